Context: an optimization exercise on an open-source flow, tuned for small area, a short achievable clock period and few clock cycles per item. The choices shown serve that exercise and are no tape-out recipe.
Only simulation tests tie the RTL to the original design; equivalence was not proved.
The runs stand in the order in which they began. Some may have run side by side, so a run need not build on the results above it, and the first need not be the original design.
Not every run is shown, and edits may drop behaviour that the tests do not exercise.
No activity file was given, so power comes from the tool's default toggle rates.

--- flow/run.sh ---
#!/bin/bash
# synth_recipe.tcl (not shown) runs the flow's synth.tcl, then flattens the netlist and writes it again
# the make line also repeats each setting of config.mk as NAME=value (left out here)
make -C /OpenROAD-flow-scripts/flow DESIGN_CONFIG=/design/flow/config.mk WORK_HOME=/design/flow/orfs CLKGATE_MAP_FILE= SYNTH_SCRIPT=/design/flow/synth_recipe.tcl finish
--- flow/config.mk ---
export PLATFORM = sky130hd
export DESIGN_NAME = tracking_wheel_odometry
export DESIGN_NICKNAME = tracking_wheel_odometry
export VERILOG_FILES = /design/flow/design.v
export SDC_FILE = /design/flow/constraint.sdc
export NUM_CORES = 4
export LEC_CHECK = 0
export CAP_MARGIN = 20
export CORE_MARGIN = 2
export CORE_UTILIZATION = 40
export SLEW_MARGIN = 20
--- flow/constraint.sdc ---
create_clock -name core_clock -period 10.0 [get_ports {i_clk}]
set_input_delay 2.0000 -clock core_clock [delete_from_list [all_inputs] [get_ports {i_clk}]]
set_output_delay 2.0000 -clock core_clock [all_outputs]
set_load 0.01 [all_outputs]
--- flow/design.v ---
package two_pkg;
    localparam int ANGLE_BITS = 16;
    localparam int CFG_W   = 24;
    localparam int ANG_W   = 32;
    localparam int HEAD_W  = 16;
    localparam int POS_W   = 40;
    localparam int DELTA_W = ANG_W + 1;
    localparam int MUL_A_W   = 57;
    localparam int MUL_B_W   = 33;
    localparam int PROD_W    = MUL_A_W + MUL_B_W;
    localparam int MUL_DIG   = 4;
    localparam int MUL_STEPS = (MUL_B_W + MUL_DIG - 1) / MUL_DIG;
    localparam int MUL_CNT_W = $clog2(MUL_STEPS);
    localparam int DW    = 46;
    localparam int SUM_W = 48;
    localparam int WHEEL_SHIFT = 40;
    localparam int OFF_SHIFT   = 28 + ANGLE_BITS;
    localparam int TRIG_SHIFT  = 32;
    localparam logic [MUL_B_W-1:0] WHEEL_K   = MUL_B_W'(95950490);
    localparam logic [MUL_B_W-1:0] TWOPI_Q28 = MUL_B_W'(1686629713);
    localparam int CORDIC_N  = 30;
    localparam int CRD_CNT_W = $clog2(CORDIC_N);
    localparam int CRD_W     = 35;
    localparam int CRDZ_W    = 33;
    localparam int TRIG_W    = 34;
    localparam logic signed [CRD_W-1:0] CORDIC_X0 = CRD_W'(64'd2608131496);
    localparam logic [CFG_W-1:0] DIAM_RESET = CFG_W'(180224);
    typedef enum logic [1:0] {
        CFG_FWD_DIAM = 2'd0,
        CFG_SIDE_DIAM = 2'd1,
        CFG_FWD_OFF = 2'd2,
        CFG_SIDE_OFF = 2'd3
    } t_cfg_idx;
    typedef struct packed {
        logic               start;
        logic [MUL_A_W-1:0] a;
        logic [MUL_B_W-1:0] b;
    } t_mul_req;
    typedef struct packed {
        logic signed [TRIG_W-1:0] c;
        logic signed [TRIG_W-1:0] s;
    } t_trig;
endpackage
import two_pkg::*;
module two_mul (
    input  logic                          i_clk,
    input  logic                          i_rst_n,
    input  two_pkg::t_mul_req             i_req,
    output logic                          o_done,
    output logic [two_pkg::PROD_W-1:0]    o_prod
);
    logic                 r_busy;
    logic                 r_done;
    logic [MUL_CNT_W-1:0] r_cnt;
    logic [PROD_W-1:0]    r_a;
    logic [MUL_B_W-1:0]   r_b;
    logic [PROD_W-1:0]    r_acc;
    always_ff @(posedge i_clk) begin
        if (!i_rst_n) begin
            r_busy <= 1'b0;
            r_done <= 1'b0;
            r_cnt  <= '0;
        end else begin
            r_done <= 1'b0;
            if (i_req.start) begin
                r_busy <= 1'b1;
                r_cnt  <= '0;
                r_a    <= PROD_W'(i_req.a);
                r_b    <= i_req.b;
                r_acc  <= '0;
            end else if (r_busy) begin
                r_acc <= r_acc + r_a * PROD_W'(r_b[MUL_DIG-1:0]);
                r_a   <= r_a << MUL_DIG;
                r_b   <= r_b >> MUL_DIG;
                r_cnt <= r_cnt + 1'b1;
                if (r_cnt == MUL_CNT_W'(MUL_STEPS - 1)) begin
                    r_busy <= 1'b0;
                    r_done <= 1'b1;
                end
            end
        end
    end
    assign o_done = r_done;
    assign o_prod = r_acc;
endmodule
import two_pkg::*;
module two_cordic (
    input  logic                        i_clk,
    input  logic                        i_rst_n,
    input  logic                        i_start,
    input  logic [two_pkg::ANG_W-1:0]   i_angle,
    output logic                        o_done,
    output two_pkg::t_trig              o_trig
);
    typedef enum logic [1:0] {QD_0 = 2'd0, QD_1 = 2'd1, QD_2 = 2'd2, QD_3 = 2'd3} t_quad;
    logic                     r_busy;
    logic                     r_done;
    logic [CRD_CNT_W-1:0]     r_i;
    logic [1:0]               r_q;
    logic signed [CRD_W-1:0]  r_x;
    logic signed [CRD_W-1:0]  r_y;
    logic signed [CRDZ_W-1:0] r_z;
    two_pkg::t_trig                  r_trig;
    logic signed [CRD_W-1:0]  n_x, n_y, xs, ys;
    logic signed [CRDZ_W-1:0] n_z, at;
    logic [TRIG_W-2:0]        cx, cy;
    logic [31:0]              at_raw;
    two_pkg::t_trig                  n_trig;
    localparam logic signed [CRD_W-1:0] ONE_Q32 = CRD_W'(64'h1_0000_0000);
    always_comb begin
        case (r_i)
            5'd0:    at_raw = 32'h20000000;
            5'd1:    at_raw = 32'h12E4051E;
            5'd2:    at_raw = 32'h09FB385B;
            5'd3:    at_raw = 32'h051111D4;
            5'd4:    at_raw = 32'h028B0D43;
            5'd5:    at_raw = 32'h0145D7E1;
            5'd6:    at_raw = 32'h00A2F61E;
            5'd7:    at_raw = 32'h00517C55;
            5'd8:    at_raw = 32'h0028BE53;
            5'd9:    at_raw = 32'h00145F2F;
            5'd10:   at_raw = 32'h000A2F98;
            5'd11:   at_raw = 32'h000517CC;
            5'd12:   at_raw = 32'h00028BE6;
            5'd13:   at_raw = 32'h000145F3;
            5'd14:   at_raw = 32'h0000A2FA;
            5'd15:   at_raw = 32'h0000517D;
            5'd16:   at_raw = 32'h000028BE;
            5'd17:   at_raw = 32'h0000145F;
            5'd18:   at_raw = 32'h00000A30;
            5'd19:   at_raw = 32'h00000518;
            5'd20:   at_raw = 32'h0000028C;
            5'd21:   at_raw = 32'h00000146;
            5'd22:   at_raw = 32'h000000A3;
            5'd23:   at_raw = 32'h00000051;
            5'd24:   at_raw = 32'h00000029;
            5'd25:   at_raw = 32'h00000014;
            5'd26:   at_raw = 32'h0000000A;
            5'd27:   at_raw = 32'h00000005;
            5'd28:   at_raw = 32'h00000003;
            5'd29:   at_raw = 32'h00000001;
            default: at_raw = 32'h00000000;
        endcase
    end
    always_comb begin
        xs = r_x >>> r_i;
        ys = r_y >>> r_i;
        at = $signed({1'b0, at_raw});
        if (!r_z[CRDZ_W-1]) begin
            n_x = r_x - ys;
            n_y = r_y + xs;
            n_z = r_z - at;
        end else begin
            n_x = r_x + ys;
            n_y = r_y - xs;
            n_z = r_z + at;
        end
        cx = n_x[CRD_W-1] ? '0 : (n_x > ONE_Q32 ? ONE_Q32[TRIG_W-2:0] : n_x[TRIG_W-2:0]);
        cy = n_y[CRD_W-1] ? '0 : (n_y > ONE_Q32 ? ONE_Q32[TRIG_W-2:0] : n_y[TRIG_W-2:0]);
        case (r_q)
            QD_0: begin
                n_trig.c = $signed({1'b0, cx});
                n_trig.s = $signed({1'b0, cy});
            end
            QD_1: begin
                n_trig.c = -$signed({1'b0, cy});
                n_trig.s = $signed({1'b0, cx});
            end
            QD_2: begin
                n_trig.c = -$signed({1'b0, cx});
                n_trig.s = -$signed({1'b0, cy});
            end
            default: begin
                n_trig.c = $signed({1'b0, cy});
                n_trig.s = -$signed({1'b0, cx});
            end
        endcase
    end
    always_ff @(posedge i_clk) begin
        if (!i_rst_n) begin
            r_busy <= 1'b0;
            r_done <= 1'b0;
            r_i    <= '0;
        end else begin
            r_done <= 1'b0;
            if (i_start) begin
                r_busy <= 1'b1;
                r_i    <= '0;
                r_q    <= i_angle[ANG_W-1 -: 2];
                r_x    <= CORDIC_X0;
                r_y    <= '0;
                r_z    <= $signed({3'b000, i_angle[ANG_W-3:0]});
            end else if (r_busy) begin
                r_x <= n_x;
                r_y <= n_y;
                r_z <= n_z;
                r_i <= r_i + 1'b1;
                if (r_i == CRD_CNT_W'(CORDIC_N - 1)) begin
                    r_busy <= 1'b0;
                    r_done <= 1'b1;
                    r_trig <= n_trig;
                end
            end
        end
    end
    assign o_done = r_done;
    assign o_trig = r_trig;
endmodule
import two_pkg::*;
module tracking_wheel_odometry (
    input  logic                        i_clk,
    input  logic                        i_rst_n,
    input  logic                        i_cfg_we,
    input  logic [1:0]                  i_cfg_idx,
    input  logic [two_pkg::CFG_W-1:0]   i_cfg_data,
    input  logic                        i_in_valid,
    output logic                        o_in_ready,
    input  logic [two_pkg::ANG_W-1:0]   i_in_forward_wheel_angle,
    input  logic [two_pkg::ANG_W-1:0]   i_in_side_wheel_angle,
    input  logic [two_pkg::ANG_W-1:0]   i_in_unwrapped_rotation,
    input  logic [two_pkg::HEAD_W-1:0]  i_in_wrapped_heading,
    output logic                        o_out_valid,
    input  logic                        i_out_ready,
    output logic [two_pkg::POS_W-1:0]   o_out_pos_x,
    output logic [two_pkg::POS_W-1:0]   o_out_pos_y,
    output logic                        o_out_primed
);
    typedef enum logic [2:0] {S_IDLE, S_MUL, S_WAIT, S_ACC} t_state;
    typedef enum logic [3:0] {
        OP_F_RAW, OP_F_SCL, OP_S_RAW, OP_S_SCL,
        OP_FO_RAW, OP_FO_SCL, OP_SO_RAW, OP_SO_SCL,
        OP_X_FC, OP_X_SS, OP_Y_FS, OP_Y_SC
    } t_op;
    t_state                     r_state;
    logic [3:0]                 r_op;
    logic [CFG_W-1:0]           r_fdiam, r_sdiam;
    logic signed [CFG_W-1:0]    r_foff, r_soff;
    logic signed [ANG_W-1:0]    r_last_f, r_last_s, r_last_rot;
    logic signed [POS_W-1:0]    r_accx, r_accy;
    logic                       r_have, r_primed, r_trig_ok;
    logic signed [DELTA_W-1:0]  r_dfd, r_dsd, r_drot;
    logic [MUL_A_W-1:0]         r_raw;
    logic                       r_raw_neg;
    logic signed [DW-1:0]       r_df, r_ds, r_sx, r_sy;
    logic                       r_out_valid, r_out_primed;
    logic signed [POS_W-1:0]    r_out_x, r_out_y;
    two_pkg::t_mul_req                mul_req;
    logic                       mul_done;
    logic [PROD_W-1:0]          mul_prod;
    logic                       crd_start, crd_done;
    two_pkg::t_trig                    trig;
    logic [ANG_W-1:0]           crd_angle;
    logic [HEAD_W-1:0]          head_m;
    logic                       in_acc, out_free, mul_go;
    logic [MUL_A_W-1:0]         n_a;
    logic [MUL_B_W-1:0]         n_b;
    logic                       n_neg;
    logic [DELTA_W-1:0]         fmag, smag, rmag;
    logic [CFG_W-1:0]           fomag, somag;
    logic [DW-1:0]              dfmag, dsmag;
    logic [MUL_B_W-1:0]         cmag, smg;
    logic [PROD_W-1:0]          n_r40, n_r44, n_r32;
    logic [DW-1:0]              n_mag;
    logic signed [DW-1:0]       n_val;
    logic signed [SUM_W-1:0]    n_sumx, n_sumy;
    logic signed [POS_W-1:0]    n_accx, n_accy;
    localparam logic signed [SUM_W-1:0] POS_MAX = 48'sh007F_FFFF_FFFF;
    localparam logic signed [SUM_W-1:0] POS_MIN = 48'shFF80_0000_0000;
    assign in_acc    = i_in_valid && o_in_ready;
    assign o_in_ready = (r_state == S_IDLE);
    assign out_free  = !r_out_valid || i_out_ready;
    assign crd_start = in_acc && r_have;
    assign head_m    = i_in_wrapped_heading & HEAD_W'((64'd1 << ANGLE_BITS) - 1);
    assign crd_angle = ANG_W'(ANG_W'(head_m) << (ANG_W - ANGLE_BITS));
    assign mul_go    = (r_state == S_MUL) && (r_op < OP_X_FC || r_trig_ok);
    always_comb begin
        fmag  = r_dfd[DELTA_W-1] ? DELTA_W'(-r_dfd) : DELTA_W'(r_dfd);
        smag  = r_dsd[DELTA_W-1] ? DELTA_W'(-r_dsd) : DELTA_W'(r_dsd);
        rmag  = r_drot[DELTA_W-1] ? DELTA_W'(-r_drot) : DELTA_W'(r_drot);
        fomag = r_foff[CFG_W-1] ? CFG_W'(-r_foff) : CFG_W'(r_foff);
        somag = r_soff[CFG_W-1] ? CFG_W'(-r_soff) : CFG_W'(r_soff);
        dfmag = r_df[DW-1] ? DW'(-r_df) : DW'(r_df);
        dsmag = r_ds[DW-1] ? DW'(-r_ds) : DW'(r_ds);
        cmag  = trig.c[TRIG_W-1] ? MUL_B_W'(-trig.c) : MUL_B_W'(trig.c);
        smg   = trig.s[TRIG_W-1] ? MUL_B_W'(-trig.s) : MUL_B_W'(trig.s);
        case (r_op)
            OP_F_RAW: begin
                n_a = MUL_A_W'(fmag); n_b = MUL_B_W'(r_fdiam); n_neg = r_dfd[DELTA_W-1];
            end
            OP_S_RAW: begin
                n_a = MUL_A_W'(smag); n_b = MUL_B_W'(r_sdiam); n_neg = r_dsd[DELTA_W-1];
            end
            OP_FO_RAW: begin
                n_a = MUL_A_W'(fomag); n_b = rmag;
                n_neg = r_foff[CFG_W-1] ^ r_drot[DELTA_W-1];
            end
            OP_SO_RAW: begin
                n_a = MUL_A_W'(somag); n_b = rmag;
                n_neg = r_soff[CFG_W-1] ^ r_drot[DELTA_W-1];
            end
            OP_F_SCL, OP_S_SCL: begin
                n_a = r_raw; n_b = WHEEL_K; n_neg = r_raw_neg;
            end
            OP_FO_SCL, OP_SO_SCL: begin
                n_a = r_raw; n_b = TWOPI_Q28; n_neg = r_raw_neg;
            end
            OP_X_FC: begin
                n_a = MUL_A_W'(dfmag); n_b = cmag; n_neg = r_df[DW-1] ^ trig.c[TRIG_W-1];
            end
            OP_X_SS: begin
                n_a = MUL_A_W'(dsmag); n_b = smg; n_neg = r_ds[DW-1] ^ trig.s[TRIG_W-1];
            end
            OP_Y_FS: begin
                n_a = MUL_A_W'(dfmag); n_b = smg; n_neg = r_df[DW-1] ^ trig.s[TRIG_W-1];
            end
            OP_Y_SC: begin
                n_a = MUL_A_W'(dsmag); n_b = cmag; n_neg = r_ds[DW-1] ^ trig.c[TRIG_W-1];
            end
            default: begin
                n_a = '0; n_b = '0; n_neg = 1'b0;
            end
        endcase
        n_r40 = (mul_prod + (PROD_W'(1) << (WHEEL_SHIFT - 1))) >> WHEEL_SHIFT;
        n_r44 = (mul_prod + (PROD_W'(1) << (OFF_SHIFT - 1))) >> OFF_SHIFT;
        n_r32 = (mul_prod + (PROD_W'(1) << (TRIG_SHIFT - 1))) >> TRIG_SHIFT;
        case (r_op)
            OP_F_SCL, OP_S_SCL:   n_mag = n_r40[DW-1:0];
            OP_FO_SCL, OP_SO_SCL: n_mag = n_r44[DW-1:0];
            default:              n_mag = n_r32[DW-1:0];
        endcase
        n_val = r_raw_neg ? -$signed(n_mag) : $signed(n_mag);
        n_sumx = $signed({{(SUM_W-POS_W){r_accx[POS_W-1]}}, r_accx})
               + $signed({{(SUM_W-DW){r_sx[DW-1]}}, r_sx});
        n_sumy = $signed({{(SUM_W-POS_W){r_accy[POS_W-1]}}, r_accy})
               + $signed({{(SUM_W-DW){r_sy[DW-1]}}, r_sy});
        n_accx = n_sumx > POS_MAX ? POS_MAX[POS_W-1:0]
               : (n_sumx < POS_MIN ? POS_MIN[POS_W-1:0] : n_sumx[POS_W-1:0]);
        n_accy = n_sumy > POS_MAX ? POS_MAX[POS_W-1:0]
               : (n_sumy < POS_MIN ? POS_MIN[POS_W-1:0] : n_sumy[POS_W-1:0]);
        mul_req.start = mul_go;
        mul_req.a     = n_a;
        mul_req.b     = n_b;
    end
    two_mul u_mul (
        .i_clk   (i_clk),
        .i_rst_n (i_rst_n),
        .i_req   (mul_req),
        .o_done  (mul_done),
        .o_prod  (mul_prod)
    );
    two_cordic u_cordic (
        .i_clk   (i_clk),
        .i_rst_n (i_rst_n),
        .i_start (crd_start),
        .i_angle (crd_angle),
        .o_done  (crd_done),
        .o_trig  (trig)
    );
    always_ff @(posedge i_clk) begin
        if (!i_rst_n) begin
            r_state     <= S_IDLE;
            r_op        <= OP_F_RAW;
            r_fdiam     <= DIAM_RESET;
            r_sdiam     <= DIAM_RESET;
            r_foff      <= '0;
            r_soff      <= '0;
            r_last_f    <= '0;
            r_last_s    <= '0;
            r_last_rot  <= '0;
            r_accx      <= '0;
            r_accy      <= '0;
            r_have      <= 1'b0;
            r_primed    <= 1'b0;
            r_trig_ok   <= 1'b0;
            r_out_valid <= 1'b0;
        end else begin
            if (i_cfg_we) begin
                case (i_cfg_idx)
                    CFG_FWD_DIAM:  r_fdiam <= i_cfg_data;
                    CFG_SIDE_DIAM: r_sdiam <= i_cfg_data;
                    CFG_FWD_OFF:   r_foff  <= $signed(i_cfg_data);
                    CFG_SIDE_OFF:  r_soff  <= $signed(i_cfg_data);
                    default: ;
                endcase
            end
            if (crd_done) begin
                r_trig_ok <= 1'b1;
            end
            if (r_out_valid && i_out_ready && r_state != S_ACC) begin
                r_out_valid <= 1'b0;
            end
            case (r_state)
                S_IDLE: begin
                    if (in_acc) begin
                        r_dfd <= $signed({i_in_forward_wheel_angle[ANG_W-1],
                                          i_in_forward_wheel_angle})
                               - $signed({r_last_f[ANG_W-1], r_last_f});
                        r_dsd <= $signed({i_in_side_wheel_angle[ANG_W-1],
                                          i_in_side_wheel_angle})
                               - $signed({r_last_s[ANG_W-1], r_last_s});
                        r_drot <= $signed({i_in_unwrapped_rotation[ANG_W-1],
                                           i_in_unwrapped_rotation})
                                - $signed({r_last_rot[ANG_W-1], r_last_rot});
                        r_last_f   <= i_in_forward_wheel_angle;
                        r_last_s   <= i_in_side_wheel_angle;
                        r_last_rot <= i_in_unwrapped_rotation;
                        r_have     <= 1'b1;
                        r_primed   <= r_have;
                        r_op       <= OP_F_RAW;
                        r_trig_ok  <= 1'b0;
                        r_state    <= r_have ? S_MUL : S_ACC;
                    end
                end
                S_MUL: begin
                    if (mul_go) begin
                        r_raw_neg <= n_neg;
                        r_state   <= S_WAIT;
                    end
                end
                S_WAIT: begin
                    if (mul_done) begin
                        case (r_op)
                            OP_F_RAW, OP_S_RAW, OP_FO_RAW, OP_SO_RAW:
                                r_raw <= mul_prod[MUL_A_W-1:0];
                            OP_F_SCL:  r_df <= n_val;
                            OP_S_SCL:  r_ds <= n_val;
                            OP_FO_SCL: r_df <= r_df - n_val;
                            OP_SO_SCL: r_ds <= r_ds + n_val;
                            OP_X_FC:   r_sx <= n_val;
                            OP_X_SS:   r_sx <= r_sx - n_val;
                            OP_Y_FS:   r_sy <= n_val;
                            OP_Y_SC:   r_sy <= r_sy + n_val;
                            default: ;
                        endcase
                        if (r_op == OP_Y_SC) begin
                            r_state <= S_ACC;
                        end else begin
                            r_op    <= r_op + 1'b1;
                            r_state <= S_MUL;
                        end
                    end
                end
                S_ACC: begin
                    if (out_free) begin
                        if (r_primed) begin
                            r_accx  <= n_accx;
                            r_accy  <= n_accy;
                            r_out_x <= n_accx;
                            r_out_y <= n_accy;
                        end else begin
                            r_out_x <= r_accx;
                            r_out_y <= r_accy;
                        end
                        r_out_primed <= r_primed;
                        r_out_valid  <= 1'b1;
                        r_state      <= S_IDLE;
                    end
                end
                default: r_state <= S_IDLE;
            endcase
        end
    end
    assign o_out_valid  = r_out_valid;
    assign o_out_pos_x  = r_out_x;
    assign o_out_pos_y  = r_out_y;
    assign o_out_primed = r_out_primed;
endmodule
==> qor.csv, run 1 <==
metric;value;unit
clk slew on worst S/H paths;0.06;ns
maximum clock path buffer count;3;
Area growth, synth to finish;12.5;%
site row count;183;
DP HPWL;300000;µm
grt ovf;0;
Filler Cells Inserted;24200;
fraction of layout cells with a size suffix above 1;7.81;%
largest net degree at the start of global routing;176;
synthesized cell area;100000;µm²
Synth area leaders;edfxtp_1 24%, ha_1 7.5%, dfxtp_1 6.5%;
Total Die Area;255000;µm²
Hold WC Path Type;register to register;
initial core utilization;40.3;%
Die H;505;µm
Crit Path Max Fanout;13;
vias per cell;6.03;
RSZ-0062 raised after global routing;no;
Reg2Reg Setup Slack;0.46;ns
cell taking the most area after synthesis;edfxtp_1;
sequential area share after synthesis;30.7;%
cell count along the critical path;33;
Final TNS setup;0;ns
HP Start;r_last_rot[7];
drt initial violations;9154;
top-area cell type share of the netlist area;24.2;%
Slew HR;22.9;%
dpl ws;0.177;ns
H-Tree Depth;4;
Placer Congestion;0.999;
die width;505;µm
initial antenna violation count;20;
via count;92300;
WL final;387000;µm
Max Clk Rate;105;MHz
TritonCTS clock tree;done;
CTS Buf Count;150;
Worst Setup SP;u_cordic.r_i[0];
Mapped Nets;12700;
Layout Nets;12900;
Top cell by count, worst path;buf_4;
Pwr Density;184;nW/µm²
# port buffers;225;
final critical-path share of the clock period;95.4;%
clock latency on the worst-skew pair;0.86;ns
Pre-antenna DRT Iters;8;
average size of a mapped cell;8.61;µm²
Num Clock Sinks;1133;
core region area;249000;µm²
most frequent cells in the layout;1522 x nand2_1, 1080 x a21oi_1, 827 x nor2_1, 808 x edfxtp_1, 750 x o21ai_0;
CP Launch Type;register;
Ys Warns;3;
global-route wire length before repair;572000;µm
CTS Root Buffer Type;clkbuf_16;
RR Endpoint;u_cordic.r_trig[62];
final worst path period need;9.54;ns
delay of the slowest cell on the worst path;0.57;ns
worst setup margin;0.460;ns
Routed Antenna Nets;0;
CP Capture Type;register;
commonest non-fill, non-tap cell in the layout;nand2_1;
Static Leakage;44.1;nW
number of synthesized flops with an enable pin;808;
critical path class;register to register;
All-Layer GR Usage;29.4;%
final setup fails;0;
cell count after synthesis;11700;
Netlist cell types;112;
maxcap violations;0;
Yosys reg bits;1133;
clock skew;0.0647;ns
Setup crit end;u_cordic.r_trig[62];
final number of hold-violating endpoints;0;
CP Data Required Time;10.60;ns
R2R depth;33;
Least-Margin Pin Slew;1.15;ns
Crit-path slowest cell;or4_1;
Crit path buffers/inverters;5;
Synth Flop Type;edfxtp_1;
VDD IR max;0.000163;V
Top Family by Delay on Critical Path;simple AND/OR/NAND/NOR gates;
DRC viols;0;
CP arrival;10.14;ns
wire per inst;25.3;µm
vias in the first global route;88300;
Crit Reg-Reg Startpoint;u_cordic.r_i[0];
number of I/O pins;226;
Slew Viols, Final;0;
outcome;complete, no violations;
Synth async-reset ratio;0;%
flip-flops by register name, indices dropped and copies added (netlist names), 46 cells and up:
signal / count
u_mul.r_a: 90
u_mul.r_acc: 90
u_cordic.r_trig: 68
r_raw: 57
r_df: 46
r_ds: 46
r_sx: 46
r_sy: 46
what timing repair did:
item                                    4_1_cts  5_1_grt
endpoints found under the setup margin        0       35
hold buffers                                  0        0
setup buffers                                 0        2
gates resized for setup                       0        3
power by group:
group	switching (mW)	total, mW	internal [mW]
combinational	5.61	9.24	3.63
clock	2.37	5.61	3.24
sequential	0.321	5.89	5.57
total	8.30	20.7	12.4
synth_stat cells, types with 155 or more instances:
library cell and number:
nor2_1 837, ha_1 599, edfxtp_1 808, nand3_1 216, and2_1 214, fa_1 272
nor3_1 187, inv_1 561, xnor2_1 548, nand2_1 1524, dfxtp_1 325, o21ai_0 752
nand2b_1 155, a21oi_1 1080, clkbuf_1 453, a21o_1 292, xor2_1 423
worst min-delay path by stage:
stage	to	slack [ns]	cells after the start
floorplan	r_out_primed	0.41	0
global placement	r_raw[1]	0.44	0
detailed placement	r_sdiam[16]	0.45	2
CTS	r_sdiam[16]	0.45	2
global route	r_last_s[24]	0.47	2
finish	r_last_rot[7]	0.45	2
metrics by stage:
stage               power [mW]  area [µm²]  instances  hold WS (ns)  utilization [%]
finish                    20.7      113000      15300         0.453             45.3
floorplan                 12.1      100000      11700         0.406                -
global route              21.9      113000      15300         0.468             45.3
detailed placement        15.0      108000      15000         0.446             43.2
global placement          14.9      108000      15000         0.441             43.2
CTS                       20.7      113000      15300         0.454             45.3
routing by layer:
metal / routed length [µm] / track usage [%]
met1: 158000 / 37.2
met2: 178000 / 47.7
met3: 31200 / 6.55
met4: 19000 / 13.1
met5: 56 / 0
logic make-up after synthesis:
group | Yosys count | synth area share (%)
AND/OR/NAND/NOR | 3828 | 17.9
flip-flops | 1133 | 30.7
multiplexers | 280 | 3.82
buffers and inverters | 1146 | 4.43
AO/OA/AOI/OAI | 3423 | 21.7
adder cells (fa/ha/maj) | 871 | 12.9
XOR/XNOR | 973 | 8.52
worst min-delay path, delay by kind of cell (launching register included):
kind / cells / cell delay [ns]
and+or+nand+nor: 1 / 0.05
DFF: 1 / 0.31
AOI/OAI and AO/OA: 1 / 0.05
final cells by class:
class	count	area [µm²]	area share, %
clock buffer	201	4220	3.74
antenna	9	22.5	0.0200
tap	3330	4170	3.69
clock inverter	80	880	0.780
timing repair buffer	609	5320	4.71
inverter	569	2140	1.90
sequential	1133	30800	27.3
multi-input combinational	9375	65300	57.9
Testbench counts, summed over its fixed seeds: cycles 67,560, items 512.
==> run 2: too many edits to list; what changed since run 1 <==
flow/design.v: 467 -> 2278 lines; modules unchanged: 0
  two_mul: edited, 41 -> 1844 lines, shown in part
  tracking_wheel_odometry: edited, 258 -> 434 lines
  removed: two_cordic
  code outside the modules changed too, not shown
==> module two_mul, changes in run 2, first 52 of 1883 lines <==
@@ -1,41 +1,1844 @@
 module two_mul (
-    input  logic                          i_clk,
-    input  logic                          i_rst_n,
-    input  two_pkg::t_mul_req             i_req,
-    output logic                          o_done,
-    output logic [two_pkg::PROD_W-1:0]    o_prod
+    input  logic [54:0] i_a,
+    input  logic [10:0] i_dig,
+    input  logic [55:0] i_rs,
+    input  logic [55:0] i_rc,
+    input  logic        i_cin,
+    output logic [66:0] o_s,
+    output logic [66:0] o_c
 );
-    logic                 r_busy;
-    logic                 r_done;
-    logic [MUL_CNT_W-1:0] r_cnt;
-    logic [PROD_W-1:0]    r_a;
-    logic [MUL_B_W-1:0]   r_b;
-    logic [PROD_W-1:0]    r_acc;
-    always_ff @(posedge i_clk) begin
-        if (!i_rst_n) begin
-            r_busy <= 1'b0;
-            r_done <= 1'b0;
-            r_cnt  <= '0;
-        end else begin
-            r_done <= 1'b0;
-            if (i_req.start) begin
-                r_busy <= 1'b1;
-                r_cnt  <= '0;
-                r_a    <= PROD_W'(i_req.a);
-                r_b    <= i_req.b;
-                r_acc  <= '0;
-            end else if (r_busy) begin
-                r_acc <= r_acc + r_a * PROD_W'(r_b[MUL_DIG-1:0]);
-                r_a   <= r_a << MUL_DIG;
-                r_b   <= r_b >> MUL_DIG;
-                r_cnt <= r_cnt + 1'b1;
-                if (r_cnt == MUL_CNT_W'(MUL_STEPS - 1)) begin
-                    r_busy <= 1'b0;
-                    r_done <= 1'b1;
-                end
-            end
-        end
-    end
-    assign o_done = r_done;
-    assign o_prod = r_acc;
+    wire [54:0] pp0 = i_a & {55{i_dig[0]}};
+    wire [54:0] pp1 = i_a & {55{i_dig[1]}};
+    wire [54:0] pp2 = i_a & {55{i_dig[2]}};
+    wire [54:0] pp3 = i_a & {55{i_dig[3]}};
==> module tracking_wheel_odometry as of run 2 <==
module tracking_wheel_odometry (
    input  logic        i_clk,
    input  logic        i_rst_n,
    input  logic        i_cfg_we,
    input  logic [1:0]  i_cfg_idx,
    input  logic [23:0] i_cfg_data,
    input  logic        i_in_valid,
    output logic        o_in_ready,
    input  logic [31:0] i_in_forward_wheel_angle,
    input  logic [31:0] i_in_side_wheel_angle,
    input  logic [31:0] i_in_unwrapped_rotation,
    input  logic [15:0] i_in_wrapped_heading,
    output logic        o_out_valid,
    input  logic        i_out_ready,
    output logic [39:0] o_out_pos_x,
    output logic [39:0] o_out_pos_y,
    output logic        o_out_primed
);
    localparam logic [4:0] LAST = 5'd26;
    localparam logic [26:0] K1 = 27'd95950490;
    localparam logic [30:0] K2 = 31'd1686629713;
    logic [4:0]  r_t;                     
    logic        r_busya, r_busyb;        
    logic        r_cfgm;                  
    logic        r_dirty;                 
    logic        r_have;
    logic [23:0] r_fd, r_sd, r_fo, r_so;  
    logic [50:0] r_fdk, r_sdk;            
    logic [54:0] r_fok, r_sok;            
    logic [31:0] r_lf, r_ls, r_lr;
    logic [32:0] r_df, r_ds, r_dr;        
    logic [15:0] r_h;                     
    logic [33:0] r_x, r_y;                
    logic [27:0] r_z;
    logic [2:0]  r_d;                     
    logic [32:0] r_cm, r_sm;              
    logic        r_negc, r_negs;
    logic [44:0] r_dfm, r_dsm;            
    logic [39:0] r_px, r_py;              
    logic        r_outv, r_outp;
    logic [47:0] r_w;                     
    logic [54:0] m_a;
    logic [10:0] m_dig;
    logic        m_on, m_first, m_last, m_corr, m_cfg;
    logic [2:0]  m_p, m_rc;
    logic [55:0] m_s, m_c;
    logic        m_cy;
    logic        c_on, c_cfg, c_p32;
    logic [2:0]  c_p;
    logic [44:0] a_t;
    logic        a_on, a_neg;
    logic [2:0]  a_p;
    logic run, acc_in, roll, take, cfg_go, start;
    assign run        = !((r_t == 5'd8) && r_busyb && r_outv && !r_cfgm);
    assign o_in_ready = (r_t == LAST) && !r_dirty;
    assign acc_in     = i_in_valid && o_in_ready;
    assign roll       = (r_t == LAST);
    assign take       = r_outv && i_out_ready;
    assign cfg_go     = roll && r_dirty && !i_cfg_we && !r_busya;
    assign start      = r_busya || (acc_in && r_have);
    always_ff @(posedge i_clk) begin
        if (!i_rst_n) begin
            r_t     <= LAST;
            r_busya <= 1'b0;
            r_busyb <= 1'b0;
            r_cfgm  <= 1'b0;
            r_dirty <= 1'b0;
            r_have  <= 1'b0;
            r_outv  <= 1'b0;
            r_outp  <= 1'b0;
        end else begin
            if (i_cfg_we) r_dirty <= 1'b1;
            else if (cfg_go) r_dirty <= 1'b0;
            if (acc_in) r_have <= 1'b1;
            if (take) r_outv <= 1'b0;
            if (run) begin
                if (roll) begin
                    r_busyb <= r_busya;
                    r_busya <= acc_in && r_have;
                    if (cfg_go) begin
                        r_cfgm <= 1'b1;
                        r_t    <= 5'd0;
                    end else if (start) begin
                        r_t <= 5'd0;
                    end
                    if (acc_in && !r_have) begin
                        r_outv <= 1'b1;           
                        r_outp <= 1'b0;
                    end
                end else if (r_cfgm && r_t == 5'd13) begin
                    r_cfgm <= 1'b0;
                    r_t    <= LAST;
                end else begin
                    r_t <= r_t + 5'd1;
                end
                if (a_on && a_p == 3'd3 && r_busyb) begin
                    r_outv <= 1'b1;               
                    r_outp <= 1'b1;
                end
            end
        end
    end
    always_ff @(posedge i_clk) begin
        if (!i_rst_n) begin
            r_fd <= 24'd180224;
            r_sd <= 24'd180224;
            r_fo <= 24'd0;
            r_so <= 24'd0;
        end else if (i_cfg_we) begin
            case (i_cfg_idx)
                2'd0: r_fd <= i_cfg_data;
                2'd1: r_sd <= i_cfg_data;
                2'd2: r_fo <= i_cfg_data;
                default: r_so <= i_cfg_data;
            endcase
        end
    end
    always_ff @(posedge i_clk) begin
        if (acc_in) begin
            r_lf <= i_in_forward_wheel_angle;
            r_ls <= i_in_side_wheel_angle;
            r_lr <= i_in_unwrapped_rotation;
            r_df <= {i_in_forward_wheel_angle[31], i_in_forward_wheel_angle} - {r_lf[31], r_lf};
            r_ds <= {i_in_side_wheel_angle[31], i_in_side_wheel_angle} - {r_ls[31], r_ls};
            r_dr <= {i_in_unwrapped_rotation[31], i_in_unwrapped_rotation} - {r_lr[31], r_lr};
            r_h  <= i_in_wrapped_heading;
        end
    end
    logic [31:0] z0, z1, z2, z3, z4w;
    logic [27:0] z4, z5, z6, zn;
    logic        d1, d2, d3, d4, d5, dc;
    logic [33:0] tx, ty, xs, ys, xn, yn;
    logic [4:0]  ci;
    logic [27:0] ct;
    logic [32:0] cu, cv;
    always_comb begin
        z0 = {2'b00, r_h[13:0], 16'd0};
        z1 = z0 - 32'h20000000;
        d1 = !z1[31];
        z2 = d1 ? z1 - 32'h12E4051E : z1 + 32'h12E4051E;
        d2 = !z2[31];
        z3 = d2 ? z2 - 32'h09FB385B : z2 + 32'h09FB385B;
        d3 = !z3[31];
        z4w = d3 ? z3 - 32'h051111D4 : z3 + 32'h051111D4;
        z4 = r_z;                         
        d4 = !z4[27];
        z5 = d4 ? z4 - 28'h28B0D43 : z4 + 28'h28B0D43;
        d5 = !z5[27];
        z6 = d5 ? z5 - 28'h145D7E1 : z5 + 28'h145D7E1;
        case ({d5, d4, r_d})
            5'd0: begin tx = 34'h0fd68d4bd; ty = 34'h3dbf7d3f4; end
            5'd1: begin tx = 34'h0b4df0948; ty = 34'h0b51bc2f9; end
            5'd2: begin tx = 34'h0f08d8526; ty = 34'h057756a6e; end
            5'd3: begin tx = 34'h04a5d6126; ty = 34'h0f4eadd95; end
            5'd4: begin tx = 34'h0fe7b4f32; ty = 34'h01b745872; end
            5'd5: begin tx = 34'h082b9b591; ty = 34'h0dc0edad3; end
            5'd6: begin tx = 34'h0d39f769c; ty = 34'h08ffb09e5; end
            5'd7: begin tx = 34'h00bca0c0d; ty = 34'h0ffafcb3b; end
            5'd8: begin tx = 34'h0ffec84e7; ty = 34'h3fbcd298d; end
            5'd9: begin tx = 34'h09ce9c819; ty = 34'h0ca38500e; end
            5'd10: begin tx = 34'h0e3ca7fd5; ty = 34'h074baeabd; end
            5'd11: begin tx = 34'h02b4a5db6; ty = 34'h0fc455982; end
            5'd12: begin tx = 34'h0f91533a3; ty = 34'h03aed609e; end
            5'd13: begin tx = 34'h0664ed1b0; ty = 34'h0ea9f6346; end
            5'd14: begin tx = 34'h0c00c6981; ty = 34'h0a935c7e6; end
            5'd15: begin tx = 34'h3ebdc6c2e; ty = 34'h0ff2a32bd; end
            5'd16: begin tx = 34'h0ff2a32bd; ty = 34'h3ebdc6c2e; end
            5'd17: begin tx = 34'h0a935c7e6; ty = 34'h0c00c6981; end
            5'd18: begin tx = 34'h0ea9f6346; ty = 34'h0664ed1b0; end
            5'd19: begin tx = 34'h03aed609e; ty = 34'h0f91533a3; end
            5'd20: begin tx = 34'h0fc455982; ty = 34'h02b4a5db6; end
            5'd21: begin tx = 34'h074baeabd; ty = 34'h0e3ca7fd5; end
            5'd22: begin tx = 34'h0ca38500e; ty = 34'h09ce9c819; end
            5'd23: begin tx = 34'h3fbcd298d; ty = 34'h0ffec84e7; end
            5'd24: begin tx = 34'h0ffafcb3b; ty = 34'h00bca0c0d; end
            5'd25: begin tx = 34'h08ffb09e5; ty = 34'h0d39f769c; end
            5'd26: begin tx = 34'h0dc0edad3; ty = 34'h082b9b591; end
            5'd27: begin tx = 34'h01b745872; ty = 34'h0fe7b4f32; end
            5'd28: begin tx = 34'h0f4eadd95; ty = 34'h04a5d6126; end
            5'd29: begin tx = 34'h057756a6e; ty = 34'h0f08d8526; end
            5'd30: begin tx = 34'h0b51bc2f9; ty = 34'h0b4df0948; end
            5'd31: begin tx = 34'h3dbf7d3f4; ty = 34'h0fd68d4bd; end
            default: begin tx = 'x; ty = 'x; end
        endcase
        ci = r_t + 5'd4;                  
        case (ci)
            5'd6: ct = 28'h0a2f61e;
            5'd7: ct = 28'h0517c55;
            5'd8: ct = 28'h028be53;
            5'd9: ct = 28'h0145f2f;
            5'd10: ct = 28'h00a2f98;
            5'd11: ct = 28'h00517cc;
            5'd12: ct = 28'h0028be6;
            5'd13: ct = 28'h00145f3;
            5'd14: ct = 28'h000a2fa;
            5'd15: ct = 28'h000517d;
            5'd16: ct = 28'h00028be;
            5'd17: ct = 28'h000145f;
            5'd18: ct = 28'h0000a30;
            5'd19: ct = 28'h0000518;
            5'd20: ct = 28'h000028c;
            5'd21: ct = 28'h0000146;
            5'd22: ct = 28'h00000a3;
            5'd23: ct = 28'h0000051;
            5'd24: ct = 28'h0000029;
            5'd25: ct = 28'h0000014;
            5'd26: ct = 28'h000000a;
            5'd27: ct = 28'h0000005;
            5'd28: ct = 28'h0000003;
            5'd29: ct = 28'h0000001;
            default: ct = 28'd0;
        endcase
        dc = !r_z[27];
        xs = $signed(r_x) >>> ci;
        ys = $signed(r_y) >>> ci;
        xn = r_x + (ys ^ {34{dc}}) + {33'd0, dc};
        yn = r_y + (xs ^ {34{!dc}}) + {33'd0, !dc};
        zn = dc ? r_z - ct : r_z + ct;
        cu = (r_x[32] && (r_x[31:0] != 32'd0)) ? 33'h100000000 : r_x[32:0];
        cv = (r_y[32] && (r_y[31:0] != 32'd0)) ? 33'h100000000 : r_y[32:0];
    end
    always_ff @(posedge i_clk) begin
        if (run) begin
            if (r_t == 5'd0) begin
                r_z <= z4w[27:0];
                r_d <= {d3, d2, d1};
            end else if (r_t == 5'd1) begin
                r_x <= tx;
                r_y <= ty;
                r_z <= z6;
            end else if (r_t >= 5'd2 && r_t <= 5'd25) begin
                r_x <= xn;
                r_y <= yn;
                r_z <= zn;
            end
            if (roll && !r_cfgm) begin
                r_cm   <= r_h[14] ? cv : cu;
                r_sm   <= r_h[14] ? cu : cv;
                r_negc <= r_h[15] ^ r_h[14];
                r_negs <= r_h[15];
            end
        end
    end
    logic [2:0]  pp;
    logic [1:0]  pk;
    logic        pon;
    logic [54:0] pa;
    logic [32:0] pb;
    logic        psb;
    logic [2:0]  prc;
    logic [44:0] dfa, dsa;
    always_comb begin
        pon = 1'b0; pp = 3'd0; pk = 2'd0;
        case (r_t)
            5'd0: begin pon = 1'b1; pp = 3'd0; pk = 2'd0; end
            5'd1: begin pon = 1'b1; pp = 3'd0; pk = 2'd1; end
            5'd2: begin pon = 1'b1; pp = 3'd0; pk = 2'd2; end
            5'd3: begin pon = 1'b1; pp = 3'd1; pk = 2'd0; end
            5'd4: begin pon = 1'b1; pp = 3'd1; pk = 2'd1; end
            5'd5: begin pon = 1'b1; pp = 3'd1; pk = 2'd2; end
            5'd6: begin pon = 1'b1; pp = 3'd2; pk = 2'd0; end
            5'd7: begin pon = 1'b1; pp = 3'd2; pk = 2'd1; end
            5'd8: begin pon = 1'b1; pp = 3'd2; pk = 2'd2; end
            5'd9: begin pon = 1'b1; pp = 3'd3; pk = 2'd0; end
            5'd10: begin pon = 1'b1; pp = 3'd3; pk = 2'd1; end
            5'd11: begin pon = 1'b1; pp = 3'd3; pk = 2'd2; end
            5'd12: begin pon = 1'b1; pp = 3'd4; pk = 2'd0; end
            5'd13: begin pon = 1'b1; pp = 3'd4; pk = 2'd1; end
            5'd14: begin pon = 1'b1; pp = 3'd4; pk = 2'd2; end
            5'd15: begin pon = 1'b1; pp = 3'd5; pk = 2'd0; end
            5'd16: begin pon = 1'b1; pp = 3'd5; pk = 2'd1; end
            5'd17: begin pon = 1'b1; pp = 3'd5; pk = 2'd2; end
            5'd18: begin pon = 1'b1; pp = 3'd6; pk = 2'd0; end
            5'd19: begin pon = 1'b1; pp = 3'd6; pk = 2'd1; end
            5'd20: begin pon = 1'b1; pp = 3'd6; pk = 2'd2; end
            5'd21: begin pon = 1'b1; pp = 3'd7; pk = 2'd0; end
            5'd22: begin pon = 1'b1; pp = 3'd7; pk = 2'd1; end
            5'd23: begin pon = 1'b1; pp = 3'd7; pk = 2'd2; end
            default: ;
        endcase
        if (r_cfgm && pp[2]) pon = 1'b0;
        if (roll) pon = 1'b0;
        dfa = r_dfm[44] ? 45'd0 - r_dfm : r_dfm;
        dsa = r_dsm[44] ? 45'd0 - r_dsm : r_dsm;
        pa = '0; pb = '0; psb = 1'b0; prc = 3'b000;
        if (r_cfgm) begin
            case (pp[1:0])
                2'd0: begin pa = 55'(K1); pb = 33'(r_fd); end
                2'd1: begin pa = 55'(K2); pb = {{9{r_fo[23]}}, r_fo}; psb = r_fo[23]; end
                2'd2: begin pa = 55'(K1); pb = 33'(r_sd); end
                default: begin pa = 55'(K2); pb = {{9{r_so[23]}}, r_so}; psb = r_so[23]; end
            endcase
        end else begin
            case (pp)
                3'd0: begin pa = 55'(dfa[43:0]); pb = r_cm; prc = 3'b001; end
                3'd1: begin pa = 55'(dsa[43:0]); pb = r_sm; prc = 3'b001; end
                3'd2: begin pa = 55'(dfa[43:0]); pb = r_sm; prc = 3'b001; end
                3'd3: begin pa = 55'(dsa[43:0]); pb = r_cm; prc = 3'b001; end
                3'd4: begin pa = 55'(r_fdk); pb = r_df; psb = r_df[32]; prc = 3'b010; end
                3'd5: begin pa = r_fok;      pb = r_dr; psb = r_dr[32]; prc = 3'b100; end
                3'd6: begin pa = 55'(r_sdk); pb = r_ds; psb = r_ds[32]; prc = 3'b010; end
                default: begin pa = r_sok;   pb = r_dr; psb = r_dr[32]; prc = 3'b100; end
            endcase
        end
    end
    logic [32:0] pbx;
    assign pbx = pb ^ {33{psb}};
    always_ff @(posedge i_clk) begin
        if (!i_rst_n) begin
            m_on <= 1'b0;
            c_on <= 1'b0;
            a_on <= 1'b0;
        end else if (run) begin
            m_on <= pon;
            c_on <= m_on && m_last;
            a_on <= c_on && !c_cfg;
        end
    end
    always_ff @(posedge i_clk) begin
        if (run) begin
            if (pk == 2'd0) m_a <= pa;
            m_dig   <= (pk == 2'd0) ? pbx[10:0] : (pk == 2'd1) ? pbx[21:11] : pbx[32:22];
            m_first <= (pk == 2'd0);
            m_last  <= (pk == 2'd2);
            m_corr  <= (pk == 2'd0) && psb;
            m_rc    <= (pk == 2'd0) ? prc : 3'b000;
            m_p     <= pp;
            m_cfg   <= r_cfgm;
        end
    end
    logic [55:0] rs, rc;
    logic [66:0] to_s, to_c;
    logic [11:0] lo;
    always_comb begin
        rs = m_first ? (m_corr ? {1'b0, m_a} : 56'd0) : m_s;
        rc = m_first ? ((56'(m_rc[0]) << 31) | (56'(m_rc[1]) << 39) | (56'(m_rc[2]) << 43)) : m_c;
        lo = {1'b0, to_s[10:0]} + {1'b0, to_c[10:0]};
    end
    two_mul u_mul (
        .i_a(m_a), .i_dig(m_dig), .i_rs(rs), .i_rc(rc), .i_cin(m_first ? 1'b0 : m_cy),
        .o_s(to_s), .o_c(to_c)
    );
    always_ff @(posedge i_clk) begin
        if (run && m_on) begin
            m_s  <= to_s[66:11];
            m_c  <= to_c[66:11];
            m_cy <= lo[11];
            if (m_last) begin
                c_p   <= m_p;
                c_cfg <= m_cfg;
                c_p32 <= lo[10];
            end
        end
    end
    logic [55:0] hi;
    logic [44:0] ct_sel;
    logic        cneg;
    always_comb begin
        hi = m_s + m_c + {55'd0, m_cy};
        case (c_p)
            3'd0, 3'd1, 3'd2, 3'd3: ct_sel = {hi[43:0], c_p32};
            3'd4, 3'd6:             ct_sel = {2'b00, hi[49:7]};
            default:                ct_sel = {2'b00, hi[53:11]};
        endcase
        case (c_p)
            3'd0: cneg = r_dfm[44] ^ r_negc;
            3'd1: cneg = !(r_dsm[44] ^ r_negs);
            3'd2: cneg = r_dfm[44] ^ r_negs;
            3'd3: cneg = r_dsm[44] ^ r_negc;
            3'd4: cneg = r_df[32];
            3'd5: cneg = !(r_fo[23] ^ r_dr[32]);
            3'd6: cneg = r_ds[32];
            default: cneg = r_so[23] ^ r_dr[32];
        endcase
    end
    always_ff @(posedge i_clk) begin
        if (!i_rst_n) begin
            r_fdk <= 51'(64'd17292581109760);
            r_sdk <= 51'(64'd17292581109760);
            r_fok <= 55'd0;
            r_sok <= 55'd0;
        end else if (run && c_on) begin
            a_t   <= ct_sel;
            a_neg <= cneg;
            a_p   <= c_p;
            if (c_cfg) begin
                case (c_p[1:0])
                    2'd0: r_fdk <= {hi[17:0], r_w[32:0]};
                    2'd1: r_fok <= {hi[21:0], r_w[32:0]};
                    2'd2: r_sdk <= {hi[17:0], r_w[32:0]};
                    default: r_sok <= {hi[21:0], r_w[32:0]};
                endcase
            end
        end
    end
    logic [47:0] base, asum;
    logic [39:0] asat;
    always_comb begin
        case (a_p)
            3'd0: base = {{8{r_px[39]}}, r_px};
            3'd2: base = {{8{r_py[39]}}, r_py};
            3'd1, 3'd3: base = r_w;
            3'd5: base = {{3{r_dfm[44]}}, r_dfm};
            3'd7: base = {{3{r_dsm[44]}}, r_dsm};
            default: base = 48'd0;
        endcase
        asum = base + ({3'd0, a_t} ^ {48{a_neg}}) + {47'd0, a_neg};
        asat = (asum[47:39] != {9{asum[47]}}) ? (asum[47] ? 40'h8000000000 : 40'h7fffffffff) : asum[39:0];
    end
    always_ff @(posedge i_clk) begin
        if (!i_rst_n) begin
            r_px <= 40'd0;
            r_py <= 40'd0;
        end else if (run && a_on) begin
            case (a_p)
                3'd0, 3'd2: ;
                3'd1: if (r_busyb) r_px <= asat;
                3'd3: if (r_busyb) r_py <= asat;
                3'd4, 3'd5: r_dfm <= asum[44:0];
                default: r_dsm <= asum[44:0];
            endcase
        end
    end
    always_ff @(posedge i_clk) begin
        if (run) begin
            if (m_on && m_cfg) r_w[32:0] <= {lo[10:0], r_w[32:11]};
            if (a_on && (a_p == 3'd0 || a_p == 3'd2)) r_w <= asum;
        end
    end
    assign o_out_valid  = r_outv;
    assign o_out_pos_x  = r_px;
    assign o_out_pos_y  = r_py;
    assign o_out_primed = r_outp;
endmodule
==> run 2 against run 1 <==
Against the previous run:
- clock skew shrank 0.0071 ns
- first-iteration DRC count shrank 10%
- fmax is 26% higher
- global-route usage shrank 1.8 points
- setup slack better by 2.0 ns
- largest cell class unchanged
- non-clock buffer count down 247
- critical path depth decreased by 10
- count of clock-buffer cells in the layout up 17
- hold slack lost 0.046 ns
- synthesized cell count decreased by 9.2%
- synthesized area down 4.7%
- still clean on timing, DRC and antenna
==> qor.csv, run 2 <==
metric;value;unit;change
drt initial violations;8209;;-10%
WL final;342000;µm;-12%
grt ovf;0;;unchanged
Slew Viols, Final;0;;unchanged
PostCTS Resize Cnt;0;;unchanged
via count;79700;;-14%
die width;493;µm;-2.3%
Die H;493;µm;-2.3%
global-route wire length before repair;508000;µm;-11%
clock skew;0.0576;ns;-0.00707 ns
vias per cell;5.81;;-3.7%
met2 global-route usage;45.0;%;-2.7 points
clock latency on the worst-skew pair;0.83;ns;-0.03 ns
final setup fails;0;;unchanged
Hold WC Path Type;register to register;;
Slew HR;15.9;%;-7.0 points
cell count after synthesis;10600;;-9.2%
Netlist cell types;90;;-20%
All-Layer GR Usage;27.5;%;-1.8 points
Final TNS setup;0;ns;unchanged
Least-Margin Pin Slew;1.25;ns;+0.0956 ns
final number of hold-violating endpoints;0;;unchanged
DP HPWL;249000;µm;-17%
HP Start;m_p[0];;
Worst Hold Path Cells;0;;-2
DRC viols;0;;unchanged
maximum clock path buffer count;3;;unchanged
outcome;complete, no violations;;
Crit Path Max Fanout;73;;+60
final critical-path share of the clock period;75.9;%;-20 points
initial core utilization;40.2;%;-0.10 points
core region area;238000;µm²;-4.4%
Area growth, synth to finish;10.5;%;
most frequent cell after synthesis;nand2_1;;
site row count;179;;-2.2%
Yosys reg bits;1165;;+2.8%
most used routing layer;met2;;
postcts setup bufs;0;;unchanged
TritonCTS clock tree;done;;
CP Data Required Time;10.54;ns;-0.06 ns
Routed Antenna Nets;0;;unchanged
Synth async-reset ratio;0;%;unchanged
CP arrival;8.13;ns;-2.01 ns
H-Tree Depth;4;;unchanged
wire per inst;24.9;µm;-1.6%
initial antenna violation count;14;;-30%
largest net degree at the start of global routing;161;;-8.5%
CTS Root Buffer Type;clkbuf_16;;
grt met3 use;4.00;%;-2.6 points
Num Clock Sinks;1165;;+2.8%
R2R depth;23;;-30%
Post-synth top cells;1463 x nand2_1, 916 x inv_1, 756 x edfxtp_1;;
met1 usage;35.7;%;-1.5 points
Synth Flop Type;edfxtp_1;;
cell taking the most area after synthesis;edfxtp_1;;
Multi-input gate area;59000;µm²;-9.6%
Layout Nets;11600;;-9.6%
RR Endpoint;r_z[25];;
average size of a mapped cell;9.04;µm²;+5.0%
# port buffers;225;;unchanged
CP Launch Type;register;;
Filler Cells Inserted;22900;;-5.3%
Worst Hold End;c_p[0];;
Reg2Reg Setup Slack;2.41;ns;+1.95 ns
top-area cell type share of the netlist area;23.7;%;-0.45 points
Pre-antenna DRT Iters;8;;unchanged
final worst path period need;7.59;ns;-1.95 ns
CTS Buf Count;144;;-4.0%
Total Die Area;243000;µm²;-4.6%
Mapped Nets;11800;;-7.2%
commonest non-fill, non-tap cell in the layout;nand2_1;;
most frequent cells in the layout;1459 x nand2_1, 913 x inv_1, 756 x edfxtp_1, 747 x o21ai_0, 614 x a21oi_1;;
number of synthesized flops with an enable pin;756;;-6.4%
Ys Warns;1;;-2
Crit Reg-Reg Startpoint;r_t[2];;
Max Clk Rate;132;MHz;+26%
RSZ-0062 raised after global routing;no;;
sequential area share after synthesis;32.3;%;+1.6 points
Post-CTS Hold Buffers;0;;unchanged
Placer Congestion;0.964;;-3.5%
storage element area;30900;µm²;+0.40%
clk slew on worst S/H paths;0.06;ns;about the same
synthesized cell area;95600;µm²;-4.7%
critical path class;register to register;;
maxcap violations;0;;unchanged
vias in the first global route;78300;;-11%
Synth area leaders;edfxtp_1 24%, fa_1 13%, dfxtp_1 8.6%;;
fraction of layout cells with a size suffix above 1;5.93;%;-1.9 points
number of I/O pins;226;;unchanged
CP Capture Type;register;;
[run 2: logic make-up after synthesis]
kind of cell | Yosys count | share of synthesized area (%)
AO/OA/AOI/OAI | 2628 | 17.4
XOR/XNOR | 571 | 5.23
adder cells (fa/ha/maj) | 1034 | 18.2
buffers and inverters | 1575 | 6.19
flip-flops | 1165 | 32.3
multiplexers | 339 | 4.68
AND/OR/NAND/NOR | 3266 | 15.9
[run 2: how the worst max path moves through the flow]
stage               slack, ns       to   start
finish                   2.41  r_z[25]  r_t[2]
global route             1.89  r_z[27]  r_t[2]
CTS                      2.58  r_z[25]  r_t[2]
detailed placement       2.61  r_z[25]  r_t[2]
global placement         2.70  r_z[27]  r_h[0]
floorplan                2.47  r_y[32]  r_t[2]
[run 2: cell type report]
cell class	count	share of cell area [%]
multi-input combinational	7838	55.9
sequential	1165	29.3
clock buffer	218	4.12
tap	3167	3.75
inverter	924	3.29
timing repair buffer	362	3.13
clock inverter	49	0.526
antenna	6	0.0142
[run 2: per-stage QoR]
stage | instances | hold slack [ns] | setup slack [ns] | utilization [%] | area (µm²)
after floorplan | 10600 | 0.400 | 2.47 | - | 95600
after global placement | 13500 | 0.402 | 2.70 | 42.3 | 101000
after detailed placement | 13500 | 0.406 | 2.61 | 42.3 | 101000
after CTS | 13700 | 0.410 | 2.58 | 44.4 | 106000
after global routing | 13700 | 0.414 | 1.89 | 44.4 | 106000
final | 13700 | 0.406 | 2.41 | 44.4 | 106000
[run 2: routing by layer]
| layer | up-vias | part of all wire [%] |
|---|---|---|
| met5 | - | 0.012 |
| met4 | 6 | 5.7 |
| met3 | 776 | 7.0 |
| met1 | 39400 | 41 |
| met2 | 3403 | 47 |
| li1 | 36200 | - |
[run 2: critical path: stages, from the launching register on]
cell and delay (ns):
dfxtp_4 0.56, clkinv_1 0.21, ha_4 0.79, clkinv_1 0.44, nor2_1 0.48, o21ai_0 0.16
o21ai_0 0.18, nor3b_1 0.11, and2_1 0.19, a21oi_1 0.77, xnor2_1 0.18, ha_1 0.35
o21a_1 0.21, nor2_1 0.13, nor2b_1 0.08, and3_1 0.18, a221o_1 0.37, o41ai_1 0.50
o22ai_1 0.26, o41a_1 0.43, a21o_1 0.20, a211o_1 0.29, a21oi_1 0.15, a22oi_1 0.09
Testbench counts for the RTL of run 2, summed over its fixed seeds: cycles 13,936, items 512.
Power of run 2 is left out: the tool's default activity adds up to more than one toggle a clock period on the data nets, which glitch-free logic cannot reach.
==> run 3, diff against run 2 <==
--- a/flow/design.v
+++ b/flow/design.v
@@ -1862,3 +1862,4 @@
 );
-    localparam logic [4:0] LAST = 5'd26;
+    localparam logic [4:0] LAST = 5'd24;
+    localparam logic [4:0] IDLE = 5'd25;
     localparam logic [26:0] K1 = 27'd95950490;
@@ -1866,9 +1867,11 @@
     logic [4:0]  r_t;                     
+    logic [1:0]  r_qb;                    
     logic        r_busya, r_busyb;        
     logic        r_cfgm;                  
-    logic        r_dirty;                 
+    logic [3:0]  r_rf;                    
     logic        r_have;
-    logic [23:0] r_fd, r_sd, r_fo, r_so;  
     logic [50:0] r_fdk, r_sdk;            
     logic [54:0] r_fok, r_sok;            
+    logic        r_fos, r_sos;            
+    logic [4:0]  r_ci;                    
     logic [31:0] r_lf, r_ls, r_lr;
@@ -1877,6 +1880,5 @@
     logic [33:0] r_x, r_y;                
-    logic [27:0] r_z;
-    logic [2:0]  r_d;                     
+    logic [28:0] r_z;
+    logic [4:0]  r_d;                     
     logic [32:0] r_cm, r_sm;              
-    logic        r_negc, r_negs;
     logic [44:0] r_dfm, r_dsm;            
@@ -1887,3 +1889,3 @@
     logic [10:0] m_dig;
-    logic        m_on, m_first, m_last, m_corr, m_cfg;
+    logic        m_on, m_first, m_last, m_corr, m_cfg, m_neg, c_neg;
     logic [2:0]  m_p, m_rc;
@@ -1896,13 +1898,52 @@
     logic [2:0]  a_p;
-    logic run, acc_in, roll, take, cfg_go, start;
-    assign run        = !((r_t == 5'd8) && r_busyb && r_outv && !r_cfgm);
-    assign o_in_ready = (r_t == LAST) && !r_dirty;
+    logic run, acc_in, roll, take, cfg_go, start, real_in, restart;
+    logic r_run;                          
+    logic [4:0] n_t;
+    logic n_busya, n_busyb, n_cfgm, n_outv, n_outp;
+    assign run        = r_run;
+    assign roll       = (r_t == LAST) || (r_t == IDLE);
+    assign o_in_ready = r_have ? (roll && (r_rf == 4'd0)) : !r_outv;
     assign acc_in     = i_in_valid && o_in_ready;
-    assign roll       = (r_t == LAST);
+    assign real_in    = acc_in && r_have;
     assign take       = r_outv && i_out_ready;
-    assign cfg_go     = roll && r_dirty && !i_cfg_we && !r_busya;
-    assign start      = r_busya || (acc_in && r_have);
+    assign cfg_go     = roll && (r_rf != 4'd0) && !i_cfg_we && !r_busya;
+    assign restart    = r_cfgm && i_cfg_we;   
+    assign start      = r_busya || real_in;
+    always_comb begin
+        n_t = r_t; n_busya = r_busya; n_busyb = r_busyb; n_cfgm = r_cfgm;
+        n_outv = r_outv; n_outp = r_outp;
+        if (take) n_outv = 1'b0;
+        if (acc_in && !r_have) begin
+            n_outv = 1'b1;                        
+            n_outp = 1'b0;
+        end
+        if (run) begin
+            if (roll) begin
+                n_busyb = r_busya;
+                n_busya = real_in;
+                if (cfg_go) begin
+                    n_cfgm = 1'b1;
+                    n_t    = 5'd0;
+                end else if (start) begin
+                    n_t = 5'd0;
+                end else begin
+                    n_t = IDLE;
+                end
+            end else if (restart) begin
+                n_t = 5'd0;
+            end else if (r_cfgm && r_t == 5'd13) begin
+                n_cfgm = 1'b0;
+                n_t    = IDLE;
+            end else begin
+                n_t = r_t + 5'd1;
+            end
+            if (a_on && a_p == 3'd3 && r_busyb) begin
+                n_outv = 1'b1;                    
+                n_outp = 1'b1;
+            end
+        end
+    end
     always_ff @(posedge i_clk) begin
         if (!i_rst_n) begin
-            r_t     <= LAST;
+            r_t     <= IDLE;
             r_busya <= 1'b0;
@@ -1910,3 +1951,2 @@
             r_cfgm  <= 1'b0;
-            r_dirty <= 1'b0;
             r_have  <= 1'b0;
@@ -1914,47 +1954,12 @@
             r_outp  <= 1'b0;
+            r_run   <= 1'b1;
         end else begin
-            if (i_cfg_we) r_dirty <= 1'b1;
-            else if (cfg_go) r_dirty <= 1'b0;
             if (acc_in) r_have <= 1'b1;
-            if (take) r_outv <= 1'b0;
-            if (run) begin
-                if (roll) begin
-                    r_busyb <= r_busya;
-                    r_busya <= acc_in && r_have;
-                    if (cfg_go) begin
-                        r_cfgm <= 1'b1;
-                        r_t    <= 5'd0;
-                    end else if (start) begin
-                        r_t <= 5'd0;
-                    end
-                    if (acc_in && !r_have) begin
-                        r_outv <= 1'b1;           
-                        r_outp <= 1'b0;
-                    end
-                end else if (r_cfgm && r_t == 5'd13) begin
-                    r_cfgm <= 1'b0;
-                    r_t    <= LAST;
-                end else begin
-                    r_t <= r_t + 5'd1;
-                end
-                if (a_on && a_p == 3'd3 && r_busyb) begin
-                    r_outv <= 1'b1;               
-                    r_outp <= 1'b1;
-                end
-            end
-        end
-    end
-    always_ff @(posedge i_clk) begin
-        if (!i_rst_n) begin
-            r_fd <= 24'd180224;
-            r_sd <= 24'd180224;
-            r_fo <= 24'd0;
-            r_so <= 24'd0;
-        end else if (i_cfg_we) begin
-            case (i_cfg_idx)
-                2'd0: r_fd <= i_cfg_data;
-                2'd1: r_sd <= i_cfg_data;
-                2'd2: r_fo <= i_cfg_data;
-                default: r_so <= i_cfg_data;
-            endcase
+            r_t     <= n_t;
+            r_busya <= n_busya;
+            r_busyb <= n_busyb;
+            r_cfgm  <= n_cfgm;
+            r_outv  <= n_outv;
+            r_outp  <= n_outp;
+            r_run   <= !((n_t == 5'd8) && n_busyb && n_outv && !n_cfgm);
         end
@@ -1966,11 +1971,17 @@
             r_lr <= i_in_unwrapped_rotation;
-            r_df <= {i_in_forward_wheel_angle[31], i_in_forward_wheel_angle} - {r_lf[31], r_lf};
-            r_ds <= {i_in_side_wheel_angle[31], i_in_side_wheel_angle} - {r_ls[31], r_ls};
-            r_dr <= {i_in_unwrapped_rotation[31], i_in_unwrapped_rotation} - {r_lr[31], r_lr};
+            r_df <= {r_lf[31], r_lf};         
+            r_ds <= {r_ls[31], r_ls};
+            r_dr <= {r_lr[31], r_lr};
             r_h  <= i_in_wrapped_heading;
+            r_d  <= dv;                       
+        end else if (r_t == 5'd0) begin
+            r_df <= {r_lf[31], r_lf} - r_df;
+            r_ds <= {r_ls[31], r_ls} - r_ds;
+            r_dr <= {r_lr[31], r_lr} - r_dr;
         end
     end
-    logic [31:0] z0, z1, z2, z3, z4w;
-    logic [27:0] z4, z5, z6, zn;
-    logic        d1, d2, d3, d4, d5, dc;
+    logic [31:0] z0, zc, z6w;
+    logic [28:0] zn;
+    logic [4:0]  dv;
+    logic        dc;
     logic [33:0] tx, ty, xs, ys, xn, yn;
@@ -1979,17 +1990,90 @@
     logic [32:0] cu, cv;
+    logic [13:0] hh;
+    assign hh = i_in_wrapped_heading[13:0];
+    logic [0:0] dc1;
+    assign dc1[0] = (hh >= 14'd8192);
+    logic dd1;
+    assign dd1 = dc1[0];
+    logic [1:0] dc2;
+    assign dc2[0] = (hh >= 14'd3356);
+    assign dc2[1] = (hh >= 14'd13029);
+    logic dd2;
+    assign dd2 = dc2[{dd1}];
+    logic [3:0] dc3;
+    assign dc3[0] = (hh >= 14'd801);
+    assign dc3[1] = (hh >= 14'd10473);
+    assign dc3[2] = (hh >= 14'd5912);
+    assign dc3[3] = (hh >= 14'd15584);
+    logic dd3;
+    assign dd3 = dc3[{dd2, dd1}];
+    logic [7:0] dc4;
+    assign dc4[0] = 1'b1;
+    assign dc4[1] = (hh >= 14'd9176);
+    assign dc4[2] = (hh >= 14'd4615);
+    assign dc4[3] = (hh >= 14'd14287);
+    assign dc4[4] = (hh >= 14'd2098);
+    assign dc4[5] = (hh >= 14'd11770);
+    assign dc4[6] = (hh >= 14'd7209);
+    assign dc4[7] = 1'b0;
+    logic dd4;
+    assign dd4 = dc4[{dd3, dd2, dd1}];
+    logic [15:0] dc5;
+    assign dc5[0] = 1'b1;
+    assign dc5[1] = (hh >= 14'd8525);
+    assign dc5[2] = (hh >= 14'd3964);
+    assign dc5[3] = (hh >= 14'd13636);
+    assign dc5[4] = (hh >= 14'd1447);
+    assign dc5[5] = (hh >= 14'd11119);
+    assign dc5[6] = (hh >= 14'd6558);
+    assign dc5[7] = (hh >= 14'd16230);
+    assign dc5[8] = (hh >= 14'd155);
+    assign dc5[9] = (hh >= 14'd9827);
+    assign dc5[10] = (hh >= 14'd5266);
+    assign dc5[11] = (hh >= 14'd14938);
+    assign dc5[12] = (hh >= 14'd2749);
+    assign dc5[13] = (hh >= 14'd12421);
+    assign dc5[14] = (hh >= 14'd7860);
+    assign dc5[15] = 1'b0;
+    logic dd5;
+    assign dd5 = dc5[{dd4, dd3, dd2, dd1}];
+    assign dv = {dd5, dd4, dd3, dd2, dd1};
     always_comb begin
         z0 = {2'b00, r_h[13:0], 16'd0};
-        z1 = z0 - 32'h20000000;
-        d1 = !z1[31];
-        z2 = d1 ? z1 - 32'h12E4051E : z1 + 32'h12E4051E;
-        d2 = !z2[31];
-        z3 = d2 ? z2 - 32'h09FB385B : z2 + 32'h09FB385B;
-        d3 = !z3[31];
-        z4w = d3 ? z3 - 32'h051111D4 : z3 + 32'h051111D4;
-        z4 = r_z;                         
-        d4 = !z4[27];
-        z5 = d4 ? z4 - 28'h28B0D43 : z4 + 28'h28B0D43;
-        d5 = !z5[27];
-        z6 = d5 ? z5 - 28'h145D7E1 : z5 + 28'h145D7E1;
-        case ({d5, d4, r_d})
+        case (r_d)
+            5'd0: zc = 32'hfa3ecb8f;
+            5'd1: zc = 32'h2006d5cb;
+            5'd2: zc = 32'h0e353c45;
+            5'd3: zc = 32'h33fd4681;
+            5'd4: zc = 32'h0460ef37;
+            5'd5: zc = 32'h2a28f973;
+            5'd6: zc = 32'h18575fed;
+            5'd7: zc = 32'h3e1f6a29;
+            5'd8: zc = 32'hff54e615;
+            5'd9: zc = 32'h251cf051;
+            5'd10: zc = 32'h134b56cb;
+            5'd11: zc = 32'h39136107;
+            5'd12: zc = 32'h097709bd;
+            5'd13: zc = 32'h2f3f13f9;
+            5'd14: zc = 32'h1d6d7a73;
+            5'd15: zc = 32'h433584af;
+            5'd16: zc = 32'hfcca7b51;
+            5'd17: zc = 32'h2292858d;
+            5'd18: zc = 32'h10c0ec07;
+            5'd19: zc = 32'h3688f643;
+            5'd20: zc = 32'h06ec9ef9;
+            5'd21: zc = 32'h2cb4a935;
+            5'd22: zc = 32'h1ae30faf;
+            5'd23: zc = 32'h40ab19eb;
+            5'd24: zc = 32'h01e095d7;
+            5'd25: zc = 32'h27a8a013;
+            5'd26: zc = 32'h15d7068d;
+            5'd27: zc = 32'h3b9f10c9;
+            5'd28: zc = 32'h0c02b97f;
+            5'd29: zc = 32'h31cac3bb;
+            5'd30: zc = 32'h1ff92a35;
+            5'd31: zc = 32'h45c13471;
+            default: zc = 'x;
+        endcase
+        z6w = z0 - zc;
+        case (r_d)
             5'd0: begin tx = 34'h0fd68d4bd; ty = 34'h3dbf7d3f4; end
@@ -2028,3 +2112,3 @@
         endcase
-        ci = r_t + 5'd4;                  
+        ci = r_ci;                        
         case (ci)
@@ -2056,3 +2140,3 @@
         endcase
-        dc = !r_z[27];
+        dc = !r_z[28];
         xs = $signed(r_x) >>> ci;
@@ -2068,18 +2152,16 @@
             if (r_t == 5'd0) begin
-                r_z <= z4w[27:0];
-                r_d <= {d3, d2, d1};
-            end else if (r_t == 5'd1) begin
-                r_x <= tx;
-                r_y <= ty;
-                r_z <= z6;
-            end else if (r_t >= 5'd2 && r_t <= 5'd25) begin
-                r_x <= xn;
-                r_y <= yn;
-                r_z <= zn;
+                r_x  <= tx;
+                r_y  <= ty;
+                r_z  <= z6w[28:0];
+                r_ci <= 5'd6;
+            end else if (r_t >= 5'd1 && r_t <= 5'd24) begin
+                r_x  <= xn;
+                r_y  <= yn;
+                r_z  <= zn;
+                r_ci <= r_ci + 5'd1;
             end
-            if (roll && !r_cfgm) begin
-                r_cm   <= r_h[14] ? cv : cu;
-                r_sm   <= r_h[14] ? cu : cv;
-                r_negc <= r_h[15] ^ r_h[14];
-                r_negs <= r_h[15];
+            if (roll) r_qb <= r_h[15:14];
+            if (r_t == 5'd0) begin        
+                r_cm   <= r_qb[0] ? cv : cu;
+                r_sm   <= r_qb[0] ? cu : cv;
             end
@@ -2094,2 +2176,3 @@
     logic [2:0]  prc;
+    logic        pneg;                    
     logic [44:0] dfa, dsa;
@@ -2124,3 +2207,4 @@
         endcase
-        if (r_cfgm && pp[2]) pon = 1'b0;
+        if (r_cfgm && (pp[2] || !r_rf[{pp[0], pp[1]}])) pon = 1'b0;
+        if (restart) pon = 1'b0;
         if (roll) pon = 1'b0;
@@ -2128,9 +2212,9 @@
         dsa = r_dsm[44] ? 45'd0 - r_dsm : r_dsm;
-        pa = '0; pb = '0; psb = 1'b0; prc = 3'b000;
+        pa = '0; pb = '0; psb = 1'b0; prc = 3'b000; pneg = 1'b0;
         if (r_cfgm) begin
             case (pp[1:0])
-                2'd0: begin pa = 55'(K1); pb = 33'(r_fd); end
-                2'd1: begin pa = 55'(K2); pb = {{9{r_fo[23]}}, r_fo}; psb = r_fo[23]; end
-                2'd2: begin pa = 55'(K1); pb = 33'(r_sd); end
-                default: begin pa = 55'(K2); pb = {{9{r_so[23]}}, r_so}; psb = r_so[23]; end
+                2'd0: begin pa = 55'(K1); pb = 33'(r_fdk[23:0]); end
+                2'd1: begin pa = 55'(K2); pb = {{9{r_fok[23]}}, r_fok[23:0]}; psb = r_fok[23]; end
+                2'd2: begin pa = 55'(K1); pb = 33'(r_sdk[23:0]); end
+                default: begin pa = 55'(K2); pb = {{9{r_sok[23]}}, r_sok[23:0]}; psb = r_sok[23]; end
             endcase
@@ -2138,10 +2222,11 @@
             case (pp)
-                3'd0: begin pa = 55'(dfa[43:0]); pb = r_cm; prc = 3'b001; end
-                3'd1: begin pa = 55'(dsa[43:0]); pb = r_sm; prc = 3'b001; end
-                3'd2: begin pa = 55'(dfa[43:0]); pb = r_sm; prc = 3'b001; end
-                3'd3: begin pa = 55'(dsa[43:0]); pb = r_cm; prc = 3'b001; end
-                3'd4: begin pa = 55'(r_fdk); pb = r_df; psb = r_df[32]; prc = 3'b010; end
-                3'd5: begin pa = r_fok;      pb = r_dr; psb = r_dr[32]; prc = 3'b100; end
-                3'd6: begin pa = 55'(r_sdk); pb = r_ds; psb = r_ds[32]; prc = 3'b010; end
-                default: begin pa = r_sok;   pb = r_dr; psb = r_dr[32]; prc = 3'b100; end
+                3'd0: begin pa = 55'(dfa[43:0]); pb = (r_t == 5'd0) ? (r_qb[0] ? cv : cu) : r_cm; prc = 3'b001;
+                            pneg = r_dfm[44] ^ r_qb[1] ^ r_qb[0]; end
+                3'd1: begin pa = 55'(dsa[43:0]); pb = r_sm; prc = 3'b001; pneg = !(r_dsm[44] ^ r_qb[1]); end
+                3'd2: begin pa = 55'(dfa[43:0]); pb = r_sm; prc = 3'b001; pneg = r_dfm[44] ^ r_qb[1]; end
+                3'd3: begin pa = 55'(dsa[43:0]); pb = r_cm; prc = 3'b001; pneg = r_dsm[44] ^ r_qb[1] ^ r_qb[0]; end
+                3'd4: begin pa = 55'(r_fdk); pb = r_df; psb = r_df[32]; prc = 3'b010; pneg = r_df[32]; end
+                3'd5: begin pa = r_fok;      pb = r_dr; psb = r_dr[32]; prc = 3'b100; pneg = !(r_fos ^ r_dr[32]); end
+                3'd6: begin pa = 55'(r_sdk); pb = r_ds; psb = r_ds[32]; prc = 3'b010; pneg = r_ds[32]; end
+                default: begin pa = r_sok;   pb = r_dr; psb = r_dr[32]; prc = 3'b100; pneg = r_sos ^ r_dr[32]; end
             endcase
@@ -2158,3 +2243,3 @@
             m_on <= pon;
-            c_on <= m_on && m_last;
+            c_on <= m_on && m_last && !restart;
             a_on <= c_on && !c_cfg;
@@ -2171,2 +2256,3 @@
             m_p     <= pp;
+            if (pk == 2'd0) m_neg <= pneg;
             m_cfg   <= r_cfgm;
@@ -2193,2 +2279,3 @@
                 c_p   <= m_p;
+                c_neg <= m_neg;
                 c_cfg <= m_cfg;
@@ -2208,12 +2295,10 @@
         endcase
-        case (c_p)
-            3'd0: cneg = r_dfm[44] ^ r_negc;
-            3'd1: cneg = !(r_dsm[44] ^ r_negs);
-            3'd2: cneg = r_dfm[44] ^ r_negs;
-            3'd3: cneg = r_dsm[44] ^ r_negc;
-            3'd4: cneg = r_df[32];
-            3'd5: cneg = !(r_fo[23] ^ r_dr[32]);
-            3'd6: cneg = r_ds[32];
-            default: cneg = r_so[23] ^ r_dr[32];
-        endcase
+        cneg = c_neg;
+    end
+    always_ff @(posedge i_clk) begin
+        if (run && c_on) begin
+            a_t   <= ct_sel;
+            a_neg <= cneg;
+            a_p   <= c_p;
+        end
     end
@@ -2225,12 +2310,21 @@
             r_sok <= 55'd0;
-        end else if (run && c_on) begin
-            a_t   <= ct_sel;
-            a_neg <= cneg;
-            a_p   <= c_p;
-            if (c_cfg) begin
+            r_fos <= 1'b0;
+            r_sos <= 1'b0;
+            r_rf  <= 4'd0;
+        end else begin
+            if (run && c_on && c_cfg) begin
                 case (c_p[1:0])
-                    2'd0: r_fdk <= {hi[17:0], r_w[32:0]};
-                    2'd1: r_fok <= {hi[21:0], r_w[32:0]};
-                    2'd2: r_sdk <= {hi[17:0], r_w[32:0]};
-                    default: r_sok <= {hi[21:0], r_w[32:0]};
+                    2'd0: begin r_fdk <= {hi[17:0], r_w[32:0]}; r_rf[0] <= 1'b0; end
+                    2'd1: begin r_fok <= {hi[21:0], r_w[32:0]}; r_rf[2] <= 1'b0; end
+                    2'd2: begin r_sdk <= {hi[17:0], r_w[32:0]}; r_rf[1] <= 1'b0; end
+                    default: begin r_sok <= {hi[21:0], r_w[32:0]}; r_rf[3] <= 1'b0; end
+                endcase
+            end
+            if (i_cfg_we) begin
+                r_rf[i_cfg_idx] <= 1'b1;
+                case (i_cfg_idx)
+                    2'd0: r_fdk <= 51'(i_cfg_data);
+                    2'd1: r_sdk <= 51'(i_cfg_data);
+                    2'd2: begin r_fok <= 55'(i_cfg_data); r_fos <= i_cfg_data[23]; end
+                    default: begin r_sok <= 55'(i_cfg_data); r_sos <= i_cfg_data[23]; end
                 endcase
--- a/flow/config.mk
+++ b/flow/config.mk
@@ -10,2 +10,3 @@
 export CORE_UTILIZATION = 40
+export SETUP_SLACK_MARGIN = 5
 export SLEW_MARGIN = 20
==> run 3 against run 2 <==
Against the previous run:
- critical path depth shrank 4
- clock skew shrank 0.017 ns
- sequential share of layout area grew 0.12 points
- still clean
- count of clock-buffer cells in the layout shrank 35
- critical endpoint is now r_px[38]
- hold slack gained 0.013 ns
- synthesized area shrank 1.7%
- setup slack gained 2.1 ns
- global-route usage grew 0.97 points
- first-iteration DRC count grew 13%
- synthesized cell count shrank 1.8%
- sequential cell count grew 36
- routed wire length grew 2.3%
==> qor.csv, run 3 <==
metric;value;unit;change
complex-gate fraction of the synthesized area;17.8;%;+0.40 points
placed cells;13200;;-2.0%
simple-gate portion of the synthesized area;15.4;%;-0.51 points
final design utilization;46.3;%;+1.9 points
Worst Hold Path Cells;0;;unchanged
Crit Reg-Reg Startpoint;a_neg;;
grt ovf;0;;unchanged
Slew Viols, Final;0;;unchanged
Total Die Area;239000;µm²;-1.7%
# port buffers;225;;unchanged
CTS Root Buffer Type;clkbuf_16;;
Cell Chain, Critical Path;buf_6, xor2_1, ha_4, a21o_1, a21oi_1, nor2b_1, o41a_1, a31o_2, o31ai_4, a211oi_2, a211o_1, xnor2_2, nor4b_2, or4b_4, mux2i_4, buf_6, buf_12, clkbuf_16, a31oi_1;;
Routed Antenna Nets;0;;unchanged
met1 usage;38.5;%;+2.8 points
Post-synth top cells;1211 x nand2_1, 898 x inv_1, 807 x nor2_1;;
clock skew;0.0408;ns;-0.0168 ns
wire per inst;25.6;µm;+2.8%
synthesized cell area;94000;µm²;-1.7%
Crit Path Max Fanout;48;;-34%
number of synthesized flops with an enable pin;765;;+1.2%
H-Tree Depth;4;;unchanged
sequential area share after synthesis;33.7;%;+1.4 points
grt met3 use;4.78;%;+0.78 points
dpl ws;2.96;ns;+0.354 ns
CP Data Required Time;10.66;ns;+0.12 ns
RSZ-0062 raised after global routing;yes;;
CP Launch Type;register;;
worst setup margin;4.51;ns;+2.10 ns
largest net degree at the start of global routing;138;;-14%
commonest non-fill, non-tap cell in the layout;nand2_1;;
Pre-antenna DRT Iters;10;;+2
DRC viols;0;;unchanged
non-filler instance count after layout;13700;;-0.45%
RR Endpoint;r_px[38];;
post-synthesis mux area share;4.44;%;-0.23 points
Reg2Reg Setup Slack;4.51;ns;+2.10 ns
Die H;489;µm;-0.83%
clk slew on worst S/H paths;0.06;ns;about the same
Max Clk Rate;182;MHz;+38%
Filler Cells Inserted;22000;;-4.0%
CTS Buf Count;141;;-2.1%
clock latency on the worst-skew pair;0.83;ns;about the same
combinational family with the most area after synthesis;compound AO/OA/AOI/OAI gates;;
HP Start;m_p[1];;
maximum clock path buffer count;3;;unchanged
die width;489;µm;-0.83%
maxcap violations;0;;unchanged
Worst Setup SP;a_neg;;
Synth Flop Type;edfxtp_1;;
top-area cell type share of the netlist area;24.4;%;+0.69 points
vias in the first global route;79500;;+1.5%
CP Capture Type;register;;
global-route wire length before repair;515000;µm;+1.4%
DP HPWL;243000;µm;-2.1%
number of I/O pins;226;;unchanged
WL final;349000;µm;+2.3%
Mapped Nets;11500;;-2.2%
Ys Warns;1;;unchanged
Least-Margin Pin Slew;1.20;ns;-0.0467 ns
cell count after synthesis;10400;;-1.8%
outcome;complete, no violations;;
Num Clock Sinks;1201;;+3.1%
delay of the slowest cell on the worst path;0.62;ns;-0.17 ns
Slew HR;19.9;%;+4.0 points
Layout Nets;11500;;-0.81%
Crit-path slowest cell;xor2_1;;
Final TNS setup;0;ns;unchanged
Hold WC Path Type;register to register;;
vias per cell;5.94;;+2.3%
final critical-path share of the clock period;54.9;%;-21 points
Placer Congestion;0.958;;-0.66%
TritonCTS clock tree;done;;
Synth area leaders;edfxtp_1 24%, fa_1 13%, dfxtp_1 9.3%;;
average size of a mapped cell;9.05;µm²;+0.15%
core region area;233000;µm²;-2.0%
Yosys reg bits;1201;;+3.1%
All-Layer GR Usage;28.5;%;+0.97 points
Area growth, synth to finish;14.8;%;
CP arrival;6.14;ns;-1.99 ns
initial core utilization;40.3;%;+0.12 points
initial antenna violation count;11;;-3
fraction of layout cells with a size suffix above 1;10.1;%;+4.2 points
met2 global-route usage;44.6;%;-0.36 points
most frequent cells in the layout;1199 x nand2_1, 889 x inv_1, 779 x nor2_1, 765 x edfxtp_1, 709 x o21ai_0;;
R2R depth;19;;-17%
final number of hold-violating endpoints;0;;unchanged
most frequent cell after synthesis;nand2_1;;
Netlist cell types;96;;+6.7%
final worst path period need;5.49;ns;-2.10 ns
site row count;177;;-1.1%
Worst Hold End;c_p[1];;
Adder-Cell Fraction of Synth Area;17.6;%;-0.65 points
drt initial violations;9295;;+13%
via count;81200;;+1.9%
xor/xnor share of the synthesized area;4.68;%;-0.56 points
Synth async-reset ratio;0;%;unchanged
most used routing layer;met2;;
cell taking the most area after synthesis;edfxtp_1;;
final setup fails;0;;unchanged
Top cell by count, worst path;buf_6;;
critical path class;register to register;;
[run 3: worst max-delay path by stage]
stage	end	slack (ns)	depth (start not counted)
2_1_floorplan	r_y[33]	4.97	22
3_3_place_gp	tx[26]	2.89	15
3_5_place_dp	tx[26]	2.96	15
4_1_cts	r_py[29]	4.51	22
5_1_grt	r_px[1]	4.36	24
6_report	r_px[38]	4.51	19
[run 3: routing by layer]
metal | wire, µm | share of wire, %
met1 | 143000 | 41
met2 | 157000 | 45
met3 | 31000 | 8.9
met4 | 18000 | 5.2
met5 | 37 | 0.011
[run 3: what timing repair did]
item | in CTS | in global routing
pin swaps | 75 | 133
endpoints found under the setup margin | 296 | 203
gates cloned | 27 | 8
setup buffers | 120 | 54
hold buffers | 0 | 0
gates resized for setup | 269 | 239
[run 3: final cells by class]
type / instances / area [µm²] / share of cell area, %
multi-input combinational: 7614 / 58300 / 54.0
sequential: 1201 / 31700 / 29.4
timing repair buffer: 547 / 5700 / 5.28
tap: 3132 / 3920 / 3.63
clock buffer: 183 / 3910 / 3.62
inverter: 904 / 3440 / 3.19
clock inverter: 77 / 941 / 0.872
antenna: 7 / 17.5 / 0.0162
timing repair inverter: 2 / 13.8 / 0.0128
[run 3: critical path, delay by kind of cell (launching register included)]
kind | cells | cell delay, ns
adders and majority gates | 1 | 0.32
DFF | 1 | 0.34
buffers and inverters | 4 | 0.94
muxes | 1 | 0.17
AOI/OAI and AO/OA | 8 | 1.84
and+or+nand+nor | 3 | 0.81
xor gates and xnor gates | 2 | 0.83
[run 3: cells by family (layout without fill, tap and decap cells)]
| family | count (synthesis) | in the layout |
|---|---|---|
| simple gates | 3139 | 3141 |
| buf+inv | 1577 | 1713 |
| flops | 1201 | 1201 |
| compound gates | 2678 | 2682 |
| other cells | 0 | 7 |
| fa+ha+maj | 964 | 964 |
| mux | 326 | 326 |
| xor+xnor | 501 | 501 |
[run 3: per-stage QoR]
stage,hold WS (ns),area [µm²]
2_1_floorplan,0.400,94300
3_3_place_gp,0.403,98800
3_5_place_dp,0.405,98900
4_1_cts,0.420,106000
5_1_grt,0.427,108000
6_report,0.419,108000
Testbench counts for the RTL of run 3, summed over its fixed seeds: cycles 12,840, items 512.
Power of run 3 is not shown: the default activity estimate is doubtful for this run.
==> run 4, diff against run 3 <==
--- a/flow/design.v
+++ b/flow/design.v
@@ -1876,2 +1876,4 @@
     logic [4:0]  r_ci;                    
+    logic [4:0]  r_cj;                    
+    logic        r_dn;                    
     logic [31:0] r_lf, r_ls, r_lr;
@@ -1898,2 +1900,6 @@
     logic [2:0]  a_p;
+    logic        a_bx, a_by, a_bw, a_bf, a_bs;
+    logic        s_on, s_y;               
+    logic        g_on, g_s;               
+    logic        r_sdf, r_sds;            
     logic run, acc_in, roll, take, cfg_go, start, real_in, restart;
@@ -1939,3 +1945,3 @@
             end
-            if (a_on && a_p == 3'd3 && r_busyb) begin
+            if (s_on && s_y && r_busyb) begin
                 n_outv = 1'b1;                    
@@ -1963,3 +1969,3 @@
             r_outp  <= n_outp;
-            r_run   <= !((n_t == 5'd8) && n_busyb && n_outv && !n_cfgm);
+            r_run   <= !((n_t == 5'd9) && n_busyb && n_outv && !n_cfgm);
         end
@@ -2141,6 +2147,6 @@
         dc = !r_z[28];
-        xs = $signed(r_x) >>> ci;
+        xs = $signed(r_x) >>> (~r_cj);
         ys = $signed(r_y) >>> ci;
         xn = r_x + (ys ^ {34{dc}}) + {33'd0, dc};
-        yn = r_y + (xs ^ {34{!dc}}) + {33'd0, !dc};
+        yn = r_y + (xs ^ {34{!r_dn}}) + {33'd0, !r_dn};
         zn = dc ? r_z - ct : r_z + ct;
@@ -2155,3 +2161,5 @@
                 r_z  <= z6w[28:0];
+                r_dn <= !z6w[28];
                 r_ci <= 5'd6;
+                r_cj <= ~5'd6;
             end else if (r_t >= 5'd1 && r_t <= 5'd24) begin
@@ -2160,3 +2168,5 @@
                 r_z  <= zn;
+                r_dn <= !zn[28];
                 r_ci <= r_ci + 5'd1;
+                r_cj <= r_cj - 5'd1;
             end
@@ -2177,3 +2187,3 @@
     logic        pneg;                    
-    logic [44:0] dfa, dsa;
+    logic [44:0] dsel;
     always_comb begin
@@ -2210,4 +2220,3 @@
         if (roll) pon = 1'b0;
-        dfa = r_dfm[44] ? 45'd0 - r_dfm : r_dfm;
-        dsa = r_dsm[44] ? 45'd0 - r_dsm : r_dsm;
+        dsel = pp[0] ? r_dsm : r_dfm;     
         pa = '0; pb = '0; psb = 1'b0; prc = 3'b000; pneg = 1'b0;
@@ -2222,7 +2231,7 @@
             case (pp)
-                3'd0: begin pa = 55'(dfa[43:0]); pb = (r_t == 5'd0) ? (r_qb[0] ? cv : cu) : r_cm; prc = 3'b001;
-                            pneg = r_dfm[44] ^ r_qb[1] ^ r_qb[0]; end
-                3'd1: begin pa = 55'(dsa[43:0]); pb = r_sm; prc = 3'b001; pneg = !(r_dsm[44] ^ r_qb[1]); end
-                3'd2: begin pa = 55'(dfa[43:0]); pb = r_sm; prc = 3'b001; pneg = r_dfm[44] ^ r_qb[1]; end
-                3'd3: begin pa = 55'(dsa[43:0]); pb = r_cm; prc = 3'b001; pneg = r_dsm[44] ^ r_qb[1] ^ r_qb[0]; end
+                3'd0: begin pa = 55'(dsel[43:0]); pb = (r_t == 5'd0) ? (r_qb[0] ? cv : cu) : r_cm; prc = 3'b001;
+                            pneg = r_sdf ^ r_qb[1] ^ r_qb[0]; end
+                3'd1: begin pa = 55'(dsel[43:0]); pb = r_sm; prc = 3'b001; pneg = !(r_sds ^ r_qb[1]); end
+                3'd2: begin pa = 55'(dsel[43:0]); pb = r_sm; prc = 3'b001; pneg = r_sdf ^ r_qb[1]; end
+                3'd3: begin pa = 55'(dsel[43:0]); pb = r_cm; prc = 3'b001; pneg = r_sds ^ r_qb[1] ^ r_qb[0]; end
                 3'd4: begin pa = 55'(r_fdk); pb = r_df; psb = r_df[32]; prc = 3'b010; pneg = r_df[32]; end
@@ -2241,2 +2250,4 @@
             a_on <= 1'b0;
+            s_on <= 1'b0;
+            g_on <= 1'b0;
         end else if (run) begin
@@ -2245,2 +2256,6 @@
             a_on <= c_on && !c_cfg;
+            s_on <= a_on && !a_p[2] && a_p[0];
+            s_y  <= a_p[1];
+            g_on <= a_on && a_p[2] && a_p[0];
+            g_s  <= a_p[1];
         end
@@ -2302,2 +2317,7 @@
             a_p   <= c_p;
+            a_bx  <= (c_p == 3'd0);
+            a_by  <= (c_p == 3'd2);
+            a_bw  <= (c_p == 3'd1) || (c_p == 3'd3);
+            a_bf  <= (c_p == 3'd5);
+            a_bs  <= (c_p == 3'd7);
         end
@@ -2334,14 +2354,12 @@
     logic [47:0] base, asum;
-    logic [39:0] asat;
+    logic [39:0] wsat;
+    logic [44:0] gsel, gabs;
     always_comb begin
-        case (a_p)
-            3'd0: base = {{8{r_px[39]}}, r_px};
-            3'd2: base = {{8{r_py[39]}}, r_py};
-            3'd1, 3'd3: base = r_w;
-            3'd5: base = {{3{r_dfm[44]}}, r_dfm};
-            3'd7: base = {{3{r_dsm[44]}}, r_dsm};
-            default: base = 48'd0;
-        endcase
+        base = ({48{a_bx}} & {{8{r_px[39]}}, r_px}) | ({48{a_by}} & {{8{r_py[39]}}, r_py})
+             | ({48{a_bw}} & r_w) | ({48{a_bf}} & {{3{r_dfm[44]}}, r_dfm})
+             | ({48{a_bs}} & {{3{r_dsm[44]}}, r_dsm});
         asum = base + ({3'd0, a_t} ^ {48{a_neg}}) + {47'd0, a_neg};
-        asat = (asum[47:39] != {9{asum[47]}}) ? (asum[47] ? 40'h8000000000 : 40'h7fffffffff) : asum[39:0];
+        wsat = (r_w[47:39] != {9{r_w[47]}}) ? (r_w[47] ? 40'h8000000000 : 40'h7fffffffff) : r_w[39:0];
+        gsel = g_s ? r_dsm : r_dfm;
+        gabs = gsel[44] ? 45'd0 - gsel : gsel;
     end
@@ -2351,10 +2369,5 @@
             r_py <= 40'd0;
-        end else if (run && a_on) begin
-            case (a_p)
-                3'd0, 3'd2: ;
-                3'd1: if (r_busyb) r_px <= asat;
-                3'd3: if (r_busyb) r_py <= asat;
-                3'd4, 3'd5: r_dfm <= asum[44:0];
-                default: r_dsm <= asum[44:0];
-            endcase
+        end else if (run && s_on && r_busyb) begin
+            if (s_y) r_py <= wsat;
+            else     r_px <= wsat;
         end
@@ -2363,4 +2376,8 @@
         if (run) begin
+            if (a_on && a_p[2] && !a_p[1]) r_dfm <= asum[44:0];
+            if (a_on && a_p[2] && a_p[1])  r_dsm <= asum[44:0];
+            if (g_on && !g_s) begin r_dfm <= gabs; r_sdf <= r_dfm[44]; end
+            if (g_on && g_s)  begin r_dsm <= gabs; r_sds <= r_dsm[44]; end
             if (m_on && m_cfg) r_w[32:0] <= {lo[10:0], r_w[32:11]};
-            if (a_on && (a_p == 3'd0 || a_p == 3'd2)) r_w <= asum;
+            if (a_on && !a_p[2]) r_w <= asum;
         end
==> run 4 against run 3 <==
Against the previous run:
- highest routed layer unchanged
- sequential share of layout area rose by 0.30 points
- non-clock buffer count decreased by 5
- synthesized area grew 2.0%
- routed wire length decreased by 0.88%
- via count increased by 0.68%
- critical path depth rose by 1
==> qor.csv, run 4 <==
metric;value;unit;change
initial antenna violation count;14;;+3
die width;494;µm;+0.98%
Slew Viols, Final;0;;unchanged
placed instance area;101000;µm²;+1.9%
Placer Congestion;0.943;;-1.6%
via count;81800;;+0.68%
drt initial violations;8879;;-4.5%
Num Clock Sinks;1217;;+1.3%
fraction of layout cells with a size suffix above 1;8.61;%;-1.5 points
Layout Nets;11700;;+1.3%
cell count after synthesis;10600;;+1.7%
Crit Path Max Fanout;7;;-85%
commonest non-fill, non-tap cell in the layout;nand2_1;;
Crit-path slowest cell;edfxtp_1;;
Pre-antenna DRT Iters;8;;-2
vias per cell;5.90;;-0.66%
Area growth, synth to finish;13.0;%;
largest net degree at the start of global routing;98;;-29%
xor/xnor share of the synthesized area;4.34;%;-0.34 points
sequential area share after synthesis;33.5;%;-0.17 points
TritonCTS clock tree;done;;
most frequent cells in the layout;1364 x nand2_1, 841 x inv_1, 779 x edfxtp_1, 753 x a21oi_1, 688 x o21ai_0;;
DP HPWL;240000;µm;-1.2%
Adder-Cell Fraction of Synth Area;17.2;%;-0.34 points
grt ovf;0;;unchanged
number of synthesized flops with an enable pin;779;;+1.8%
combinational family with the most area after synthesis;compound AO/OA/AOI/OAI gates;;
CTS Buf Count;145;;+2.8%
Mapped Nets;11700;;+1.5%
Max Clk Rate;200;MHz;+9.5%
clock skew;0.0444;ns;+0.00364 ns
simple-gate portion of the synthesized area;15.8;%;+0.44 points
worst setup margin;4.99;ns;+0.478 ns
final number of hold-violating endpoints;0;;unchanged
CP Launch Type;register;;
maxcap violations;0;;unchanged
critical path class;register to register;;
Post-synth top cells;1383 x nand2_1, 849 x inv_1, 779 x edfxtp_1;;
delay of the slowest cell on the worst path;0.73;ns;+0.11 ns
vias in the first global route;80300;;+1.0%
wire per inst;25.0;µm;-2.2%
Die H;494;µm;+0.98%
# port buffers;225;;unchanged
dpl ws;2.61;ns;-0.346 ns
Least-Margin Pin Slew;1.11;ns;-0.0898 ns
Synth area leaders;edfxtp_1 24%, fa_1 12%, dfxtp_1 9.1%;;
Final TNS setup;0;ns;unchanged
Netlist cell types;101;;+5.2%
cell taking the most area after synthesis;edfxtp_1;;
Slew HR;25.8;%;+5.9 points
post-synthesis mux area share;5.44;%;+1.0 points
top-area cell type share of the netlist area;24.4;%;-0.036 points
outcome;complete, no violations;;
WL final;346000;µm;-0.88%
most frequent cell after synthesis;nand2_1;;
number of I/O pins;226;;unchanged
core region area;238000;µm²;+2.1%
site row count;179;;+1.1%
final worst hold slack;0.422;ns;+0.00284 ns
DRC viols;0;;unchanged
Total Die Area;244000;µm²;+2.0%
maximum clock path buffer count;3;;unchanged
All-Layer GR Usage;27.5;%;-0.95 points
H-Tree Depth;4;;unchanged
Ys Warns;1;;unchanged
post-route cell area;108000;µm²;+0.41%
RSZ-0062 raised after global routing;yes;;
Post-CTS Hold Buffers;0;;unchanged
Synth Flop Type;edfxtp_1;;
synthesized cell area;95900;µm²;+2.0%
final worst path period need;5.01;ns;-0.478 ns
Hold WC Path Type;register to register;;
global-route wire length before repair;512000;µm;-0.59%
initial core utilization;40.3;%;-0.043 points
final critical-path share of the clock period;50.1;%;-4.8 points
Yosys reg bits;1217;;+1.3%
Crit path buffers/inverters;0;;-4
CP Data Required Time;10.51;ns;-0.15 ns
clk slew on worst S/H paths;0.06;ns;about the same
final setup fails;0;;unchanged
Synth async-reset ratio;0;%;unchanged
Top cell by count, worst path;mux2i_1;;
CTS Root Buffer Type;clkbuf_16;;
CP Capture Type;register;;
average size of a mapped cell;9.08;µm²;+0.30%
CP arrival;5.52;ns;-0.62 ns
Routed Antenna Nets;0;;unchanged
clock latency on the worst-skew pair;0.82;ns;about the same
complex-gate fraction of the synthesized area;17.4;%;-0.41 points
Cell Chain, Critical Path;mux2i_1, nand2_1, o21ai_0, o21ai_1, mux2i_1, mux2i_1, xnor2_1, ha_1, a211o_1, o32a_1, nand3_2, a211oi_2, o21a_1, o41a_1, o41ai_4, o21ai_2, a221o_1, a21oi_2, xor2_1, o21ai_1;;
Top Family by Delay on Critical Path;compound AO/OA/AOI/OAI gates;;
-- run 4: repair_timing --
item	4_1_cts	5_1_grt
resized for setup	162	146
setup buffers	96	69
pin swaps	28	62
gates cloned	17	8
endpoints found under the setup margin	149	130
-- run 4: worst register-to-register path: stages (launching register included) --
cell and delay, ns:
edfxtp_1 0.73, mux2i_1 0.19, nand2_1 0.10, o21ai_0 0.10
o21ai_1 0.29, mux2i_1 0.13, mux2i_1 0.18, xnor2_1 0.19
ha_1 0.32, a211o_1 0.30, o32a_1 0.35, nand3_2 0.11
a211oi_2 0.07, o21a_1 0.20, o41a_1 0.38, o41ai_4 0.28
o21ai_2 0.10, a221o_1 0.35, a21oi_2 0.14, xor2_1 0.15
o21ai_1 0.07
-- run 4: cell families after synthesis --
| family | after synthesis |
|---|---|
| buffers and inverters | 1556 |
| AND/OR/NAND/NOR | 3283 |
| adder cells (fa/ha/maj) | 964 |
| flip-flops | 1217 |
| AO/OA/AOI/OAI | 2664 |
| XOR/XNOR | 475 |
| multiplexers | 401 |
-- run 4: path summary, 6_finish.rpt --
kind	from	endpoint	slack, ns	cells past startpoint
worst max register to register	r_y[31]	r_x[32]	4.99	20
worst max-delay path	r_y[31]	r_x[32]	4.99	20
worst min register to register	m_neg	c_neg	0.42	0
worst min-delay path	m_neg	c_neg	0.42	0
-- run 4: per-layer routing --
| metal | routed length [µm] | part of all wire, % | up-vias | GRT usage, % |
|---|---|---|---|---|
| li1 | - | - | 36600 | - |
| met1 | 144000 | 41 | 40400 | 37.1 |
| met2 | 155000 | 45 | 4018 | 43.0 |
| met3 | 31700 | 9.2 | 748 | 5.41 |
| met4 | 16200 | 4.7 | 12 | 11.8 |
| met5 | 73 | 0.021 | - | 0 |
-- run 4: through the flow --
stage | utilization [%] | instances
6_report | 45.5 | 13900
4_1_cts | 45.0 | 13800
2_1_floorplan | - | 10600
5_1_grt | 45.5 | 13800
3_3_place_gp | 42.3 | 13400
3_5_place_dp | 42.3 | 13400
-- run 4: final cells by class --
type                    count  area [µm²]
clock buffers             195        4110
fillers                 22500      130000
clock inverters            70         706
inverters                 860        3260
flip-flops and latches   1217       32200
multi-input cells        7791       58800
repair buffers            542        5330
diodes                      5        12.5
well taps                3167        3960
repair inverters            4        25.0
Testbench counts for the RTL of run 4, summed over its fixed seeds: cycles 12,848, items 512.
Power of run 4 is not shown: the default activity estimate is doubtful for this run.
==> run 5, diff against run 4 <==
--- a/flow/config.mk
+++ b/flow/config.mk
@@ -9,3 +9,4 @@
 export CORE_MARGIN = 2
-export CORE_UTILIZATION = 40
+export CORE_UTILIZATION = 55
+export PLACE_DENSITY = 0.65
 export SETUP_SLACK_MARGIN = 5
==> run 5 against run 4 <==
Against the previous run:
- critical endpoint unchanged
- still clean
- first-iteration DRC count grew 8.9%
- synthesized area is the same
- highest routed layer unchanged
- utilization grew 16 points
==> qor.csv, run 5 <==
metric;value;unit;change
outcome;complete, no violations;;
initial core utilization;55.2;%;+15 points
final worst path period need;5.35;ns;+0.338 ns
Slew HR;26.7;%;+0.86 points
top-area cell type share of the netlist area;24.4;%;unchanged
Routed Antenna Nets;0;;unchanged
Setup crit end;r_x[32];;
Yosys reg bits;1217;;unchanged
Num Clock Sinks;1217;;unchanged
RSZ-0062 raised after global routing;yes;;
site row count;153;;-15%
number of I/O pins;226;;unchanged
final number of hold-violating endpoints;0;;unchanged
Post-CTS Hold Buffers;0;;unchanged
WL final;339000;µm;-2.0%
# port buffers;225;;unchanged
cell taking the most area after synthesis;edfxtp_1;;
Total Die Area;178000;µm²;-27%
Layout Nets;11700;;unchanged
critical path class;register to register;;
Final TNS setup;0;ns;unchanged
Least-Margin Pin Slew;1.10;ns;-0.0144 ns
Slew Viols, Final;0;;unchanged
die width;422;µm;-15%
CP arrival;5.87;ns;+0.35 ns
Placer Congestion;0.964;;+2.3%
Worst Setup SP;r_y[19];;
Synth area leaders;edfxtp_1 24%, fa_1 12%, dfxtp_1 9.1%;;
fraction of layout cells with a size suffix above 1;8.54;%;-0.068 points
DP HPWL;237000;µm;-1.3%
Crit Reg-Reg Startpoint;r_y[19];;
DRC viols;0;;unchanged
CP Data Required Time;10.52;ns;about the same
most frequent cells in the layout;1369 x nand2_1, 841 x inv_1, 779 x edfxtp_1, 756 x a21oi_1, 686 x o21ai_0;;
TritonCTS clock tree;done;;
Post-synth top cells;1383 x nand2_1, 849 x inv_1, 779 x edfxtp_1;;
Area growth, synth to finish;12.1;%;
Pre-antenna DRT Iters;9;;+1
vias in the first global route;79500;;-1.0%
storage element area;32200;µm²;unchanged
cell count after synthesis;10600;;unchanged
vias per cell;6.33;;+7.2%
drt initial violations;9669;;+8.9%
most frequent cell after synthesis;nand2_1;;
maximum clock path buffer count;3;;unchanged
H-Tree Depth;4;;unchanged
Synth async-reset ratio;0;%;unchanged
Worst Hold Path Cells;0;;unchanged
CTS Buf Count;145;;unchanged
Hold WC Path Type;register to register;;
clock skew;0.0302;ns;-0.0142 ns
RR Endpoint;r_x[32];;
clk slew on worst S/H paths;0.06;ns;about the same
R2R depth;19;;-5.0%
number of synthesized flops with an enable pin;779;;unchanged
CP Capture Type;register;;
final setup fails;0;;unchanged
All-Layer GR Usage;37.3;%;+9.7 points
final critical-path share of the clock period;53.5;%;+3.4 points
Synth Flop Type;edfxtp_1;;
commonest non-fill, non-tap cell in the layout;nand2_1;;
Filler Cells Inserted;14800;;-34%
Max Clk Rate;187;MHz;-6.3%
Crit Path Max Fanout;8;;+1
Netlist cell types;101;;unchanged
clock latency on the worst-skew pair;0.81;ns;about the same
maxcap violations;0;;unchanged
via count;82400;;+0.70%
global-route wire length before repair;504000;µm;-1.5%
Multi-input gate area;58700;µm²;-0.16%
sequential area share after synthesis;33.5;%;unchanged
core region area;174000;µm²;-27%
wire per inst;26.1;µm;+4.3%
synthesized cell area;95900;µm²;unchanged
CP Launch Type;register;;
Ys Warns;1;;unchanged
Reg2Reg Setup Slack;4.65;ns;-0.34 ns
average size of a mapped cell;9.08;µm²;unchanged
largest net degree at the start of global routing;109;;+11%
initial antenna violation count;11;;-3
Die H;422;µm;-15%
CTS Root Buffer Type;clkbuf_16;;
grt ovf;0;;unchanged
Mapped Nets;11700;;unchanged
==> run 5: cell counts after synthesis <==
Identical to the previous run, type by type.
==> run 5: worst min path at each step <==
stage | from | to | slack [ns]
after global routing | m_p[2] | c_p[2] | 0.42
after global placement | m_p[1] | c_p[1] | 0.40
after detailed placement | m_p[2] | c_p[2] | 0.41
final | m_p[2] | c_p[2] | 0.42
after CTS | m_p[2] | c_p[2] | 0.42
after floorplan | c_neg | a_neg | 0.40
==> run 5: cell families after synthesis <==
group                    Yosys count  share of synthesized area, %
adder cells (fa/ha/maj)          964                          17.2
flip-flops                      1217                          33.5
AO/OA/AOI/OAI                   2664                          17.4
buffers and inverters           1556                          6.17
AND/OR/NAND/NOR                 3283                          15.8
multiplexers                     401                          5.44
XOR/XNOR                         475                          4.34
==> run 5: stage by stage <==
step	util, %	setup slack, ns	hold slack, ns	instance area, µm²	std cells
floorplan	-	5.00	0.400	96100	10600
global placement	57.4	2.99	0.402	99700	12600
detailed placement	57.4	3.00	0.405	99700	12600
CTS	61.2	4.84	0.419	106000	12900
global route	61.9	4.53	0.424	107000	13000
finish	61.9	4.65	0.419	107000	13000
==> run 5: what timing repair did <==
| action | CTS | global route |
|---|---|---|
| gates resized for setup | 144 | 143 |
| cloned | 11 | 8 |
| pin swaps | 16 | 49 |
| endpoints found under the setup margin | 152 | 151 |
| setup buffers | 96 | 69 |
==> run 5: area by class of cell <==
cell class              count  area share (%)
flip-flops and latches   1217            29.9
clock inverters            84           0.990
clock buffers             184            3.69
inverters                 860            3.03
well taps                2325            2.71
repair inverters            2          0.0140
diodes                      5          0.0116
repair buffers            547            5.00
multi-input cells        7788            54.6
==> run 5: worst max-delay path, cell delays in order, from the launching register on <==
cell,delay [ns]
edfxtp_1,0.68
mux4_2,0.58
nand2_1,0.08
nand2_1,0.07
a21oi_1,0.19
mux2i_2,0.14
xnor2_1,0.17
ha_1,0.36
a211o_1,0.32
o32a_1,0.39
nand3_2,0.12
a211oi_2,0.08
o21a_1,0.20
o41a_1,0.44
o41ai_4,0.30
o21ai_2,0.11
a221o_1,0.41
a21oi_2,0.17
xor2_1,0.17
o21ai_1,0.08
==> run 5: per-layer routing <==
layer	vias up	GRT usage [%]	share of wire (%)
li1	36600	-	-
met1	40500	49.8	40
met2	4354	58.1	45
met3	902	6.66	9.7
met4	14	19.3	5.8
met5	-	0	0.027
Power of run 5 is not shown: the default activity estimate is doubtful for this run.
==> run 6, diff against run 5 <==
--- a/flow/design.v
+++ b/flow/design.v
@@ -1862,12 +1862,14 @@
 );
-    localparam logic [4:0] LAST = 5'd24;
-    localparam logic [4:0] IDLE = 5'd25;
+    localparam logic [3:0] LAST = 4'd12;
+    localparam logic [3:0] IDLE = 4'd13;
     localparam logic [26:0] K1 = 27'd95950490;
     localparam logic [30:0] K2 = 31'd1686629713;
-    logic [4:0]  r_t;                     
-    logic [1:0]  r_qb;                    
-    logic        r_busya, r_busyb;        
+    logic [3:0]  r_t;                     
+    logic        r_busya, r_busym, r_busyb;  
+    logic        r_ua;                    
     logic        r_cfgm;                  
-    logic [3:0]  r_rf;                    
     logic        r_have;
+    logic        r_outv, r_outp;
+    logic        r_run;                   
+    logic [3:0]  r_rf;                    
     logic [50:0] r_fdk, r_sdk;            
@@ -1875,5 +1877,2 @@
     logic        r_fos, r_sos;            
-    logic [4:0]  r_ci;                    
-    logic [4:0]  r_cj;                    
-    logic        r_dn;                    
     logic [31:0] r_lf, r_ls, r_lr;
@@ -1881,32 +1880,18 @@
     logic [15:0] r_h;                     
-    logic [33:0] r_x, r_y;                
-    logic [28:0] r_z;
     logic [4:0]  r_d;                     
+    logic [1:0]  r_qb;                    
     logic [32:0] r_cm, r_sm;              
-    logic [44:0] r_dfm, r_dsm;            
-    logic [39:0] r_px, r_py;              
-    logic        r_outv, r_outp;
-    logic [47:0] r_w;                     
-    logic [54:0] m_a;
-    logic [10:0] m_dig;
-    logic        m_on, m_first, m_last, m_corr, m_cfg, m_neg, c_neg;
-    logic [2:0]  m_p, m_rc;
-    logic [55:0] m_s, m_c;
-    logic        m_cy;
-    logic        c_on, c_cfg, c_p32;
-    logic [2:0]  c_p;
-    logic [44:0] a_t;
-    logic        a_on, a_neg;
-    logic [2:0]  a_p;
-    logic        a_bx, a_by, a_bw, a_bf, a_bs;
-    logic        s_on, s_y;               
-    logic        g_on, g_s;               
+    logic [44:0] r_dfa, r_dsa;            
+    logic [43:0] r_dfm, r_dsm;            
+    logic        r_sdfm, r_sdsm;          
+    logic [43:0] r_dfb, r_dsb;            
     logic        r_sdf, r_sds;            
+    logic [39:0] r_px, r_py;              
     logic run, acc_in, roll, take, cfg_go, start, real_in, restart;
-    logic r_run;                          
-    logic [4:0] n_t;
-    logic n_busya, n_busyb, n_cfgm, n_outv, n_outp;
+    logic [3:0] n_t;
+    logic n_busya, n_busym, n_busyb, n_cfgm, n_outv, n_outp, n_ua;
+    logic pos_wr, n_pos_wr;               
     assign run        = r_run;
     assign roll       = (r_t == LAST) || (r_t == IDLE);
-    assign o_in_ready = r_have ? (roll && (r_rf == 4'd0)) : !r_outv;
+    assign o_in_ready = r_have ? (run && roll && (r_rf == 4'd0)) : !r_outv;
     assign acc_in     = i_in_valid && o_in_ready;
@@ -1914,7 +1899,8 @@
     assign take       = r_outv && i_out_ready;
-    assign cfg_go     = roll && (r_rf != 4'd0) && !i_cfg_we && !r_busya;
+    assign cfg_go     = roll && (r_rf != 4'd0) && !i_cfg_we && !r_busya && !r_busym;
     assign restart    = r_cfgm && i_cfg_we;   
-    assign start      = r_busya || real_in;
+    assign start      = r_busya || r_busym || real_in;
     always_comb begin
-        n_t = r_t; n_busya = r_busya; n_busyb = r_busyb; n_cfgm = r_cfgm;
+        n_t = r_t; n_busya = r_busya; n_busym = r_busym; n_busyb = r_busyb; n_cfgm = r_cfgm;
+        n_ua = r_ua;
         n_outv = r_outv; n_outp = r_outp;
@@ -1927,9 +1913,11 @@
             if (roll) begin
-                n_busyb = r_busya;
+                n_busyb = r_busym;
+                n_busym = r_busya;
                 n_busya = real_in;
+                n_ua    = !r_ua;
                 if (cfg_go) begin
                     n_cfgm = 1'b1;
-                    n_t    = 5'd0;
+                    n_t    = 4'd0;
                 end else if (start) begin
-                    n_t = 5'd0;
+                    n_t = 4'd0;
                 end else begin
@@ -1938,4 +1926,4 @@
             end else if (restart) begin
-                n_t = 5'd0;
-            end else if (r_cfgm && r_t == 5'd13) begin
+                n_t = 4'd0;
+            end else if (r_cfgm && r_t == 4'd7) begin
                 n_cfgm = 1'b0;
@@ -1943,5 +1931,5 @@
             end else begin
-                n_t = r_t + 5'd1;
+                n_t = r_t + 4'd1;
             end
-            if (s_on && s_y && r_busyb) begin
+            if (pos_wr) begin
                 n_outv = 1'b1;                    
@@ -1955,3 +1943,5 @@
             r_busya <= 1'b0;
+            r_busym <= 1'b0;
             r_busyb <= 1'b0;
+            r_ua    <= 1'b0;
             r_cfgm  <= 1'b0;
@@ -1965,3 +1955,5 @@
             r_busya <= n_busya;
+            r_busym <= n_busym;
             r_busyb <= n_busyb;
+            r_ua    <= n_ua;
             r_cfgm  <= n_cfgm;
@@ -1969,30 +1961,7 @@
             r_outp  <= n_outp;
-            r_run   <= !((n_t == 5'd9) && n_busyb && n_outv && !n_cfgm);
-        end
-    end
-    always_ff @(posedge i_clk) begin
-        if (acc_in) begin
-            r_lf <= i_in_forward_wheel_angle;
-            r_ls <= i_in_side_wheel_angle;
-            r_lr <= i_in_unwrapped_rotation;
-            r_df <= {r_lf[31], r_lf};         
-            r_ds <= {r_ls[31], r_ls};
-            r_dr <= {r_lr[31], r_lr};
-            r_h  <= i_in_wrapped_heading;
-            r_d  <= dv;                       
-        end else if (r_t == 5'd0) begin
-            r_df <= {r_lf[31], r_lf} - r_df;
-            r_ds <= {r_ls[31], r_ls} - r_ds;
-            r_dr <= {r_lr[31], r_lr} - r_dr;
+            r_run   <= !(n_pos_wr && n_outv);
         end
     end
-    logic [31:0] z0, zc, z6w;
-    logic [28:0] zn;
-    logic [4:0]  dv;
-    logic        dc;
-    logic [33:0] tx, ty, xs, ys, xn, yn;
-    logic [4:0]  ci;
-    logic [27:0] ct;
-    logic [32:0] cu, cv;
     logic [13:0] hh;
+    logic [4:0]  dv;
     assign hh = i_in_wrapped_heading[13:0];
@@ -2045,2 +2014,16 @@
     assign dv = {dd5, dd4, dd3, dd2, dd1};
+    always_ff @(posedge i_clk) begin
+        if (acc_in) begin
+            r_lf <= i_in_forward_wheel_angle;
+            r_ls <= i_in_side_wheel_angle;
+            r_lr <= i_in_unwrapped_rotation;
+            r_df <= {i_in_forward_wheel_angle[31], i_in_forward_wheel_angle} - {r_lf[31], r_lf};
+            r_ds <= {i_in_side_wheel_angle[31], i_in_side_wheel_angle} - {r_ls[31], r_ls};
+            r_dr <= {i_in_unwrapped_rotation[31], i_in_unwrapped_rotation} - {r_lr[31], r_lr};
+            r_h  <= i_in_wrapped_heading;
+            r_d  <= dv;                       
+        end
+    end
+    logic [31:0] z0, zc, z6w;
+    logic [33:0] tx, ty;
     always_comb begin
@@ -2118,60 +2101,70 @@
         endcase
-        ci = r_ci;                        
-        case (ci)
-            5'd6: ct = 28'h0a2f61e;
-            5'd7: ct = 28'h0517c55;
-            5'd8: ct = 28'h028be53;
-            5'd9: ct = 28'h0145f2f;
-            5'd10: ct = 28'h00a2f98;
-            5'd11: ct = 28'h00517cc;
-            5'd12: ct = 28'h0028be6;
-            5'd13: ct = 28'h00145f3;
-            5'd14: ct = 28'h000a2fa;
-            5'd15: ct = 28'h000517d;
-            5'd16: ct = 28'h00028be;
-            5'd17: ct = 28'h000145f;
-            5'd18: ct = 28'h0000a30;
-            5'd19: ct = 28'h0000518;
-            5'd20: ct = 28'h000028c;
-            5'd21: ct = 28'h0000146;
-            5'd22: ct = 28'h00000a3;
-            5'd23: ct = 28'h0000051;
-            5'd24: ct = 28'h0000029;
-            5'd25: ct = 28'h0000014;
-            5'd26: ct = 28'h000000a;
-            5'd27: ct = 28'h0000005;
-            5'd28: ct = 28'h0000003;
-            5'd29: ct = 28'h0000001;
-            default: ct = 28'd0;
+    end
+    logic [33:0] r_x0, r_y0;
+    logic [28:0] r_z0;
+    logic [4:0]  r_ci0;                 
+    logic [4:0]  r_cj0;                 
+    logic        r_dn0;                 
+    logic [1:0]  r_q0;                  
+    logic [27:0] uct0;
+    logic        udc0, uld0, uit0;
+    logic [33:0] uxs0, uys0, uxn0, uyn0;
+    logic [28:0] uzn0;
+    logic [33:0] kx_s0, kx_t0, ky_s0, ky_t0;
+    always_comb begin
+        case (r_ci0)
+            5'd6: uct0 = 28'h0a2f61e;
+            5'd7: uct0 = 28'h0517c55;
+            5'd8: uct0 = 28'h028be53;
+            5'd9: uct0 = 28'h0145f2f;
+            5'd10: uct0 = 28'h00a2f98;
+            5'd11: uct0 = 28'h00517cc;
+            5'd12: uct0 = 28'h0028be6;
+            5'd13: uct0 = 28'h00145f3;
+            5'd14: uct0 = 28'h000a2fa;
+            5'd15: uct0 = 28'h000517d;
+            5'd16: uct0 = 28'h00028be;
+            5'd17: uct0 = 28'h000145f;
+            5'd18: uct0 = 28'h0000a30;
+            5'd19: uct0 = 28'h0000518;
+            5'd20: uct0 = 28'h000028c;
+            5'd21: uct0 = 28'h0000146;
+            5'd22: uct0 = 28'h00000a3;
+            5'd23: uct0 = 28'h0000051;
+            5'd24: uct0 = 28'h0000029;
+            5'd25: uct0 = 28'h0000014;
+            5'd26: uct0 = 28'h000000a;
+            5'd27: uct0 = 28'h0000005;
+            5'd28: uct0 = 28'h0000003;
+            5'd29: uct0 = 28'h0000001;
+            default: uct0 = 28'd0;
         endcase
-        dc = !r_z[28];
-        xs = $signed(r_x) >>> (~r_cj);
-        ys = $signed(r_y) >>> ci;
-        xn = r_x + (ys ^ {34{dc}}) + {33'd0, dc};
-        yn = r_y + (xs ^ {34{!r_dn}}) + {33'd0, !r_dn};
-        zn = dc ? r_z - ct : r_z + ct;
-        cu = (r_x[32] && (r_x[31:0] != 32'd0)) ? 33'h100000000 : r_x[32:0];
-        cv = (r_y[32] && (r_y[31:0] != 32'd0)) ? 33'h100000000 : r_y[32:0];
+        udc0 = !r_z0[28];
+        uxs0 = $signed(r_x0) >>> (~r_cj0);
+        uys0 = $signed(r_y0) >>> r_ci0;
+        uxn0 = kx_s0 ^ ({34{udc0}} & kx_t0);
+        uyn0 = ky_s0 ^ ({34{!r_dn0}} & ky_t0);
+        uzn0 = udc0 ? r_z0 - {1'b0, uct0} : r_z0 + {1'b0, uct0};
+        uld0 = (r_ua == 1'b0) && (r_t == 4'd0);
+        uit0 = (r_ua == 1'b0) ? (r_t >= 4'd1 && r_t <= 4'd12) : (r_t <= 4'd11);
     end
+    two_ks #(.W(34)) u_kx0 (.i_a(r_x0), .i_b(uys0 ^ {34{udc0}}), .o_s0(kx_s0), .o_t(kx_t0));
+    two_ks #(.W(34)) u_ky0 (.i_a(r_y0), .i_b(uxs0 ^ {34{!r_dn0}}), .o_s0(ky_s0), .o_t(ky_t0));
     always_ff @(posedge i_clk) begin
         if (run) begin
-            if (r_t == 5'd0) begin
-                r_x  <= tx;
-                r_y  <= ty;
-                r_z  <= z6w[28:0];
-                r_dn <= !z6w[28];
-                r_ci <= 5'd6;
-                r_cj <= ~5'd6;
-            end else if (r_t >= 5'd1 && r_t <= 5'd24) begin
-                r_x  <= xn;
-                r_y  <= yn;
-                r_z  <= zn;
-                r_dn <= !zn[28];
-                r_ci <= r_ci + 5'd1;
-                r_cj <= r_cj - 5'd1;
-            end
-            if (roll) r_qb <= r_h[15:14];
-            if (r_t == 5'd0) begin        
-                r_cm   <= r_qb[0] ? cv : cu;
-                r_sm   <= r_qb[0] ? cu : cv;
+            if (uld0) begin
+                r_x0  <= tx;
+                r_y0  <= ty;
+                r_z0  <= z6w[28:0];
+                r_dn0 <= !z6w[28];
+                r_ci0 <= 5'd6;
+                r_cj0 <= ~5'd6;
+                r_q0  <= r_h[15:14];
+            end else if (uit0) begin
+                r_x0  <= uxn0;
+                r_y0  <= uyn0;
+                r_z0  <= uzn0;
+                r_dn0 <= !uzn0[28];
+                r_ci0 <= r_ci0 + 5'd1;
+                r_cj0 <= r_cj0 - 5'd1;
             end
@@ -2179,83 +2172,286 @@
     end
-    logic [2:0]  pp;
+    logic [33:0] r_x1, r_y1;
+    logic [28:0] r_z1;
+    logic [4:0]  r_ci1;                 
+    logic [4:0]  r_cj1;                 
+    logic        r_dn1;                 
+    logic [1:0]  r_q1;                  
+    logic [27:0] uct1;
+    logic        udc1, uld1, uit1;
+    logic [33:0] uxs1, uys1, uxn1, uyn1;
+    logic [28:0] uzn1;
+    logic [33:0] kx_s1, kx_t1, ky_s1, ky_t1;
+    always_comb begin
+        case (r_ci1)
+            5'd6: uct1 = 28'h0a2f61e;
+            5'd7: uct1 = 28'h0517c55;
+            5'd8: uct1 = 28'h028be53;
+            5'd9: uct1 = 28'h0145f2f;
+            5'd10: uct1 = 28'h00a2f98;
+            5'd11: uct1 = 28'h00517cc;
+            5'd12: uct1 = 28'h0028be6;
+            5'd13: uct1 = 28'h00145f3;
+            5'd14: uct1 = 28'h000a2fa;
+            5'd15: uct1 = 28'h000517d;
+            5'd16: uct1 = 28'h00028be;
+            5'd17: uct1 = 28'h000145f;
+            5'd18: uct1 = 28'h0000a30;
+            5'd19: uct1 = 28'h0000518;
+            5'd20: uct1 = 28'h000028c;
+            5'd21: uct1 = 28'h0000146;
+            5'd22: uct1 = 28'h00000a3;
+            5'd23: uct1 = 28'h0000051;
+            5'd24: uct1 = 28'h0000029;
+            5'd25: uct1 = 28'h0000014;
+            5'd26: uct1 = 28'h000000a;
+            5'd27: uct1 = 28'h0000005;
+            5'd28: uct1 = 28'h0000003;
+            5'd29: uct1 = 28'h0000001;
+            default: uct1 = 28'd0;
+        endcase
+        udc1 = !r_z1[28];
+        uxs1 = $signed(r_x1) >>> (~r_cj1);
+        uys1 = $signed(r_y1) >>> r_ci1;
+        uxn1 = kx_s1 ^ ({34{udc1}} & kx_t1);
+        uyn1 = ky_s1 ^ ({34{!r_dn1}} & ky_t1);
+        uzn1 = udc1 ? r_z1 - {1'b0, uct1} : r_z1 + {1'b0, uct1};
+        uld1 = (r_ua == 1'b1) && (r_t == 4'd0);
+        uit1 = (r_ua == 1'b1) ? (r_t >= 4'd1 && r_t <= 4'd12) : (r_t <= 4'd11);
+    end
+    two_ks #(.W(34)) u_kx1 (.i_a(r_x1), .i_b(uys1 ^ {34{udc1}}), .o_s0(kx_s1), .o_t(kx_t1));
+    two_ks #(.W(34)) u_ky1 (.i_a(r_y1), .i_b(uxs1 ^ {34{!r_dn1}}), .o_s0(ky_s1), .o_t(ky_t1));
+    always_ff @(posedge i_clk) begin
+        if (run) begin
+            if (uld1) begin
+                r_x1  <= tx;
+                r_y1  <= ty;
+                r_z1  <= z6w[28:0];
+                r_dn1 <= !z6w[28];
+                r_ci1 <= 5'd6;
+                r_cj1 <= ~5'd6;
+                r_q1  <= r_h[15:14];
+            end else if (uit1) begin
+                r_x1  <= uxn1;
+                r_y1  <= uyn1;
+                r_z1  <= uzn1;
+                r_dn1 <= !uzn1[28];
+                r_ci1 <= r_ci1 + 5'd1;
+                r_cj1 <= r_cj1 - 5'd1;
+            end
+        end
+    end
+    logic [33:0] ex_x, ex_y;
+    logic [1:0]  ex_q;
+    logic [32:0] cu, cv;
+    always_comb begin
+        ex_x = r_ua ? r_x1 : r_x0;
+        ex_y = r_ua ? r_y1 : r_y0;
+        ex_q = r_ua ? r_q1 : r_q0;
+        cu = (ex_x[32] && (ex_x[31:0] != 32'd0)) ? 33'h100000000 : ex_x[32:0];
+        cv = (ex_y[32] && (ex_y[31:0] != 32'd0)) ? 33'h100000000 : ex_y[32:0];
+    end
+    always_ff @(posedge i_clk) begin
+        if (run && r_t == 4'd0) begin     
+            r_cm <= ex_q[0] ? cv : cu;
+            r_sm <= ex_q[0] ? cu : cv;
+            r_qb <= ex_q;
+        end
+    end
+    logic [1:0]  pq;
     logic [1:0]  pk;
-    logic        pon;
-    logic [54:0] pa;
-    logic [32:0] pb;
-    logic        psb;
-    logic [2:0]  prc;
-    logic        pneg;                    
-    logic [44:0] dsel;
+    logic        pon0, pon1;
     always_comb begin
-        pon = 1'b0; pp = 3'd0; pk = 2'd0;
+        pq = 2'd0; pk = 2'd0; pon0 = 1'b0;
         case (r_t)
-            5'd0: begin pon = 1'b1; pp = 3'd0; pk = 2'd0; end
-            5'd1: begin pon = 1'b1; pp = 3'd0; pk = 2'd1; end
-            5'd2: begin pon = 1'b1; pp = 3'd0; pk = 2'd2; end
-            5'd3: begin pon = 1'b1; pp = 3'd1; pk = 2'd0; end
-            5'd4: begin pon = 1'b1; pp = 3'd1; pk = 2'd1; end
-            5'd5: begin pon = 1'b1; pp = 3'd1; pk = 2'd2; end
-            5'd6: begin pon = 1'b1; pp = 3'd2; pk = 2'd0; end
-            5'd7: begin pon = 1'b1; pp = 3'd2; pk = 2'd1; end
-            5'd8: begin pon = 1'b1; pp = 3'd2; pk = 2'd2; end
-            5'd9: begin pon = 1'b1; pp = 3'd3; pk = 2'd0; end
-            5'd10: begin pon = 1'b1; pp = 3'd3; pk = 2'd1; end
-            5'd11: begin pon = 1'b1; pp = 3'd3; pk = 2'd2; end
-            5'd12: begin pon = 1'b1; pp = 3'd4; pk = 2'd0; end
-            5'd13: begin pon = 1'b1; pp = 3'd4; pk = 2'd1; end
-            5'd14: begin pon = 1'b1; pp = 3'd4; pk = 2'd2; end
-            5'd15: begin pon = 1'b1; pp = 3'd5; pk = 2'd0; end
-            5'd16: begin pon = 1'b1; pp = 3'd5; pk = 2'd1; end
-            5'd17: begin pon = 1'b1; pp = 3'd5; pk = 2'd2; end
-            5'd18: begin pon = 1'b1; pp = 3'd6; pk = 2'd0; end
-            5'd19: begin pon = 1'b1; pp = 3'd6; pk = 2'd1; end
-            5'd20: begin pon = 1'b1; pp = 3'd6; pk = 2'd2; end
-            5'd21: begin pon = 1'b1; pp = 3'd7; pk = 2'd0; end
-            5'd22: begin pon = 1'b1; pp = 3'd7; pk = 2'd1; end
-            5'd23: begin pon = 1'b1; pp = 3'd7; pk = 2'd2; end
+            4'd0: begin pon0 = 1'b1; pq = 2'd0; pk = 2'd0; end
+            4'd1: begin pon0 = 1'b1; pq = 2'd0; pk = 2'd1; end
+            4'd2: begin pon0 = 1'b1; pq = 2'd0; pk = 2'd2; end
+            4'd3: begin pon0 = 1'b1; pq = 2'd1; pk = 2'd0; end
+            4'd4: begin pon0 = 1'b1; pq = 2'd1; pk = 2'd1; end
+            4'd5: begin pon0 = 1'b1; pq = 2'd1; pk = 2'd2; end
+            4'd6: begin pon0 = 1'b1; pq = 2'd2; pk = 2'd0; end
+            4'd7: begin pon0 = 1'b1; pq = 2'd2; pk = 2'd1; end
+            4'd8: begin pon0 = 1'b1; pq = 2'd2; pk = 2'd2; end
+            4'd9: begin pon0 = 1'b1; pq = 2'd3; pk = 2'd0; end
+            4'd10: begin pon0 = 1'b1; pq = 2'd3; pk = 2'd1; end
+            4'd11: begin pon0 = 1'b1; pq = 2'd3; pk = 2'd2; end
             default: ;
         endcase
-        if (r_cfgm && (pp[2] || !r_rf[{pp[0], pp[1]}])) pon = 1'b0;
-        if (restart) pon = 1'b0;
-        if (roll) pon = 1'b0;
-        dsel = pp[0] ? r_dsm : r_dfm;     
-        pa = '0; pb = '0; psb = 1'b0; prc = 3'b000; pneg = 1'b0;
+        pon1 = pon0;
+        if (r_cfgm && (pq[1] || !r_rf[{pq[0], 1'b0}])) pon0 = 1'b0;
+        if (r_cfgm && (pq[1] || !r_rf[{pq[0], 1'b1}])) pon1 = 1'b0;
+        if (restart) begin pon0 = 1'b0; pon1 = 1'b0; end
+    end
+    logic        negc, negs;
+    assign negc = r_qb[1] ^ r_qb[0];
+    assign negs = r_qb[1];
+    logic [54:0] m_a0;
+    logic [10:0] m_dig0;
+    logic        m_on0, m_first0, m_last0, m_corr0, m_cfg0, m_neg0, m_v0;
+    logic [1:0]  m_q0;
+    logic [2:0]  m_rc0;
+    logic [55:0] m_s0, m_c0;
+    logic        m_cy0;
+    logic        c_on0, c_cfg0, c_neg0, c_v0, c_p320;
+    logic [1:0]  c_q0;
+    logic [44:0] a_t0;
+    logic        a_on0, a_neg0, a_v0, a_b00, a_b10, a_b20, a_b30;
+    logic [1:0]  a_q0;
+    logic        s_on0, s_v0;
+    logic [47:0] w0;
+    logic [54:0] pa0;
+    logic [32:0] pb0, pbx0;
+    logic        psb0, pneg0;
+    logic [2:0]  prc0;
+    always_comb begin
+        pa0 = '0; pb0 = '0; psb0 = 1'b0; prc0 = 3'b000; pneg0 = 1'b0;
         if (r_cfgm) begin
-            case (pp[1:0])
-                2'd0: begin pa = 55'(K1); pb = 33'(r_fdk[23:0]); end
-                2'd1: begin pa = 55'(K2); pb = {{9{r_fok[23]}}, r_fok[23:0]}; psb = r_fok[23]; end
-                2'd2: begin pa = 55'(K1); pb = 33'(r_sdk[23:0]); end
-                default: begin pa = 55'(K2); pb = {{9{r_sok[23]}}, r_sok[23:0]}; psb = r_sok[23]; end
+            if (!pq[0]) begin pa0 = 55'(K1); pb0 = 33'(r_fdk[23:0]); end
+            else begin pa0 = 55'(K2); pb0 = {{9{r_fok[23]}}, r_fok[23:0]}; psb0 = r_fok[23]; end
+        end else begin
+            case (pq)
+                2'd0: begin pa0 = 55'(r_fdk); pb0 = r_df; psb0 = r_df[32]; prc0 = 3'b010; pneg0 = r_df[32]; end
+                2'd1: begin pa0 = r_fok; pb0 = r_dr; psb0 = r_dr[32]; prc0 = 3'b100; pneg0 = !(r_fos ^ r_dr[32]); end
+                2'd2: begin pa0 = 55'(r_dfb); pb0 = r_cm; prc0 = 3'b001; pneg0 = r_sdf ^ negc; end
+                default: begin pa0 = 55'(r_dsb); pb0 = r_sm; prc0 = 3'b001; pneg0 = !(r_sds ^ negs); end
             endcase
+        end
+        pbx0 = pb0 ^ {33{psb0}};
+    end
+    always_ff @(posedge i_clk) begin
+        if (!i_rst_n) begin
+            m_on0 <= 1'b0;
+            c_on0 <= 1'b0;
+            a_on0 <= 1'b0;
+            s_on0 <= 1'b0;
+        end else if (run) begin
+            m_on0 <= pon0;
+            c_on0 <= m_on0 && m_last0 && !restart;
+            a_on0 <= c_on0 && !c_cfg0;
+            s_on0 <= a_on0 && (a_q0 == 2'd3);
+        end
+    end
+    always_ff @(posedge i_clk) begin
+        if (run) begin
+            if (pk == 2'd0) begin
+                m_a0   <= pa0;
+                m_neg0 <= pneg0;
+                m_v0   <= r_busyb;
+            end
+            m_dig0   <= (pk == 2'd0) ? pbx0[10:0] : (pk == 2'd1) ? pbx0[21:11] : pbx0[32:22];
+            m_first0 <= (pk == 2'd0);
+            m_last0  <= (pk == 2'd2);
+            m_corr0  <= (pk == 2'd0) && psb0;
+            m_rc0    <= (pk == 2'd0) ? prc0 : 3'b000;
+            m_q0     <= pq;
+            m_cfg0   <= r_cfgm;
+        end
+    end
+    logic [55:0] rs0, rc0;
+    logic [66:0] to_s0, to_c0;
+    logic [11:0] lo0;
+    always_comb begin
+        rs0 = m_first0 ? (m_corr0 ? {1'b0, m_a0} : 56'd0) : m_s0;
+        rc0 = m_first0 ? ((56'(m_rc0[0]) << 31) | (56'(m_rc0[1]) << 39) | (56'(m_rc0[2]) << 43)) : m_c0;
+        lo0 = {1'b0, to_s0[10:0]} + {1'b0, to_c0[10:0]};
+    end
+    two_mul u_mul0 (
+        .i_a(m_a0), .i_dig(m_dig0), .i_rs(rs0), .i_rc(rc0), .i_cin(m_first0 ? 1'b0 : m_cy0),
+        .o_s(to_s0), .o_c(to_c0)
+    );
+    always_ff @(posedge i_clk) begin
+        if (run && m_on0) begin
+            m_s0  <= to_s0[66:11];
+            m_c0  <= to_c0[66:11];
+            m_cy0 <= lo0[11];
+            if (m_last0) begin
+                c_q0   <= m_q0;
+                c_cfg0 <= m_cfg0;
+                c_neg0 <= m_neg0;
+                c_v0   <= m_v0;
+                c_p320 <= lo0[10];
+            end
+        end
+    end
+    logic [55:0] hi0;
+    logic [44:0] ct0;
+    always_comb begin
+        hi0 = m_s0 + m_c0 + {55'd0, m_cy0};
+        case (c_q0)
+            2'd0:    ct0 = {2'b00, hi0[49:7]};
+            2'd1:    ct0 = {2'b00, hi0[53:11]};
+            default: ct0 = {hi0[43:0], c_p320};
+        endcase
+    end
+    always_ff @(posedge i_clk) begin
+        if (run && c_on0) begin
+            a_t0   <= ct0;
+            a_neg0 <= c_neg0;
+            a_q0   <= c_q0;
+            a_v0   <= c_v0;
+            a_b00  <= (c_q0 == 2'd0);
+            a_b10  <= (c_q0 == 2'd1);
+            a_b20  <= (c_q0 == 2'd2);
+            a_b30  <= (c_q0 == 2'd3);
+        end
+    end
+    logic [47:0] base0, asum0;
+    always_comb begin
+        base0 = ({48{a_b10}} & {{3{r_dfa[44]}}, r_dfa})
+                | ({48{a_b20}} & {{8{r_px[39]}}, r_px})
+                | ({48{a_b30}} & w0);
+        asum0 = base0 + ({3'd0, a_t0} ^ {48{a_neg0}}) + {47'd0, a_neg0};
+    end
+    always_ff @(posedge i_clk) begin
+        if (run) begin
+            if (a_on0 && !a_q0[1]) r_dfa <= asum0[44:0];
+            if (m_on0 && m_cfg0) w0[32:0] <= {lo0[10:0], w0[32:11]};
+            if (a_on0 && a_q0[1]) w0 <= asum0;
+            if (a_on0) s_v0 <= a_v0;
+        end
+    end
+    logic [54:0] m_a1;
+    logic [10:0] m_dig1;
+    logic        m_on1, m_first1, m_last1, m_corr1, m_cfg1, m_neg1, m_v1;
+    logic [1:0]  m_q1;
+    logic [2:0]  m_rc1;
+    logic [55:0] m_s1, m_c1;
+    logic        m_cy1;
+    logic        c_on1, c_cfg1, c_neg1, c_v1, c_p321;
+    logic [1:0]  c_q1;
+    logic [44:0] a_t1;
+    logic        a_on1, a_neg1, a_v1, a_b01, a_b11, a_b21, a_b31;
+    logic [1:0]  a_q1;
+    logic        s_on1, s_v1;
+    logic [47:0] w1;
+    logic [54:0] pa1;
+    logic [32:0] pb1, pbx1;
+    logic        psb1, pneg1;
+    logic [2:0]  prc1;
+    always_comb begin
+        pa1 = '0; pb1 = '0; psb1 = 1'b0; prc1 = 3'b000; pneg1 = 1'b0;
+        if (r_cfgm) begin
+            if (!pq[0]) begin pa1 = 55'(K1); pb1 = 33'(r_sdk[23:0]); end
+            else begin pa1 = 55'(K2); pb1 = {{9{r_sok[23]}}, r_sok[23:0]}; psb1 = r_sok[23]; end
         end else begin
-            case (pp)
-                3'd0: begin pa = 55'(dsel[43:0]); pb = (r_t == 5'd0) ? (r_qb[0] ? cv : cu) : r_cm; prc = 3'b001;
-                            pneg = r_sdf ^ r_qb[1] ^ r_qb[0]; end
-                3'd1: begin pa = 55'(dsel[43:0]); pb = r_sm; prc = 3'b001; pneg = !(r_sds ^ r_qb[1]); end
-                3'd2: begin pa = 55'(dsel[43:0]); pb = r_sm; prc = 3'b001; pneg = r_sdf ^ r_qb[1]; end
-                3'd3: begin pa = 55'(dsel[43:0]); pb = r_cm; prc = 3'b001; pneg = r_sds ^ r_qb[1] ^ r_qb[0]; end
-                3'd4: begin pa = 55'(r_fdk); pb = r_df; psb = r_df[32]; prc = 3'b010; pneg = r_df[32]; end
-                3'd5: begin pa = r_fok;      pb = r_dr; psb = r_dr[32]; prc = 3'b100; pneg = !(r_fos ^ r_dr[32]); end
-                3'd6: begin pa = 55'(r_sdk); pb = r_ds; psb = r_ds[32]; prc = 3'b010; pneg = r_ds[32]; end
-                default: begin pa = r_sok;   pb = r_dr; psb = r_dr[32]; prc = 3'b100; pneg = r_sos ^ r_dr[32]; end
+            case (pq)
+                2'd0: begin pa1 = 55'(r_sdk); pb1 = r_ds; psb1 = r_ds[32]; prc1 = 3'b010; pneg1 = r_ds[32]; end
+                2'd1: begin pa1 = r_sok; pb1 = r_dr; psb1 = r_dr[32]; prc1 = 3'b100; pneg1 = r_sos ^ r_dr[32]; end
+                2'd2: begin pa1 = 55'(r_dfb); pb1 = r_sm; prc1 = 3'b001; pneg1 = r_sdf ^ negs; end
+                default: begin pa1 = 55'(r_dsb); pb1 = r_cm; prc1 = 3'b001; pneg1 = r_sds ^ negc; end
             endcase
         end
+        pbx1 = pb1 ^ {33{psb1}};
     end
-    logic [32:0] pbx;
-    assign pbx = pb ^ {33{psb}};
     always_ff @(posedge i_clk) begin
         if (!i_rst_n) begin
-            m_on <= 1'b0;
-            c_on <= 1'b0;
-            a_on <= 1'b0;
-            s_on <= 1'b0;
-            g_on <= 1'b0;
+            m_on1 <= 1'b0;
+            c_on1 <= 1'b0;
+            a_on1 <= 1'b0;
+            s_on1 <= 1'b0;
         end else if (run) begin
-            m_on <= pon;
-            c_on <= m_on && m_last && !restart;
-            a_on <= c_on && !c_cfg;
-            s_on <= a_on && !a_p[2] && a_p[0];
-            s_y  <= a_p[1];
-            g_on <= a_on && a_p[2] && a_p[0];
-            g_s  <= a_p[1];
+            m_on1 <= pon1;
+            c_on1 <= m_on1 && m_last1 && !restart;
+            a_on1 <= c_on1 && !c_cfg1;
+            s_on1 <= a_on1 && (a_q1 == 2'd3);
         end
@@ -2264,35 +2460,39 @@
         if (run) begin
-            if (pk == 2'd0) m_a <= pa;
-            m_dig   <= (pk == 2'd0) ? pbx[10:0] : (pk == 2'd1) ? pbx[21:11] : pbx[32:22];
-            m_first <= (pk == 2'd0);
-            m_last  <= (pk == 2'd2);
-            m_corr  <= (pk == 2'd0) && psb;
-            m_rc    <= (pk == 2'd0) ? prc : 3'b000;
-            m_p     <= pp;
-            if (pk == 2'd0) m_neg <= pneg;
-            m_cfg   <= r_cfgm;
-        end
-    end
-    logic [55:0] rs, rc;
-    logic [66:0] to_s, to_c;
-    logic [11:0] lo;
-    always_comb begin
-        rs = m_first ? (m_corr ? {1'b0, m_a} : 56'd0) : m_s;
-        rc = m_first ? ((56'(m_rc[0]) << 31) | (56'(m_rc[1]) << 39) | (56'(m_rc[2]) << 43)) : m_c;
-        lo = {1'b0, to_s[10:0]} + {1'b0, to_c[10:0]};
-    end
-    two_mul u_mul (
-        .i_a(m_a), .i_dig(m_dig), .i_rs(rs), .i_rc(rc), .i_cin(m_first ? 1'b0 : m_cy),
-        .o_s(to_s), .o_c(to_c)
+            if (pk == 2'd0) begin
+                m_a1   <= pa1;
+                m_neg1 <= pneg1;
+                m_v1   <= r_busyb;
+            end
+            m_dig1   <= (pk == 2'd0) ? pbx1[10:0] : (pk == 2'd1) ? pbx1[21:11] : pbx1[32:22];
+            m_first1 <= (pk == 2'd0);
+            m_last1  <= (pk == 2'd2);
+            m_corr1  <= (pk == 2'd0) && psb1;
+            m_rc1    <= (pk == 2'd0) ? prc1 : 3'b000;
+            m_q1     <= pq;
+            m_cfg1   <= r_cfgm;
+        end
+    end
+    logic [55:0] rs1, rc1;
+    logic [66:0] to_s1, to_c1;
+    logic [11:0] lo1;
+    always_comb begin
+        rs1 = m_first1 ? (m_corr1 ? {1'b0, m_a1} : 56'd0) : m_s1;
+        rc1 = m_first1 ? ((56'(m_rc1[0]) << 31) | (56'(m_rc1[1]) << 39) | (56'(m_rc1[2]) << 43)) : m_c1;
+        lo1 = {1'b0, to_s1[10:0]} + {1'b0, to_c1[10:0]};
+    end
+    two_mul u_mul1 (
+        .i_a(m_a1), .i_dig(m_dig1), .i_rs(rs1), .i_rc(rc1), .i_cin(m_first1 ? 1'b0 : m_cy1),
+        .o_s(to_s1), .o_c(to_c1)
     );
     always_ff @(posedge i_clk) begin
-        if (run && m_on) begin
-            m_s  <= to_s[66:11];
-            m_c  <= to_c[66:11];
-            m_cy <= lo[11];
-            if (m_last) begin
-                c_p   <= m_p;
-                c_neg <= m_neg;
-                c_cfg <= m_cfg;
-                c_p32 <= lo[10];
+        if (run && m_on1) begin
+            m_s1  <= to_s1[66:11];
+            m_c1  <= to_c1[66:11];
+            m_cy1 <= lo1[11];
+            if (m_last1) begin
+                c_q1   <= m_q1;
+                c_cfg1 <= m_cfg1;
+                c_neg1 <= m_neg1;
+                c_v1   <= m_v1;
+                c_p321 <= lo1[10];
             end
@@ -2300,24 +2500,66 @@
     end
-    logic [55:0] hi;
-    logic [44:0] ct_sel;
-    logic        cneg;
-    always_comb begin
-        hi = m_s + m_c + {55'd0, m_cy};
-        case (c_p)
-            3'd0, 3'd1, 3'd2, 3'd3: ct_sel = {hi[43:0], c_p32};
-            3'd4, 3'd6:             ct_sel = {2'b00, hi[49:7]};
-            default:                ct_sel = {2'b00, hi[53:11]};
+    logic [55:0] hi1;
+    logic [44:0] ct1;
+    always_comb begin
+        hi1 = m_s1 + m_c1 + {55'd0, m_cy1};
+        case (c_q1)
+            2'd0:    ct1 = {2'b00, hi1[49:7]};
+            2'd1:    ct1 = {2'b00, hi1[53:11]};
+            default: ct1 = {hi1[43:0], c_p321};
         endcase
-        cneg = c_neg;
     end
     always_ff @(posedge i_clk) begin
-        if (run && c_on) begin
-            a_t   <= ct_sel;
-            a_neg <= cneg;
-            a_p   <= c_p;
-            a_bx  <= (c_p == 3'd0);
-            a_by  <= (c_p == 3'd2);
-            a_bw  <= (c_p == 3'd1) || (c_p == 3'd3);
-            a_bf  <= (c_p == 3'd5);
-            a_bs  <= (c_p == 3'd7);
+        if (run && c_on1) begin
+            a_t1   <= ct1;
+            a_neg1 <= c_neg1;
+            a_q1   <= c_q1;
+            a_v1   <= c_v1;
+            a_b01  <= (c_q1 == 2'd0);
+            a_b11  <= (c_q1 == 2'd1);
+            a_b21  <= (c_q1 == 2'd2);
+            a_b31  <= (c_q1 == 2'd3);
+        end
+    end
+    logic [47:0] base1, asum1;
+    always_comb begin
+        base1 = ({48{a_b11}} & {{3{r_dsa[44]}}, r_dsa})
+                | ({48{a_b21}} & {{8{r_py[39]}}, r_py})
+                | ({48{a_b31}} & w1);
+        asum1 = base1 + ({3'd0, a_t1} ^ {48{a_neg1}}) + {47'd0, a_neg1};
+    end
+    always_ff @(posedge i_clk) begin
+        if (run) begin
+            if (a_on1 && !a_q1[1]) r_dsa <= asum1[44:0];
+            if (m_on1 && m_cfg1) w1[32:0] <= {lo1[10:0], w1[32:11]};
+            if (a_on1 && a_q1[1]) w1 <= asum1;
+            if (a_on1) s_v1 <= a_v1;
+        end
+    end
+    logic [44:0] gaf, gas;
+    assign gaf = r_dfa[44] ? 45'd0 - r_dfa : r_dfa;
+    assign gas = r_dsa[44] ? 45'd0 - r_dsa : r_dsa;
+    always_ff @(posedge i_clk) begin
+        if (run && r_t == 4'd10 && !r_cfgm) begin
+            r_dfm  <= gaf[43:0];
+            r_sdfm <= r_dfa[44];
+            r_dsm  <= gas[43:0];
+            r_sdsm <= r_dsa[44];
+            r_dfb  <= r_dfm;
+            r_sdf  <= r_sdfm;
+            r_dsb  <= r_dsm;
+            r_sds  <= r_sdsm;
+        end
+    end
+    assign pos_wr   = s_on0 && s_v0;
+    assign n_pos_wr = run ? (a_on0 && a_q0 == 2'd3 && a_v0) : pos_wr;
+    logic [39:0] sat0, sat1;
+    assign sat0 = (w0[47:39] != {9{w0[47]}}) ? (w0[47] ? 40'h8000000000 : 40'h7fffffffff) : w0[39:0];
+    assign sat1 = (w1[47:39] != {9{w1[47]}}) ? (w1[47] ? 40'h8000000000 : 40'h7fffffffff) : w1[39:0];
+    always_ff @(posedge i_clk) begin
+        if (!i_rst_n) begin
+            r_px <= 40'd0;
+            r_py <= 40'd0;
+        end else if (run && pos_wr) begin
+            r_px <= sat0;
+            r_py <= sat1;
         end
@@ -2334,9 +2576,9 @@
         end else begin
-            if (run && c_on && c_cfg) begin
-                case (c_p[1:0])
-                    2'd0: begin r_fdk <= {hi[17:0], r_w[32:0]}; r_rf[0] <= 1'b0; end
-                    2'd1: begin r_fok <= {hi[21:0], r_w[32:0]}; r_rf[2] <= 1'b0; end
-                    2'd2: begin r_sdk <= {hi[17:0], r_w[32:0]}; r_rf[1] <= 1'b0; end
-                    default: begin r_sok <= {hi[21:0], r_w[32:0]}; r_rf[3] <= 1'b0; end
-                endcase
+            if (run && c_on0 && c_cfg0) begin
+                if (!c_q0[0]) begin r_fdk <= {hi0[17:0], w0[32:0]}; r_rf[0] <= 1'b0; end
+                else          begin r_fok <= {hi0[21:0], w0[32:0]}; r_rf[2] <= 1'b0; end
+            end
+            if (run && c_on1 && c_cfg1) begin
+                if (!c_q1[0]) begin r_sdk <= {hi1[17:0], w1[32:0]}; r_rf[1] <= 1'b0; end
+                else          begin r_sok <= {hi1[21:0], w1[32:0]}; r_rf[3] <= 1'b0; end
             end
@@ -2353,33 +2595,2 @@
     end
-    logic [47:0] base, asum;
-    logic [39:0] wsat;
-    logic [44:0] gsel, gabs;
-    always_comb begin
-        base = ({48{a_bx}} & {{8{r_px[39]}}, r_px}) | ({48{a_by}} & {{8{r_py[39]}}, r_py})
-             | ({48{a_bw}} & r_w) | ({48{a_bf}} & {{3{r_dfm[44]}}, r_dfm})
-             | ({48{a_bs}} & {{3{r_dsm[44]}}, r_dsm});
-        asum = base + ({3'd0, a_t} ^ {48{a_neg}}) + {47'd0, a_neg};
-        wsat = (r_w[47:39] != {9{r_w[47]}}) ? (r_w[47] ? 40'h8000000000 : 40'h7fffffffff) : r_w[39:0];
-        gsel = g_s ? r_dsm : r_dfm;
-        gabs = gsel[44] ? 45'd0 - gsel : gsel;
-    end
-    always_ff @(posedge i_clk) begin
-        if (!i_rst_n) begin
-            r_px <= 40'd0;
-            r_py <= 40'd0;
-        end else if (run && s_on && r_busyb) begin
-            if (s_y) r_py <= wsat;
-            else     r_px <= wsat;
-        end
-    end
-    always_ff @(posedge i_clk) begin
-        if (run) begin
-            if (a_on && a_p[2] && !a_p[1]) r_dfm <= asum[44:0];
-            if (a_on && a_p[2] && a_p[1])  r_dsm <= asum[44:0];
-            if (g_on && !g_s) begin r_dfm <= gabs; r_sdf <= r_dfm[44]; end
-            if (g_on && g_s)  begin r_dsm <= gabs; r_sds <= r_dsm[44]; end
-            if (m_on && m_cfg) r_w[32:0] <= {lo[10:0], r_w[32:11]};
-            if (a_on && !a_p[2]) r_w <= asum;
-        end
-    end
     assign o_out_valid  = r_outv;
@@ -2389 +2600,34 @@
 endmodule
+module two_ks #(
+    parameter int W = 34
+) (
+    input  logic [W-1:0] i_a,
+    input  logic [W-1:0] i_b,
+    output logic [W-1:0] o_s0,
+    output logic [W-1:0] o_t
+);
+    localparam int L = $clog2(W);
+    logic [W-1:0] g [0:L];
+    logic [W-1:0] p [0:L];
+    always_comb begin
+        g[0] = i_a & i_b;
+        p[0] = i_a ^ i_b;
+        for (int l = 0; l < L; l++) begin
+            for (int k = 0; k < W; k++) begin
+                if (k >= (1 << l)) begin
+                    g[l + 1][k] = g[l][k] | (p[l][k] & g[l][k - (1 << l)]);
+                    p[l + 1][k] = p[l][k] & p[l][k - (1 << l)];
+                end else begin
+                    g[l + 1][k] = g[l][k];
+                    p[l + 1][k] = p[l][k];
+                end
+            end
+        end
+        o_s0[0] = p[0][0];
+        o_t[0]  = 1'b1;
+        for (int k = 1; k < W; k++) begin
+            o_s0[k] = p[0][k] ^ g[L][k - 1];
+            o_t[k]  = !g[L][k - 1] && p[L][k - 1];
+        end
+    end
+endmodule
--- a/flow/config.mk
+++ b/flow/config.mk
@@ -9,4 +9,3 @@
 export CORE_MARGIN = 2
-export CORE_UTILIZATION = 55
-export PLACE_DENSITY = 0.65
+export CORE_UTILIZATION = 40
 export SETUP_SLACK_MARGIN = 5
==> run 6 against run 5 <==
Against the previous run:
- synthesized area up 58%
- utilization fell by 17 points
- synthesized cell count grew 50%
- count of clock-buffer cells in the layout up 92
- register-to-register slack better by 0.21 ns
- clock skew is 0.088 ns higher
- critical path depth decreased by 1
==> qor.csv, run 6 <==
metric;value;unit;change
outcome;complete, no violations;;
Ys Warns;4;;+3
Post-synth top cells;1768 x nand2_1, 1668 x inv_1, 1348 x edfxtp_1;;
Top Family by Delay on Critical Path;compound AO/OA/AOI/OAI gates;;
Crit path buffers/inverters;0;;unchanged
Netlist cell types;87;;-14%
TritonCTS clock tree;done;;
initial antenna violation count;25;;+14
Least-Margin Pin Slew;1.23;ns;+0.130 ns
die width;619;µm;+47%
average size of a mapped cell;9.53;µm²;+4.9%
Synth async-reset ratio;0;%;unchanged
site row count;225;;+47%
largest net degree at the start of global routing;150;;+38%
sequential area share after synthesis;32.9;%;-0.65 points
CP Launch Type;register;;
Placer Congestion;0.979;;+1.6%
cell taking the most area after synthesis;edfxtp_1;;
Slew Viols, Final;0;;unchanged
DRC viols;0;;unchanged
drt initial violations;14100;;+46%
initial core utilization;40.2;%;-15 points
CTS Root Buffer Type;clkbuf_16;;
top-area cell type share of the netlist area;26.8;%;+2.4 points
Layout Nets;17700;;+52%
Num Clock Sinks;1812;;+49%
Pre-antenna DRT Iters;11;;+2
Total Die Area;383000;µm²;+120%
H-Tree Depth;4;;unchanged
Area growth, synth to finish;12.0;%;about the same
number of synthesized flops with an enable pin;1348;;+73%
clock skew;0.118;ns;+0.0877 ns
most frequent cell after synthesis;nand2_1;;
met2 global-route usage;44.0;%;-14 points
All-Layer GR Usage;28.3;%;-9.0 points
core region area;376000;µm²;+120%
Synth area leaders;edfxtp_1 27%, fa_1 16%, dfxtp_1 6.1%;;
grt met3 use;4.51;%;-2.2 points
Hold WC Path Type;register to register;;
critical path class;register to register;;
wire per inst;26.5;µm;+1.7%
Die H;619;µm;+47%
vias in the first global route;117000;;+47%
Slew HR;17.3;%;-9.3 points
Crit Path Max Fanout;7;;-1
commonest non-fill, non-tap cell in the layout;nand2_1;;
final number of hold-violating endpoints;0;;unchanged
via count;122000;;+48%
maximum clock path buffer count;4;;+1
RSZ-0062 raised after global routing;yes;;
Synth Flop Type;edfxtp_1;;
vias per cell;5.81;;-8.2%
global-route wire length before repair;804000;µm;+60%
Max Clk Rate;195;MHz;+4.1%
Cell Chain, Critical Path;mux4_2, mux2i_1, nand2_1, o211ai_1, o21ai_1, xnor2_1, ha_1, a21oi_2, nand2_1, or4_4, o211ai_1, o211a_1, nor3_2, o41a_1, or2_4, a31o_4, nor4_2, nor3_1;;
number of I/O pins;226;;unchanged
Mapped Nets;17800;;+53%
grt ovf;0;;unchanged
clock latency on the worst-skew pair;0.99;ns;+0.18 ns
most used routing layer;met2;;
Yosys reg bits;1812;;+49%
Final TNS setup;0;ns;unchanged
final setup fails;0;;unchanged
CTS Buf Count;218;;+50%
CP Data Required Time;10.69;ns;+0.17 ns
Routed Antenna Nets;0;;unchanged
delay of the slowest cell on the worst path;0.67;ns;about the same
fraction of layout cells with a size suffix above 1;8.97;%;+0.43 points
CP Capture Type;register;;
most frequent cells in the layout;1762 x nand2_1, 1655 x inv_1, 1348 x edfxtp_1, 1184 x fa_1, 1059 x a21oi_1;;
CP arrival;5.82;ns;-0.05 ns
clk slew on worst S/H paths;0.07;ns;about the same
# port buffers;225;;unchanged
DP HPWL;402000;µm;+69%
maxcap violations;0;;unchanged
final critical-path share of the clock period;51.4;%;-2.1 points
synthesized cell area;151000;µm²;+58%
cell count after synthesis;15900;;+50%
WL final;557000;µm;+64%
Crit-path slowest cell;edfxtp_1;;
met1 usage;37.6;%;-12 points
final worst path period need;5.14;ns;-0.210 ns
==> run 6: cell count changes after synthesis, moves of 210 or more <==
cell / before / now
ha_1: 369 / 606
fa_1: 595 / 1186
and2_1: 539 / 913
edfxtp_1: 779 / 1348
a21oi_1: 775 / 1099
clkbuf_1: 568 / 829
nand2_1: 1383 / 1768
xnor2_1: 248 / 478
inv_1: 849 / 1668
nor2_1: 632 / 842
==> run 6: cell type report <==
class | count | area, µm²
Inverter | 1680 | 6370
Clock buffer | 276 | 5950
Fill cell | 36200 | 207000
Timing Repair Buffer | 632 | 6130
Timing Repair inverter | 7 | 50.0
Tap cell | 4994 | 6250
Antenna cell | 12 | 30.0
Clock inverter | 134 | 1660
Multi-Input combinational cell | 11500 | 93200
Sequential cell | 1812 | 49800
==> run 6: repair_timing <==
| item | 4_1_cts | 5_1_grt |
|---|---|---|
| cloned | 15 | 19 |
| pin swaps | 36 | 89 |
| hold buffers | 0 | 0 |
| setup buffers | 66 | 143 |
| endpoints found under the setup margin | 270 | 173 |
| hold endpoints to repair | 0 | 0 |
| resized for setup | 169 | 261 |
==> run 6: per-stage QoR <==
step	cells	area [µm²]	setup WS [ns]	hold WS, ns	util [%]
floorplan	15900	151000	5.01	0.400	-
global placement	20300	158000	2.21	0.403	42.0
detailed placement	20300	158000	2.67	0.405	42.0
CTS	20800	167000	4.93	0.322	44.4
global route	21000	169000	4.74	0.336	45.0
finish	21000	169000	4.86	0.325	45.0
==> run 6: kinds of logic after synthesis <==
logic type	count (synthesis)	synth area share, %
AOI/OAI and AO/OA	3453	14.3
xor gates and xnor gates	847	4.90
adders and majority gates	1792	20.7
buffers and inverters	2628	6.52
DFF	1812	32.9
muxes	678	5.83
and+or+nand+nor	4674	14.8
==> run 6: worst paths after layout <==
check	depth (start not counted)	end	from	slack (ns)
setup reg to reg	18	r_y1[30]	r_x1[15]	4.86
hold reg to reg	0	r_dsb[17]	r_dsm[17]	0.32
hold / removal	0	r_dsb[17]	r_dsm[17]	0.32
setup / recovery	18	r_y1[30]	r_x1[15]	4.86
==> run 6: metal layers <==
metal | share of wire, % | routed length, µm
met1 | 40 | 222000
met2 | 45 | 248000
met3 | 8.9 | 49500
met4 | 6.7 | 37300
met5 | 0.0070 | 39
Testbench counts for the RTL of run 6, summed over its fixed seeds: cycles 6,856, items 512.
Power of run 6 is not shown: default switching activity piles up to over one toggle a cycle in this logic, so the estimate is an artifact.
==> run 7, diff against run 6 <==
--- a/flow/design.v
+++ b/flow/design.v
@@ -2375,6 +2375,7 @@
     end
-    logic [55:0] hi0;
+    logic [55:0] hi0, kh_s0, kh_t0;
+    two_ks #(.W(56)) u_kh0 (.i_a(m_s0), .i_b(m_c0), .o_s0(kh_s0), .o_t(kh_t0));
     logic [44:0] ct0;
     always_comb begin
-        hi0 = m_s0 + m_c0 + {55'd0, m_cy0};
+        hi0 = kh_s0 ^ ({56{m_cy0}} & kh_t0);
         case (c_q0)
@@ -2397,3 +2398,4 @@
     end
-    logic [47:0] base0, asum0;
+    logic [47:0] base0, asum0, ka_s0, ka_t0;
+    two_ks #(.W(48)) u_ka0 (.i_a(base0), .i_b({3'd0, a_t0} ^ {48{a_neg0}}), .o_s0(ka_s0), .o_t(ka_t0));
     always_comb begin
@@ -2402,3 +2404,3 @@
                 | ({48{a_b30}} & w0);
-        asum0 = base0 + ({3'd0, a_t0} ^ {48{a_neg0}}) + {47'd0, a_neg0};
+        asum0 = ka_s0 ^ ({48{a_neg0}} & ka_t0);
     end
@@ -2500,6 +2502,7 @@
     end
-    logic [55:0] hi1;
+    logic [55:0] hi1, kh_s1, kh_t1;
+    two_ks #(.W(56)) u_kh1 (.i_a(m_s1), .i_b(m_c1), .o_s0(kh_s1), .o_t(kh_t1));
     logic [44:0] ct1;
     always_comb begin
-        hi1 = m_s1 + m_c1 + {55'd0, m_cy1};
+        hi1 = kh_s1 ^ ({56{m_cy1}} & kh_t1);
         case (c_q1)
@@ -2522,3 +2525,4 @@
     end
-    logic [47:0] base1, asum1;
+    logic [47:0] base1, asum1, ka_s1, ka_t1;
+    two_ks #(.W(48)) u_ka1 (.i_a(base1), .i_b({3'd0, a_t1} ^ {48{a_neg1}}), .o_s0(ka_s1), .o_t(ka_t1));
     always_comb begin
@@ -2527,3 +2531,3 @@
                 | ({48{a_b31}} & w1);
-        asum1 = base1 + ({3'd0, a_t1} ^ {48{a_neg1}}) + {47'd0, a_neg1};
+        asum1 = ka_s1 ^ ({48{a_neg1}} & ka_t1);
     end
==> run 7 against run 6 <==
Against the previous run:
- highest routed layer unchanged
- largest cell class unchanged
- count of clock-buffer cells in the layout rose by 17
- still clean
- synthesized cell count fell by 1.3%
- sequential share of layout area rose by 0.099 points
- non-clock buffer count rose by 34
==> qor.csv, run 7 <==
metric;value;unit;change
core region area;375000;µm²;-0.22%
# port buffers;225;;unchanged
critical path class;register to register;;
Synth async-reset ratio;0;%;unchanged
DRC viols;0;;unchanged
Synth area leaders;edfxtp_1 27%, fa_1 16%, dfxtp_1 6.2%;;
maxcap violations;0;;unchanged
number of synthesized flops with an enable pin;1348;;unchanged
clock skew;0.0833;ns;-0.0347 ns
Worst Setup SP;r_ci1[0];;
Die H;618;µm;-0.21%
final critical-path share of the clock period;50.2;%;-1.2 points
Layout Nets;17600;;-1.0%
CP Launch Type;register;;
initial antenna violation count;56;;+120%
Synth Flop Type;edfxtp_1;;
synthesized cell area;151000;µm²;-0.43%
Slew HR;20.7;%;+3.4 points
CP Data Required Time;10.66;ns;-0.03 ns
final worst path period need;5.02;ns;-0.120 ns
CP arrival;5.68;ns;-0.14 ns
most frequent cell after synthesis;nand2_1;;
H-Tree Depth;4;;unchanged
vias per cell;5.81;;about the same
Multi-input gate area;92700;µm²;-0.50%
final setup fails;0;;unchanged
outcome;complete, no violations;;
combinational family with the most area after synthesis;adder cells;;
global-route wire length before repair;812000;µm;+0.94%
Mapped Nets;17600;;-1.1%
most frequent cells in the layout;1749 x nand2_1, 1632 x inv_1, 1348 x edfxtp_1, 1182 x fa_1, 942 x a21oi_1;;
Placer Congestion;0.991;;+1.2%
complex-gate fraction of the synthesized area;14.0;%;-0.35 points
maximum clock path buffer count;4;;unchanged
average size of a mapped cell;9.61;µm²;+0.88%
commonest non-fill, non-tap cell in the layout;nand2_1;;
clk slew on worst S/H paths;0.06;ns;about the same
wire per inst;27.1;µm;+2.2%
Post-CTS Hold Buffers;0;;unchanged
Adder-Cell Fraction of Synth Area;20.8;%;+0.096 points
Top cell by count, worst path;o21ai_1;;
Filler Cells Inserted;35800;;-1.1%
Max Clk Rate;199;MHz;+2.4%
Post-synth top cells;1756 x nand2_1, 1649 x inv_1, 1348 x edfxtp_1;;
Hold WC Path Type;register to register;;
DP HPWL;413000;µm;+2.8%
die width;618;µm;-0.21%
simple-gate portion of the synthesized area;14.4;%;-0.36 points
delay of the slowest cell on the worst path;0.44;ns;-0.23 ns
RSZ-0062 raised after global routing;yes;;
sequential area share after synthesis;33.0;%;+0.14 points
site row count;225;;unchanged
Area growth, synth to finish;12.1;%;
initial core utilization;40.1;%;-0.083 points
All-Layer GR Usage;28.8;%;+0.53 points
grt ovf;0;;unchanged
Total Die Area;382000;µm²;-0.43%
final number of hold-violating endpoints;0;;unchanged
Yosys reg bits;1812;;unchanged
cell taking the most area after synthesis;edfxtp_1;;
vias in the first global route;117000;;-0.13%
xor/xnor share of the synthesized area;5.02;%;+0.11 points
CP Capture Type;register;;
Netlist cell types;85;;-2.3%
storage element area;49800;µm²;about the same
final worst hold slack;0.385;ns;+0.0602 ns
Num Clock Sinks;1812;;unchanged
CTS Root Buffer Type;clkbuf_16;;
CTS Buf Count;216;;-0.92%
top-area cell type share of the netlist area;26.9;%;+0.12 points
clock latency on the worst-skew pair;0.97;ns;-0.02 ns
number of I/O pins;226;;unchanged
Crit Path Max Fanout;19;;+12
Ys Warns;10;;+6
WL final;565000;µm;+1.4%
post-synthesis mux area share;6.21;%;+0.38 points
via count;121000;;-0.75%
Crit-path slowest cell;or4_4;;
drt initial violations;13000;;-8.0%
Routed Antenna Nets;0;;unchanged
largest net degree at the start of global routing;171;;+14%
cell count after synthesis;15700;;-1.3%
TritonCTS clock tree;done;;
Crit Reg-Reg Startpoint;r_ci1[0];;
Cell Chain, Critical Path;buf_6, bufbuf_16, o311ai_2, o21ai_2, mux2_2, o21ai_1, xnor2_1, ha_1, a21o_1, a2111o_1, o211ai_1, a31oi_2, o21ai_2, a31oi_2, or4_4, a31oi_4, o21ai_1, a21oi_1, xor2_1, o21ai_1;;
Least-Margin Pin Slew;1.18;ns;-0.0461 ns
Slew Viols, Final;0;;unchanged
HP Start;r_dsm[4];;
Pre-antenna DRT Iters;10;;-1
fraction of layout cells with a size suffix above 1;9.30;%;+0.33 points
Final TNS setup;0;ns;unchanged
## run 7: changes by cell type after synthesis, sizes merged, moves of 22 or more
cell    change
o21ai      -52
inv        -22
nor2       -44
a21oi     -113
nor2b      -25
mux2i      +30
a21boi     +68
o211ai     +31
a21o       -24
## run 7: final cells by class
| class | instances | share of cell area [%] |
|---|---|---|
| clock buffers | 293 | 3.60 |
| diodes | 33 | 0.0489 |
| repair buffers | 666 | 3.76 |
| flip-flops and latches | 1812 | 29.5 |
| multi-input cells | 11300 | 54.9 |
| well taps | 4994 | 3.70 |
| clock inverters | 106 | 0.754 |
| repair inverters | 6 | 0.0237 |
| inverters | 1655 | 3.71 |
## run 7: repair_timing
item | CTS | global route
resized for setup | 208 | 282
endpoints found under the hold margin | 0 | 0
endpoints found under the setup margin | 273 | 169
cloned | 13 | 11
pin swaps | 29 | 117
setup buffers | 116 | 112
## run 7: stage by stage
step / setup slack, ns / utilization (%) / instance area (µm²) / cells
3_5_place_dp: 2.87 / 42.0 / 157000 / 20100
2_1_floorplan: 5.01 / - / 151000 / 15700
4_1_cts: 4.93 / 44.4 / 167000 / 20700
6_report: 4.98 / 45.0 / 169000 / 20800
5_1_grt: 4.83 / 45.0 / 169000 / 20800
3_3_place_gp: 2.89 / 41.9 / 157000 / 20100
## run 7: cells by family (layout without fill, tap and decap cells)
kind of cell | count (synthesis) | after routing
other | 0 | 33
xor gates and xnor gates | 863 | 863
DFF | 1812 | 1812
and+or+nand+nor | 4546 | 4547
muxes | 725 | 725
buffers and inverters | 2603 | 2726
AOI/OAI and AO/OA | 3335 | 3336
adders and majority gates | 1794 | 1794
## run 7: path summary, 6_finish.rpt
kind	endpoint	slack [ns]	depth (start not counted)
setup / recovery	r_x1[30]	4.98	20
hold / removal	r_dsb[4]	0.39	0
setup reg to reg	r_x1[30]	4.98	20
hold reg to reg	r_dsb[4]	0.39	0
## run 7: layer usage
layer / up-vias / GRT usage, % / wire [µm]
met3: 1399 / 5.24 / 50600
met5: - / 0 / 128
met1: 60100 / 36.2 / 214000
met4: 18 / 19.1 / 43900
met2: 6013 / 45.4 / 256000
li1: 53500 / - / -
## run 7: worst max-delay path, delay by kind of cell (launching register included)
family / cells / cell delay, ns
compound gates: 13 / 2.61
mux: 1 / 0.29
flops: 1 / 0.38
fa+ha+maj: 1 / 0.26
buf+inv: 2 / 0.46
xor+xnor: 2 / 0.31
simple gates: 1 / 0.44
Testbench counts for the RTL of run 7, summed over its fixed seeds: cycles 6,856, items 512.
Power of run 7 is left out for the same reason.
==> run 8, diff against run 7 <==
--- a/flow/config.mk
+++ b/flow/config.mk
@@ -10,2 +10,3 @@
 export CORE_UTILIZATION = 40
+export CTS_BUF_LIST = sky130_fd_sc_hd__clkbuf_8
 export SETUP_SLACK_MARGIN = 5
==> run 8 against run 7 <==
Against the previous run:
- still clean on timing, DRC and antenna
- synthesized cell count unchanged
- non-clock buffer count increased by 20
- global-route usage about the same
- hold slack got worse by 0.056 ns
- critical path depth increased by 4
- die area unchanged
- setup slack got worse by 0.084 ns
- critical endpoint unchanged
==> qor.csv, run 8 <==
metric;value;unit;change
sequential area share after synthesis;33.0;%;unchanged
largest net degree at the start of global routing;171;;unchanged
WL final;567000;µm;+0.42%
Worst Hold Path Cells;0;;unchanged
site row count;225;;unchanged
Ys Warns;10;;unchanged
critical path class;register to register;;
highest metal used;met5;;
clock skew;0.131;ns;+0.0482 ns
Hold WC Path Type;register to register;;
CP Capture Type;register;;
HP Start;r_dfm[10];;
cell count after synthesis;15700;;unchanged
# port buffers;225;;unchanged
combinational family with the most area after synthesis;adder cells;;
CP arrival;5.87;ns;+0.19 ns
cell taking the most area after synthesis;edfxtp_1;;
TritonCTS clock tree;done;;
Worst Hold End;r_dfb[10];;
die width;618;µm;unchanged
Synth area leaders;edfxtp_1 27%, fa_1 16%, dfxtp_1 6.2%;;
Least-Margin Pin Slew;1.18;ns;+0.00308 ns
fraction of layout cells with a size suffix above 1;10.1;%;+0.81 points
Crit Reg-Reg Startpoint;r_ci1[1];;
most frequent cell after synthesis;nand2_1;;
post-synthesis mux area share;6.21;%;unchanged
core region area;375000;µm²;unchanged
Slew HR;20.9;%;+0.17 points
CP Launch Type;register;;
M1 WL;217000;µm;+0.99%
global-route wire length before repair;812000;µm;about the same
CP Data Required Time;10.77;ns;+0.11 ns
Adder-Cell Fraction of Synth Area;20.8;%;unchanged
via count;122000;;+0.37%
average size of a mapped cell;9.61;µm²;unchanged
All-Layer GR Usage;28.8;%;about the same
Reg2Reg Setup Slack;4.90;ns;-0.08 ns
simple-gate portion of the synthesized area;14.4;%;unchanged
Routed Antenna Nets;0;;unchanged
commonest non-fill, non-tap cell in the layout;nand2_1;;
Placer Congestion;0.991;;unchanged
Slew Viols, Final;0;;unchanged
maximum clock path buffer count;4;;unchanged
final worst path period need;5.10;ns;+0.0835 ns
Crit Path Max Fanout;6;;-13
Netlist cell types;85;;unchanged
CTS Root Buffer Type;clkbuf_8;;
vias in the first global route;118000;;+0.76%
Total Die Area;382000;µm²;unchanged
Die H;618;µm;unchanged
DP HPWL;413000;µm;unchanged
top-area cell type share of the netlist area;26.9;%;unchanged
CTS Buf Count;329;;+52%
R2R depth;24;;+20%
drt initial violations;13300;;+2.8%
synthesized cell area;151000;µm²;unchanged
Num Clock Sinks;1812;;unchanged
Pre-antenna DRT Iters;9;;-1
clock latency on the worst-skew pair;1.14;ns;+0.17 ns
Final TNS setup;0;ns;unchanged
number of I/O pins;226;;unchanged
Max Clk Rate;196;MHz;-1.6%
final number of hold-violating endpoints;0;;unchanged
Layout Nets;17700;;+0.75%
initial core utilization;40.1;%;unchanged
wire length on met3;50500;µm;-0.11%
routed wl met2;256000;µm;about the same
maxcap violations;0;;unchanged
RSZ-0062 raised after global routing;yes;;
outcome;complete, no violations;;
Yosys reg bits;1812;;unchanged
xor/xnor share of the synthesized area;5.02;%;unchanged
initial antenna violation count;51;;-8.9%
clk slew on worst S/H paths;0.06;ns;about the same
Area growth, synth to finish;11.9;%;
grt ovf;0;;unchanged
RR Endpoint;r_x1[30];;
DRC viols;0;;unchanged
Synth async-reset ratio;0;%;unchanged
H-Tree Depth;5;;+1
vias per cell;5.77;;-0.68%
most frequent cells in the layout;1751 x nand2_1, 1745 x inv_1, 1348 x edfxtp_1, 1181 x fa_1, 938 x a21oi_1;;
wire per inst;27.0;µm;-0.63%
complex-gate fraction of the synthesized area;14.0;%;unchanged
Synth Flop Type;edfxtp_1;;
number of synthesized flops with an enable pin;1348;;unchanged
final critical-path share of the clock period;51.0;%;+0.84 points
Mapped Nets;17600;;unchanged
final setup fails;0;;unchanged
Post-synth top cells;1756 x nand2_1, 1649 x inv_1, 1348 x edfxtp_1;;
==> run 8: cell count changes in the layout (fill, tap and decap cells not counted), sizes merged <==
cell           change
inv              +117
clkbuf            +82
clkinv            +23
buf               +14
diode              -9
clkinvlp           -4
bufinv             -3
clkdlybuf4s15      -2
dlygate4sd2        +2
dlymetal6s2s       +2
bufbuf             -1
clkdlybuf4s18      +1
clkdlybuf4s50      -1
==> run 8: area by class of cell <==
class,instances,area (µm²)
Timing Repair Buffer,686,6630
Timing Repair inverter,5,32.5
Tap cell,4994,6250
Multi-Input combinational cell,11300,92800
Fill cell,36000,207000
Sequential cell,1812,49800
Clock inverter,240,1690
Antenna cell,24,60.1
Inverter,1655,6260
Clock buffer,370,5090
==> run 8: worst max-delay path, stage by stage, from the launching register on <==
cell	delay (ns)
edfxtp_1	0.34
buf_6	0.16
buf_12	0.15
mux2_2	0.35
nor2_1	0.12
a21oi_2	0.06
mux2i_1	0.24
buf_4	0.16
nand2_1	0.04
o21ai_0	0.16
a21oi_1	0.16
xnor2_1	0.25
ha_2	0.34
or2_2	0.29
o311a_1	0.12
o211ai_1	0.16
a31oi_2	0.17
o21ai_2	0.20
a31oi_2	0.14
or4_4	0.44
a31oi_4	0.24
o21ai_1	0.09
a21oi_1	0.17
xor2_1	0.14
o21ai_0	0.08
==> run 8: how the worst max path moves through the flow <==
stage | from | end | slack [ns] | depth (start not counted)
2_1_floorplan | i_in_wrapped_heading[0] | ty[10] | 5.01 | 13
3_3_place_gp | i_in_wrapped_heading[3] | tx[21] | 2.89 | 15
5_1_grt | r_cj1[1] | r_y1[26] | 4.70 | 23
4_1_cts | r_ci1[0] | r_x1[30] | 4.92 | 20
6_report | r_ci1[1] | r_x1[30] | 4.90 | 24
3_5_place_dp | i_in_wrapped_heading[3] | tx[21] | 2.87 | 15
==> run 8: logic make-up (layout without fill, tap and decap cells) <==
group / Yosys count / count (layout)
xor gates and xnor gates: 863 / 863
adders and majority gates: 1794 / 1794
other: 0 / 24
buffers and inverters: 2603 / 2956
DFF: 1812 / 1812
muxes: 725 / 725
AOI/OAI and AO/OA: 3335 / 3336
and+or+nand+nor: 4546 / 4547
==> run 8: stage by stage <==
step                setup WS [ns]  std cells  util, %  instance area (µm²)  hold slack, ns
floorplan                    5.01      15700        -               151000           0.400
global placement             2.89      20100     41.9               157000           0.401
detailed placement           2.87      20100     42.0               157000           0.405
CTS                          4.92      20900     44.3               166000           0.358
global route                 4.70      21000     44.9               169000           0.340
finish                       4.90      21100     44.9               169000           0.329
==> run 8: metal layers <==
metal / up-vias / track usage (%)
li1: 53800 / -
met4: 10 / 18.7
met1: 60300 / 36.3
met3: 1440 / 5.29
met5: - / 0
met2: 5991 / 45.5
==> run 8: repair_timing <==
item                       in CTS  in global routing
setup endpoints to repair     269                169
hold buffers                    0                  0
pin swaps                      33                120
setup buffers                 117                124
resized for setup             198                306
gates cloned                   14                 16
Power of run 8 is left out for the same reason.

-- afterwards: timing with drivers on the ports --
How much do the figures lean on ideal ports? The routed layouts below were timed once more, with nothing changed but the port constraints.
Step 1 assumes that a clkbuf_16 drives the clock port and a buf_2 every other input.
Step 2, shift: input delay + t, output delay - t, t = (earliest + latest rising clock arrival at the registers) / 2. This alone moves slack from input paths to output paths.
a / b / c = no drivers / after step 1 / after step 2; a / b = the first two.
| run | t (ns) | setup slack, ns | clock arrival spread, ns | worst slew at a driven data input, ns |
|---|---|---|---|---|
| run 1 | 0.927 | 0.460 / 0.460 / 0.460 | 0.065 / 0.064 | 0.14 |
| run 2 | 0.895 | 2.414 / 2.414 / 2.414 | 0.060 / 0.059 | 0.18 |
| run 3 | 0.903 | 4.515 / 4.515 / 4.221 | 0.047 / 0.047 | 0.06 |
| run 4 | 0.902 | 4.992 / 4.992 / 4.245 | 0.052 / 0.052 | 0.10 |
| run 5 | 0.883 | 4.654 / 4.654 / 4.235 | 0.034 / 0.034 | 0.10 |
| run 6 | 1.038 | 4.864 / 4.864 / 4.101 | 0.128 / 0.129 | 0.16 |
| run 7 | 1.042 | 4.984 / 4.984 / 4.152 | 0.085 / 0.085 | 0.33 |
| run 8 | 1.190 | 4.901 / 4.901 / 4.025 | 0.133 / 0.134 | 0.34 |
After both steps every run listed still meets setup and hold. For run 8, which loses most, drivers alone change the setup slack by 0.000 ns; drivers and shift together by -0.876 ns.
